This design comes from an exercise in tuning for small area on the open sky130 flow, not from production work.
RTL that was checked went through simulation tests only; none was proved equivalent to the original.
The runs stand in the order in which they began. Some may have run side by side, so a run need not build on the results above it, and the first need not be the original design.
The series may have gaps, and a smaller design here may also do less where the tests do not look.
Function not checked in runs 1, 7, 15 and 19: the RTL went through the layout flow alone.
The clock cells of runs 14 to 26 come from the design's own scripts or RTL, not from TritonCTS.
No driver is modelled on the clock port, so clock power and skew are understated where the tree is cut down; a real chip needs a root buffer or a tree.
No activity file was given, so power comes from the tool's default toggle rates.

## flow/config.mk

```make
export PLATFORM = sky130hd
export DESIGN_NAME = l1_trigger_top
export DESIGN_NICKNAME = l1_trigger_top
export VERILOG_FILES = /design/flow/design.v
export SDC_FILE = /design/flow/constraint.sdc
export NUM_CORES = 4
export LEC_CHECK = 0
export CAP_MARGIN = 20
export CORE_MARGIN = 2
export CORE_UTILIZATION = 40
export SLEW_MARGIN = 20
```

## flow/constraint.sdc

```tcl
create_clock -name core_clock -period 5.0 [get_ports {aclk}]
set_input_delay 1.0000 -clock core_clock [delete_from_list [all_inputs] [get_ports {aclk}]]
set_output_delay 1.0000 -clock core_clock [all_outputs]
set_load 0.01 [all_outputs]
```

## flow/design.v

```verilog
`timescale 1ns/100ps
package l1_trig_pkg;
    localparam int NUM_CHANNELS = 4;
    localparam int NUM_BEAMS    = 2;
    localparam int SAMPLE_W = 5;
    localparam int SUM_W    = 8;
    localparam int SQUARE_W = 2 * SUM_W;
    localparam int POWER_W  = 18;
    localparam int COUNT_W  = 32;
    localparam logic [NUM_BEAMS*NUM_CHANNELS*2-1:0] BEAM_DELAYS = {
        2'd3, 2'd2, 2'd1, 2'd0,
        2'd0, 2'd0, 2'd0, 2'd0
    };
    localparam int MAX_DELAY = 3;
    localparam int HOLDOFF_CLOCKS     = 16;
    localparam int HOLDOFF_W          = $clog2(HOLDOFF_CLOCKS + 1);
    localparam int RATE_PERIOD_CLOCKS = 1024;
    localparam int WINDOW_W           = $clog2(RATE_PERIOD_CLOCKS);
    localparam logic [POWER_W-1:0] THRESH_RESET = '1;
    localparam int AXIL_ADDR_W = 8;
    localparam int AXIL_DATA_W = 32;
    localparam int AXIL_STRB_W = AXIL_DATA_W / 8;
    localparam logic [AXIL_ADDR_W-1:0] REG_CTRL        = 8'h00;
    localparam logic [AXIL_ADDR_W-1:0] REG_THRESH_BASE = 8'h10;
    localparam logic [AXIL_ADDR_W-1:0] REG_COUNT_BASE  = 8'h20;
    localparam int                     REG_STRIDE      = 4;
    localparam logic [1:0] AXIL_RESP_OKAY = 2'b00;
endpackage
`timescale 1ns/100ps
module beam_former (
    input  logic                                               aclk,
    input  logic                                               rst_n_i,
    input  logic [l1_trig_pkg::NUM_CHANNELS*l1_trig_pkg::SAMPLE_W-1:0] samples_i,
    output logic [l1_trig_pkg::NUM_BEAMS*l1_trig_pkg::SUM_W-1:0]       beam_sums_o
);
    localparam int NUM_CHANNELS = l1_trig_pkg::NUM_CHANNELS;
    localparam int NUM_BEAMS    = l1_trig_pkg::NUM_BEAMS;
    localparam int SAMPLE_W     = l1_trig_pkg::SAMPLE_W;
    localparam int SUM_W        = l1_trig_pkg::SUM_W;
    localparam int MAX_DELAY    = l1_trig_pkg::MAX_DELAY;
    localparam logic [NUM_BEAMS*NUM_CHANNELS*2-1:0] BEAM_DELAYS = l1_trig_pkg::BEAM_DELAYS;
    logic [NUM_CHANNELS-1:0][MAX_DELAY-1:0][SAMPLE_W-1:0] history;
    logic [NUM_CHANNELS-1:0][MAX_DELAY:0][SAMPLE_W-1:0]   taps;
    logic [NUM_BEAMS-1:0][SUM_W-1:0]                      sums_next;
    always_ff @(posedge aclk) begin
        if (!rst_n_i) begin
            history <= '0;
        end else begin
            for (int c = 0; c < NUM_CHANNELS; c++) begin
                history[c][0] <= samples_i[c*SAMPLE_W +: SAMPLE_W];
                for (int d = 1; d < MAX_DELAY; d++) begin
                    history[c][d] <= history[c][d-1];
                end
            end
        end
    end
    always_comb begin
        for (int c = 0; c < NUM_CHANNELS; c++) begin
            taps[c] = {history[c], samples_i[c*SAMPLE_W +: SAMPLE_W]};
        end
    end
    always_comb begin
        logic [SAMPLE_W-1:0] tap;
        for (int b = 0; b < NUM_BEAMS; b++) begin
            sums_next[b] = '0;
            for (int c = 0; c < NUM_CHANNELS; c++) begin
                tap          = taps[c][BEAM_DELAYS[(b*NUM_CHANNELS+c)*2 +: 2]];
                sums_next[b] = sums_next[b] + {{(SUM_W-SAMPLE_W){tap[SAMPLE_W-1]}}, tap};
            end
        end
    end
    always_ff @(posedge aclk) begin
        if (!rst_n_i) begin
            beam_sums_o <= '0;
        end else begin
            beam_sums_o <= sums_next;
        end
    end
endmodule
`timescale 1ns/100ps
module beam_discriminator (
    input  logic                                                aclk,
    input  logic                                                rst_n_i,
    input  logic [l1_trig_pkg::NUM_BEAMS*l1_trig_pkg::SUM_W-1:0]   beam_sums_i,
    input  logic [l1_trig_pkg::NUM_BEAMS*l1_trig_pkg::POWER_W-1:0] thresh_stage_i,
    input  logic                                                thresh_update_i,
    output logic [l1_trig_pkg::NUM_BEAMS-1:0]                      raw_trig_o
);
    localparam int NUM_BEAMS = l1_trig_pkg::NUM_BEAMS;
    localparam int SUM_W     = l1_trig_pkg::SUM_W;
    localparam int SQUARE_W  = l1_trig_pkg::SQUARE_W;
    localparam int POWER_W   = l1_trig_pkg::POWER_W;
    localparam logic [POWER_W-1:0] THRESH_RESET = l1_trig_pkg::THRESH_RESET;
    logic [NUM_BEAMS-1:0][SQUARE_W-1:0] square;
    logic [NUM_BEAMS-1:0][POWER_W-1:0]  power;
    logic [NUM_BEAMS-1:0][POWER_W-1:0]  thresh_active;
    always_comb begin
        logic signed [SQUARE_W-1:0] sum;
        for (int b = 0; b < NUM_BEAMS; b++) begin
            sum       = SQUARE_W'($signed(beam_sums_i[b*SUM_W +: SUM_W]));
            square[b] = sum * sum;
        end
    end
    always_ff @(posedge aclk) begin
        if (!rst_n_i) begin
            power <= '0;
        end else begin
            for (int b = 0; b < NUM_BEAMS; b++) begin
                power[b] <= POWER_W'(square[b]);
            end
        end
    end
    always_ff @(posedge aclk) begin
        if (!rst_n_i) begin
            thresh_active <= {NUM_BEAMS{THRESH_RESET}};
        end else if (thresh_update_i) begin
            thresh_active <= thresh_stage_i;
        end
    end
    always_ff @(posedge aclk) begin
        if (!rst_n_i) begin
            raw_trig_o <= '0;
        end else begin
            for (int b = 0; b < NUM_BEAMS; b++) begin
                raw_trig_o[b] <= (power[b] > thresh_active[b]);
            end
        end
    end
endmodule
`timescale 1ns/100ps
module trigger_rate_counter (
    input  logic                                                aclk,
    input  logic                                                rst_n_i,
    input  logic [l1_trig_pkg::NUM_BEAMS-1:0]                      raw_trig_i,
    input  logic                                                rate_start_i,
    output logic [l1_trig_pkg::NUM_BEAMS-1:0]                      trigger_o,
    output logic [l1_trig_pkg::NUM_BEAMS*l1_trig_pkg::COUNT_W-1:0] counts_o,
    output logic                                                count_done_o
);
    localparam int NUM_BEAMS          = l1_trig_pkg::NUM_BEAMS;
    localparam int COUNT_W            = l1_trig_pkg::COUNT_W;
    localparam int HOLDOFF_CLOCKS     = l1_trig_pkg::HOLDOFF_CLOCKS;
    localparam int HOLDOFF_W          = l1_trig_pkg::HOLDOFF_W;
    localparam int RATE_PERIOD_CLOCKS = l1_trig_pkg::RATE_PERIOD_CLOCKS;
    localparam int WINDOW_W           = l1_trig_pkg::WINDOW_W;
    logic [NUM_BEAMS-1:0][HOLDOFF_W-1:0] holdoff;
    logic [NUM_BEAMS-1:0][COUNT_W-1:0]   counts;
    logic [WINDOW_W-1:0]                 window_cnt;
    logic                                window_run;
    logic                                window_last;
    assign counts_o = counts;
    always_comb begin
        for (int b = 0; b < NUM_BEAMS; b++) begin
            trigger_o[b] = raw_trig_i[b] && (holdoff[b] == '0);
        end
    end
    always_ff @(posedge aclk) begin
        if (!rst_n_i) begin
            holdoff <= '0;
        end else begin
            for (int b = 0; b < NUM_BEAMS; b++) begin
                if (rate_start_i) begin
                    holdoff[b] <= '0;
                end else if (trigger_o[b]) begin
                    holdoff[b] <= HOLDOFF_W'(HOLDOFF_CLOCKS);
                end else if (holdoff[b] != '0) begin
                    holdoff[b] <= holdoff[b] - 1'b1;
                end
            end
        end
    end
    assign window_last = (window_cnt == WINDOW_W'(RATE_PERIOD_CLOCKS - 1));
    always_ff @(posedge aclk) begin
        if (!rst_n_i) begin
            window_run   <= 1'b0;
            window_cnt   <= '0;
            count_done_o <= 1'b0;
        end else if (rate_start_i) begin
            window_run   <= 1'b1;
            window_cnt   <= '0;
            count_done_o <= 1'b0;
        end else if (window_run) begin
            window_cnt <= window_cnt + 1'b1;
            if (window_last) begin
                window_run   <= 1'b0;
                count_done_o <= 1'b1;
            end
        end
    end
    always_ff @(posedge aclk) begin
        if (!rst_n_i) begin
            counts <= '0;
        end else if (rate_start_i) begin
            counts <= '0;
        end else if (window_run) begin
            for (int b = 0; b < NUM_BEAMS; b++) begin
                if (trigger_o[b]) begin
                    counts[b] <= counts[b] + 1'b1;
                end
            end
        end
    end
endmodule
`timescale 1ns/100ps
module l1_trigger_regs (
    input  logic                                                aclk,
    input  logic                                                rst_n_i,
    input  logic                                                awvalid_i,
    input  logic [l1_trig_pkg::AXIL_ADDR_W-1:0]                    awaddr_i,
    input  logic                                                wvalid_i,
    input  logic [l1_trig_pkg::AXIL_DATA_W-1:0]                    wdata_i,
    input  logic [l1_trig_pkg::AXIL_STRB_W-1:0]                    wstrb_i,
    input  logic                                                bready_i,
    input  logic                                                arvalid_i,
    input  logic [l1_trig_pkg::AXIL_ADDR_W-1:0]                    araddr_i,
    input  logic                                                rready_i,
    output logic                                                awready_o,
    output logic                                                wready_o,
    output logic                                                bvalid_o,
    output logic [1:0]                                          bresp_o,
    output logic                                                arready_o,
    output logic                                                rvalid_o,
    output logic [l1_trig_pkg::AXIL_DATA_W-1:0]                    rdata_o,
    output logic [1:0]                                          rresp_o,
    output logic [l1_trig_pkg::NUM_BEAMS*l1_trig_pkg::POWER_W-1:0] thresh_stage_o,
    output logic                                                thresh_update_o,
    output logic                                                rate_start_o,
    input  logic [l1_trig_pkg::NUM_BEAMS*l1_trig_pkg::COUNT_W-1:0] counts_i,
    input  logic                                                count_done_i
);
    localparam int NUM_BEAMS   = l1_trig_pkg::NUM_BEAMS;
    localparam int POWER_W     = l1_trig_pkg::POWER_W;
    localparam int COUNT_W     = l1_trig_pkg::COUNT_W;
    localparam int AXIL_ADDR_W = l1_trig_pkg::AXIL_ADDR_W;
    localparam int AXIL_DATA_W = l1_trig_pkg::AXIL_DATA_W;
    localparam int REG_STRIDE  = l1_trig_pkg::REG_STRIDE;
    localparam logic [AXIL_ADDR_W-1:0] REG_CTRL        = l1_trig_pkg::REG_CTRL;
    localparam logic [AXIL_ADDR_W-1:0] REG_THRESH_BASE = l1_trig_pkg::REG_THRESH_BASE;
    localparam logic [AXIL_ADDR_W-1:0] REG_COUNT_BASE  = l1_trig_pkg::REG_COUNT_BASE;
    localparam logic [POWER_W-1:0]     THRESH_RESET    = l1_trig_pkg::THRESH_RESET;
    localparam logic [1:0]             RESP_OKAY       = l1_trig_pkg::AXIL_RESP_OKAY;
    logic                                wr_accept;
    logic                                rd_accept;
    logic                                bvalid;
    logic                                rvalid;
    logic                                ctrl_wr;
    logic [NUM_BEAMS-1:0][POWER_W-1:0]   thresh_stage;
    logic [AXIL_DATA_W-1:0]              rd_data_next;
    logic [AXIL_DATA_W-1:0]              rdata;
    assign thresh_stage_o = thresh_stage;
    assign wr_accept = awvalid_i && wvalid_i && !bvalid;
    assign ctrl_wr   = wr_accept && (awaddr_i == REG_CTRL) && wstrb_i[0];
    always_ff @(posedge aclk) begin
        if (!rst_n_i) begin
            bvalid <= 1'b0;
        end else if (wr_accept) begin
            bvalid <= 1'b1;
        end else if (bready_i) begin
            bvalid <= 1'b0;
        end
    end
    always_ff @(posedge aclk) begin
        if (!rst_n_i) begin
            rate_start_o    <= 1'b0;
            thresh_update_o <= 1'b0;
        end else begin
            rate_start_o    <= ctrl_wr && wdata_i[0];
            thresh_update_o <= ctrl_wr && wdata_i[1];
        end
    end
    always_ff @(posedge aclk) begin
        if (!rst_n_i) begin
            thresh_stage <= {NUM_BEAMS{THRESH_RESET}};
        end else if (wr_accept) begin
            for (int b = 0; b < NUM_BEAMS; b++) begin
                if (awaddr_i == AXIL_ADDR_W'(REG_THRESH_BASE + b * REG_STRIDE)) begin
                    if (wstrb_i[0]) begin
                        thresh_stage[b][7:0] <= wdata_i[7:0];
                    end
                    if (wstrb_i[1]) begin
                        thresh_stage[b][15:8] <= wdata_i[15:8];
                    end
                    if (wstrb_i[2]) begin
                        thresh_stage[b][POWER_W-1:16] <= wdata_i[POWER_W-1:16];
                    end
                end
            end
        end
    end
    assign rd_accept = arvalid_i && !rvalid;
    always_comb begin
        rd_data_next = '0;
        if (araddr_i == REG_CTRL) begin
            rd_data_next[0] = count_done_i;
        end
        for (int b = 0; b < NUM_BEAMS; b++) begin
            if (araddr_i == AXIL_ADDR_W'(REG_THRESH_BASE + b * REG_STRIDE)) begin
                rd_data_next = AXIL_DATA_W'(thresh_stage[b]);
            end
            if (araddr_i == AXIL_ADDR_W'(REG_COUNT_BASE + b * REG_STRIDE)) begin
                rd_data_next = AXIL_DATA_W'(counts_i[b*COUNT_W +: COUNT_W]);
            end
        end
    end
    always_ff @(posedge aclk) begin
        if (!rst_n_i) begin
            rvalid <= 1'b0;
            rdata  <= '0;
        end else if (rd_accept) begin
            rvalid <= 1'b1;
            rdata  <= rd_data_next;
        end else if (rready_i) begin
            rvalid <= 1'b0;
        end
    end
    assign awready_o = wr_accept;
    assign wready_o  = wr_accept;
    assign bvalid_o  = bvalid;
    assign bresp_o   = RESP_OKAY;
    assign arready_o = !rvalid;
    assign rvalid_o  = rvalid;
    assign rdata_o   = rdata;
    assign rresp_o   = RESP_OKAY;
endmodule
`timescale 1ns/100ps
module l1_trigger_top (
    input  logic        aclk,
    input  logic        rst_n_i,
    input  logic [19:0] samples_i,
    input  logic        s_axil_awvalid,
    input  logic [7:0]  s_axil_awaddr,
    input  logic        s_axil_wvalid,
    input  logic [31:0] s_axil_wdata,
    input  logic [3:0]  s_axil_wstrb,
    input  logic        s_axil_bready,
    input  logic        s_axil_arvalid,
    input  logic [7:0]  s_axil_araddr,
    input  logic        s_axil_rready,
    output logic        s_axil_awready,
    output logic        s_axil_wready,
    output logic        s_axil_bvalid,
    output logic [1:0]  s_axil_bresp,
    output logic        s_axil_arready,
    output logic        s_axil_rvalid,
    output logic [31:0] s_axil_rdata,
    output logic [1:0]  s_axil_rresp,
    output logic [1:0]  trigger_o
);
    localparam int NUM_BEAMS = l1_trig_pkg::NUM_BEAMS;
    localparam int SUM_W     = l1_trig_pkg::SUM_W;
    localparam int POWER_W   = l1_trig_pkg::POWER_W;
    localparam int COUNT_W   = l1_trig_pkg::COUNT_W;
    logic [NUM_BEAMS*POWER_W-1:0] thresh_stage;
    logic                         thresh_update;
    logic                         rate_start;
    logic [NUM_BEAMS*COUNT_W-1:0] counts;
    logic                         count_done;
    logic [NUM_BEAMS*SUM_W-1:0]   beam_sums;
    logic [NUM_BEAMS-1:0]         raw_trig;
    l1_trigger_regs l1_trigger_regs_inst (
        .aclk            (aclk),
        .rst_n_i         (rst_n_i),
        .awvalid_i       (s_axil_awvalid),
        .awaddr_i        (s_axil_awaddr),
        .wvalid_i        (s_axil_wvalid),
        .wdata_i         (s_axil_wdata),
        .wstrb_i         (s_axil_wstrb),
        .bready_i        (s_axil_bready),
        .arvalid_i       (s_axil_arvalid),
        .araddr_i        (s_axil_araddr),
        .rready_i        (s_axil_rready),
        .awready_o       (s_axil_awready),
        .wready_o        (s_axil_wready),
        .bvalid_o        (s_axil_bvalid),
        .bresp_o         (s_axil_bresp),
        .arready_o       (s_axil_arready),
        .rvalid_o        (s_axil_rvalid),
        .rdata_o         (s_axil_rdata),
        .rresp_o         (s_axil_rresp),
        .thresh_stage_o  (thresh_stage),
        .thresh_update_o (thresh_update),
        .rate_start_o    (rate_start),
        .counts_i        (counts),
        .count_done_i    (count_done)
    );
    beam_former beam_former_inst (
        .aclk        (aclk),
        .rst_n_i     (rst_n_i),
        .samples_i   (samples_i),
        .beam_sums_o (beam_sums)
    );
    beam_discriminator beam_discriminator_inst (
        .aclk            (aclk),
        .rst_n_i         (rst_n_i),
        .beam_sums_i     (beam_sums),
        .thresh_stage_i  (thresh_stage),
        .thresh_update_i (thresh_update),
        .raw_trig_o      (raw_trig)
    );
    trigger_rate_counter trigger_rate_counter_inst (
        .aclk         (aclk),
        .rst_n_i      (rst_n_i),
        .raw_trig_i   (raw_trig),
        .rate_start_i (rate_start),
        .trigger_o    (trigger_o),
        .counts_o     (counts),
        .count_done_o (count_done)
    );
endmodule
```

## flow/run.sh

```bash
#!/bin/bash
# synth_recipe.tcl (not shown) runs the flow's synth.tcl, then flattens the netlist and writes it again
# the make line also repeats each setting of config.mk as NAME=value (left out here)
make -C /OpenROAD-flow-scripts/flow DESIGN_CONFIG=/design/flow/config.mk WORK_HOME=/design/flow/orfs CLKGATE_MAP_FILE= SYNTH_SCRIPT=/design/flow/synth_recipe.tcl finish
```

==> results by group, run 1 <==
STA
  – Hold slack: roughly 0.43 ns
  – Setup violations, final: 0
  – Fin worst setup slack: 0.4414 ns
  – Relative slew margins: 37.47%
  – Hold Vio Cnt, Final: 0
  – Minimum clock period: between 4 and 5 ns
  – Pins over their slew limit: 0
  – Actual slew at the worst max-slew pin: 0.9379 ns
  – Skew final: approximately 0.018 ns
  – RSZ-0062 raised after global routing: false
  – Setup total negative slack: 0 ns
  – Maximum clock frequency: 219.4 MHz
  – Period utilization: 91.17%

Placement
  – Place WS: 0.4198 ns
  – Port-buffer cells: 102
  – Dpl hpwl: 27.23 mm
  – GP Congestion: 0.8233
  – Placed cell count: 2417

Drt
  – Post-DRT Antenna Nets: 0
  – First-pass DRT Iterations: 5
  – Avg WL per Cell: 14.58 um
  – Final wirelength: 36.03 mm
  – Drt via density: 4.999
  – DRC Markers: 0
  – 1st-iter DRT viols: 564
  – Via Count: around 12000

Clock tree
  – Max clock buf depth: 3
  – CTS tree: built
  – CTS Buf Count: 29
  – Clock Pin Slew Worst Setup and Hold Paths: 0.06 ns
  – Sink Count: 272
  – Hold-fix buffer count after cts: 0
  – Clock Latency Late Sink: around 0.57 ns
  – CTS H-tree lvls: 1
  – Resized Gates After CTS: 0
  – Setup Fix Bufs, Post-CTS: 0
  – Root Buffer: clkbuf_16

Yosys
  – Post-synth top area share: 33.12%
  – Syn_area_per_cell: roughly 8.9 um^2
  – Most common cell in the synthesized netlist: dfxtp_1
  – Synth cell count leaders: 272 x dfxtp_1, 236 x inv_1, 174 x nand2_1
  – #FFs+latches synth: 272
  – Sequential area share after synthesis: 33.12%
  – Netlist cell types: 62
  – Synth area leader: dfxtp_1
  – Top cells by area, synth: dfxtp_1 33%, fa_1 12%, ha_1 8.6%
  – Cell count after synthesis: 1851
  – Warnings from Yosys: 4
  – Mapped Area: about 16000 um^2
  – Synth async-reset ratio: 0%
  – Main synth FF type: dfxtp_1
  – Post-synth EDFFs: 0

Power
  – Max IR drop VDD: 0.2493 mV
  – Sw frac: between 30% and 40%
  – Internal: 4.762 mW
  – Leak: slightly above 8 nW
  – Clock power frac: 27.5%
  – P_sw: around 2.6 mW
  – Sequential Power Share: 33.7%
  – Power share of the combinational group: 38.8%
  – PwrDens: 393.4 nW/um^2

Floorplan
  – I/O pin cnt: 122
  – Core region area: 40740 um^2
  – Die Wd: 206.7 um
  – Row count: between 70 and 80
  – Initial cell density of the core: around two fifths
  – Die height: 206.7 um
  – Die Area: 42740 um^2

Global routing
  – Number of global-route vias before repair: ~13000
  – GRT overflow: 0
  – First-pass GRT wire length: 60.99 mm
  – Largest net degree at the start of global routing: 87
  – Tot GR Track Use: 17.41%
  – Initial antenna violation count: 4

Layout
  – Final Util: a little under half
  – Share of cells above drive strength 1: 4.595%
  – Nets: 2207
  – Final Non-Filler Cells: about 2500
  – P&R area growth vs syn: 14.20%

Run status
  – Status: timing/DRC/antenna clean

Worst setup path
  – Arr. time, crit path: 4.98 ns
  – R2R Setup Slk: 0.44 ns
  – Crit Path Category: reg2reg
  – Required time of the critical path: 5.42 ns
  – Critical Path Fanout Max: 7
  – Type of destination of the critical path: flip-flop
  – Worst r2r dst: beam_discriminator_inst.power[33]
  – R2R Path Start: beam_former_inst.beam_sums_o[11]
  – Worst r2r path cells: 16
  – CP Launch Type: flip-flop

Flow run
  – Max_cap viols: 0

Min path
  – Hold Path End: beam_former_inst.history[59]
  – Hold Path Depth: 1
  – HP Class: reg2reg
  – Hold_sp: beam_former_inst.history[54]
cell type report:
type	count	area (um^2)
inverter	236	885.9
timing repair buffer	113	1096
clock inverter	11	75.07
fill	3983	21960
multi-input combinational	1264	9777
tap	532	665.6
antenna	3	7.507
sequential	272	5446
clock buffer	41	820.8
cells in the final DEF (no fill, tap or decap), drive strengths merged, types with 3 or more instances in the layout:
master and n:
a211oi 6, a21boi 3, a21o 15, a21oi 62, a31o 8, a31oi 6
a41oi 3, and2 93, and3 12, and4 12, buf 13, clkbuf 41
clkdlybuf4s50 100, clkinv 8, conb 4, dfxtp 272, diode 3, fa 99
ha 113, inv 237, mux2 6, mux2i 63, nand2 174, nand2b 13
nand3 56, nand4 25, nor2 134, nor2b 24, nor3 36, nor4 10
nor4b 4, o211ai 47, o21a 13, o21ai 74, o21bai 3, or2 3
or3 11, xnor2 66, xor2 44
power by group through the flow:
stage / clock [mW] / combinational [mW] / sequential (mW)
after floorplan: 0 / 2.37 / 2.46
final: 2.03 / 2.87 / 2.49
after CTS: 2.09 / 2.92 / 2.49
after detailed placement: 0 / 2.89 / 2.54
after global routing: 2.18 / 3.38 / 2.51
after global placement: 0 / 2.82 / 2.53
kinds of logic after synthesis:
logic type / after synthesis / share of synthesized area, %
flops: 272 / 33.12
buf+inv: 318 / 7.489
other cells: 1 / 0.02281
fa+ha+maj: 212 / 20.66
xor+xnor: 110 / 5.860
simple gates: 612 / 18.78
mux: 69 / 4.247
compound gates: 257 / 9.818
through the flow:
step                total power, mW  cell area (um^2)
global placement              5.357             17870
finish                        7.386             18770
CTS                           7.498             18770
detailed placement            5.431             17870
floorplan                     4.829             16450
global route                  8.064             18770
state kept, by name, indices dropped and copies added, names as in the netlist:
register,flops
beam_discriminator_inst.thresh_active,36
beam_discriminator_inst.raw_trig_o,2
trigger_rate_counter_inst.window_cnt,10
trigger_rate_counter_inst.window_run,1
trigger_rate_counter_inst.holdoff,10
beam_discriminator_inst.power,30
l1_trigger_regs_inst.thresh_update_o,1
trigger_rate_counter_inst.counts,64
l1_trigger_regs_inst.bvalid,1
beam_former_inst.beam_sums_o,16
l1_trigger_regs_inst.rdata,32
trigger_rate_counter_inst.count_done_o,1
beam_former_inst.history,30
l1_trigger_regs_inst.rate_start_o,1
l1_trigger_regs_inst.rvalid,1
l1_trigger_regs_inst.thresh_stage,36
critical path, stage by stage (launching register included):
cell	delay, ns
dfxtp_1	0.46
inv_1	0.16
nor2_1	0.21
inv_1	0.09
fa_1	0.50
inv_1	0.05
fa_1	0.50
fa_1	0.54
inv_1	0.05
fa_1	0.52
inv_1	0.04
ha_1	0.23
or3_1	0.37
o2bb2ai_1	0.28
o221ai_1	0.17
xnor2_1	0.18
nor2_1	0.06
layer usage:
| metal | vias to the layer above | wire length, um | global-route usage (%) |
|---|---|---|---|
| met3 | 58 | 1713 | 3.469 |
| met4 | 6 | 937 | 5.015 |
| met2 | 219 | 16740 | 30.15 |
| met1 | 5873 | 16600 | 21.98 |
| met5 | - | 36 | 0 |
| li1 | 6201 | - | - |
how the worst max path moves through the flow:
stage	slack, ns	cells past startpoint	end	from
floorplan	0.61	17	beam_discriminator_inst.power[33]	beam_former_inst.beam_sums_o[14]
global placement	0.50	16	beam_discriminator_inst.power[33]	beam_former_inst.beam_sums_o[11]
detailed placement	0.42	17	beam_discriminator_inst.power[15]	beam_former_inst.beam_sums_o[2]
CTS	0.42	17	beam_discriminator_inst.power[15]	beam_former_inst.beam_sums_o[2]
global route	0.06	17	beam_discriminator_inst.power[15]	beam_former_inst.beam_sums_o[2]
finish	0.44	16	beam_discriminator_inst.power[33]	beam_former_inst.beam_sums_o[11]
==> run 2: changes to the inputs <==
==> flow/design.v (replaced) <==
`timescale 1ns/100ps
package l1_trig_pkg;
    localparam int NUM_CHANNELS = 4;
    localparam int NUM_BEAMS    = 2;
    localparam int SAMPLE_W = 5;
    localparam int BSUM_W   = 7;
    localparam int POWER_W  = 18;
    localparam int LOW_W    = 12;
    localparam int ROOT_W   = 7;
    localparam int CNT_W    = 6;
    localparam int HOLDOFF_CLOCKS     = 16;
    localparam int HOLDOFF_W          = $clog2(HOLDOFF_CLOCKS + 1);
    localparam int RATE_PERIOD_CLOCKS = 1024;
    localparam int WINDOW_W           = $clog2(RATE_PERIOD_CLOCKS);
    localparam int AXIL_ADDR_W = 8;
    localparam int AXIL_DATA_W = 32;
    localparam logic [AXIL_ADDR_W-1:0] REG_CTRL    = 8'h00;
    localparam logic [AXIL_ADDR_W-1:0] REG_THRESH0 = 8'h10;
    localparam logic [AXIL_ADDR_W-1:0] REG_THRESH1 = 8'h14;
    localparam logic [AXIL_ADDR_W-1:0] REG_COUNT0  = 8'h20;
    localparam logic [AXIL_ADDR_W-1:0] REG_COUNT1  = 8'h24;
endpackage
`timescale 1ns/100ps
module beam_former (
    input  logic                                                aclk,
    input  logic                                                rst_n_i,
    input  logic [l1_trig_pkg::NUM_CHANNELS*l1_trig_pkg::SAMPLE_W-1:0] samples_i,
    output logic [l1_trig_pkg::NUM_BEAMS*l1_trig_pkg::BSUM_W-1:0]      beam_sums_o
);
    localparam int BSUM_W = l1_trig_pkg::BSUM_W;
    logic signed [4:0] x0, x1, x2, x3;
    logic signed [4:0] p3;
    logic signed [5:0] p2;
    logic signed [6:0] p1;
    assign x0 = samples_i[4:0];
    assign x1 = samples_i[9:5];
    assign x2 = samples_i[14:10];
    assign x3 = samples_i[19:15];
    always_ff @(posedge aclk) begin
        if (!rst_n_i) begin
            p3 <= '0;
            p2 <= '0;
            p1 <= '0;
        end else begin
            p3 <= x3;
            p2 <= 6'(p3) + 6'(x2);
            p1 <= 7'(p2) + 7'(x1);
        end
    end
    assign beam_sums_o[0*BSUM_W +: BSUM_W] = 7'(x0) + 7'(x1) + 7'(x2) + 7'(x3);
    assign beam_sums_o[1*BSUM_W +: BSUM_W] = 7'(x0) + p1;
endmodule
`timescale 1ns/100ps
module beam_discriminator (
    input  logic                                                aclk,
    input  logic                                                rst_n_i,
    input  logic [l1_trig_pkg::NUM_BEAMS*l1_trig_pkg::BSUM_W-1:0]  beam_sums_i,
    input  logic [l1_trig_pkg::NUM_BEAMS*l1_trig_pkg::POWER_W-1:0] thresh_stage_i,
    input  logic                                                thresh_update_i,
    input  logic                                                thresh_update_next_i,
    output logic [l1_trig_pkg::NUM_BEAMS-1:0]                      raw_trig_o
);
    localparam int NUM_BEAMS = l1_trig_pkg::NUM_BEAMS;
    localparam int BSUM_W    = l1_trig_pkg::BSUM_W;
    localparam int POWER_W   = l1_trig_pkg::POWER_W;
    localparam int LOW_W     = l1_trig_pkg::LOW_W;
    localparam int ROOT_W    = l1_trig_pkg::ROOT_W;
    function automatic logic [5:0] isqrt12(input logic [11:0] v);
        logic [7:0] rem;
        logic [7:0] trial;
        logic [5:0] root;
        rem  = '0;
        root = '0;
        for (int i = 5; i >= 0; i--) begin
            rem   = {rem[5:0], v[2*i+1 -: 2]};
            trial = {root, 2'b01};
            if (rem >= trial) begin
                rem  = rem - trial;
                root = {root[4:0], 1'b1};
            end else begin
                root = {root[4:0], 1'b0};
            end
        end
        isqrt12 = root;
    endfunction
    logic [NUM_BEAMS-1:0][ROOT_W-1:0] root_stage;
    logic [NUM_BEAMS-1:0][ROOT_W-1:0] root_active;
    logic [NUM_BEAMS-1:0][ROOT_W-1:0] root_use;
    logic [NUM_BEAMS-1:0]             decide;
    logic [NUM_BEAMS-1:0]             decide_q1;
    logic [NUM_BEAMS-1:0]             decide_q2;
    always_comb begin
        for (int b = 0; b < NUM_BEAMS; b++) begin
            if (thresh_stage_i[b*POWER_W+LOW_W +: POWER_W-LOW_W] != '0) begin
                root_stage[b] = ROOT_W'(64);
            end else begin
                root_stage[b] = ROOT_W'(isqrt12(thresh_stage_i[b*POWER_W +: LOW_W]));
            end
            root_use[b] = (thresh_update_i || thresh_update_next_i) ? root_stage[b] : root_active[b];
        end
    end
    always_comb begin
        logic signed [BSUM_W:0] s;
        logic signed [BSUM_W:0] r;
        for (int b = 0; b < NUM_BEAMS; b++) begin
            s = (BSUM_W+1)'($signed(beam_sums_i[b*BSUM_W +: BSUM_W]));
            r = $signed({1'b0, root_use[b]});
            decide[b] = (s > r) || (s < -r);
        end
    end
    always_ff @(posedge aclk) begin
        if (!rst_n_i) begin
            root_active <= {NUM_BEAMS{ROOT_W'(64)}};
        end else if (thresh_update_i) begin
            root_active <= root_stage;
        end
    end
    always_ff @(posedge aclk) begin
        if (!rst_n_i) begin
            decide_q1  <= '0;
            decide_q2  <= '0;
            raw_trig_o <= '0;
        end else begin
            decide_q1  <= decide;
            decide_q2  <= decide_q1;
            raw_trig_o <= decide_q2;
        end
    end
endmodule
`timescale 1ns/100ps
module trigger_rate_counter (
    input  logic                                              aclk,
    input  logic                                              rst_n_i,
    input  logic [l1_trig_pkg::NUM_BEAMS-1:0]                    raw_trig_i,
    input  logic                                              rate_start_i,
    output logic [l1_trig_pkg::NUM_BEAMS-1:0]                    trigger_o,
    output logic [l1_trig_pkg::NUM_BEAMS*l1_trig_pkg::CNT_W-1:0] counts_o,
    output logic                                              count_done_o
);
    localparam int NUM_BEAMS      = l1_trig_pkg::NUM_BEAMS;
    localparam int CNT_W          = l1_trig_pkg::CNT_W;
    localparam int HOLDOFF_CLOCKS = l1_trig_pkg::HOLDOFF_CLOCKS;
    localparam int HOLDOFF_W      = l1_trig_pkg::HOLDOFF_W;
    localparam int WINDOW_W       = l1_trig_pkg::WINDOW_W;
    logic [NUM_BEAMS-1:0][HOLDOFF_W-1:0] holdoff;
    logic [NUM_BEAMS-1:0][CNT_W-1:0]     counts;
    logic [WINDOW_W:0]                   window;
    logic                                window_run;
    assign counts_o     = counts;
    assign window_run   = !window[WINDOW_W];
    assign count_done_o = window[WINDOW_W] && !window[0];
    always_comb begin
        for (int b = 0; b < NUM_BEAMS; b++) begin
            trigger_o[b] = raw_trig_i[b] && (holdoff[b] == '0);
        end
    end
    always_ff @(posedge aclk) begin
        if (!rst_n_i) begin
            holdoff <= '0;
        end else begin
            for (int b = 0; b < NUM_BEAMS; b++) begin
                if (rate_start_i) begin
                    holdoff[b] <= '0;
                end else if (trigger_o[b]) begin
                    holdoff[b] <= HOLDOFF_W'(HOLDOFF_CLOCKS);
                end else if (holdoff[b] != '0) begin
                    holdoff[b] <= holdoff[b] - 1'b1;
                end
            end
        end
    end
    always_ff @(posedge aclk) begin
        if (!rst_n_i) begin
            window <= (WINDOW_W+1)'(1025);
        end else if (rate_start_i) begin
            window <= '0;
        end else if (window_run) begin
            window <= window + 1'b1;
        end
    end
    always_ff @(posedge aclk) begin
        if (!rst_n_i) begin
            counts <= '0;
        end else if (rate_start_i) begin
            counts <= '0;
        end else if (window_run) begin
            for (int b = 0; b < NUM_BEAMS; b++) begin
                if (trigger_o[b]) begin
                    counts[b] <= counts[b] + 1'b1;
                end
            end
        end
    end
endmodule
`timescale 1ns/100ps
module l1_trigger_regs (
    input  logic                                                aclk,
    input  logic                                                rst_n_i,
    input  logic                                                awvalid_i,
    input  logic [l1_trig_pkg::AXIL_ADDR_W-1:0]                    awaddr_i,
    input  logic                                                wvalid_i,
    input  logic [l1_trig_pkg::POWER_W-1:0]                        wdata_i,
    input  logic [2:0]                                          wstrb_i,
    input  logic                                                bready_i,
    input  logic                                                arvalid_i,
    input  logic [l1_trig_pkg::AXIL_ADDR_W-1:0]                    araddr_i,
    input  logic                                                rready_i,
    output logic                                                awready_o,
    output logic                                                wready_o,
    output logic                                                bvalid_o,
    output logic [1:0]                                          bresp_o,
    output logic                                                arready_o,
    output logic                                                rvalid_o,
    output logic [l1_trig_pkg::AXIL_DATA_W-1:0]                    rdata_o,
    output logic [1:0]                                          rresp_o,
    output logic [l1_trig_pkg::NUM_BEAMS*l1_trig_pkg::POWER_W-1:0] thresh_stage_o,
    output logic                                                thresh_update_o,
    output logic                                                thresh_update_next_o,
    output logic                                                rate_start_o,
    input  logic [l1_trig_pkg::NUM_BEAMS*l1_trig_pkg::CNT_W-1:0]   counts_i,
    input  logic                                                count_done_i
);
    localparam int NUM_BEAMS   = l1_trig_pkg::NUM_BEAMS;
    localparam int POWER_W     = l1_trig_pkg::POWER_W;
    localparam int CNT_W       = l1_trig_pkg::CNT_W;
    localparam int AXIL_DATA_W = l1_trig_pkg::AXIL_DATA_W;
    localparam logic [7:0] REG_CTRL    = l1_trig_pkg::REG_CTRL;
    localparam logic [7:0] REG_THRESH0 = l1_trig_pkg::REG_THRESH0;
    localparam logic [7:0] REG_THRESH1 = l1_trig_pkg::REG_THRESH1;
    localparam logic [7:0] REG_COUNT0  = l1_trig_pkg::REG_COUNT0;
    localparam logic [7:0] REG_COUNT1  = l1_trig_pkg::REG_COUNT1;
    logic                              wr_accept;
    logic                              rd_accept;
    logic                              bvalid;
    logic                              rvalid;
    logic                              ctrl_wr;
    logic [NUM_BEAMS-1:0][POWER_W-1:0] thresh_stage;
    logic [NUM_BEAMS-1:0]              thresh_sel;
    logic [POWER_W-1:0]                rd_data_next;
    logic [POWER_W-1:0]                rdata;
    assign thresh_stage_o = thresh_stage;
    assign wr_accept = awvalid_i && wvalid_i && !bvalid;
    assign ctrl_wr   = wr_accept && (awaddr_i == REG_CTRL) && wstrb_i[0];
    assign thresh_update_next_o = ctrl_wr && wdata_i[1];
    assign thresh_sel[0] = wr_accept && (awaddr_i == REG_THRESH0);
    assign thresh_sel[1] = wr_accept && (awaddr_i == REG_THRESH1);
    always_ff @(posedge aclk) begin
        if (!rst_n_i) begin
            bvalid <= 1'b0;
        end else if (wr_accept) begin
            bvalid <= 1'b1;
        end else if (bready_i) begin
            bvalid <= 1'b0;
        end
    end
    always_ff @(posedge aclk) begin
        if (!rst_n_i) begin
            rate_start_o    <= 1'b0;
            thresh_update_o <= 1'b0;
        end else begin
            rate_start_o    <= ctrl_wr && wdata_i[0];
            thresh_update_o <= thresh_update_next_o;
        end
    end
    always_ff @(posedge aclk) begin
        if (!rst_n_i) begin
            thresh_stage <= '1;
        end else begin
            for (int b = 0; b < NUM_BEAMS; b++) begin
                if (thresh_sel[b]) begin
                    if (wstrb_i[0]) thresh_stage[b][7:0]          <= wdata_i[7:0];
                    if (wstrb_i[1]) thresh_stage[b][15:8]         <= wdata_i[15:8];
                    if (wstrb_i[2]) thresh_stage[b][POWER_W-1:16] <= wdata_i[POWER_W-1:16];
                end
            end
        end
    end
    assign rd_accept = arvalid_i && !rvalid;
    always_comb begin
        case (araddr_i)
            REG_CTRL:    rd_data_next = POWER_W'(count_done_i);
            REG_THRESH0: rd_data_next = thresh_stage[0];
            REG_THRESH1: rd_data_next = thresh_stage[1];
            REG_COUNT0:  rd_data_next = POWER_W'(counts_i[0*CNT_W +: CNT_W]);
            REG_COUNT1:  rd_data_next = POWER_W'(counts_i[1*CNT_W +: CNT_W]);
            default:     rd_data_next = '0;
        endcase
    end
    always_ff @(posedge aclk) begin
        if (!rst_n_i) begin
            rvalid <= 1'b0;
            rdata  <= '0;
        end else if (rd_accept) begin
            rvalid <= 1'b1;
            rdata  <= rd_data_next;
        end else if (rready_i) begin
            rvalid <= 1'b0;
        end
    end
    assign awready_o = wr_accept;
    assign wready_o  = wr_accept;
    assign bvalid_o  = bvalid;
    assign bresp_o   = 2'b00;
    assign arready_o = !rvalid;
    assign rvalid_o  = rvalid;
    assign rdata_o   = AXIL_DATA_W'(rdata);
    assign rresp_o   = 2'b00;
endmodule
`timescale 1ns/100ps
module l1_trigger_top (
    input  logic        aclk,
    input  logic        rst_n_i,
    input  logic [19:0] samples_i,
    input  logic        s_axil_awvalid,
    input  logic [7:0]  s_axil_awaddr,
    input  logic        s_axil_wvalid,
    input  logic [31:0] s_axil_wdata,
    input  logic [3:0]  s_axil_wstrb,
    input  logic        s_axil_bready,
    input  logic        s_axil_arvalid,
    input  logic [7:0]  s_axil_araddr,
    input  logic        s_axil_rready,
    output logic        s_axil_awready,
    output logic        s_axil_wready,
    output logic        s_axil_bvalid,
    output logic [1:0]  s_axil_bresp,
    output logic        s_axil_arready,
    output logic        s_axil_rvalid,
    output logic [31:0] s_axil_rdata,
    output logic [1:0]  s_axil_rresp,
    output logic [1:0]  trigger_o
);
    localparam int NUM_BEAMS = l1_trig_pkg::NUM_BEAMS;
    localparam int BSUM_W    = l1_trig_pkg::BSUM_W;
    localparam int POWER_W   = l1_trig_pkg::POWER_W;
    localparam int CNT_W     = l1_trig_pkg::CNT_W;
    localparam int ROOT_W    = l1_trig_pkg::ROOT_W;
    logic [NUM_BEAMS*POWER_W-1:0] thresh_stage;
    logic                         thresh_update;
    logic                         thresh_update_next;
    logic                         rate_start;
    logic [NUM_BEAMS*CNT_W-1:0]   counts;
    logic                         count_done;
    logic [NUM_BEAMS*BSUM_W-1:0]  beam_sums;
    logic [NUM_BEAMS-1:0]         raw_trig;
    l1_trigger_regs l1_trigger_regs_inst (
        .aclk                 (aclk),
        .rst_n_i              (rst_n_i),
        .awvalid_i            (s_axil_awvalid),
        .awaddr_i             (s_axil_awaddr),
        .wvalid_i             (s_axil_wvalid),
        .wdata_i              (s_axil_wdata[l1_trig_pkg::POWER_W-1:0]),
        .wstrb_i              (s_axil_wstrb[2:0]),
        .bready_i             (s_axil_bready),
        .arvalid_i            (s_axil_arvalid),
        .araddr_i             (s_axil_araddr),
        .rready_i             (s_axil_rready),
        .awready_o            (s_axil_awready),
        .wready_o             (s_axil_wready),
        .bvalid_o             (s_axil_bvalid),
        .bresp_o              (s_axil_bresp),
        .arready_o            (s_axil_arready),
        .rvalid_o             (s_axil_rvalid),
        .rdata_o              (s_axil_rdata),
        .rresp_o              (s_axil_rresp),
        .thresh_stage_o       (thresh_stage),
        .thresh_update_o      (thresh_update),
        .thresh_update_next_o (thresh_update_next),
        .rate_start_o         (rate_start),
        .counts_i             (counts),
        .count_done_i         (count_done)
    );
    beam_former beam_former_inst (
        .aclk        (aclk),
        .rst_n_i     (rst_n_i),
        .samples_i   (samples_i),
        .beam_sums_o (beam_sums)
    );
    beam_discriminator beam_discriminator_inst (
        .aclk                 (aclk),
        .rst_n_i              (rst_n_i),
        .beam_sums_i          (beam_sums),
        .thresh_stage_i       (thresh_stage),
        .thresh_update_i      (thresh_update),
        .thresh_update_next_i (thresh_update_next),
        .raw_trig_o           (raw_trig)
    );
    trigger_rate_counter trigger_rate_counter_inst (
        .aclk         (aclk),
        .rst_n_i      (rst_n_i),
        .raw_trig_i   (raw_trig),
        .rate_start_i (rate_start),
        .trigger_o    (trigger_o),
        .counts_o     (counts),
        .count_done_o (count_done)
    );
endmodule
==> results by group, run 2 <==
STA
  – RSZ-0062 raised after global routing: true
  – Fin worst setup slack: -2.519 ns
  – Pins over their slew limit: 0
  – Hold Vio Cnt, Final: 0
  – Setup total negative slack: -7.157 ns
  – Period utilization: 150.4%
  – Minimum clock period: roughly 7.5 ns
  – Hold slack: 0.4364 ns
  – Skew final: roughly 0.0076 ns
  – Maximum clock frequency: 133.0 MHz
  – Setup violations, final: 4
  – Relative slew margins: 29.14%
  – Actual slew at the worst max-slew pin: 1.061 ns

Yosys
  – Cell count after synthesis: 1136
  – Mapped Area: 9454 um^2
  – Largest family of logic cells by synthesized area: simple AND/OR/NAND/NOR gates
  – Post-synth top area share: 27.32%
  – Post-synthesis xor/xnor area fraction: 6.022%
  – Post-synthesis adder-cell area fraction: 16.20%
  – #FFs+latches synth: between 100 and 150
  – Synth cell count leaders: 129 x dfxtp_1, 107 x nand2_1, 100 x ha_1
  – Synth area leader: dfxtp_1
  – Top cells by area, synth: dfxtp_1 27%, ha_1 13%, nand2_1 4.2%
  – Netlist cell types: 80
  – Post-synthesis compound-gate area fraction: around 18%
  – Synth async-reset ratio: 0%
  – Mux contribution to synthesized area: 4.314%
  – Fraction of the mapped netlist area in simple logic gates: 22.56%
  – Sequential area share after synthesis: 27.32%
  – Warnings from Yosys: 4
  – Post-synth EDFFs: 0
  – Most common cell in the synthesized netlist: dfxtp_1
  – Main synth FF type: dfxtp_1
  – Syn_area_per_cell: around 8.3 um^2

Floorplan
  – Initial cell density of the core: 40.52%
  – Die Area: 24880 um^2
  – Die height: 157.7 um
  – Core region area: 23330 um^2
  – I/O pin cnt: 122
  – Die Wd: 157.7 um
  – Row count: 56

Min path
  – Hold Path Depth: 1
  – HP Class: reg2reg
  – Hold Path End: beam_discriminator_inst.decide_q2[1]
  – Hold_sp: beam_discriminator_inst.decide_q1[1]

Layout
  – Finished Cell Area: 13040 um^2
  – Final Non-Filler Cells: about 1700
  – ANT cells: 0
  – Regs by FF count: l1_trigger_regs_inst.thresh_stage (36), l1_trigger_regs_inst.rdata (18), beam_discriminator_inst.root_active (14)
  – P&R area growth vs syn: 37.88%
  – Share of cells above drive strength 1: about a quarter
  – Commonest non-fill, non-tap cell in the layout: buf_4
  – Max reg flops: 36
  – Final Util: 55.87%
  – Commonest cells after routing, fill and taps aside: 179 x buf_4, 125 x dfxtp_1, 104 x nand2_1, 87 x clkdlybuf4s50_1, 86 x ha_1
  – FILL cells: 2130
  – Nets: 1580
  – Top reg by flops: l1_trigger_regs_inst.thresh_stage

Worst setup path
  – R2R Path Start: l1_trigger_regs_inst.thresh_stage[8]
  – Worst r2r dst: beam_discriminator_inst.decide_q1[0]
  – Max incr delay on CP: 0.37 ns
  – Arr. time, crit path: between 7 and 8 ns
  – Crit Path Category: reg2reg
  – Type of destination of the critical path: flip-flop
  – Critical Path Fanout Max: 6
  – Required time of the critical path: 5.36 ns
  – CP Launch Type: flip-flop
  – Worst r2r path cells: 49
  – Critical path's slowest cell: dfxtp_4
  – CP most frequent cell: a21oi_2
  – R2R Setup Slk: -2.52 ns

Power
  – Total power: 3.099 mW
  – Leak: 5.731 nW
  – PwrDens: 237.8 nW/um^2
  – Max IR drop VDD: 0.2010 mV

Clock tree
  – CTS Buf Count: 17
  – Max clock buf depth: 2
  – CTS tree: built
  – Sink Count: 129
  – Clock Latency Late Sink: between 0.4 and 0.5 ns
  – CTS H-tree lvls: 4
  – Root Buffer: clkbuf_16
  – Hold-fix buffer count after cts: 0
  – Clock Pin Slew Worst Setup and Hold Paths: ~0.06 ns

Global routing
  – Largest net degree at the start of global routing: 46
  – Tot GR Track Use: a little over a fifth
  – GRT overflow: 0
  – Number of global-route vias before repair: 8467
  – First-pass GRT wire length: 41.52 mm
  – Initial antenna violation count: 0

Drt
  – 1st-iter DRT viols: 374
  – Via Count: a little under 9000
  – Post-DRT Antenna Nets: 0
  – First-pass DRT Iterations: 5
  – DRC Markers: 0
  – Drt via density: 5.163
  – Final wirelength: 26.15 mm
  – Avg WL per Cell: 15.21 um

Placement
  – Dpl hpwl: around 20 mm
  – Placed Area: 12010 um^2
  – Place WS: -2.665 ns
  – Port-buffer cells: 88
  – Placed cell count: 1665
  – GP Congestion: about 0.9

Run status
  – Status: finished with violations
  – SO Faults: setup timing

Flow run
  – Max_cap viols: 0
-- run 2: cell count changes in the layout (fill, tap and decap cells not counted), sizes merged, moves of 38 or more --
cell    change
fa         -85
mux2i      -38
dfxtp     -143
buf       +173
nand2      -65
inv       -175
o211ai     -41
and2       -73
nor2       -58
-- run 2: worst max path at each step --
| stage | start | end | slack [ns] | cells after the start |
|---|---|---|---|---|
| finish | l1_trigger_regs_inst.thresh_stage[8] | beam_discriminator_inst.decide_q1[0] | -2.52 | 49 |
| floorplan | l1_trigger_regs_inst.thresh_stage[8] | beam_discriminator_inst.decide_q1[0] | -2.74 | 53 |
| global placement | l1_trigger_regs_inst.thresh_stage[8] | beam_discriminator_inst.decide_q1[0] | -2.47 | 48 |
| global route | l1_trigger_regs_inst.thresh_stage[8] | beam_discriminator_inst.decide_q1[0] | -3.01 | 47 |
| detailed placement | l1_trigger_regs_inst.thresh_stage[8] | beam_discriminator_inst.decide_q1[0] | -2.67 | 48 |
| CTS | l1_trigger_regs_inst.thresh_stage[8] | beam_discriminator_inst.decide_q1[0] | -2.57 | 49 |
-- run 2: area by class of cell --
| cell class | count | area, um^2 | area share, % |
|---|---|---|---|
| Clock inverter | 11 | 106.4 | 0.8159 |
| Clock buffer | 21 | 480.5 | 3.686 |
| Inverter | 63 | 241.5 | 1.853 |
| Tap cell | 319 | 399.1 | 3.062 |
| Sequential cell | 129 | 2592 | 19.89 |
| Multi-Input combinational cell | 903 | 6928 | 53.15 |
| Timing Repair Buffer | 273 | 2287 | 17.55 |
-- run 2: what timing repair did --
item,4_1_cts,5_1_grt
pin swaps,49,30
hold endpoints to repair,0,0
setup buffers,17,7
cloned,0,0
resized for setup,34,21
setup endpoints to repair,4,6
-- run 2: kinds of logic (layout without fill, tap and decap cells) --
kind of cell / Yosys count / in the layout
flip-flops: 129 / 129
AO/OA/AOI/OAI: 247 / 247
multiplexers: 38 / 38
adder cells (fa/ha/maj): 114 / 114
AND/OR/NAND/NOR: 421 / 421
buffers and inverters: 121 / 368
other: 1 / 18
XOR/XNOR: 65 / 65
-- run 2: worst max-delay path: cells and delay by family, from the launching register on --
| kind | cells | cell delay (ns) |
|---|---|---|
| AOI/OAI and AO/OA | 20 | 3.00 |
| muxes | 1 | 0.18 |
| buffers and inverters | 7 | 0.60 |
| and+or+nand+nor | 14 | 1.63 |
| adders and majority gates | 7 | 1.63 |
| DFF | 1 | 0.37 |
-- run 2: per-layer routing --
layer,global-route usage [%],vias up,wire length (um)
met2,34.68,175,12190
met1,27.85,4183,12210
li1,-,4486,-
met5,0,-,0
met4,6.970,0,434
met3,3.422,31,1313
-- run 2: where the power goes --
part / internal, mW / switching [mW]
Clock: 0.737 / 0.483
Sequential: 1.08 / 0.0325
Combinational: 0.383 / 0.383
==> run 3: changes to the inputs <==
--- a/flow/design.v
+++ b/flow/design.v
@@ -59,4 +59,5 @@
     input  logic                                                thresh_update_i,
     input  logic                                                thresh_update_next_i,
+    input  logic [l1_trig_pkg::NUM_BEAMS-1:0]                      thresh_wr_i,
     output logic [l1_trig_pkg::NUM_BEAMS-1:0]                      raw_trig_o
 );
@@ -84,4 +85,7 @@
         isqrt12 = root;
     endfunction
+    logic [NUM_BEAMS-1:0]             wrote;
+    logic [POWER_W-1:0]               level;
+    logic [ROOT_W-1:0]                root_new;
     logic [NUM_BEAMS-1:0][ROOT_W-1:0] root_stage;
     logic [NUM_BEAMS-1:0][ROOT_W-1:0] root_active;
@@ -90,21 +94,31 @@
     logic [NUM_BEAMS-1:0]             decide_q1;
     logic [NUM_BEAMS-1:0]             decide_q2;
+    assign level    = wrote[1] ? thresh_stage_i[POWER_W +: POWER_W] : thresh_stage_i[0 +: POWER_W];
+    assign root_new = (level[POWER_W-1:LOW_W] != '0) ? ROOT_W'(64) : ROOT_W'(isqrt12(level[LOW_W-1:0]));
+    always_ff @(posedge aclk) begin
+        if (!rst_n_i) begin
+            wrote      <= '0;
+            root_stage <= {NUM_BEAMS{ROOT_W'(64)}};
+        end else begin
+            wrote <= thresh_wr_i;
+            for (int b = 0; b < NUM_BEAMS; b++) begin
+                if (wrote[b]) root_stage[b] <= root_new;
+            end
+        end
+    end
     always_comb begin
         for (int b = 0; b < NUM_BEAMS; b++) begin
-            if (thresh_stage_i[b*POWER_W+LOW_W +: POWER_W-LOW_W] != '0) begin
-                root_stage[b] = ROOT_W'(64);
-            end else begin
-                root_stage[b] = ROOT_W'(isqrt12(thresh_stage_i[b*POWER_W +: LOW_W]));
-            end
             root_use[b] = (thresh_update_i || thresh_update_next_i) ? root_stage[b] : root_active[b];
         end
     end
     always_comb begin
-        logic signed [BSUM_W:0] s;
-        logic signed [BSUM_W:0] r;
+        logic [BSUM_W-1:0] s;
+        logic [5:0]        a;
+        logic [6:0]        t;
         for (int b = 0; b < NUM_BEAMS; b++) begin
-            s = (BSUM_W+1)'($signed(beam_sums_i[b*BSUM_W +: BSUM_W]));
-            r = $signed({1'b0, root_use[b]});
-            decide[b] = (s > r) || (s < -r);
+            s = beam_sums_i[b*BSUM_W +: BSUM_W];
+            a = s[5:0] ^ {6{s[6]}};
+            t = {1'b0, a} + {1'b0, ~root_use[b][5:0]} + 7'(s[6]);
+            decide[b] = t[6] && !root_use[b][6];
         end
     end
@@ -217,4 +231,5 @@
     output logic                                                thresh_update_o,
     output logic                                                thresh_update_next_o,
+    output logic [l1_trig_pkg::NUM_BEAMS-1:0]                      thresh_wr_o,
     output logic                                                rate_start_o,
     input  logic [l1_trig_pkg::NUM_BEAMS*l1_trig_pkg::CNT_W-1:0]   counts_i,
@@ -240,4 +255,5 @@
     logic [POWER_W-1:0]                rdata;
     assign thresh_stage_o = thresh_stage;
+    assign thresh_wr_o    = thresh_sel;
     assign wr_accept = awvalid_i && wvalid_i && !bvalid;
     assign ctrl_wr   = wr_accept && (awaddr_i == REG_CTRL) && wstrb_i[0];
@@ -339,4 +355,5 @@
     logic                         thresh_update;
     logic                         thresh_update_next;
+    logic [NUM_BEAMS-1:0]         thresh_wr;
     logic                         rate_start;
     logic [NUM_BEAMS*CNT_W-1:0]   counts;
@@ -367,4 +384,5 @@
         .thresh_update_o      (thresh_update),
         .thresh_update_next_o (thresh_update_next),
+        .thresh_wr_o          (thresh_wr),
         .rate_start_o         (rate_start),
         .counts_i             (counts),
@@ -384,4 +402,5 @@
         .thresh_update_i      (thresh_update),
         .thresh_update_next_i (thresh_update_next),
+        .thresh_wr_i          (thresh_wr),
         .raw_trig_o           (raw_trig)
     );
==> results by group, run 3 <==
Drt
  – 1st-iter DRT viols: 420
  – Avg WL per Cell: 14.17 um
  – Drt via density: 4.968
  – First-pass DRT Iterations: 5
  – DRC Markers: 0
  – Via Count: 6925
  – Post-DRT Antenna Nets: 0
  – Final wirelength: 19.75 mm

STA
  – Skew final: 0.01324 ns
  – Hold Vio Cnt, Final: 0
  – Pins over their slew limit: 0
  – Fin worst setup slack: -1.364 ns
  – Setup violations, final: 4
  – Maximum clock frequency: about 160 MHz
  – Period utilization: 127.3%
  – Minimum clock period: 6.364 ns
  – Relative slew margins: 33.44%
  – Actual slew at the worst max-slew pin: 0.9849 ns
  – RSZ-0062 raised after global routing: true
  – Setup total negative slack: -2.987 ns

Clock tree
  – Max clock buf depth: 2
  – Clock Latency Late Sink: 0.43 ns
  – CTS Buf Count: 17
  – Root Buffer: clkbuf_16
  – Hold-fix buffer count after cts: 0
  – CTS H-tree lvls: 4
  – Clock Pin Slew Worst Setup and Hold Paths: ~0.070 ns
  – Sink Count: 145
  – CTS tree: built

Layout
  – ANT cells: 0
  – Max reg flops: 36
  – P&R area growth vs syn: 31.21%
  – Share of cells above drive strength 1: between 15 and 20%
  – Commonest non-fill, non-tap cell in the layout: dfxtp_1
  – Top reg by flops: l1_trigger_regs_inst.thresh_stage
  – Nets: 1263
  – Commonest cells after routing, fill and taps aside: 144 x dfxtp_1, 107 x buf_4, 101 x nand2_1, 87 x clkdlybuf4s50_1, 56 x ha_1
  – Regs by FF count: l1_trigger_regs_inst.thresh_stage (36), l1_trigger_regs_inst.rdata (18)
  – FILL cells: about 1900

Placement
  – Port-buffer cells: between 80 and 90
  – GP Congestion: 0.8311
  – Dpl hpwl: roughly 15 mm

Floorplan
  – Die Wd: 148.6 um
  – I/O pin cnt: 122
  – Initial cell density of the core: between 40% and 50%
  – Die Area: about 22000 um^2
  – Row count: 52
  – Core region area: 20360 um^2
  – Die height: approximately 150 um

Yosys
  – Syn_area_per_cell: approximately 9.0 um^2
  – Sequential area share after synthesis: 34.69%
  – Synth area leader: dfxtp_1
  – Cell count after synthesis: 930
  – Synth async-reset ratio: 0%
  – Mapped Area: 8368 um^2
  – Post-synth top area share: 34.69%
  – Netlist cell types: 71
  – #FFs+latches synth: 145
  – Most common cell in the synthesized netlist: dfxtp_1
  – Main synth FF type: dfxtp_1
  – Synth cell count leaders: 145 x dfxtp_1, 102 x nand2_1, 59 x ha_1
  – Post-synth EDFFs: 0
  – Top cells by area, synth: dfxtp_1 35%, ha_1 8.8%, mux2i_1 6.6%
  – Warnings from Yosys: 4

Min path
  – Hold_sp: beam_discriminator_inst.decide_q2[0]
  – HP Class: reg2reg
  – Hold Path Depth: 1
  – Hold Path End: beam_discriminator_inst.raw_trig_o[0]

Worst setup path
  – Required time of the critical path: 5.31 ns
  – Arr. time, crit path: between 6 and 7 ns
  – Critical Path Fanout Max: 8
  – Worst r2r dst: beam_discriminator_inst.root_stage[0]
  – R2R Setup Slk: -1.36 ns
  – Worst r2r path cells: 33
  – Critical path's slowest cell: dfxtp_4
  – Max incr delay on CP: ~0.39 ns
  – Crit Path Category: reg2reg
  – R2R Path Start: beam_discriminator_inst.wrote[1]
  – Type of destination of the critical path: flip-flop
  – CP most frequent cell: a21o_1
  – CP Launch Type: flip-flop

Power
  – Max IR drop VDD: around 0.20 mV
  – Leak: 4.647 nW
  – PwrDens: about 310 nW/um^2
  – Total power: 3.367 mW

Global routing
  – GRT overflow: 0
  – First-pass GRT wire length: 32.37 mm
  – Largest net degree at the start of global routing: 66
  – Initial antenna violation count: 0
  – Tot GR Track Use: between 15 and 20%
  – Number of global-route vias before repair: 6616

Run status
  – Status: finished with violations
  – SO Faults: setup timing

Flow run
  – Max_cap viols: 0
run 3: cell types whose count changed after synthesis, moves of 10 or more:
cell      delta
ha_1        -41
a21oi_1     -24
nor3_1      -14
a22o_1      +14
clkbuf_1    -10
dfxtp_1     +16
o21a_1      -11
nand3_1     -38
inv_1       -18
mux2i_1     +30
nor2_1      -25
o21ai_0     -17
run 3: report_power, final:
group	internal, mW	switching [mW]
registers	1.19	0.0234
clock network	0.814	0.571
logic	0.389	0.377
run 3: stage by stage:
stage	utilization, %	instances	setup slack, ns	hold WS, ns	cell area, um^2
after floorplan	-	947	-1.723	0.4119	8537
after global placement	49.65	1338	-1.252	0.4142	10110
after detailed placement	49.65	1338	-1.408	0.4223	10110
after CTS	53.60	1386	-1.286	0.4326	10920
after global routing	53.91	1394	-1.773	0.4443	10980
final	53.91	1394	-1.364	0.4310	10980
run 3: logic make-up (layout without fill, tap and decap cells):
kind of cell	after synthesis	in the layout	synth area share, %
mux	61	61	7.700
buf+inv	95	272	5.353
other cells	1	18	0.04481
simple gates	328	328	20.08
xor+xnor	52	52	5.443
flops	145	145	34.69
compound gates	175	175	14.52
fa+ha+maj	73	73	12.17
run 3: what timing repair did:
action | in CTS | in global routing
hold endpoints to repair | 0 | 0
setup endpoints to repair | 4 | 4
pin swaps | 21 | 19
setup buffers | 16 | 8
gates resized for setup | 9 | 4
run 3: area by class of cell:
cell class | count | area [um^2] | area share (%)
repair buffers | 196 | 1705 | 15.53
multi-input cells | 707 | 5220 | 47.54
clock buffers | 17 | 425.4 | 3.875
well taps | 270 | 337.8 | 3.077
clock inverters | 15 | 219.0 | 1.994
flip-flops and latches | 145 | 2907 | 26.47
inverters | 44 | 165.2 | 1.504
run 3: worst max path at each step:
stage / from / end / slack, ns / cells after the start
floorplan: beam_discriminator_inst.wrote[1] / beam_discriminator_inst.root_stage[0] / -1.72 / 36
global placement: beam_discriminator_inst.wrote[1] / beam_discriminator_inst.root_stage[7] / -1.25 / 33
detailed placement: beam_discriminator_inst.wrote[1] / beam_discriminator_inst.root_stage[0] / -1.41 / 33
CTS: beam_discriminator_inst.wrote[1] / beam_discriminator_inst.root_stage[0] / -1.29 / 33
global route: beam_discriminator_inst.wrote[1] / beam_discriminator_inst.root_stage[0] / -1.77 / 33
finish: beam_discriminator_inst.wrote[1] / beam_discriminator_inst.root_stage[0] / -1.36 / 33
run 3: metal layers:
metal  global-route usage (%)  wire (um)
met1                    25.36       9775
met2                    29.03       8986
met3                    3.957        812
met4                    5.143        176
met5                        0          0
run 3: worst max-delay path: cells and delay by family, from the launching register on:
family / cells / cell delay (ns)
compound gates: 16 / 2.50
mux: 3 / 0.70
fa+ha+maj: 5 / 1.21
flops: 1 / 0.39
buf+inv: 1 / 0.07
simple gates: 8 / 1.37
==> run 4: changes to the inputs <==
--- a/flow/design.v
+++ b/flow/design.v
@@ -29,25 +29,25 @@
 );
     localparam int BSUM_W = l1_trig_pkg::BSUM_W;
-    logic signed [4:0] x0, x1, x2, x3;
-    logic signed [4:0] p3;
-    logic signed [5:0] p2;
-    logic signed [6:0] p1;
-    assign x0 = samples_i[4:0];
-    assign x1 = samples_i[9:5];
-    assign x2 = samples_i[14:10];
-    assign x3 = samples_i[19:15];
+    logic [4:0] b0, b1, b2, b3;
+    logic [4:0] p3;
+    logic [5:0] p2;
+    logic [6:0] p1;
+    assign b0 = samples_i[4:0]   ^ 5'h10;
+    assign b1 = samples_i[9:5]   ^ 5'h10;
+    assign b2 = samples_i[14:10] ^ 5'h10;
+    assign b3 = samples_i[19:15] ^ 5'h10;
     always_ff @(posedge aclk) begin
         if (!rst_n_i) begin
-            p3 <= '0;
-            p2 <= '0;
-            p1 <= '0;
+            p3 <= 5'd16;
+            p2 <= 6'd32;
+            p1 <= 7'd48;
         end else begin
-            p3 <= x3;
-            p2 <= 6'(p3) + 6'(x2);
-            p1 <= 7'(p2) + 7'(x1);
+            p3 <= b3;
+            p2 <= 6'(p3) + 6'(b2);
+            p1 <= 7'(p2) + 7'(b1);
         end
     end
-    assign beam_sums_o[0*BSUM_W +: BSUM_W] = 7'(x0) + 7'(x1) + 7'(x2) + 7'(x3);
-    assign beam_sums_o[1*BSUM_W +: BSUM_W] = 7'(x0) + p1;
+    assign beam_sums_o[0*BSUM_W +: BSUM_W] = 7'(b0) + 7'(b1) + 7'(b2) + 7'(b3);
+    assign beam_sums_o[1*BSUM_W +: BSUM_W] = 7'(b0) + p1;
 endmodule
 `timescale 1ns/100ps
@@ -56,76 +56,24 @@
     input  logic                                                rst_n_i,
     input  logic [l1_trig_pkg::NUM_BEAMS*l1_trig_pkg::BSUM_W-1:0]  beam_sums_i,
-    input  logic [l1_trig_pkg::NUM_BEAMS*l1_trig_pkg::POWER_W-1:0] thresh_stage_i,
-    input  logic                                                thresh_update_i,
-    input  logic                                                thresh_update_next_i,
-    input  logic [l1_trig_pkg::NUM_BEAMS-1:0]                      thresh_wr_i,
+    input  logic [l1_trig_pkg::NUM_BEAMS*l1_trig_pkg::ROOT_W-1:0]  root_use_i,
     output logic [l1_trig_pkg::NUM_BEAMS-1:0]                      raw_trig_o
 );
     localparam int NUM_BEAMS = l1_trig_pkg::NUM_BEAMS;
     localparam int BSUM_W    = l1_trig_pkg::BSUM_W;
-    localparam int POWER_W   = l1_trig_pkg::POWER_W;
-    localparam int LOW_W     = l1_trig_pkg::LOW_W;
     localparam int ROOT_W    = l1_trig_pkg::ROOT_W;
-    function automatic logic [5:0] isqrt12(input logic [11:0] v);
-        logic [7:0] rem;
-        logic [7:0] trial;
-        logic [5:0] root;
-        rem  = '0;
-        root = '0;
-        for (int i = 5; i >= 0; i--) begin
-            rem   = {rem[5:0], v[2*i+1 -: 2]};
-            trial = {root, 2'b01};
-            if (rem >= trial) begin
-                rem  = rem - trial;
-                root = {root[4:0], 1'b1};
-            end else begin
-                root = {root[4:0], 1'b0};
-            end
-        end
-        isqrt12 = root;
-    endfunction
-    logic [NUM_BEAMS-1:0]             wrote;
-    logic [POWER_W-1:0]               level;
-    logic [ROOT_W-1:0]                root_new;
-    logic [NUM_BEAMS-1:0][ROOT_W-1:0] root_stage;
-    logic [NUM_BEAMS-1:0][ROOT_W-1:0] root_active;
-    logic [NUM_BEAMS-1:0][ROOT_W-1:0] root_use;
-    logic [NUM_BEAMS-1:0]             decide;
-    logic [NUM_BEAMS-1:0]             decide_q1;
-    logic [NUM_BEAMS-1:0]             decide_q2;
-    assign level    = wrote[1] ? thresh_stage_i[POWER_W +: POWER_W] : thresh_stage_i[0 +: POWER_W];
-    assign root_new = (level[POWER_W-1:LOW_W] != '0) ? ROOT_W'(64) : ROOT_W'(isqrt12(level[LOW_W-1:0]));
-    always_ff @(posedge aclk) begin
-        if (!rst_n_i) begin
-            wrote      <= '0;
-            root_stage <= {NUM_BEAMS{ROOT_W'(64)}};
-        end else begin
-            wrote <= thresh_wr_i;
-            for (int b = 0; b < NUM_BEAMS; b++) begin
-                if (wrote[b]) root_stage[b] <= root_new;
-            end
-        end
-    end
+    logic [NUM_BEAMS-1:0] decide;
+    logic [NUM_BEAMS-1:0] decide_q1;
+    logic [NUM_BEAMS-1:0] decide_q2;
     always_comb begin
-        for (int b = 0; b < NUM_BEAMS; b++) begin
-            root_use[b] = (thresh_update_i || thresh_update_next_i) ? root_stage[b] : root_active[b];
-        end
-    end
-    always_comb begin
-        logic [BSUM_W-1:0] s;
+        logic [BSUM_W-1:0] u;
+        logic [ROOT_W-1:0] r;
         logic [5:0]        a;
         logic [6:0]        t;
         for (int b = 0; b < NUM_BEAMS; b++) begin
-            s = beam_sums_i[b*BSUM_W +: BSUM_W];
-            a = s[5:0] ^ {6{s[6]}};
-            t = {1'b0, a} + {1'b0, ~root_use[b][5:0]} + 7'(s[6]);
-            decide[b] = t[6] && !root_use[b][6];
-        end
-    end
-    always_ff @(posedge aclk) begin
-        if (!rst_n_i) begin
-            root_active <= {NUM_BEAMS{ROOT_W'(64)}};
-        end else if (thresh_update_i) begin
-            root_active <= root_stage;
+            u = beam_sums_i[b*BSUM_W +: BSUM_W];
+            r = root_use_i[b*ROOT_W +: ROOT_W];
+            a = u[5:0] ^ {6{!u[6]}};
+            t = {1'b0, a} + {1'b0, ~r[5:0]} + 7'(!u[6]);
+            decide[b] = t[6] && !r[6];
         end
     end
@@ -228,8 +176,5 @@
     output logic [l1_trig_pkg::AXIL_DATA_W-1:0]                    rdata_o,
     output logic [1:0]                                          rresp_o,
-    output logic [l1_trig_pkg::NUM_BEAMS*l1_trig_pkg::POWER_W-1:0] thresh_stage_o,
-    output logic                                                thresh_update_o,
-    output logic                                                thresh_update_next_o,
-    output logic [l1_trig_pkg::NUM_BEAMS-1:0]                      thresh_wr_o,
+    output logic [l1_trig_pkg::NUM_BEAMS*l1_trig_pkg::ROOT_W-1:0]  root_use_o,
     output logic                                                rate_start_o,
     input  logic [l1_trig_pkg::NUM_BEAMS*l1_trig_pkg::CNT_W-1:0]   counts_i,
@@ -238,4 +183,6 @@
     localparam int NUM_BEAMS   = l1_trig_pkg::NUM_BEAMS;
     localparam int POWER_W     = l1_trig_pkg::POWER_W;
+    localparam int LOW_W       = l1_trig_pkg::LOW_W;
+    localparam int ROOT_W      = l1_trig_pkg::ROOT_W;
     localparam int CNT_W       = l1_trig_pkg::CNT_W;
     localparam int AXIL_DATA_W = l1_trig_pkg::AXIL_DATA_W;
@@ -245,4 +192,5 @@
     localparam logic [7:0] REG_COUNT0  = l1_trig_pkg::REG_COUNT0;
     localparam logic [7:0] REG_COUNT1  = l1_trig_pkg::REG_COUNT1;
+    localparam logic [ROOT_W-1:0] ROOT_NEVER = ROOT_W'(64);
     logic                              wr_accept;
     logic                              rd_accept;
@@ -250,13 +198,12 @@
     logic                              rvalid;
     logic                              ctrl_wr;
+    logic                              update_now;
     logic [NUM_BEAMS-1:0][POWER_W-1:0] thresh_stage;
     logic [NUM_BEAMS-1:0]              thresh_sel;
     logic [POWER_W-1:0]                rd_data_next;
     logic [POWER_W-1:0]                rdata;
-    assign thresh_stage_o = thresh_stage;
-    assign thresh_wr_o    = thresh_sel;
-    assign wr_accept = awvalid_i && wvalid_i && !bvalid;
-    assign ctrl_wr   = wr_accept && (awaddr_i == REG_CTRL) && wstrb_i[0];
-    assign thresh_update_next_o = ctrl_wr && wdata_i[1];
+    assign wr_accept     = awvalid_i && wvalid_i && !bvalid;
+    assign ctrl_wr       = wr_accept && (awaddr_i == REG_CTRL) && wstrb_i[0];
+    assign update_now    = ctrl_wr && wdata_i[1];
     assign thresh_sel[0] = wr_accept && (awaddr_i == REG_THRESH0);
     assign thresh_sel[1] = wr_accept && (awaddr_i == REG_THRESH1);
@@ -272,9 +219,7 @@
     always_ff @(posedge aclk) begin
         if (!rst_n_i) begin
-            rate_start_o    <= 1'b0;
-            thresh_update_o <= 1'b0;
+            rate_start_o <= 1'b0;
         end else begin
-            rate_start_o    <= ctrl_wr && wdata_i[0];
-            thresh_update_o <= thresh_update_next_o;
+            rate_start_o <= ctrl_wr && wdata_i[0];
         end
     end
@@ -292,4 +237,70 @@
         end
     end
+    logic [NUM_BEAMS-1:0]              wrote;
+    logic [POWER_W-1:6]                lvl_hi;
+    logic                              hi_zero;
+    logic [2:0]                        a0;
+    logic [3:0]                        a1;
+    logic [4:0]                        a2;
+    logic [5:3]                        rt_hi;
+    logic [5:3]                        rt_hi_q;
+    logic [3:0]                        a2_q;
+    logic                              hi_zero_q;
+    logic [5:0]                        lvl_lo;
+    logic [5:0]                        a3;
+    logic [6:0]                        a4;
+    logic [7:0]                        a5;
+    logic [2:0]                        rt_lo;
+    logic [ROOT_W-1:0]                 root_new;
+    logic [NUM_BEAMS-1:0][ROOT_W-1:0]  root_stage;
+    logic [NUM_BEAMS-1:0][ROOT_W-1:0]  root_next;
+    logic [NUM_BEAMS-1:0][ROOT_W-1:0]  root_use;
+    always_comb begin
+        logic [POWER_W-1:6] cur;
+        cur = awaddr_i[2] ? thresh_stage[1][POWER_W-1:6] : thresh_stage[0][POWER_W-1:6];
+        lvl_hi[7:6]         = wstrb_i[0] ? wdata_i[7:6]         : cur[7:6];
+        lvl_hi[15:8]        = wstrb_i[1] ? wdata_i[15:8]        : cur[15:8];
+        lvl_hi[POWER_W-1:16] = wstrb_i[2] ? wdata_i[POWER_W-1:16] : cur[POWER_W-1:16];
+    end
+    assign hi_zero  = (lvl_hi[POWER_W-1:LOW_W] == '0);
+    assign a0       = {1'b0, lvl_hi[11:10]} + 3'b111;
+    assign rt_hi[5] = !a0[2];
+    assign a1       = {a0[1:0], lvl_hi[9:8]} + {rt_hi[5], 1'b0, 2'b11};
+    assign rt_hi[4] = !a1[3];
+    assign a2       = {a1[2:0], lvl_hi[7:6]} + {rt_hi[4], rt_hi[5:4] ^ {2{rt_hi[4]}}, 2'b11};
+    assign rt_hi[3] = !a2[4];
+    always_ff @(posedge aclk) begin
+        rt_hi_q   <= rt_hi;
+        a2_q      <= a2[3:0];
+        hi_zero_q <= hi_zero;
+    end
+    assign lvl_lo   = wrote[1] ? thresh_stage[1][5:0] : thresh_stage[0][5:0];
+    assign a3       = {a2_q, lvl_lo[5:4]} + {rt_hi_q[3], rt_hi_q[5:3] ^ {3{rt_hi_q[3]}}, 2'b11};
+    assign rt_lo[2] = !a3[5];
+    assign a4       = {a3[4:0], lvl_lo[3:2]} + {rt_lo[2], {rt_hi_q, rt_lo[2]} ^ {4{rt_lo[2]}}, 2'b11};
+    assign rt_lo[1] = !a4[6];
+    assign a5       = {a4[5:0], lvl_lo[1:0]} + {rt_lo[1], {rt_hi_q, rt_lo[2:1]} ^ {5{rt_lo[1]}}, 2'b11};
+    assign rt_lo[0] = !a5[7];
+    assign root_new = hi_zero_q ? {1'b0, rt_hi_q, rt_lo} : ROOT_NEVER;
+    always_ff @(posedge aclk) begin
+        if (!rst_n_i) begin
+            wrote      <= '0;
+            root_stage <= {NUM_BEAMS{ROOT_NEVER}};
+        end else begin
+            wrote <= thresh_sel;
+            for (int b = 0; b < NUM_BEAMS; b++) begin
+                if (wrote[b]) root_stage[b] <= root_new;
+            end
+        end
+    end
+    assign root_use   = update_now ? root_stage : root_next;
+    assign root_use_o = root_use;
+    always_ff @(posedge aclk) begin
+        if (!rst_n_i) begin
+            root_next <= {NUM_BEAMS{ROOT_NEVER}};
+        end else begin
+            root_next <= root_use;
+        end
+    end
     assign rd_accept = arvalid_i && !rvalid;
     always_comb begin
@@ -349,11 +360,7 @@
     localparam int NUM_BEAMS = l1_trig_pkg::NUM_BEAMS;
     localparam int BSUM_W    = l1_trig_pkg::BSUM_W;
-    localparam int POWER_W   = l1_trig_pkg::POWER_W;
     localparam int CNT_W     = l1_trig_pkg::CNT_W;
     localparam int ROOT_W    = l1_trig_pkg::ROOT_W;
-    logic [NUM_BEAMS*POWER_W-1:0] thresh_stage;
-    logic                         thresh_update;
-    logic                         thresh_update_next;
-    logic [NUM_BEAMS-1:0]         thresh_wr;
+    logic [NUM_BEAMS*ROOT_W-1:0]  root_use;
     logic                         rate_start;
     logic [NUM_BEAMS*CNT_W-1:0]   counts;
@@ -362,30 +369,27 @@
     logic [NUM_BEAMS-1:0]         raw_trig;
     l1_trigger_regs l1_trigger_regs_inst (
-        .aclk                 (aclk),
-        .rst_n_i              (rst_n_i),
-        .awvalid_i            (s_axil_awvalid),
-        .awaddr_i             (s_axil_awaddr),
-        .wvalid_i             (s_axil_wvalid),
-        .wdata_i              (s_axil_wdata[l1_trig_pkg::POWER_W-1:0]),
-        .wstrb_i              (s_axil_wstrb[2:0]),
-        .bready_i             (s_axil_bready),
-        .arvalid_i            (s_axil_arvalid),
-        .araddr_i             (s_axil_araddr),
-        .rready_i             (s_axil_rready),
-        .awready_o            (s_axil_awready),
-        .wready_o             (s_axil_wready),
-        .bvalid_o             (s_axil_bvalid),
-        .bresp_o              (s_axil_bresp),
-        .arready_o            (s_axil_arready),
-        .rvalid_o             (s_axil_rvalid),
-        .rdata_o              (s_axil_rdata),
-        .rresp_o              (s_axil_rresp),
-        .thresh_stage_o       (thresh_stage),
-        .thresh_update_o      (thresh_update),
-        .thresh_update_next_o (thresh_update_next),
-        .thresh_wr_o          (thresh_wr),
-        .rate_start_o         (rate_start),
-        .counts_i             (counts),
-        .count_done_i         (count_done)
+        .aclk         (aclk),
+        .rst_n_i      (rst_n_i),
+        .awvalid_i    (s_axil_awvalid),
+        .awaddr_i     (s_axil_awaddr),
+        .wvalid_i     (s_axil_wvalid),
+        .wdata_i      (s_axil_wdata[l1_trig_pkg::POWER_W-1:0]),
+        .wstrb_i      (s_axil_wstrb[2:0]),
+        .bready_i     (s_axil_bready),
+        .arvalid_i    (s_axil_arvalid),
+        .araddr_i     (s_axil_araddr),
+        .rready_i     (s_axil_rready),
+        .awready_o    (s_axil_awready),
+        .wready_o     (s_axil_wready),
+        .bvalid_o     (s_axil_bvalid),
+        .bresp_o      (s_axil_bresp),
+        .arready_o    (s_axil_arready),
+        .rvalid_o     (s_axil_rvalid),
+        .rdata_o      (s_axil_rdata),
+        .rresp_o      (s_axil_rresp),
+        .root_use_o   (root_use),
+        .rate_start_o (rate_start),
+        .counts_i     (counts),
+        .count_done_i (count_done)
     );
     beam_former beam_former_inst (
@@ -396,12 +400,9 @@
     );
     beam_discriminator beam_discriminator_inst (
-        .aclk                 (aclk),
-        .rst_n_i              (rst_n_i),
-        .beam_sums_i          (beam_sums),
-        .thresh_stage_i       (thresh_stage),
-        .thresh_update_i      (thresh_update),
-        .thresh_update_next_i (thresh_update_next),
-        .thresh_wr_i          (thresh_wr),
-        .raw_trig_o           (raw_trig)
+        .aclk        (aclk),
+        .rst_n_i     (rst_n_i),
+        .beam_sums_i (beam_sums),
+        .root_use_i  (root_use),
+        .raw_trig_o  (raw_trig)
     );
     trigger_rate_counter trigger_rate_counter_inst (
==> results by group, run 4 <==
Yosys
  – Syn_area_per_cell: between 8 and 9 um^2
  – Sequential area share after synthesis: 37.71%
  – Synth area leader: dfxtp_1
  – Post-synth top area share: a little under two fifths
  – Post-synth EDFFs: 0
  – Warnings from Yosys: 4
  – Mapped Area: 8070 um^2
  – Cell count after synthesis: 898
  – Top cells by area, synth: dfxtp_1 38%, ha_1 8.5%, mux2i_1 5.5%
  – Netlist cell types: 62
  – Most common cell in the synthesized netlist: dfxtp_1
  – Synth async-reset ratio: 0%
  – Main synth FF type: dfxtp_1
  – Synth cell count leaders: 152 x dfxtp_1, 96 x nand2_1, 59 x nand3_1
  – #FFs+latches synth: between 150 and 200

Worst setup path
  – WP buf/inv: 3
  – Critical path's slowest cell: fa_1
  – CP Launch Type: primary input
  – Critical-path cell list: clkdlybuf4s50_1 > ha_1 > fa_1 > a21o_1 > a21oi_1 > xnor2_1 > fa_1 > ha_1 > inv_1 > o21bai_1 > a21oi_1 > buf_4 > xor2_1 > ha_1 > a21o_1 > a221oi_1 > a21oi_1
  – Type of destination of the critical path: flip-flop
  – Arr. time, crit path: 4.90 ns
  – Crit Path Category: in2reg
  – Max incr delay on CP: ~0.46 ns
  – CP top delay family: adder cells
  – Required time of the critical path: between 5 and 6 ns
  – Critical Path Fanout Max: 6

STA
  – Setup total negative slack: 0 ns
  – Skew final: about 0.0063 ns
  – Actual slew at the worst max-slew pin: 1.005 ns
  – Minimum clock period: 4.597 ns
  – RSZ-0062 raised after global routing: false
  – Setup violations, final: 0
  – Relative slew margins: 32.91%
  – Maximum clock frequency: ~220 MHz
  – Pins over their slew limit: 0
  – Fin worst setup slack: just over 0.4 ns
  – Period utilization: 91.95%
  – Hold Vio Cnt, Final: 0

Clock tree
  – CTS H-tree lvls: 4
  – CTS Buf Count: 17
  – Sink Count: 152
  – Clock Pin Slew Worst Setup and Hold Paths: 0.06 ns
  – Clock Latency Late Sink: approximately 0.42 ns
  – Hold-fix buffer count after cts: 0
  – CTS tree: built
  – Resized Gates After CTS: 0
  – Setup Fix Bufs, Post-CTS: 0
  – Max clock buf depth: 2
  – Root Buffer: clkbuf_16

Placement
  – Placed Area: 9150 um^2
  – Dpl hpwl: 12.41 mm
  – Port-buffer cells: 88
  – Placed cell count: approximately 1200
  – Place WS: -0.01834 ns
  – GP Congestion: 0.7929

Global routing
  – GRT overflow: 0
  – Initial antenna violation count: 0
  – First-pass GRT wire length: 29.86 mm
  – Tot GR Track Use: ~17%
  – Number of global-route vias before repair: 6094
  – Largest net degree at the start of global routing: 60

Floorplan
  – Core region area: 19650 um^2
  – Initial cell density of the core: 41.06%
  – Die height: around 150 um
  – Row count: 51
  – I/O pin cnt: 122
  – Die Wd: around 150 um
  – Die Area: ~21000 um^2

Layout
  – Regs by FF count: l1_trigger_regs_inst.thresh_stage (36), l1_trigger_regs_inst.rdata (18)
  – Commonest non-fill, non-tap cell in the layout: dfxtp_1
  – P&R area growth vs syn: 20.56%
  – Share of cells above drive strength 1: 5.449%
  – Final Non-Filler Cells: 1256
  – ANT cells: 0
  – Max reg flops: 36
  – FILL cells: 1961
  – Top reg by flops: l1_trigger_regs_inst.thresh_stage
  – Commonest cells after routing, fill and taps aside: 152 x dfxtp_1, 96 x nand2_1, 87 x clkdlybuf4s50_1, 59 x nand3_1, 55 x ha_1
  – Finished Cell Area: 9729 um^2
  – Nets: 1122

Drt
  – 1st-iter DRT viols: 257
  – Drt via density: around 5
  – DRC Markers: 0
  – Avg WL per Cell: 13.99 um
  – Final wirelength: 17.57 mm
  – Via Count: 6171
  – Post-DRT Antenna Nets: 0
  – First-pass DRT Iterations: 5

Min path
  – HP Class: reg2reg

Power
  – Max IR drop VDD: 0.3235 mV
  – Leak: approximately 4.0 nW
  – PwrDens: 454.4 nW/um^2

Run status
  – Status: timing/DRC/antenna clean

Flow run
  – Max_cap viols: 0
-- run 4: cell count changes after synthesis, sizes merged, moves of 6 or more --
cell | previous run | this run
nor3 | 16 | 8
a21oi | 42 | 31
nor2b | 44 | 25
nand2 | 102 | 96
xor2 | 17 | 34
mux2i | 57 | 44
a21boi | 5 | 14
a22o | 15 | 0
nand3 | 27 | 59
dfxtp | 145 | 152
-- run 4: logic make-up (layout without fill, tap and decap cells) --
family                   after synthesis  after routing  synth area share, %
flip-flops                           152            152                37.71
other                                  1             18              0.04647
multiplexers                          48             48                6.015
XOR/XNOR                              74             74                8.450
adder cells (fa/ha/maj)               65             65                11.01
buffers and inverters                101            177                5.674
AO/OA/AOI/OAI                        135            135                11.12
AND/OR/NAND/NOR                      322            322                19.98
-- run 4: area by class of cell --
| type | count | area, um^2 | share of cell area [%] |
|---|---|---|---|
| multi-input cells | 662 | 4633 | 47.62 |
| flip-flops and latches | 152 | 3043 | 31.28 |
| repair buffers | 102 | 980.9 | 10.08 |
| clock buffers | 26 | 489.2 | 5.028 |
| well taps | 265 | 331.6 | 3.408 |
| inverters | 43 | 161.4 | 1.659 |
| clock inverters | 6 | 90.09 | 0.9259 |
-- run 4: path summary, 6_finish.rpt --
path | start | to | slack (ns) | depth (start not counted)
max | samples_i[0] | beam_discriminator_inst.decide_q1[0] | 0.40 | 17
min | beam_discriminator_inst.decide_q2[0] | beam_discriminator_inst.raw_trig_o[0] | 0.43 | 1
min reg2reg | beam_discriminator_inst.decide_q2[0] | beam_discriminator_inst.raw_trig_o[0] | 0.43 | 1
max reg2reg | l1_trigger_regs_inst.wrote[1] | l1_trigger_regs_inst.root_stage[0] | 0.41 | 19
-- run 4: report_power, final --
part           internal, mW  leakage [nW]  switching [mW]
sequential             1.26          1.24          0.0381
combinational         0.895          2.48           0.952
clock                 0.776         0.279           0.495
-- run 4: stage by stage --
stage	util (%)	power, mW	hold WS [ns]
2_1_floorplan	-	2.824	0.4119
3_3_place_gp	46.56	3.131	0.4164
3_5_place_dp	46.56	3.169	0.4189
4_1_cts	49.50	4.466	0.4364
5_1_grt	49.50	4.782	0.4399
6_report	49.50	4.421	0.4326
-- run 4: layer usage --
layer / wire, um / GRT usage [%] / up-vias
li1: - / - / 3181
met1: 8699 / 22.87 / 2841
met2: 7821 / 27.38 / 128
met3: 765 / 4.156 / 21
met4: 283 / 5.291 / 0
met5: 0 / 0 / -
==> run 5: changes to the inputs <==
--- a/flow/config.mk
+++ b/flow/config.mk
@@ -8,4 +8,6 @@
 export CAP_MARGIN = 20
 export CORE_MARGIN = 2
-export CORE_UTILIZATION = 40
+export CORE_UTILIZATION = 70
+export CTS_BUF_LIST = sky130_fd_sc_hd__clkbuf_4
+export PLACE_DENSITY = 0.8
 export SLEW_MARGIN = 20
==> results by group, run 5 <==
Drt
  – First-pass DRT Iterations: 5
  – Drt via density: 5.755
  – M1 WL: 7.205 mm
  – Final wirelength: 18.03 mm
  – DRC Markers: 0
  – Max layer used: met4
  – Post-DRT Antenna Nets: 0
  – Met3 Wirelength: roughly 840 um
  – Wire length on met2: 9.463 mm
  – Avg WL per Cell: 16.01 um
  – Via Count: about 6500
  – 1st-iter DRT viols: 466

Yosys
  – #FFs+latches synth: around 150
  – Top cells by area, synth: dfxtp_1 38%, ha_1 8.5%, mux2i_1 5.5%
  – Cell count after synthesis: 898
  – Syn_area_per_cell: 8.987 um^2
  – Main synth FF type: dfxtp_1
  – Mapped Area: 8070 um^2
  – Synth area leader: dfxtp_1
  – Synth async-reset ratio: 0%
  – Warnings from Yosys: 4
  – Post-synth top area share: 37.71%
  – Most common cell in the synthesized netlist: dfxtp_1
  – Post-synth EDFFs: 0
  – Sequential area share after synthesis: a little under two fifths
  – Netlist cell types: 62
  – Synth cell count leaders: 152 x dfxtp_1, 96 x nand2_1, 59 x nand3_1

Worst setup path
  – Worst Setup EP: l1_trigger_regs_inst.root_stage[0]
  – Arr. time, crit path: ~5.1 ns
  – CP Launch Type: flip-flop
  – Required time of the critical path: 5.44 ns
  – Worst r2r dst: l1_trigger_regs_inst.root_stage[0]
  – Type of destination of the critical path: flip-flop
  – CP startpoint: l1_trigger_regs_inst.rt_hi_q[3]
  – Critical Path Fanout Max: 6
  – Worst r2r path cells: 20
  – R2R Path Start: l1_trigger_regs_inst.rt_hi_q[3]
  – R2R Setup Slk: about 0.37 ns
  – Crit Path Category: reg2reg

Clock tree
  – Root Buffer: clkbuf_4
  – CTS H-tree lvls: 4
  – CTS Buf Count: 17
  – Hold-fix buffer count after cts: 0
  – Sink Count: between 150 and 200
  – CTS tree: built
  – Clock Latency Late Sink: approximately 0.57 ns
  – Clock Pin Slew Worst Setup and Hold Paths: 0.12 ns
  – Max clock buf depth: 2

Placement
  – Port-buffer cells: 88
  – Placed Area: 8945 um^2
  – Dpl hpwl: 13.15 mm
  – GP Congestion: between 0.8 and 0.9

STA
  – Period utilization: between 90 and 100%
  – Setup total negative slack: 0 ns
  – Minimum clock period: 4.635 ns
  – Hold Vio Cnt, Final: 0
  – Setup violations, final: 0
  – Relative slew margins: between 40% and 50%
  – RSZ-0062 raised after global routing: false
  – Hold slack: 0.4474 ns
  – Maximum clock frequency: 215.8 MHz
  – Actual slew at the worst max-slew pin: 0.8135 ns
  – Skew final: 0.01137 ns
  – Pins over their slew limit: 0

Floorplan
  – Initial cell density of the core: 71.29%
  – I/O pin cnt: 122
  – Die Area: about 12000 um^2
  – Die height: 111.4 um
  – Row count: 39
  – Core region area: 11320 um^2
  – Die Wd: 111.4 um

Power
  – Power share of the combinational group: 47.5%
  – Clock power frac: 19.4%
  – Max IR drop VDD: 0.4445 mV
  – PwrDens: 429.0 nW/um^2
  – Sw frac: between 30% and 40%
  – Total power: 3.958 mW
  – Sequential Power Share: roughly a third
  – Internal: 2.503 mW
  – P_sw: ~1.5 mW
  – Leak: 3.828 nW

Layout
  – Final Util: 81.50%
  – Share of cells above drive strength 1: 5.092%
  – P&R area growth vs syn: 14.33%
  – Commonest cells after routing, fill and taps aside: 151 x dfxtp_1, 96 x nand2_1, 87 x clkdlybuf4s50_1, 59 x nand3_1, 55 x ha_1
  – Nets: between 1000 and 1500
  – Commonest non-fill, non-tap cell in the layout: dfxtp_1
  – Max reg flops: 36
  – Top reg by flops: l1_trigger_regs_inst.thresh_stage
  – Finished Cell Area: 9226 um^2
  – Regs by FF count: l1_trigger_regs_inst.thresh_stage (36), l1_trigger_regs_inst.rdata (18)

Global routing
  – GRT overflow: 0
  – Tot GR Track Use: 30.44%
  – First-pass GRT wire length: 30.84 mm
  – Largest net degree at the start of global routing: 83
  – Number of global-route vias before repair: 6623
  – Initial antenna violation count: 1

Flow run
  – Max_cap viols: 0

Min path
  – HP Class: reg2reg
  – Hold Path Depth: 1

Run status
  – Status: timing/DRC/antenna clean
run 5: cell counts after synthesis:
No cell type changed its count.
run 5: kinds of logic after synthesis:
logic type               count (synthesis)  share of synthesized area (%)
multiplexers                            48                          6.015
other                                    1                        0.04647
AND/OR/NAND/NOR                        322                          19.98
XOR/XNOR                                74                          8.450
buffers and inverters                  101                          5.674
flip-flops                             152                          37.71
AO/OA/AOI/OAI                          135                          11.12
adder cells (fa/ha/maj)                 65                          11.01
run 5: final cells by class:
cell class	instances	area [um^2]
Antenna cell	1	2.502
Clock buffer	19	142.6
Clock inverter	11	132.6
Fill cell	756	2095
Inverter	43	161.4
Multi-Input combinational cell	662	4636
Sequential cell	152	3044
Tap cell	143	178.9
Timing Repair Buffer	95	928.4
run 5: per-stage QoR:
step	cells	setup slack (ns)
after global placement	1095	0.09961
after global routing	1126	0.002526
after floorplan	915	0.5035
final	1126	0.3650
after detailed placement	1095	-0.06367
after CTS	1125	0.3087
run 5: how the worst min path moves through the flow:
stage / from / to / slack, ns
3_3_place_gp: beam_discriminator_inst.decide_q2[0] / beam_discriminator_inst.raw_trig_o[0] / 0.42
3_5_place_dp: beam_discriminator_inst.decide_q2[0] / beam_discriminator_inst.raw_trig_o[0] / 0.42
6_report: beam_discriminator_inst.decide_q1[1] / beam_discriminator_inst.decide_q2[1] / 0.45
4_1_cts: beam_discriminator_inst.decide_q2[0] / beam_discriminator_inst.raw_trig_o[0] / 0.45
5_1_grt: beam_discriminator_inst.decide_q2[0] / beam_discriminator_inst.raw_trig_o[0] / 0.46
2_1_floorplan: beam_discriminator_inst.decide_q1[0] / beam_discriminator_inst.decide_q2[0] / 0.41
run 5: critical path, cell delays in order (launching register included):
cell	delay (ns)
dfxtp_1	0.52
xor2_1	0.20
ha_1	0.29
a41o_1	0.24
a21oi_2	0.23
xnor2_2	0.23
xnor2_1	0.12
ha_1	0.38
o21ai_0	0.17
nand2b_1	0.09
o41ai_2	0.07
xnor2_2	0.19
xnor2_4	0.30
xor2_1	0.20
ha_1	0.27
a21o_1	0.18
a31oi_1	0.16
o21ai_0	0.13
xor2_1	0.17
xnor2_1	0.25
o22ai_1	0.13
run 5: layer usage:
metal / vias to the layer above / track usage, %
met2: 193 / 54.76
li1: 3169 / -
met5: - / 0
met4: 0 / 13.09
met1: 3077 / 34.76
met3: 41 / 6.859
run 5: what timing repair did:
item / in CTS / in global routing
endpoints found under the hold margin: 0 / 0
setup buffers: 0 / 0
endpoints found under the setup margin: 0 / 1
gates resized for setup: 0 / 1
run 5: power groups by stage:
stage          clock network (mW)  registers, mW  logic, mW
3_5_place_dp                    0           1.34       1.88
4_1_cts                     0.778           1.31       1.91
3_3_place_gp                    0           1.33       1.77
6_report                    0.766           1.31       1.88
2_1_floorplan                   0           1.32       1.50
5_1_grt                     0.822           1.32       2.13
==> run 6: changes to the inputs <==
--- a/flow/config.mk
+++ b/flow/config.mk
@@ -9,5 +9,7 @@
 export CORE_MARGIN = 2
 export CORE_UTILIZATION = 70
-export CTS_BUF_LIST = sky130_fd_sc_hd__clkbuf_4
+export CTS_BUF_LIST = sky130_fd_sc_hd__clkbuf_2 sky130_fd_sc_hd__clkbuf_4
+export CTS_CLUSTER_DIAMETER = 100
+export CTS_CLUSTER_SIZE = 30
 export PLACE_DENSITY = 0.8
 export SLEW_MARGIN = 20
==> results by group, run 6 <==
Global routing
  – Tot GR Track Use: 30.44%
  – GRT overflow: 0
  – Largest net degree at the start of global routing: 83
  – Number of global-route vias before repair: about 6600
  – First-pass GRT wire length: 30.84 mm
  – Initial antenna violation count: 1

Worst setup path
  – Worst r2r dst: l1_trigger_regs_inst.root_stage[0]
  – Arr. time, crit path: 5.08 ns
  – Critical Path Fanout Max: 6
  – R2R Path Start: l1_trigger_regs_inst.rt_hi_q[3]
  – R2R Setup Slk: 0.37 ns
  – Worst Setup EP: l1_trigger_regs_inst.root_stage[0]
  – CP startpoint: l1_trigger_regs_inst.rt_hi_q[3]
  – Crit Path Category: reg2reg
  – Type of destination of the critical path: flip-flop
  – Worst r2r path cells: 20
  – CP Launch Type: flip-flop
  – Required time of the critical path: 5.44 ns

Clock tree
  – Root Buffer: clkbuf_4
  – Hold-fix buffer count after cts: 0
  – CTS Buf Count: 17
  – Sink Count: 152
  – Max clock buf depth: 2
  – CTS H-tree lvls: 4
  – CTS tree: built
  – Clock Pin Slew Worst Setup and Hold Paths: 0.12 ns
  – Clock Latency Late Sink: between 0.5 and 0.6 ns
  – Setup Fix Bufs, Post-CTS: 0

Layout
  – Share of cells above drive strength 1: ~5%
  – Max reg flops: 36
  – Top reg by flops: l1_trigger_regs_inst.thresh_stage
  – Regs by FF count: l1_trigger_regs_inst.thresh_stage (36), l1_trigger_regs_inst.rdata (18)
  – Commonest cells after routing, fill and taps aside: 151 x dfxtp_1, 96 x nand2_1, 87 x clkdlybuf4s50_1, 59 x nand3_1, 55 x ha_1
  – P&R area growth vs syn: 14.33%
  – Commonest non-fill, non-tap cell in the layout: dfxtp_1
  – Nets: 1115

Power
  – Clock power frac: between 15 and 20%
  – PwrDens: 429.0 nW/um^2
  – Power share of the combinational group: 47.5%
  – Leak: 3.828 nW
  – Sw frac: between 30% and 40%
  – P_sw: 1.455 mW
  – Max IR drop VDD: around 0.44 mV
  – Sequential Power Share: approximately a third
  – Internal: 2.503 mW

Floorplan
  – Die height: 111.4 um
  – I/O pin cnt: 122
  – Row count: 39
  – Die Wd: 111.4 um
  – Initial cell density of the core: 71.29%
  – Core region area: around 11000 um^2
  – Die Area: around 12000 um^2

STA
  – Hold Vio Cnt, Final: 0
  – Fin worst setup slack: 0.3650 ns
  – Period utilization: 92.70%
  – Hold slack: between 0.4 and 0.5 ns
  – Pins over their slew limit: 0
  – RSZ-0062 raised after global routing: false
  – Actual slew at the worst max-slew pin: a little over 0.8 ns
  – Minimum clock period: 4.635 ns
  – Relative slew margins: 45.71%
  – Setup total negative slack: 0 ns
  – Setup violations, final: 0
  – Maximum clock frequency: 215.8 MHz
  – Skew final: ~0.011 ns

Drt
  – Drt via density: 5.755
  – Final wirelength: 18.03 mm
  – Post-DRT Antenna Nets: 0
  – Met3 Wirelength: 840 um
  – Via Count: 6480
  – M1 WL: 7.205 mm
  – DRC Markers: 0
  – Wire length on met2: roughly 9.5 mm
  – Max layer used: met4
  – Avg WL per Cell: 16.01 um
  – First-pass DRT Iterations: 5
  – 1st-iter DRT viols: between 400 and 500

Yosys
  – Warnings from Yosys: 4
  – Synth async-reset ratio: 0%
  – Netlist cell types: 62
  – Post-synth top area share: between 30 and 40%
  – Most common cell in the synthesized netlist: dfxtp_1
  – Cell count after synthesis: 898
  – #FFs+latches synth: ~150
  – Synth cell count leaders: 152 x dfxtp_1, 96 x nand2_1, 59 x nand3_1
  – Top cells by area, synth: dfxtp_1 38%, ha_1 8.5%, mux2i_1 5.5%
  – Synth area leader: dfxtp_1
  – Post-synth EDFFs: 0
  – Syn_area_per_cell: 8.987 um^2
  – Sequential area share after synthesis: 37.71%
  – Mapped Area: 8070 um^2
  – Main synth FF type: dfxtp_1

Placement
  – Port-buffer cells: 88
  – Place WS: -0.06367 ns
  – GP Congestion: 0.8864
  – Dpl hpwl: roughly 13 mm

Flow run
  – Max_cap viols: 0

Min path
  – HP Class: reg2reg

Run status
  – Status: timing/DRC/antenna clean
[run 6: cell counts after synthesis]
Identical to the previous run, type by type.
[run 6: layout make-up]
class | count | area [um^2]
Multi-Input combinational cell | 662 | 4636
Sequential cell | 152 | 3044
Fill cell | 756 | 2095
Timing Repair Buffer | 95 | 928.4
Tap cell | 143 | 178.9
Inverter | 43 | 161.4
Clock buffer | 19 | 142.6
Clock inverter | 11 | 132.6
Antenna cell | 1 | 2.502
[run 6: power by group through the flow]
stage | Sequential, mW | Clock (mW) | Combinational (mW)
4_1_cts | 1.31 | 0.778 | 1.91
5_1_grt | 1.32 | 0.822 | 2.13
6_report | 1.31 | 0.766 | 1.88
3_5_place_dp | 1.34 | 0 | 1.88
3_3_place_gp | 1.33 | 0 | 1.77
2_1_floorplan | 1.32 | 0 | 1.50
[run 6: stage by stage]
step | util [%] | total power, mW | cell area, um^2 | instances
final | 81.50 | 3.958 | 9226 | 1126
after global routing | 81.50 | 4.272 | 9226 | 1126
after floorplan | - | 2.824 | 8134 | 915
after detailed placement | 79.01 | 3.220 | 8945 | 1095
after global placement | 79.01 | 3.101 | 8945 | 1095
after CTS | 81.44 | 3.998 | 9220 | 1125
[run 6: logic make-up after synthesis]
logic type,count (synthesis),share of synthesized area (%)
and+or+nand+nor,322,19.98
DFF,152,37.71
AOI/OAI and AO/OA,135,11.12
buffers and inverters,101,5.674
xor gates and xnor gates,74,8.450
adders and majority gates,65,11.01
muxes,48,6.015
other,1,0.04647
[run 6: worst max-delay path, cell delays in order (launching register included)]
cell	delay, ns
dfxtp_1	0.52
xor2_1	0.20
ha_1	0.29
a41o_1	0.24
a21oi_2	0.23
xnor2_2	0.23
xnor2_1	0.12
ha_1	0.38
o21ai_0	0.17
nand2b_1	0.09
o41ai_2	0.07
xnor2_2	0.19
xnor2_4	0.30
xor2_1	0.20
ha_1	0.27
a21o_1	0.18
a31oi_1	0.16
o21ai_0	0.13
xor2_1	0.17
xnor2_1	0.25
o22ai_1	0.13
[run 6: per-layer routing]
layer  vias up  global-route usage [%]
met2       193                   54.76
met1      3077                   34.76
met3        41                   6.859
met5         -                       0
li1       3169                       -
met4         0                   13.09
[run 6: worst min-delay path by stage]
stage | start | endpoint | slack [ns] | cells after the start
floorplan | beam_discriminator_inst.decide_q1[0] | beam_discriminator_inst.decide_q2[0] | 0.41 | 1
global placement | beam_discriminator_inst.decide_q2[0] | beam_discriminator_inst.raw_trig_o[0] | 0.42 | 1
detailed placement | beam_discriminator_inst.decide_q2[0] | beam_discriminator_inst.raw_trig_o[0] | 0.42 | 1
CTS | beam_discriminator_inst.decide_q2[0] | beam_discriminator_inst.raw_trig_o[0] | 0.45 | 1
global route | beam_discriminator_inst.decide_q2[0] | beam_discriminator_inst.raw_trig_o[0] | 0.46 | 1
finish | beam_discriminator_inst.decide_q1[1] | beam_discriminator_inst.decide_q2[1] | 0.45 | 1
[run 6: timing repair]
action	4_1_cts	5_1_grt
endpoints found under the hold margin	0	0
gates resized for setup	0	1
setup endpoints to repair	0	1
==> run 7: changes to the inputs <==
--- a/flow/design.v
+++ b/flow/design.v
@@ -20,4 +20,10 @@
     localparam logic [AXIL_ADDR_W-1:0] REG_COUNT0  = 8'h20;
     localparam logic [AXIL_ADDR_W-1:0] REG_COUNT1  = 8'h24;
+    function automatic logic [1:0] fa(input logic a, input logic b, input logic c);
+        fa = 2'(a) + 2'(b) + 2'(c);
+    endfunction
+    function automatic logic maj(input logic a, input logic b, input logic c);
+        maj = (a & b) | (a & c) | (b & c);
+    endfunction
 endpackage
 `timescale 1ns/100ps
@@ -33,8 +39,69 @@
     logic [5:0] p2;
     logic [6:0] p1;
+    logic [5:0] p2_next;
+    logic [6:0] p1_next;
+    logic [6:0] sum0;
+    logic [6:0] sum1;
     assign b0 = samples_i[4:0]   ^ 5'h10;
     assign b1 = samples_i[9:5]   ^ 5'h10;
     assign b2 = samples_i[14:10] ^ 5'h10;
     assign b3 = samples_i[19:15] ^ 5'h10;
+    always_comb begin
+        logic [1:0] t;
+        logic       c;
+        c = 1'b0;
+        for (int i = 0; i < 5; i++) begin
+            t = l1_trig_pkg::fa(p3[i], b2[i], c);
+            p2_next[i] = t[0];
+            c = t[1];
+        end
+        p2_next[5] = c;
+        c = 1'b0;
+        for (int i = 0; i < 5; i++) begin
+            t = l1_trig_pkg::fa(p2[i], b1[i], c);
+            p1_next[i] = t[0];
+            c = t[1];
+        end
+        t = l1_trig_pkg::fa(p2[5], c, 1'b0);
+        p1_next[5] = t[0];
+        p1_next[6] = t[1];
+        c = 1'b0;
+        for (int i = 0; i < 5; i++) begin
+            t = l1_trig_pkg::fa(p1[i], b0[i], c);
+            sum1[i] = t[0];
+            c = t[1];
+        end
+        t = l1_trig_pkg::fa(p1[5], c, 1'b0);
+        sum1[5] = t[0];
+        sum1[6] = p1[6] ^ t[1];
+    end
+    always_comb begin
+        logic [1:0] t;
+        logic [4:0] s1, c1;
+        logic [5:0] s2, c2;
+        logic [5:0] ra, rb, rc;
+        logic       c;
+        for (int i = 0; i < 5; i++) begin
+            t = l1_trig_pkg::fa(b0[i], b1[i], b2[i]);
+            s1[i] = t[0];
+            c1[i] = t[1];
+        end
+        ra = {1'b0, s1};
+        rb = {c1, 1'b0};
+        rc = {1'b0, b3};
+        for (int i = 0; i < 6; i++) begin
+            t = l1_trig_pkg::fa(ra[i], rb[i], rc[i]);
+            s2[i] = t[0];
+            c2[i] = t[1];
+        end
+        sum0[0] = s2[0];
+        c = 1'b0;
+        for (int i = 1; i < 6; i++) begin
+            t = l1_trig_pkg::fa(s2[i], c2[i-1], c);
+            sum0[i] = t[0];
+            c = t[1];
+        end
+        sum0[6] = c2[5] ^ c;
+    end
     always_ff @(posedge aclk) begin
         if (!rst_n_i) begin
@@ -44,10 +111,10 @@
         end else begin
             p3 <= b3;
-            p2 <= 6'(p3) + 6'(b2);
-            p1 <= 7'(p2) + 7'(b1);
+            p2 <= p2_next;
+            p1 <= p1_next;
         end
     end
-    assign beam_sums_o[0*BSUM_W +: BSUM_W] = 7'(b0) + 7'(b1) + 7'(b2) + 7'(b3);
-    assign beam_sums_o[1*BSUM_W +: BSUM_W] = 7'(b0) + p1;
+    assign beam_sums_o[0*BSUM_W +: BSUM_W] = sum0;
+    assign beam_sums_o[1*BSUM_W +: BSUM_W] = sum1;
 endmodule
 `timescale 1ns/100ps
@@ -56,5 +123,5 @@
     input  logic                                                rst_n_i,
     input  logic [l1_trig_pkg::NUM_BEAMS*l1_trig_pkg::BSUM_W-1:0]  beam_sums_i,
-    input  logic [l1_trig_pkg::NUM_BEAMS*l1_trig_pkg::ROOT_W-1:0]  root_use_i,
+    input  logic [l1_trig_pkg::NUM_BEAMS*l1_trig_pkg::ROOT_W-1:0]  root_use_n_i,
     output logic [l1_trig_pkg::NUM_BEAMS-1:0]                      raw_trig_o
 );
@@ -67,25 +134,20 @@
     always_comb begin
         logic [BSUM_W-1:0] u;
-        logic [ROOT_W-1:0] r;
-        logic [5:0]        a;
-        logic [6:0]        t;
+        logic [ROOT_W-1:0] nr;
+        logic              c;
         for (int b = 0; b < NUM_BEAMS; b++) begin
-            u = beam_sums_i[b*BSUM_W +: BSUM_W];
-            r = root_use_i[b*ROOT_W +: ROOT_W];
-            a = u[5:0] ^ {6{!u[6]}};
-            t = {1'b0, a} + {1'b0, ~r[5:0]} + 7'(!u[6]);
-            decide[b] = t[6] && !r[6];
+            u  = beam_sums_i[b*BSUM_W +: BSUM_W];
+            nr = root_use_n_i[b*ROOT_W +: ROOT_W];
+            c  = !u[6];
+            for (int i = 0; i < 6; i++) begin
+                c = l1_trig_pkg::maj(u[i] ^ !u[6], nr[i], c);
+            end
+            decide[b] = c && nr[6];
         end
     end
     always_ff @(posedge aclk) begin
-        if (!rst_n_i) begin
-            decide_q1  <= '0;
-            decide_q2  <= '0;
-            raw_trig_o <= '0;
-        end else begin
-            decide_q1  <= decide;
-            decide_q2  <= decide_q1;
-            raw_trig_o <= decide_q2;
-        end
+        decide_q1  <= decide & {NUM_BEAMS{rst_n_i}};
+        decide_q2  <= decide_q1 & {NUM_BEAMS{rst_n_i}};
+        raw_trig_o <= decide_q2 & {NUM_BEAMS{rst_n_i}};
     end
 endmodule
@@ -100,56 +162,67 @@
     output logic                                              count_done_o
 );
-    localparam int NUM_BEAMS      = l1_trig_pkg::NUM_BEAMS;
-    localparam int CNT_W          = l1_trig_pkg::CNT_W;
-    localparam int HOLDOFF_CLOCKS = l1_trig_pkg::HOLDOFF_CLOCKS;
-    localparam int HOLDOFF_W      = l1_trig_pkg::HOLDOFF_W;
-    localparam int WINDOW_W       = l1_trig_pkg::WINDOW_W;
-    logic [NUM_BEAMS-1:0][HOLDOFF_W-1:0] holdoff;
-    logic [NUM_BEAMS-1:0][CNT_W-1:0]     counts;
-    logic [WINDOW_W:0]                   window;
-    logic                                window_run;
+    localparam int NUM_BEAMS = l1_trig_pkg::NUM_BEAMS;
+    localparam int CNT_W     = l1_trig_pkg::CNT_W;
+    localparam int WINDOW_W  = l1_trig_pkg::WINDOW_W;
+    logic [NUM_BEAMS-1:0][4:0]       served;
+    logic [NUM_BEAMS-1:0][CNT_W-1:0] counts;
+    logic [WINDOW_W:0]               window;
+    logic                            window_run;
+    logic                            clear;
     assign counts_o     = counts;
     assign window_run   = !window[WINDOW_W];
     assign count_done_o = window[WINDOW_W] && !window[0];
+    assign clear        = rate_start_i || !rst_n_i;
     always_comb begin
         for (int b = 0; b < NUM_BEAMS; b++) begin
-            trigger_o[b] = raw_trig_i[b] && (holdoff[b] == '0);
+            trigger_o[b] = raw_trig_i[b] && served[b][4];
         end
     end
     always_ff @(posedge aclk) begin
-        if (!rst_n_i) begin
-            holdoff <= '0;
-        end else begin
-            for (int b = 0; b < NUM_BEAMS; b++) begin
-                if (rate_start_i) begin
-                    holdoff[b] <= '0;
-                end else if (trigger_o[b]) begin
-                    holdoff[b] <= HOLDOFF_W'(HOLDOFF_CLOCKS);
-                end else if (holdoff[b] != '0) begin
-                    holdoff[b] <= holdoff[b] - 1'b1;
-                end
+        for (int b = 0; b < NUM_BEAMS; b++) begin
+            logic       c;
+            logic [4:0] nxt;
+            c = !served[b][4];
+            for (int i = 0; i < 4; i++) begin
+                nxt[i] = served[b][i] ^ c;
+                c      = served[b][i] & c;
+            end
+            nxt[4] = served[b][4] | c;
+            if (clear) begin
+                served[b] <= 5'b10000;
+            end else if (trigger_o[b]) begin
+                served[b] <= 5'b00000;
+            end else begin
+                served[b] <= nxt;
             end
         end
     end
     always_ff @(posedge aclk) begin
+        logic              c;
+        logic [WINDOW_W:0] nxt;
+        c = window_run;
+        for (int i = 0; i < WINDOW_W; i++) begin
+            nxt[i] = window[i] ^ c;
+            c      = window[i] & c;
+        end
+        nxt[WINDOW_W] = window[WINDOW_W] | c;
         if (!rst_n_i) begin
             window <= (WINDOW_W+1)'(1025);
         end else if (rate_start_i) begin
             window <= '0;
-        end else if (window_run) begin
-            window <= window + 1'b1;
+        end else begin
+            window <= nxt;
         end
     end
     always_ff @(posedge aclk) begin
-        if (!rst_n_i) begin
-            counts <= '0;
-        end else if (rate_start_i) begin
-            counts <= '0;
-        end else if (window_run) begin
-            for (int b = 0; b < NUM_BEAMS; b++) begin
-                if (trigger_o[b]) begin
-                    counts[b] <= counts[b] + 1'b1;
-                end
+        for (int b = 0; b < NUM_BEAMS; b++) begin
+            logic             c;
+            logic [CNT_W-1:0] nxt;
+            c = window_run && trigger_o[b];
+            for (int i = 0; i < CNT_W; i++) begin
+                nxt[i] = counts[b][i] ^ c;
+                c      = counts[b][i] & c;
             end
+            counts[b] <= clear ? '0 : nxt;
         end
     end
@@ -176,5 +249,5 @@
     output logic [l1_trig_pkg::AXIL_DATA_W-1:0]                    rdata_o,
     output logic [1:0]                                          rresp_o,
-    output logic [l1_trig_pkg::NUM_BEAMS*l1_trig_pkg::ROOT_W-1:0]  root_use_o,
+    output logic [l1_trig_pkg::NUM_BEAMS*l1_trig_pkg::ROOT_W-1:0]  root_use_n_o,
     output logic                                                rate_start_o,
     input  logic [l1_trig_pkg::NUM_BEAMS*l1_trig_pkg::CNT_W-1:0]   counts_i,
@@ -201,4 +274,7 @@
     logic [NUM_BEAMS-1:0][POWER_W-1:0] thresh_stage;
     logic [NUM_BEAMS-1:0]              thresh_sel;
+    logic [NUM_BEAMS-1:0][2:0]         stage_we;
+    logic [POWER_W-1:0]                stage_d;
+    logic                              rd_en;
     logic [POWER_W-1:0]                rd_data_next;
     logic [POWER_W-1:0]                rdata;
@@ -224,17 +300,29 @@
         end
     end
-    always_ff @(posedge aclk) begin
-        if (!rst_n_i) begin
-            thresh_stage <= '1;
-        end else begin
-            for (int b = 0; b < NUM_BEAMS; b++) begin
-                if (thresh_sel[b]) begin
-                    if (wstrb_i[0]) thresh_stage[b][7:0]          <= wdata_i[7:0];
-                    if (wstrb_i[1]) thresh_stage[b][15:8]         <= wdata_i[15:8];
-                    if (wstrb_i[2]) thresh_stage[b][POWER_W-1:16] <= wdata_i[POWER_W-1:16];
-                end
+    always_comb begin
+        for (int b = 0; b < NUM_BEAMS; b++) begin
+            for (int l = 0; l < 3; l++) begin
+                stage_we[b][l] = (thresh_sel[b] && wstrb_i[l]) || !rst_n_i;
             end
         end
+        stage_d = wdata_i | {POWER_W{!rst_n_i}};
     end
+    always_ff @(posedge aclk) begin
+        for (int b = 0; b < NUM_BEAMS; b++) begin
+            if (stage_we[b][0]) thresh_stage[b][7:0]          <= stage_d[7:0];
+            if (stage_we[b][1]) thresh_stage[b][15:8]         <= stage_d[15:8];
+            if (stage_we[b][2]) thresh_stage[b][POWER_W-1:16] <= stage_d[POWER_W-1:16];
+        end
+    end
+    function automatic logic [7:0] add8(input logic [7:0] x, input logic [7:0] y);
+        logic [1:0] t;
+        logic       c;
+        c = 1'b0;
+        for (int i = 0; i < 8; i++) begin
+            t = l1_trig_pkg::fa(x[i], y[i], c);
+            add8[i] = t[0];
+            c = t[1];
+        end
+    endfunction
     logic [NUM_BEAMS-1:0]              wrote;
     logic [POWER_W-1:6]                lvl_hi;
@@ -252,13 +340,13 @@
     logic [7:0]                        a5;
     logic [2:0]                        rt_lo;
-    logic [ROOT_W-1:0]                 root_new;
-    logic [NUM_BEAMS-1:0][ROOT_W-1:0]  root_stage;
-    logic [NUM_BEAMS-1:0][ROOT_W-1:0]  root_next;
-    logic [NUM_BEAMS-1:0][ROOT_W-1:0]  root_use;
+    logic [ROOT_W-1:0]                 nroot_new;
+    logic [NUM_BEAMS-1:0][ROOT_W-1:0]  nroot_stage;
+    logic [NUM_BEAMS-1:0][ROOT_W-1:0]  nroot_next;
+    logic [NUM_BEAMS-1:0][ROOT_W-1:0]  nroot_use;
     always_comb begin
         logic [POWER_W-1:6] cur;
         cur = awaddr_i[2] ? thresh_stage[1][POWER_W-1:6] : thresh_stage[0][POWER_W-1:6];
-        lvl_hi[7:6]         = wstrb_i[0] ? wdata_i[7:6]         : cur[7:6];
-        lvl_hi[15:8]        = wstrb_i[1] ? wdata_i[15:8]        : cur[15:8];
+        lvl_hi[7:6]          = wstrb_i[0] ? wdata_i[7:6]          : cur[7:6];
+        lvl_hi[15:8]         = wstrb_i[1] ? wdata_i[15:8]         : cur[15:8];
         lvl_hi[POWER_W-1:16] = wstrb_i[2] ? wdata_i[POWER_W-1:16] : cur[POWER_W-1:16];
     end
@@ -266,7 +354,7 @@
     assign a0       = {1'b0, lvl_hi[11:10]} + 3'b111;
     assign rt_hi[5] = !a0[2];
-    assign a1       = {a0[1:0], lvl_hi[9:8]} + {rt_hi[5], 1'b0, 2'b11};
+    assign a1       = 4'(add8(8'({a0[1:0], lvl_hi[9:8]}), 8'({rt_hi[5], 1'b0, 2'b11})));
     assign rt_hi[4] = !a1[3];
-    assign a2       = {a1[2:0], lvl_hi[7:6]} + {rt_hi[4], rt_hi[5:4] ^ {2{rt_hi[4]}}, 2'b11};
+    assign a2       = 5'(add8(8'({a1[2:0], lvl_hi[7:6]}), 8'({rt_hi[4], rt_hi[5:4] ^ {2{rt_hi[4]}}, 2'b11})));
     assign rt_hi[3] = !a2[4];
     always_ff @(posedge aclk) begin
@@ -275,30 +363,25 @@
         hi_zero_q <= hi_zero;
     end
-    assign lvl_lo   = wrote[1] ? thresh_stage[1][5:0] : thresh_stage[0][5:0];
-    assign a3       = {a2_q, lvl_lo[5:4]} + {rt_hi_q[3], rt_hi_q[5:3] ^ {3{rt_hi_q[3]}}, 2'b11};
-    assign rt_lo[2] = !a3[5];
-    assign a4       = {a3[4:0], lvl_lo[3:2]} + {rt_lo[2], {rt_hi_q, rt_lo[2]} ^ {4{rt_lo[2]}}, 2'b11};
-    assign rt_lo[1] = !a4[6];
-    assign a5       = {a4[5:0], lvl_lo[1:0]} + {rt_lo[1], {rt_hi_q, rt_lo[2:1]} ^ {5{rt_lo[1]}}, 2'b11};
-    assign rt_lo[0] = !a5[7];
-    assign root_new = hi_zero_q ? {1'b0, rt_hi_q, rt_lo} : ROOT_NEVER;
+    assign lvl_lo    = wrote[1] ? thresh_stage[1][5:0] : thresh_stage[0][5:0];
+    assign a3        = 6'(add8(8'({a2_q, lvl_lo[5:4]}), 8'({rt_hi_q[3], rt_hi_q[5:3] ^ {3{rt_hi_q[3]}}, 2'b11})));
+    assign rt_lo[2]  = !a3[5];
+    assign a4        = 7'(add8(8'({a3[4:0], lvl_lo[3:2]}), 8'({rt_lo[2], {rt_hi_q, rt_lo[2]} ^ {4{rt_lo[2]}}, 2'b11})));
+    assign rt_lo[1]  = !a4[6];
+    assign a5        = add8({a4[5:0], lvl_lo[1:0]}, {rt_lo[1], {rt_hi_q, rt_lo[2:1]} ^ {5{rt_lo[1]}}, 2'b11});
+    assign rt_lo[0]  = !a5[7];
+    assign nroot_new = hi_zero_q ? {1'b1, ~rt_hi_q, ~rt_lo} : ~ROOT_NEVER;
     always_ff @(posedge aclk) begin
-        if (!rst_n_i) begin
-            wrote      <= '0;
-            root_stage <= {NUM_BEAMS{ROOT_NEVER}};
-        end else begin
-            wrote <= thresh_sel;
-            for (int b = 0; b < NUM_BEAMS; b++) begin
-                if (wrote[b]) root_stage[b] <= root_new;
+        wrote <= thresh_sel & {NUM_BEAMS{rst_n_i}};
+        for (int b = 0; b < NUM_BEAMS; b++) begin
+            if (wrote[b] || !rst_n_i) begin
+                nroot_stage[b] <= {nroot_new[6] && rst_n_i, nroot_new[5:0] | {6{!rst_n_i}}};
             end
         end
     end
-    assign root_use   = update_now ? root_stage : root_next;
-    assign root_use_o = root_use;
+    assign nroot_use    = update_now ? nroot_stage : nroot_next;
+    assign root_use_n_o = nroot_use;
     always_ff @(posedge aclk) begin
-        if (!rst_n_i) begin
-            root_next <= {NUM_BEAMS{ROOT_NEVER}};
-        end else begin
-            root_next <= root_use;
+        for (int b = 0; b < NUM_BEAMS; b++) begin
+            nroot_next[b] <= {nroot_use[b][6] && rst_n_i, nroot_use[b][5:0] | {6{!rst_n_i}}};
         end
     end
@@ -313,12 +396,17 @@
             default:     rd_data_next = '0;
         endcase
+        rd_data_next = rd_data_next & {POWER_W{rst_n_i}};
+    end
+    assign rd_en = rd_accept || !rst_n_i;
+    always_ff @(posedge aclk) begin
+        if (rd_en) begin
+            rdata <= rd_data_next;
+        end
     end
     always_ff @(posedge aclk) begin
         if (!rst_n_i) begin
             rvalid <= 1'b0;
-            rdata  <= '0;
         end else if (rd_accept) begin
             rvalid <= 1'b1;
-            rdata  <= rd_data_next;
         end else if (rready_i) begin
             rvalid <= 1'b0;
@@ -362,5 +450,5 @@
     localparam int CNT_W     = l1_trig_pkg::CNT_W;
     localparam int ROOT_W    = l1_trig_pkg::ROOT_W;
-    logic [NUM_BEAMS*ROOT_W-1:0]  root_use;
+    logic [NUM_BEAMS*ROOT_W-1:0]  root_use_n;
     logic                         rate_start;
     logic [NUM_BEAMS*CNT_W-1:0]   counts;
@@ -388,5 +476,5 @@
         .rdata_o      (s_axil_rdata),
         .rresp_o      (s_axil_rresp),
-        .root_use_o   (root_use),
+        .root_use_n_o (root_use_n),
         .rate_start_o (rate_start),
         .counts_i     (counts),
@@ -403,5 +491,5 @@
         .rst_n_i     (rst_n_i),
         .beam_sums_i (beam_sums),
-        .root_use_i  (root_use),
+        .root_use_n_i (root_use_n),
         .raw_trig_o  (raw_trig)
     );
==> flow/config.mk (replaced) <==
export PLATFORM = sky130hd
export DESIGN_NAME = l1_trigger_top
export DESIGN_NICKNAME = l1_trigger_top
export VERILOG_FILES = /design/flow/design.v
export SDC_FILE = /design/flow/constraint.sdc
export NUM_CORES = 4
export LEC_CHECK = 0
export CAP_MARGIN = 20
export CORE_MARGIN = 2
export CORE_UTILIZATION = 85
export CTS_BUF_LIST = sky130_fd_sc_hd__clkbuf_8
export PLACE_DENSITY = 0.92
export SLEW_MARGIN = 20
==> results by group, run 7 <==
Run status
  – Status: did not finish
  – Failed at: 3_3_place_gp
  – Stop Error: [ERROR GPL-0301] Utilization 102.792 % exceeds 100%.

Yosys
  – Top cells by area, synth: edfxtp_1 27%, dfxtp_1 22%, fa_1 8.2%
  – #FFs+latches synth: about 150
  – Most common cell in the synthesized netlist: dfxtp_1
  – Post-synth top area share: 27.05%
  – Syn_area_per_cell: 11.27 um^2
  – Netlist cell types: 51
  – Warnings from Yosys: 4
  – Synth area leader: edfxtp_1
  – Cell count after synthesis: 670
  – Synth async-reset ratio: 0%
  – Post-synth EDFFs: 68
  – Synth cell count leaders: 84 x dfxtp_1, 68 x edfxtp_1, 63 x inv_1
  – Mapped Area: 7548 um^2
  – Sequential area share after synthesis: approximately half
  – Main synth FF type: dfxtp_1

Floorplan
  – Initial cell density of the core: 86.98%
  – Die height: 98.24 um
  – Die Wd: 98.24 um
  – I/O pin cnt: about 120
  – Row count: 34

Placement
  – Port-buffer cells: 88
[run 7: changes by cell type after synthesis, moves of 20 or more]
cell / before / now
nor2b_1: 25 / 0
edfxtp_1: 0 / 68
inv_1: 43 / 63
nand3_1: 59 / 6
nand2_1: 96 / 52
xnor2_1: 37 / 14
fa_1: 10 / 31
dfxtp_1: 152 / 84
xor2_1: 34 / 10
[run 7: cells by family after synthesis]
| family | count (synthesis) | synth area share, % |
|---|---|---|
| simple gates | 199 | 13.59 |
| flops | 152 | 49.33 |
| buf+inv | 104 | 6.150 |
| fa+ha+maj | 79 | 16.16 |
| compound gates | 61 | 5.238 |
| mux | 50 | 6.696 |
| xor+xnor | 24 | 2.785 |
| other cells | 1 | 0.04968 |
==> run 8: changes to the inputs <==
--- a/flow/design.v
+++ b/flow/design.v
@@ -81,5 +81,4 @@
         logic [5:0] s2, c2;
         logic [5:0] ra, rb, rc;
-        logic       c;
         for (int i = 0; i < 5; i++) begin
             t = l1_trig_pkg::fa(b0[i], b1[i], b2[i]);
@@ -95,12 +94,5 @@
             c2[i] = t[1];
         end
-        sum0[0] = s2[0];
-        c = 1'b0;
-        for (int i = 1; i < 6; i++) begin
-            t = l1_trig_pkg::fa(s2[i], c2[i-1], c);
-            sum0[i] = t[0];
-            c = t[1];
-        end
-        sum0[6] = c2[5] ^ c;
+        sum0 = 7'(s2) + {c2, 1'b0};
     end
     always_ff @(posedge aclk) begin
@@ -364,9 +356,9 @@
     end
     assign lvl_lo    = wrote[1] ? thresh_stage[1][5:0] : thresh_stage[0][5:0];
-    assign a3        = 6'(add8(8'({a2_q, lvl_lo[5:4]}), 8'({rt_hi_q[3], rt_hi_q[5:3] ^ {3{rt_hi_q[3]}}, 2'b11})));
+    assign a3        = {a2_q, lvl_lo[5:4]} + {rt_hi_q[3], rt_hi_q[5:3] ^ {3{rt_hi_q[3]}}, 2'b11};
     assign rt_lo[2]  = !a3[5];
-    assign a4        = 7'(add8(8'({a3[4:0], lvl_lo[3:2]}), 8'({rt_lo[2], {rt_hi_q, rt_lo[2]} ^ {4{rt_lo[2]}}, 2'b11})));
+    assign a4        = {a3[4:0], lvl_lo[3:2]} + {rt_lo[2], {rt_hi_q, rt_lo[2]} ^ {4{rt_lo[2]}}, 2'b11};
     assign rt_lo[1]  = !a4[6];
-    assign a5        = add8({a4[5:0], lvl_lo[1:0]}, {rt_lo[1], {rt_hi_q, rt_lo[2:1]} ^ {5{rt_lo[1]}}, 2'b11});
+    assign a5        = {a4[5:0], lvl_lo[1:0]} + {rt_lo[1], {rt_hi_q, rt_lo[2:1]} ^ {5{rt_lo[1]}}, 2'b11};
     assign rt_lo[0]  = !a5[7];
     assign nroot_new = hi_zero_q ? {1'b1, ~rt_hi_q, ~rt_lo} : ~ROOT_NEVER;
--- a/flow/config.mk
+++ b/flow/config.mk
@@ -8,6 +8,6 @@
 export CAP_MARGIN = 20
 export CORE_MARGIN = 2
-export CORE_UTILIZATION = 85
+export CORE_UTILIZATION = 70
 export CTS_BUF_LIST = sky130_fd_sc_hd__clkbuf_8
-export PLACE_DENSITY = 0.92
+export PLACE_DENSITY = 0.8
 export SLEW_MARGIN = 20
==> results by group, run 8 <==
Run status
  – Status: timing/DRC/antenna clean

Yosys
  – Post-synthesis adder-cell area fraction: 15.34%
  – Cell count after synthesis: 680
  – Synth async-reset ratio: 0%
  – Post-synthesis compound-gate area fraction: 8.199%
  – Post-synth EDFFs: 68
  – Fraction of the mapped netlist area in simple logic gates: 13.33%
  – Mapped Area: 7538 um^2
  – Main synth FF type: dfxtp_1
  – Warnings from Yosys: 4
  – Syn_area_per_cell: 11.09 um^2
  – Synth cell count leaders: 84 x dfxtp_1, 68 x edfxtp_1, 54 x ha_1, 54 x nor2_1, 50 x inv_1
  – Synth area leader: edfxtp_1
  – Sequential area share after synthesis: 49.39%
  – Most common cell in the synthesized netlist: dfxtp_1
  – Largest family of logic cells by synthesized area: adder cells
  – Post-synthesis xor/xnor area fraction: around 4.5%
  – #FFs+latches synth: 152
  – Top cells by area, synth: edfxtp_1 27%, dfxtp_1 22%, ha_1 9.0%
  – Mux contribution to synthesized area: between 3 and 4%
  – Post-synth top area share: roughly 27%
  – Netlist cell types: 54

Placement
  – Port-buffer cells: 88
  – Dpl hpwl: 11.53 mm
  – GP Congestion: 0.8498
  – Place WS: -0.006193 ns
  – Placed cell count: 889

Floorplan
  – Die Wd: 107.8 um
  – I/O pin cnt: 122
  – Die height: 107.8 um
  – Die Area: ~12000 um^2
  – Row count: 37
  – Core region area: 10370 um^2
  – Initial cell density of the core: between 70% and 80%

STA
  – Maximum clock frequency: about 210 MHz
  – Relative slew margins: 50.82%
  – Skew final: 0.01565 ns
  – Actual slew at the worst max-slew pin: 0.7377 ns
  – Pins over their slew limit: 0
  – Minimum clock period: 4.662 ns
  – Period utilization: 93.24%
  – Fin worst setup slack: 0.3382 ns
  – Hold Vio Cnt, Final: 0
  – Setup violations, final: 0
  – RSZ-0062 raised after global routing: false

Layout
  – P&R area growth vs syn: 17.76%
  – Top reg by flops: l1_trigger_regs_inst.thresh_stage
  – Final Non-Filler Cells: 921
  – Commonest cells after routing, fill and taps aside: 87 x clkdlybuf4s50_1, 84 x dfxtp_1, 68 x edfxtp_1, 54 x nor2_1, 54 x ha_1
  – ANT cells: 0
  – Max reg flops: 36
  – Nets: 928
  – Commonest non-fill, non-tap cell in the layout: clkdlybuf4s50_1
  – Share of cells above drive strength 1: 6.242%
  – Regs by FF count: l1_trigger_regs_inst.thresh_stage (36), l1_trigger_regs_inst.rdata (18)

Clock tree
  – CTS tree: built
  – CTS Buf Count: 17
  – CTS H-tree lvls: 4
  – Hold-fix buffer count after cts: 0
  – Resized Gates After CTS: 0
  – Sink Count: roughly 150
  – Clock Pin Slew Worst Setup and Hold Paths: 0.09 ns
  – Max clock buf depth: 2
  – Clock Latency Late Sink: 0.46 ns
  – Setup Fix Bufs, Post-CTS: 0
  – Root Buffer: clkbuf_8

Worst setup path
  – Critical Path Fanout Max: 6
  – CP most frequent cell: xnor2_1
  – WP buf/inv: 1
  – CP Launch Type: flip-flop
  – Crit Path Category: reg2reg
  – Max incr delay on CP: 0.57 ns
  – Critical-path cell list: mux2i_2 > a21bo_2 > o21ai_1 > xnor2_2 > buf_4 > xnor2_1 > ha_1 > a21oi_1 > o21ai_0 > xnor2_1 > xnor2_2 > xnor2_1 > ha_1 > a21o_1 > a31oi_1 > o21ai_0 > xnor2_1 > xnor2_1 > nand2_1
  – Type of destination of the critical path: flip-flop
  – Required time of the critical path: 5.18 ns
  – Arr. time, crit path: 4.85 ns
  – Critical path's slowest cell: dfxtp_1
  – CP top delay family: XOR/XNOR gates

Power
  – Power share of the combinational group: 45.4%
  – Sequential Power Share: 32.8%
  – P_sw: 1.496 mW
  – Max IR drop VDD: approximately 1.2 mV
  – Internal: 2.817 mW
  – Clock power frac: a little over a fifth
  – Sw frac: 34.68%
  – PwrDens: 485.8 nW/um^2
  – Leak: 3.813 nW
  – Total power: 4.312 mW

Drt
  – Final wirelength: ~16 mm
  – Drt via density: 5.712
  – Post-DRT Antenna Nets: 0
  – First-pass DRT Iterations: 6
  – DRC Markers: 0
  – 1st-iter DRT viols: 328
  – Avg WL per Cell: 17.13 um
  – Via Count: 5261

Global routing
  – GRT overflow: 0
  – Largest net degree at the start of global routing: 67
  – Tot GR Track Use: 29.23%
  – Initial antenna violation count: 0
  – First-pass GRT wire length: 25.89 mm
  – Number of global-route vias before repair: between 5000 and 6000

Min path
  – HP Class: reg2reg

Flow run
  – Max_cap viols: 0
[run 8: cell count changes after synthesis, moves of 3 or more]
cell	change
ha_1	+7
nand2_1	-7
inv_1	-13
a21oi_1	+8
fa_1	-8
xnor2_1	+11
nor2_1	+6
a31oi_1	+6
a22oi_1	+22
mux2i_1	-25
nor2b_1	+3
o22a_1	-5
[run 8: power by group through the flow]
stage / Clock, mW / Combinational [mW] / Sequential (mW)
floorplan: 0 / 1.59 / 1.43
global route: 0.994 / 2.22 / 1.42
CTS: 0.951 / 1.97 / 1.41
finish: 0.941 / 1.96 / 1.41
global placement: 0 / 1.86 / 1.44
detailed placement: 0 / 1.95 / 1.44
[run 8: cell type report]
cell class              instances  area [um^2]
inverters                      51        191.4
well taps                     136        170.2
fillers                       548         1493
clock buffers                  20        275.3
flip-flops and latches        152         3724
multi-input cells             455         3462
clock inverters                12        126.4
repair buffers                 95        928.4
[run 8: per-layer routing]
layer | track usage, % | share of wire (%)
met5 | 0 | 0
met4 | 12.45 | 2.3
met3 | 6.659 | 7.3
met2 | 50.09 | 51
met1 | 35.44 | 40
[run 8: path summary, 6_finish.rpt]
path | cells after the start | to | start | slack (ns)
max reg2reg | 19 | l1_trigger_regs_inst.nroot_stage[0] | l1_trigger_regs_inst.wrote[1] | 0.34
min | 1 | beam_discriminator_inst.raw_trig_o[0] | beam_discriminator_inst.decide_q2[0] | 0.44
max | 19 | l1_trigger_regs_inst.nroot_stage[0] | l1_trigger_regs_inst.wrote[1] | 0.34
min reg2reg | 1 | beam_discriminator_inst.raw_trig_o[0] | beam_discriminator_inst.decide_q2[0] | 0.44
[run 8: through the flow]
step                 TNS [ns]  area, um^2  hold WS (ns)  utilization (%)
floorplan                   0        7602        0.4119                -
global placement            0        8476        0.4175            81.73
detailed placement  -0.006193        8476        0.4302            81.73
CTS                         0        8877        0.4468            85.61
global route                0        8877        0.4636            85.61
finish                      0        8877        0.4434            85.61
[run 8: logic make-up after synthesis]
| logic type | count (synthesis) |
|---|---|
| fa+ha+maj | 79 |
| compound gates | 96 |
| mux | 27 |
| simple gates | 198 |
| other cells | 1 |
| flops | 152 |
| xor+xnor | 37 |
| buf+inv | 90 |
==> run 9: changes to the inputs <==
==> flow/flow/run.sh (new file) <==
#!/bin/bash
# The standard synthesis and layout (standard.sh), with three changes:
#  - the port buffers are buf_1 cells instead of the resizer's default pick,
#  - the buffers ABC adds in synthesis are removed at floorplan (the
#    resizer's repair buffers again where it needs to),
#  - after the standard synthesis, invopt.py removes the inverter pairs that
#    Yosys's full-adder extraction leaves around the adders. Registers are
#    untouched; the result is checked against the synthesized netlist with a
#    combinational equivalence proof (flip-flops cut), and dropped if the
#    proof fails.
# Each tool's output goes to its own log in this folder.
set -euo pipefail
export BUFFER_PORTS_ARGS="-buffer_cell sky130_fd_sc_hd__buf_1"
export REMOVE_ABC_BUFFERS=1
YOSYS="${YOSYS_EXE:-$FLOW_HOME/../tools/install/yosys/bin/yosys}"
R=orfs/results/${FLOW_PLATFORM}/l1_trigger_top/base

bash standard.sh synth > synth.log 2>&1

cp "$R/1_2_yosys.v" synth_netlist.v
if python3 flow/invopt.py synth_netlist.v invopt.v > invopt.log 2>&1 &&
   python3 flow/cut_ffs.py synth_netlist.v eq_a.v >> invopt.log 2>&1 &&
   python3 flow/cut_ffs.py invopt.v eq_b.v >> invopt.log 2>&1; then
  cat > eq.ys <<EOT
read_liberty -ignore_miss_func $FLOW_HOME/platforms/sky130hd/lib/sky130_fd_sc_hd__tt_025C_1v80.lib
read_verilog eq_a.v
rename $FLOW_TOP gold
read_verilog eq_b.v
rename $FLOW_TOP gate
proc
flatten
miter -equiv -flatten -make_assert gold gate miter
hierarchy -top miter
sat -verify -prove-asserts miter
EOT
  if "$YOSYS" -s eq.ys > eq.log 2>&1; then
    echo "invopt netlist proven equivalent; using it" >> invopt.log
    cp invopt.v "$R/1_2_yosys.v"
    rm -f "$R/1_synth.odb" "$R/1_synth.sdc"
  else
    echo "equivalence proof failed; keeping the synthesized netlist" >> invopt.log
  fi
fi

bash standard.sh > flow.log 2>&1
==> flow/flow/cut_ffs.py (new file) <==
#!/usr/bin/env python3
"""Cut every flip-flop of a flat gate netlist into ports (Q an input, D and DE
outputs, numbered by instance name), so two netlists with the same registers can
be compared combinationally.

usage: cut_ffs.py IN.v OUT.v
"""
import re, sys
src = open(sys.argv[1]).read()
cell_re = re.compile(r"^\s*(sky130_fd_sc_hd__\w+)\s+(\S+)\s*\((.*?)\);\s*$", re.S | re.M)
pin_re = re.compile(r"\.(\w+)\(\s*(.*?)\s*\)(?=\s*,|\s*$)", re.S)
ffs = []
def sub(m):
    t = m.group(1)
    if re.search(r"__(e?dfxtp|dfrtp|dfstp|dfbbp|edfxbp|dfxbp|sdf\w*)_\d+$", t):
        pins = dict(pin_re.findall(m.group(3)))
        ffs.append((m.group(2), t, {k: v.strip() for k, v in pins.items()}))
        return ""
    return m.group(0)
body = cell_re.sub(sub, src)
ffs.sort()
extra_ports, decls, assigns = [], [], []
for k, (name, t, pins) in enumerate(ffs):
    q = pins.get("Q")
    extra_ports.append(f"ffq_{k}")
    decls.append(f"  input ffq_{k};")
    assigns.append(f"  assign {q} = ffq_{k};")
    for p in ("D", "DE"):
        if p in pins:
            extra_ports.append(f"ff{p.lower()}_{k}")
            decls.append(f"  output ff{p.lower()}_{k};")
            assigns.append(f"  assign ff{p.lower()}_{k} = {pins[p]} ;")
body = re.sub(r"^(module\s+\S+\s*\()", lambda m: m.group(1) + ", ".join(extra_ports) + ", ", body, count=1, flags=re.M)
body = body.replace("endmodule", "\n".join(decls + assigns) + "\nendmodule", 1)
open(sys.argv[2], "w").write(body)
print(len(ffs), "flops cut", file=sys.stderr)
==> flow/flow/invopt.py (new file) <==
#!/usr/bin/env python3
"""Inverter clean-up around full adders in a flat gate netlist.

A full adder is self-dual: FA(~a, ~b, ~c) = ~FA(a, b, c) on both outputs. Yosys's
adder extraction often leaves full adders fed and followed by inverters. This pass
removes every plain inverter, chooses for each full adder whether it works on its
inputs or on their complements (flipping both outputs), greedily so that the fewest
nets need an inverted copy, and puts back one inverter per net that still needs one.
Registers and all other cells are left as they are.

usage: invopt.py IN.v OUT.v
"""
import re
import sys
from collections import defaultdict

OUT_PINS = {"X", "Y", "Q", "Q_N", "COUT", "SUM", "HI", "LO"}
src = open(sys.argv[1]).read()

mod = re.search(r"^module\s+(\S+)\s*\((.*?)\);", src, re.S | re.M)
ports = {p.strip() for p in mod.group(2).split(",")}
port_bits = set()
for m in re.finditer(r"^\s*(input|output|inout)\s+(\[(\d+):(\d+)\]\s+)?(\S+)\s*;", src, re.M):
    name = m.group(5)
    if m.group(2):
        hi, lo = int(m.group(3)), int(m.group(4))
        for i in range(min(hi, lo), max(hi, lo) + 1):
            port_bits.add(f"{name}[{i}]")
    port_bits.add(name)

cell_re = re.compile(r"^\s*(sky130_fd_sc_hd__\w+)\s+(\S+)\s*\((.*?)\);\s*$", re.S | re.M)
pin_re = re.compile(r"\.(\w+)\(\s*(.*?)\s*\)(?=\s*,|\s*$)", re.S)


def norm(net):
    net = net.strip()
    return net


cells = []
for m in cell_re.finditer(src):
    pins = {p: norm(n) for p, n in pin_re.findall(m.group(3))}
    cells.append({"type": m.group(1), "name": m.group(2), "pins": pins, "span": m.span()})

is_inv = lambda c: re.fullmatch(r"sky130_fd_sc_hd__inv_\d+", c["type"]) is not None
is_fa = lambda c: re.fullmatch(r"sky130_fd_sc_hd__fa_\d+", c["type"]) is not None

# inverters we may remove: output not a port
inv_of = {}  # out net -> in net
removable = set()
for i, c in enumerate(cells):
    if is_inv(c) and c["pins"]["Y"] not in port_bits:
        inv_of[c["pins"]["Y"]] = c["pins"]["A"]
        removable.add(i)


def literal(net):
    pol = 0
    seen = 0
    while net in inv_of and seen < 100:
        net = inv_of[net]
        pol ^= 1
        seen += 1
    return net, pol


# consumers: (cell index, pin) -> (root, need)
cons = []  # list of [cell, pin, root, need]
for i, c in enumerate(cells):
    if i in removable:
        continue
    for p, n in c["pins"].items():
        if p in OUT_PINS:
            continue
        if re.fullmatch(r"\d+'[bh][0-9a-fA-F]+", n):
            continue
        r, need = literal(n)
        cons.append([i, p, r, need])

# output ports driven through removable inverters must stay positive
port_need = []
for pb in port_bits:
    if pb in inv_of:
        r, need = literal(pb)
        port_need.append((pb, r, need))

fa_idx = [i for i, c in enumerate(cells) if is_fa(c)]
fa_out = {}
for i in fa_idx:
    for p in ("COUT", "SUM"):
        fa_out[cells[i]["pins"][p]] = i
flip = {i: 0 for i in fa_idx}
# an FA whose output is a port (or feeds a port through inverters) keeps its polarity
fixed = set()
for i in fa_idx:
    for p in ("COUT", "SUM"):
        if cells[i]["pins"][p] in port_bits:
            fixed.add(i)

by_root = defaultdict(list)
for k, (i, p, r, need) in enumerate(cons):
    by_root[r].append(k)
port_by_root = defaultdict(list)
for pb, r, need in port_need:
    port_by_root[r].append(need)


def carried(r):
    i = fa_out.get(r)
    return flip[i] if i is not None else 0


def root_cost(r):
    c = carried(r)
    needs = set()
    for k in by_root[r]:
        i, p, _, need = cons[k]
        if i in flip:
            need ^= flip[i]
        needs.add(need)
    for need in port_by_root[r]:
        needs.add(need)
    return 1 if (needs - {c}) else 0


def fa_roots(i):
    rs = set()
    for p, n in cells[i]["pins"].items():
        if p in OUT_PINS:
            rs.add(n)
        else:
            rs.add(literal(n)[0])
    return rs


total = sum(root_cost(r) for r in set(by_root) | set(port_by_root))
before_invs = len(removable)
changed = True
rounds = 0
while changed and rounds < 50:
    changed = False
    rounds += 1
    for i in fa_idx:
        if i in fixed:
            continue
        rs = fa_roots(i)
        old = sum(root_cost(r) for r in rs)
        flip[i] ^= 1
        new = sum(root_cost(r) for r in rs)
        if new < old:
            total += new - old
            changed = True
        else:
            flip[i] ^= 1

# build the new netlist
out_parts = []
new_wires = []
inv_net = {}
n_new = 0


def net_for(r, need):
    global n_new
    if need == carried(r):
        return r
    if r not in inv_net:
        n_new += 1
        w = f"_invopt_{n_new}_"
        inv_net[r] = w
        new_wires.append(w)
    return inv_net[r]


conn = {}
for k, (i, p, r, need) in enumerate(cons):
    if i in flip:
        need ^= flip[i]
    conn[(i, p)] = net_for(r, need)
port_drv = {}
for pb, r, need in port_need:
    port_drv[pb] = net_for(r, need)

pos = 0
text = []
for i, c in enumerate(cells):
    s, e = c["span"]
    text.append(src[pos:s])
    pos = e
    if i in removable:
        continue
    pins = []
    for p, n in c["pins"].items():
        pins.append(f"    .{p}({conn.get((i, p), n)} )")
    text.append(f"  {c['type']} {c['name']} (\n" + ",\n".join(pins) + "\n  );")
rest = src[pos:]
extra = []
for r, w in inv_net.items():
    extra.append(f"  sky130_fd_sc_hd__inv_1 {w}cell (\n    .A({r} ),\n    .Y({w} )\n  );")
for pb, n in port_drv.items():
    extra.append(f"  assign {pb} = {n};")
rest = rest.replace("endmodule", "\n".join(extra) + "\nendmodule", 1)
body = "".join(text) + rest
# declare the new wires after the module header's declarations
decl = "".join(f"  wire {w};\n" for w in new_wires)
body = re.sub(r"(^module\s+\S+\s*\(.*?\);\n)", lambda m: m.group(1) + decl, body, count=1, flags=re.S | re.M)
open(sys.argv[2], "w").write(body)
print(f"invopt: {before_invs} removable inverters, {len(inv_net)} after; {sum(flip.values())} full adders flipped", file=sys.stderr)
==> flow/standard.sh (new file) <==
#!/bin/bash
# synth_recipe.tcl (not shown) runs the flow's synth.tcl, then flattens the netlist and writes it again
# the make line also repeats each setting of config.mk as NAME=value (left out here)
make -C /OpenROAD-flow-scripts/flow DESIGN_CONFIG=/design/flow/config.mk WORK_HOME=/design/flow/orfs CLKGATE_MAP_FILE= SYNTH_SCRIPT=/design/flow/synth_recipe.tcl "${@:-finish}"
--- a/flow/config.mk
+++ b/flow/config.mk
@@ -8,6 +8,6 @@
 export CAP_MARGIN = 20
 export CORE_MARGIN = 2
-export CORE_UTILIZATION = 70
+export CORE_UTILIZATION = 80
 export CTS_BUF_LIST = sky130_fd_sc_hd__clkbuf_8
-export PLACE_DENSITY = 0.8
+export PLACE_DENSITY = 0.88
 export SLEW_MARGIN = 20
removed: flow/run.sh
==> results by group, run 9 <==
STA
  – Minimum clock period: 4.772 ns
  – Hold Vio Cnt, Final: 0
  – Setup violations, final: 0
  – Actual slew at the worst max-slew pin: approximately 0.86 ns
  – Relative slew margins: 42.35%
  – Maximum clock frequency: about 210 MHz
  – Skew final: around 0.013 ns
  – Hold slack: 0.4840 ns
  – Period utilization: 95.44%
  – Pins over their slew limit: 0
  – Setup total negative slack: 0 ns

Yosys
  – Mapped Area: 7478 um^2
  – Syn_area_per_cell: about 11 um^2
  – Warnings from Yosys: 4
  – Cell count after synthesis: 664

Worst setup path
  – Crit Path Category: reg2reg
  – CP top delay family: XOR/XNOR gates
  – Crit. path cell count: 19
  – Critical path's slowest cell: dfxtp_1
  – CP Launch Type: flip-flop
  – Max incr delay on CP: 0.50 ns
  – Worst r2r path cells: 19
  – Arr. time, crit path: 4.95 ns
  – Critical Path Fanout Max: 6
  – Critical-path cell list: xor2_1 > ha_1 > a21oi_1 > o21ai_1 > xnor2_2 > xnor2_1 > ha_1 > a31oi_1 > o21ai_0 > xnor2_1 > xnor2_2 > xnor2_1 > ha_1 > a21o_1 > a31oi_1 > o21ai_0 > xnor2_1 > xnor2_1 > nand2_1
  – Required time of the critical path: 5.18 ns
  – CP most frequent cell: xnor2_1
  – Type of destination of the critical path: flip-flop
  – WP buf/inv: 0

Layout
  – Top reg by flops: l1_trigger_regs_inst.thresh_stage
  – Commonest non-fill, non-tap cell in the layout: buf_1
  – ANT cells: 0
  – Final Util: 89.69%
  – Nets: 909
  – FILL cells: 418
  – Commonest cells after routing, fill and taps aside: 87 x buf_1, 84 x dfxtp_1, 68 x edfxtp_1, 54 x ha_1, 52 x nor2_1
  – Share of cells above drive strength 1: under 10%
  – P&R area growth vs syn: 9.771%
  – Max reg flops: 36
  – Regs by FF count: l1_trigger_regs_inst.thresh_stage (36), l1_trigger_regs_inst.rdata (18)

Clock tree
  – Sink Count: around 150
  – CTS Buf Count: 17
  – CTS H-tree lvls: 4
  – Hold-fix buffer count after cts: 0
  – Root Buffer: clkbuf_8
  – CTS tree: built
  – Clock Latency Late Sink: 0.45 ns
  – Clock Pin Slew Worst Setup and Hold Paths: around 0.090 ns
  – Max clock buf depth: 2

Floorplan
  – I/O pin cnt: 122
  – Die Area: 10140 um^2
  – Die height: 100.7 um
  – Row count: 35
  – Initial cell density of the core: 81.71%
  – Core region area: 9153 um^2
  – Die Wd: 100.7 um

Global routing
  – First-pass GRT wire length: 27.19 mm
  – Tot GR Track Use: between 30% and 40%
  – Number of global-route vias before repair: 5589
  – GRT overflow: 0
  – Largest net degree at the start of global routing: 50
  – Initial antenna violation count: 0

Drt
  – Final wirelength: about 17 mm
  – Post-DRT Antenna Nets: 0
  – First-pass DRT Iterations: 5
  – Via Count: 5455
  – Avg WL per Cell: ~20 um
  – Drt via density: 6.220
  – 1st-iter DRT viols: roughly 460
  – DRC Markers: 0

Power
  – Max IR drop VDD: roughly 0.47 mV
  – Sequential Power Share: between 30% and 40%
  – Sw frac: between 30% and 40%
  – Clock power frac: 20.0%
  – Internal: 2.774 mW
  – Leak: approximately 3.5 nW
  – PwrDens: about 550 nW/um^2
  – Power share of the combinational group: 48.4%
  – P_sw: 1.712 mW

Run status
  – Status: timing/DRC/antenna clean

Placement
  – Dpl hpwl: 11.05 mm
  – GP Congestion: 0.8509
  – Port-buffer cells: slightly below 90

Min path
  – Hold Path Depth: 1
  – HP Class: reg2reg

Flow run
  – Max_cap viols: 0
run 9: final cells by class:
class	instances	area (um^2)	share of cell area, %
clock inverter	12	102.6	1.250
tap	111	138.9	1.692
multi-input combinational	455	3476	42.34
clock buffer	20	275.3	3.353
timing repair buffer	92	361.6	4.405
sequential	152	3724	45.36
inverter	35	131.4	1.600
run 9: worst paths after layout:
path                                                 to  slack [ns]                            startpoint
setup reg to reg    l1_trigger_regs_inst.nroot_stage[0]        0.23       l1_trigger_regs_inst.rt_hi_q[3]
hold / removal    beam_discriminator_inst.raw_trig_o[1]        0.48  beam_discriminator_inst.decide_q2[1]
setup / recovery    l1_trigger_regs_inst.nroot_stage[0]        0.23       l1_trigger_regs_inst.rt_hi_q[3]
hold reg to reg   beam_discriminator_inst.raw_trig_o[1]        0.48  beam_discriminator_inst.decide_q2[1]
run 9: stage by stage:
stage	setup slack [ns]	instances	instance area [um^2]	power, mW
after floorplan	0.5133	642	7317	2.994
final	0.2278	877	8209	4.486
after global placement	0.2376	844	7810	3.211
after detailed placement	0.006144	844	7815	3.386
after global routing	-0.06382	877	8209	4.713
after CTS	0.1299	876	8193	4.395
run 9: power groups by stage:
stage / sequential, mW / combinational (mW) / clock, mW
final: 1.42 / 2.17 / 0.897
after global routing: 1.42 / 2.34 / 0.953
after CTS: 1.41 / 2.09 / 0.895
after detailed placement: 1.44 / 1.95 / 0
after global placement: 1.43 / 1.78 / 0
after floorplan: 1.43 / 1.56 / 0
run 9: per-layer routing:
metal	up-vias	GRT usage, %	part of all wire (%)
li1	2452	-	-
met1	2559	41.98	35
met2	353	59.54	51
met3	91	8.460	9.3
met4	0	19.92	4.7
met5	-	0	0
run 9: repair_timing:
item	CTS	global route
setup buffers	0	1
resized for setup	0	1
endpoints found under the setup margin	0	2
==> run 10: changes to the inputs <==
--- a/flow/config.mk
+++ b/flow/config.mk
@@ -8,6 +8,8 @@
 export CAP_MARGIN = 20
 export CORE_MARGIN = 2
-export CORE_UTILIZATION = 80
+export CORE_UTILIZATION = 70
 export CTS_BUF_LIST = sky130_fd_sc_hd__clkbuf_8
-export PLACE_DENSITY = 0.88
+export CTS_CLUSTER_DIAMETER = 60
+export CTS_CLUSTER_SIZE = 30
+export PLACE_DENSITY = 0.8
 export SLEW_MARGIN = 20
==> results by group, run 10 <==
Placement
  – GP Congestion: around 0.9
  – Port-buffer cells: 88
  – Dpl hpwl: 10.93 mm

Worst setup path
  – CP startpoint: l1_trigger_regs_inst.rt_hi_q[3]
  – Arr. time, crit path: 4.75 ns
  – CP Launch Type: flip-flop
  – Crit Path Category: reg2reg
  – Critical-path cell list: xor2_1 > ha_1 > a21oi_1 > o21ai_1 > xnor2_2 > xnor2_1 > ha_1 > a31oi_1 > o21ai_0 > xnor2_1 > xnor2_2 > xnor2_1 > ha_1 > a21o_1 > a31oi_1 > o21ai_0 > xnor2_1 > xnor2_1 > nand2_1
  – Critical path's slowest cell: dfxtp_1
  – CP most frequent cell: xnor2_1
  – Max incr delay on CP: 0.50 ns
  – R2R Path Start: l1_trigger_regs_inst.rt_hi_q[3]
  – Critical Path Fanout Max: 6
  – Type of destination of the critical path: flip-flop
  – Required time of the critical path: roughly 5.2 ns

Clock tree
  – Hold-fix buffer count after cts: 0
  – CTS H-tree lvls: 4
  – Clock Pin Slew Worst Setup and Hold Paths: 0.09 ns
  – CTS tree: built
  – Clock Latency Late Sink: 0.45 ns
  – CTS Buf Count: 17
  – Max clock buf depth: 2
  – Sink Count: 152
  – Root Buffer: clkbuf_8

Drt
  – Final wirelength: 14.85 mm
  – Via Count: 5066
  – Drt via density: 5.592
  – 1st-iter DRT viols: between 300 and 400
  – Avg WL per Cell: 16.39 um
  – DRC Markers: 0
  – First-pass DRT Iterations: 5
  – Post-DRT Antenna Nets: 0

STA
  – Setup violations, final: 0
  – Actual slew at the worst max-slew pin: between 0.8 and 0.9 ns
  – Hold Vio Cnt, Final: 0
  – Setup total negative slack: 0 ns
  – Pins over their slew limit: 0
  – Relative slew margins: 42.92%
  – Skew final: about 0.011 ns
  – Maximum clock frequency: 218.7 MHz
  – Minimum clock period: 4.573 ns
  – Period utilization: 91.46%
  – RSZ-0062 raised after global routing: false

Layout
  – Regs by FF count: l1_trigger_regs_inst.thresh_stage (36), l1_trigger_regs_inst.rdata (18)
  – Commonest cells after routing, fill and taps aside: 87 x buf_1, 84 x dfxtp_1, 68 x edfxtp_1, 54 x nor2_1, 54 x ha_1
  – P&R area growth vs syn: 10.72%
  – Commonest non-fill, non-tap cell in the layout: buf_1
  – Max reg flops: 36
  – Nets: a little over 900
  – Top reg by flops: l1_trigger_regs_inst.thresh_stage
  – FILL cells: 660
  – ANT cells: 0
  – Share of cells above drive strength 1: 6.623%

Power
  – Clock power frac: 21.9%
  – Internal: 2.780 mW
  – Power share of the combinational group: 45.3%
  – PwrDens: 520.3 nW/um^2
  – Sw frac: 35.47%
  – Leak: 3.521 nW
  – Sequential Power Share: about a third
  – Total power: 4.308 mW
  – Max IR drop VDD: 0.7203 mV
  – P_sw: 1.528 mW

Floorplan
  – Initial cell density of the core: 72.12%
  – Die Wd: 107.4 um
  – Row count: 37
  – I/O pin cnt: between 100 and 150
  – Die height: 107.4 um
  – Die Area: 11530 um^2
  – Core region area: 10370 um^2

Global routing
  – GRT overflow: 0
  – Initial antenna violation count: 0
  – Number of global-route vias before repair: just over 5000
  – Largest net degree at the start of global routing: 67
  – First-pass GRT wire length: 24.30 mm
  – Tot GR Track Use: 27.57%

Min path
  – Hold_sp: beam_discriminator_inst.decide_q1[0]
  – HP Class: reg2reg

Yosys
  – Syn_area_per_cell: 11.26 um^2
  – Warnings from Yosys: 4
  – Cell count after synthesis: around 660
  – Mapped Area: 7478 um^2

Flow run
  – Max_cap viols: 0

Run status
  – Status: timing/DRC/antenna clean
-- run 10: worst max-delay path: cells and delay by family, from the launching register on --
| kind | cells | cell delay [ns] |
|---|---|---|
| fa+ha+maj | 3 | 1.00 |
| xor+xnor | 8 | 1.57 |
| simple gates | 1 | 0.08 |
| flops | 1 | 0.50 |
| compound gates | 7 | 1.16 |
-- run 10: worst paths after layout --
path                                                              to  slack (ns)  cells past startpoint
worst min register to register  beam_discriminator_inst.decide_q2[0]        0.44                      1
worst min-delay path            beam_discriminator_inst.decide_q2[0]        0.44                      1
worst max-delay path             l1_trigger_regs_inst.nroot_stage[7]        0.43                     19
worst max register to register   l1_trigger_regs_inst.nroot_stage[7]        0.43                     19
-- run 10: final cells by class --
cell class	count	area, um^2	share of cell area (%)
clock buffers	19	261.5	3.158
clock inverters	13	140.1	1.692
inverters	35	131.4	1.587
multi-input cells	455	3462	41.81
flip-flops and latches	152	3724	44.97
well taps	136	170.2	2.055
repair buffers	96	391.6	4.730
-- run 10: through the flow --
| stage | utilization, % | hold WS (ns) | worst slack, ns | instances | area [um^2] |
|---|---|---|---|---|---|
| final | 79.85 | 0.4417 | 0.4270 | 906 | 8280 |
| after global routing | 79.85 | 0.4667 | 0.05118 | 906 | 8280 |
| after detailed placement | 75.90 | 0.4228 | 0.06665 | 873 | 7871 |
| after CTS | 79.78 | 0.4422 | 0.3422 | 905 | 8273 |
| after global placement | 75.90 | 0.4185 | 0.1847 | 873 | 7871 |
| after floorplan | - | 0.4118 | 0.5133 | 642 | 7317 |
-- run 10: power by group through the flow --
stage                     combinational [mW]  clock [mW]  sequential, mW
final                                   1.95       0.945            1.41
after detailed placement                1.91           0            1.44
after floorplan                         1.56           0            1.43
after CTS                               1.93       0.955            1.41
after global placement                  1.79           0            1.43
after global routing                    2.19        1.00            1.42
-- run 10: routing by layer --
layer  share of wire, %  up-vias  track usage, %
li1                   -     2456               -
met1                 44     2420           35.78
met2                 49      166           45.80
met3                5.2       24           5.751
met4                1.6        0           10.53
met5                  0        -               0
-- run 10: what timing repair did --
item	in CTS	in global routing
gates resized for setup	0	0
setup buffers	0	1
endpoints found under the hold margin	0	0
endpoints found under the setup margin	0	2
==> run 11: changes to the inputs <==
--- a/flow/flow/run.sh
+++ b/flow/flow/run.sh
@@ -1,5 +1,6 @@
 #!/bin/bash
-# The standard synthesis and layout (standard.sh), with three changes:
+# The standard synthesis and layout (standard.sh), with these changes:
 #  - the port buffers are buf_1 cells instead of the resizer's default pick,
+#  - the clock tree uses clkbuf_8 and no dummy loads,
 #  - the buffers ABC adds in synthesis are removed at floorplan (the
 #    resizer's repair buffers again where it needs to),
@@ -13,4 +14,5 @@
 export BUFFER_PORTS_ARGS="-buffer_cell sky130_fd_sc_hd__buf_1"
 export REMOVE_ABC_BUFFERS=1
+export CTS_ARGS="-sink_clustering_enable -repair_clock_nets -dont_use_dummy_load -buf_list sky130_fd_sc_hd__clkbuf_8 -sink_clustering_size 50 -sink_clustering_max_diameter 150"
 YOSYS="${YOSYS_EXE:-$FLOW_HOME/../tools/install/yosys/bin/yosys}"
 R=orfs/results/${FLOW_PLATFORM}/l1_trigger_top/base
==> results by group, run 11 <==
Layout
  – Commonest cells after routing, fill and taps aside: 87 x buf_1, 84 x dfxtp_1, 68 x edfxtp_1, 54 x nor2_1, 54 x ha_1
  – Regs by FF count: l1_trigger_regs_inst.thresh_stage (36), l1_trigger_regs_inst.rdata (18)
  – Commonest non-fill, non-tap cell in the layout: buf_1
  – Final Non-Filler Cells: 891
  – ANT cells: 0
  – Nets: 913
  – Max reg flops: 36
  – Share of cells above drive strength 1: 5.033%
  – Top reg by flops: l1_trigger_regs_inst.thresh_stage
  – P&R area growth vs syn: 8.483%

Global routing
  – First-pass GRT wire length: 23.96 mm
  – Number of global-route vias before repair: 5068
  – Tot GR Track Use: 27.31%
  – Largest net degree at the start of global routing: 67
  – Initial antenna violation count: 0
  – GRT overflow: 0

Power
  – PwrDens: between 400 and 500 nW/um^2
  – Total power: 4.028 mW
  – Max IR drop VDD: 0.7197 mV
  – Leak: 3.432 nW

Yosys
  – Syn_area_per_cell: 11.26 um^2
  – Warnings from Yosys: 4
  – Cell count after synthesis: 664
  – Mapped Area: ~7500 um^2

Worst setup path
  – Critical Path Fanout Max: 6
  – CP top delay family: XOR/XNOR gates
  – Required time of the critical path: 5.15 ns
  – Critical-path cell list: xor2_1 > ha_1 > a21oi_1 > o21ai_1 > xnor2_2 > xnor2_1 > ha_1 > a31oi_1 > o21ai_0 > xnor2_1 > xnor2_2 > xnor2_1 > ha_1 > a21o_1 > a31oi_1 > o21ai_0 > xnor2_1 > xnor2_1 > nand2_1
  – Max incr delay on CP: 0.49 ns
  – Critical path's slowest cell: dfxtp_1
  – Arr. time, crit path: around 4.8 ns
  – Crit Path Category: reg2reg
  – Type of destination of the critical path: flip-flop
  – CP Launch Type: flip-flop
  – CP most frequent cell: xnor2_1
  – WP buf/inv: 0

Floorplan
  – Die height: 107.4 um
  – Die Area: 11530 um^2
  – I/O pin cnt: ~120
  – Row count: 37
  – Core region area: a little over 10000 um^2
  – Initial cell density of the core: 72.12%
  – Die Wd: 107.4 um

Clock tree
  – Max clock buf depth: 2
  – CTS H-tree lvls: 4
  – CTS tree: built
  – Resized Gates After CTS: 0
  – CTS Buf Count: 17
  – Clock Latency Late Sink: 0.44 ns
  – Root Buffer: clkbuf_8
  – Clock Pin Slew Worst Setup and Hold Paths: 0.07 ns
  – Sink Count: 152

STA
  – Setup violations, final: 0
  – Setup total negative slack: 0 ns
  – Hold Vio Cnt, Final: 0
  – Actual slew at the worst max-slew pin: roughly 0.85 ns
  – Relative slew margins: 43.39%
  – Fin worst setup slack: approximately 0.4 ns
  – Pins over their slew limit: 0
  – RSZ-0062 raised after global routing: false
  – Period utilization: between 90% and 100%
  – Minimum clock period: ~4.6 ns
  – Maximum clock frequency: 217.6 MHz
  – Skew final: 0.02512 ns

Drt
  – Drt via density: 5.653
  – DRC Markers: 0
  – Via Count: between 5000 and 6000
  – 1st-iter DRT viols: about 300
  – Avg WL per Cell: about 16 um
  – First-pass DRT Iterations: 5
  – Post-DRT Antenna Nets: 0
  – Final wirelength: 14.54 mm

Flow run
  – Max_cap viols: 0

Run status
  – Status: timing/DRC/antenna clean

Placement
  – Port-buffer cells: 88
  – Placed cell count: roughly 870
  – Place WS: 0.06665 ns
  – Dpl hpwl: ~11 mm
  – GP Congestion: 0.8794

Min path
  – HP Class: reg2reg
## run 11: worst reg2reg max path: cells and delay by family, from the launching register on
| kind | cells | cell delay (ns) |
|---|---|---|
| DFF | 1 | 0.49 |
| adders and majority gates | 3 | 0.93 |
| and+or+nand+nor | 1 | 0.08 |
| xor gates and xnor gates | 8 | 1.68 |
| AOI/OAI and AO/OA | 7 | 1.16 |
## run 11: worst paths after layout
kind / endpoint / from / slack (ns) / cells after the start
worst max-delay path: l1_trigger_regs_inst.nroot_stage[7] / l1_trigger_regs_inst.rt_hi_q[3] / 0.40 / 19
worst min-delay path: beam_discriminator_inst.decide_q2[0] / beam_discriminator_inst.decide_q1[0] / 0.43 / 1
worst max register to register: l1_trigger_regs_inst.nroot_stage[7] / l1_trigger_regs_inst.rt_hi_q[3] / 0.40 / 19
worst min register to register: beam_discriminator_inst.decide_q2[0] / beam_discriminator_inst.decide_q1[0] / 0.43 / 1
## run 11: per-stage QoR
| stage | util (%) | hold slack (ns) | area [um^2] |
|---|---|---|---|
| CTS | 78.16 | 0.4406 | 8105 |
| global route | 78.23 | 0.4651 | 8113 |
| detailed placement | 75.90 | 0.4228 | 7871 |
| global placement | 75.90 | 0.4185 | 7871 |
| floorplan | - | 0.4118 | 7317 |
| finish | 78.23 | 0.4349 | 8113 |
## run 11: cell type report
cell class / instances / area (um^2)
flip-flops and latches: 152 / 3724
fillers: 695 / 2257
well taps: 136 / 170.2
clock buffers: 17 / 234.0
inverters: 35 / 131.4
multi-input cells: 455 / 3462
repair buffers: 96 / 391.6
## run 11: what timing repair did
item                       4_1_cts  5_1_grt
setup endpoints to repair        0        2
setup buffers                    0        1
hold buffers                     0        0
hold endpoints to repair         0        0
## run 11: power by group
group | total [mW] | internal, mW | switching, mW
sequential | 1.41 | 1.37 | 0.0402
combinational | 1.94 | 0.934 | 1.01
clock | 0.673 | 0.300 | 0.373
## run 11: routing by layer
layer | up-vias | track usage, % | share of wire (%)
li1 | 2436 | - | -
met1 | 2388 | 35.80 | 43
met2 | 174 | 44.71 | 49
met3 | 39 | 6.416 | 5.9
met4 | 0 | 9.890 | 2.6
met5 | - | 0 | 0
==> run 12: changes to the inputs <==
--- a/flow/flow/run.sh
+++ b/flow/flow/run.sh
@@ -14,5 +14,5 @@
 export BUFFER_PORTS_ARGS="-buffer_cell sky130_fd_sc_hd__buf_1"
 export REMOVE_ABC_BUFFERS=1
-export CTS_ARGS="-sink_clustering_enable -repair_clock_nets -dont_use_dummy_load -buf_list sky130_fd_sc_hd__clkbuf_8 -sink_clustering_size 50 -sink_clustering_max_diameter 150"
+export CTS_ARGS="-sink_clustering_enable -repair_clock_nets -dont_use_dummy_load -buf_list sky130_fd_sc_hd__clkbuf_8 -sink_clustering_size 30 -sink_clustering_max_diameter 100"
 YOSYS="${YOSYS_EXE:-$FLOW_HOME/../tools/install/yosys/bin/yosys}"
 R=orfs/results/${FLOW_PLATFORM}/l1_trigger_top/base
==> results by group, run 12 <==
Run status
  – Status: timing/DRC/antenna clean

Yosys
  – Warnings from Yosys: 4
  – Syn_area_per_cell: 11.26 um^2
  – Cell count after synthesis: 664
  – Mapped Area: 7478 um^2

Clock tree
  – Root Buffer: clkbuf_8
  – CTS Buf Count: 17
  – Hold-fix buffer count after cts: 0
  – CTS H-tree lvls: 4
  – CTS tree: built
  – Max clock buf depth: 2
  – Clock Latency Late Sink: roughly 0.44 ns
  – Sink Count: 152
  – Clock Pin Slew Worst Setup and Hold Paths: around 0.070 ns

Layout
  – Commonest cells after routing, fill and taps aside: 87 x buf_1, 84 x dfxtp_1, 68 x edfxtp_1, 54 x nor2_1, 54 x ha_1
  – Nets: just over 900
  – Regs by FF count: l1_trigger_regs_inst.thresh_stage (36), l1_trigger_regs_inst.rdata (18)
  – Max reg flops: 36
  – Top reg by flops: l1_trigger_regs_inst.thresh_stage
  – Share of cells above drive strength 1: around 5%
  – Commonest non-fill, non-tap cell in the layout: buf_1
  – P&R area growth vs syn: 8.483%
  – Finished Cell Area: 8113 um^2
  – ANT cells: 0
  – FILL cells: 695

Drt
  – First-pass DRT Iterations: 5
  – Final wirelength: 14.54 mm
  – 1st-iter DRT viols: 299
  – Post-DRT Antenna Nets: 0
  – DRC Markers: 0
  – Drt via density: 5.653
  – Via Count: 5037
  – Avg WL per Cell: 16.32 um

Global routing
  – Number of global-route vias before repair: slightly above 5000
  – First-pass GRT wire length: 23.96 mm
  – Largest net degree at the start of global routing: between 60 and 70
  – Initial antenna violation count: 0
  – Tot GR Track Use: 27.31%
  – GRT overflow: 0

Floorplan
  – I/O pin cnt: 122
  – Core region area: 10370 um^2
  – Initial cell density of the core: 72.12%
  – Row count: 37
  – Die height: 107.4 um
  – Die Wd: 107.4 um
  – Die Area: 11530 um^2

Flow run
  – Max_cap viols: 0

Placement
  – Place WS: 0.06665 ns
  – Placed Area: 7871 um^2
  – GP Congestion: 0.8794
  – Dpl hpwl: 10.93 mm
  – Port-buffer cells: 88

STA
  – Setup total negative slack: 0 ns
  – Relative slew margins: 43.39%
  – Hold slack: 0.4349 ns
  – Setup violations, final: 0
  – Hold Vio Cnt, Final: 0
  – Pins over their slew limit: 0
  – Fin worst setup slack: 0.4034 ns
  – Actual slew at the worst max-slew pin: 0.8492 ns
  – Maximum clock frequency: roughly 220 MHz
  – Minimum clock period: 4.597 ns
  – Skew final: ~0.025 ns
  – Period utilization: 91.93%
  – RSZ-0062 raised after global routing: false

Worst setup path
  – Required time of the critical path: 5.15 ns
  – CP Launch Type: flip-flop
  – Type of destination of the critical path: flip-flop
  – Crit Path Category: reg2reg
  – Arr. time, crit path: about 4.8 ns
  – Critical Path Fanout Max: 6

Power
  – Sw frac: between 30% and 40%
  – Clock power frac: 16.7%
  – Power share of the combinational group: 48.2%
  – Internal: 2.605 mW
  – P_sw: 1.423 mW
  – Max IR drop VDD: a little over 0.7 mV
  – PwrDens: 496.5 nW/um^2
  – Sequential Power Share: about a third
  – Leak: 3.432 nW
  – Total power: 4.028 mW

Min path
  – HP Class: reg2reg
run 12: area by class of cell:
cell class                 instances  area [um^2]  area share (%)
clock buffer                      17        234.0           2.884
inverter                          35        131.4           1.619
multi-input combinational        455         3462           42.67
sequential                       152         3724           45.90
tap                              136        170.2           2.097
timing repair buffer              96        391.6           4.827
run 12: worst paths after layout:
check / startpoint / to / slack, ns / cells past startpoint
worst min-delay path: beam_discriminator_inst.decide_q1[0] / beam_discriminator_inst.decide_q2[0] / 0.43 / 1
worst max register to register: l1_trigger_regs_inst.rt_hi_q[3] / l1_trigger_regs_inst.nroot_stage[7] / 0.40 / 19
worst min register to register: beam_discriminator_inst.decide_q1[0] / beam_discriminator_inst.decide_q2[0] / 0.43 / 1
worst max-delay path: l1_trigger_regs_inst.rt_hi_q[3] / l1_trigger_regs_inst.nroot_stage[7] / 0.40 / 19
run 12: power by group through the flow:
stage,sequential [mW],combinational (mW),clock (mW)
4_1_cts,1.41,1.92,0.689
5_1_grt,1.42,2.19,0.735
6_report,1.41,1.94,0.673
2_1_floorplan,1.43,1.56,0
3_5_place_dp,1.44,1.91,0
3_3_place_gp,1.43,1.79,0
run 12: timing repair:
action	CTS	global route
resized for setup	0	0
setup endpoints to repair	0	2
setup buffers	0	1
run 12: per-stage QoR:
step / std cells / util [%]
2_1_floorplan: 642 / -
3_3_place_gp: 873 / 75.90
3_5_place_dp: 873 / 75.90
4_1_cts: 890 / 78.16
5_1_grt: 891 / 78.23
6_report: 891 / 78.23
run 12: critical path, cell delays in order, from the launching register on:
cell and delay (ns):
dfxtp_1 0.49, xor2_1 0.19, ha_1 0.29, a21oi_1 0.18
o21ai_1 0.13, xnor2_2 0.28, xnor2_1 0.13, ha_1 0.36
a31oi_1 0.26, o21ai_0 0.15, xnor2_1 0.32, xnor2_2 0.22
xnor2_1 0.19, ha_1 0.28, a21o_1 0.18, a31oi_1 0.13
o21ai_0 0.13, xnor2_1 0.20, xnor2_1 0.14, nand2_1 0.08
run 12: metal layers:
layer | vias up | global-route usage (%) | wire length, um
li1 | 2436 | - | -
met1 | 2388 | 35.80 | 6226
met2 | 174 | 44.71 | 7084
met3 | 39 | 6.416 | 852
met4 | 0 | 9.890 | 373
met5 | - | 0 | 0
==> run 13: changes to the inputs <==
--- a/flow/config.mk
+++ b/flow/config.mk
@@ -8,8 +8,5 @@
 export CAP_MARGIN = 20
 export CORE_MARGIN = 2
-export CORE_UTILIZATION = 70
-export CTS_BUF_LIST = sky130_fd_sc_hd__clkbuf_8
-export CTS_CLUSTER_DIAMETER = 60
-export CTS_CLUSTER_SIZE = 30
-export PLACE_DENSITY = 0.8
+export CORE_UTILIZATION = 80
+export PLACE_DENSITY = 0.88
 export SLEW_MARGIN = 20
==> results by group, run 13 <==
Run status
  – Status: timing/DRC/antenna clean

Layout
  – Nets: 910
  – P&R area growth vs syn: 7.947%
  – Top reg by flops: l1_trigger_regs_inst.thresh_stage
  – Finished Cell Area: 8073 um^2
  – Max reg flops: 36
  – Share of cells above drive strength 1: 4.920%
  – Commonest non-fill, non-tap cell in the layout: buf_1
  – Final Util: 88.20%
  – ANT cells: 0
  – Regs by FF count: l1_trigger_regs_inst.thresh_stage (36), l1_trigger_regs_inst.rdata (18)
  – Commonest cells after routing, fill and taps aside: 87 x buf_1, 84 x dfxtp_1, 68 x edfxtp_1, 54 x ha_1, 52 x nor2_1
  – Final Non-Filler Cells: 863

Yosys
  – Warnings from Yosys: 4
  – Syn_area_per_cell: 11.26 um^2
  – Mapped Area: 7478 um^2
  – Cell count after synthesis: 664

Worst setup path
  – Crit Path Category: reg2reg
  – Worst r2r path cells: 19
  – Type of destination of the critical path: flip-flop
  – CP startpoint: l1_trigger_regs_inst.rt_hi_q[3]
  – Arr. time, crit path: 4.94 ns
  – Critical Path Fanout Max: 6
  – R2R Path Start: l1_trigger_regs_inst.rt_hi_q[3]
  – Required time of the critical path: about 5 ns
  – CP Launch Type: flip-flop

Floorplan
  – Die Wd: 100.7 um
  – Die Area: 10140 um^2
  – I/O pin cnt: 122
  – Initial cell density of the core: between 80% and 90%
  – Row count: 35
  – Die height: about 100 um
  – Core region area: 9153 um^2

STA
  – Pins over their slew limit: 0
  – Hold Vio Cnt, Final: 0
  – Setup violations, final: 0
  – Actual slew at the worst max-slew pin: 0.8246 ns
  – Relative slew margins: 44.96%
  – Hold slack: ~0.45 ns
  – Period utilization: a little over nine tenths
  – Maximum clock frequency: 208.8 MHz
  – Minimum clock period: 4.790 ns
  – Skew final: 0.02462 ns

Power
  – Leak: about 3.4 nW
  – Clock power frac: roughly 16%
  – Max IR drop VDD: roughly 0.54 mV
  – Sw frac: 36.94%
  – Total power: ~4.2 mW
  – Sequential Power Share: 34.0%
  – PwrDens: 515.2 nW/um^2
  – Internal: 2.623 mW
  – P_sw: approximately 1.5 mW
  – Power share of the combinational group: approximately 50%

Drt
  – DRC Markers: 0
  – Drt via density: 6.081
  – Final wirelength: 15.54 mm
  – 1st-iter DRT viols: approximately 320
  – Avg WL per Cell: 18.01 um
  – Post-DRT Antenna Nets: 0
  – Via Count: 5248
  – First-pass DRT Iterations: 5

Global routing
  – Tot GR Track Use: 32.14%
  – Initial antenna violation count: 0
  – Number of global-route vias before repair: 5286
  – Largest net degree at the start of global routing: 50
  – GRT overflow: 0
  – First-pass GRT wire length: 24.92 mm

Clock tree
  – Max clock buf depth: 2
  – CTS Buf Count: 17
  – Root Buffer: clkbuf_8
  – Sink Count: 152
  – Clock Latency Late Sink: 0.44 ns
  – CTS tree: built
  – Clock Pin Slew Worst Setup and Hold Paths: 0.06 ns
  – CTS H-tree lvls: 4

Placement
  – Placed Area: 7815 um^2
  – Dpl hpwl: 11.05 mm
  – GP Congestion: 0.8509
  – Port-buffer cells: 88
  – Placed cell count: 844

Min path
  – Hold Path Depth: 1
  – Hold_sp: beam_discriminator_inst.decide_q2[0]
  – HP Class: reg2reg

Flow run
  – Max_cap viols: 0
-- run 13: layout make-up --
| cell class | instances | area, um^2 |
|---|---|---|
| fillers | 456 | 1080 |
| clock buffers | 17 | 234.0 |
| repair buffers | 93 | 369.1 |
| multi-input cells | 455 | 3476 |
| flip-flops and latches | 152 | 3724 |
| inverters | 35 | 131.4 |
| well taps | 111 | 138.9 |
-- run 13: per-stage QoR --
stage | setup WS, ns | setup TNS, ns
3_5_place_dp | 0.006144 | 0
6_report | 0.2101 | 0
4_1_cts | 0.2248 | 0
3_3_place_gp | 0.2376 | 0
5_1_grt | -0.03863 | -0.07355
2_1_floorplan | 0.5133 | 0
-- run 13: critical path, cell delays in order (launching register included) --
cell	delay (ns)
dfxtp_1	0.49
xor2_1	0.20
ha_1	0.30
a21oi_1	0.16
o21ai_1	0.13
xnor2_2	0.33
xnor2_1	0.11
ha_1	0.35
a31oi_1	0.28
o21ai_0	0.21
xnor2_1	0.34
xnor2_2	0.23
xnor2_1	0.14
ha_1	0.32
a21o_1	0.18
a31oi_1	0.14
o21ai_0	0.15
xnor2_1	0.21
xnor2_1	0.15
nand2_1	0.12
-- run 13: path summary, 6_finish.rpt --
check                                     endpoint  slack, ns
min reg2reg  beam_discriminator_inst.raw_trig_o[0]       0.45
max reg2reg    l1_trigger_regs_inst.nroot_stage[0]       0.21
max            l1_trigger_regs_inst.nroot_stage[0]       0.21
min          beam_discriminator_inst.raw_trig_o[0]       0.45
-- run 13: power by group through the flow --
stage / sequential, mW / combinational [mW] / clock, mW
after floorplan: 1.43 / 1.56 / 0
after global placement: 1.43 / 1.78 / 0
after detailed placement: 1.44 / 1.95 / 0
after CTS: 1.41 / 2.00 / 0.674
after global routing: 1.42 / 2.26 / 0.728
final: 1.42 / 2.07 / 0.672
-- run 13: timing repair --
item	4_1_cts	5_1_grt
setup buffers	0	2
gates resized for setup	0	1
endpoints found under the setup margin	0	2
endpoints found under the hold margin	0	0
hold buffers	0	0
-- run 13: layer usage --
metal	part of all wire (%)	up-vias	GRT usage (%)
met5	0	-	0
met4	2.4	0	10.85
met3	6.0	37	7.628
met2	51	219	54.56
met1	40	2557	40.74
li1	-	2435	-
==> run 14: changes to the inputs <==
--- a/flow/flow/run.sh
+++ b/flow/flow/run.sh
@@ -2,5 +2,7 @@
 # The standard synthesis and layout (standard.sh), with these changes:
 #  - the port buffers are buf_1 cells instead of the resizer's default pick,
-#  - the clock tree uses clkbuf_8 and no dummy loads,
+#  - the clock tree is built by mytree.tcl in place of clock_tree_synthesis:
+#    the clock port drives one clkbuf_8, which drives clkbuf_8 leaves, each
+#    leaf driving one cluster of about 15 neighbouring flip-flops,
 #  - the buffers ABC adds in synthesis are removed at floorplan (the
 #    resizer's repair buffers again where it needs to),
@@ -14,5 +16,4 @@
 export BUFFER_PORTS_ARGS="-buffer_cell sky130_fd_sc_hd__buf_1"
 export REMOVE_ABC_BUFFERS=1
-export CTS_ARGS="-sink_clustering_enable -repair_clock_nets -dont_use_dummy_load -buf_list sky130_fd_sc_hd__clkbuf_8 -sink_clustering_size 30 -sink_clustering_max_diameter 100"
 YOSYS="${YOSYS_EXE:-$FLOW_HOME/../tools/install/yosys/bin/yosys}"
 R=orfs/results/${FLOW_PLATFORM}/l1_trigger_top/base
@@ -45,3 +46,17 @@
 fi
 
-bash standard.sh > flow.log 2>&1
+# Layout: ORFS's scripts, with cts.tcl's clock_tree_synthesis call replaced
+rm -rf myscripts
+cp -r "$FLOW_HOME/scripts" myscripts
+python3 - <<'PY'
+p = "myscripts/cts.tcl"
+s = open(p).read()
+old = "log_cmd clock_tree_synthesis {*}$cts_args"
+assert s.count(old) == 1
+s = s.replace(old, "source $::env(MYTREE_TCL)\n"
+              "mytree_build sky130_fd_sc_hd__clkbuf_8 sky130_fd_sc_hd__clkbuf_8 15\n"
+              "set_propagated_clock [all_clocks]")
+open(p, "w").write(s)
+PY
+export MYTREE_TCL="$PWD/flow/mytree.tcl"
+SCRIPTS_DIR="$PWD/myscripts" bash standard.sh > flow.log 2>&1
==> flow/flow/mytree.tcl (new file) <==
# A two-level clock tree: the clock port drives one root buffer, which drives
# a few leaf buffers, each driving the flip-flops of one placement cluster
# (k-means on the flip-flop locations). Replaces clock_tree_synthesis.
proc mytree_build { leaf_cell root_cell per_leaf } {
  set db [ord::get_db]
  set block [ord::get_db_block]
  set clk_port [$block findBTerm aclk]
  set clk_net [$clk_port getNet]
  set sinks {}
  foreach it [$clk_net getITerms] {
    if { [$it isInputSignal] && [[$it getInst] isPlaced] } { lappend sinks $it }
  }
  set n [llength $sinks]
  set k [expr { int(ceil(double($n) / $per_leaf)) }]
  if { $k < 1 } { set k 1 }
  set xs {}; set ys {}
  foreach it $sinks {
    set box [[$it getInst] getBBox]
    lappend xs [expr { ([$box xMin] + [$box xMax]) / 2.0 }]
    lappend ys [expr { ([$box yMin] + [$box yMax]) / 2.0 }]
  }
  # k-means, seeded along the sorted x order
  set order [lsort -indices -real $xs]
  set cx {}; set cy {}
  for {set c 0} {$c < $k} {incr c} {
    set i [lindex $order [expr { int(($c + 0.5) * $n / $k) }]]
    lappend cx [lindex $xs $i]; lappend cy [lindex $ys $i]
  }
  set cap [expr { int(ceil(double($n) / $k)) + 2 }]
  for {set iter 0} {$iter < 30} {incr iter} {
    # balanced assignment: nearest centre with room, sinks in order of distance gap
    set asg [lrepeat $n -1]
    set cnt [lrepeat $k 0]
    set pairs {}
    for {set i 0} {$i < $n} {incr i} {
      for {set c 0} {$c < $k} {incr c} {
        set d [expr { abs([lindex $xs $i] - [lindex $cx $c]) + abs([lindex $ys $i] - [lindex $cy $c]) }]
        lappend pairs [list $d $i $c]
      }
    }
    foreach p [lsort -real -index 0 $pairs] {
      lassign $p d i c
      if { [lindex $asg $i] >= 0 } { continue }
      if { [lindex $cnt $c] >= $cap } { continue }
      lset asg $i $c
      lset cnt $c [expr { [lindex $cnt $c] + 1 }]
    }
    set sx [lrepeat $k 0.0]; set sy [lrepeat $k 0.0]
    for {set i 0} {$i < $n} {incr i} {
      set c [lindex $asg $i]
      lset sx $c [expr { [lindex $sx $c] + [lindex $xs $i] }]
      lset sy $c [expr { [lindex $sy $c] + [lindex $ys $i] }]
    }
    for {set c 0} {$c < $k} {incr c} {
      if { [lindex $cnt $c] > 0 } {
        lset cx $c [expr { [lindex $sx $c] / [lindex $cnt $c] }]
        lset cy $c [expr { [lindex $sy $c] / [lindex $cnt $c] }]
      }
    }
  }
  set leaf_m [$db findMaster $leaf_cell]
  set root_m [$db findMaster $root_cell]
  set root [odb::dbInst_create $block $root_m "clktree_root"]
  set root_net [odb::dbNet_create $block "clktree_root_net"]
  $root_net setSigType CLOCK
  [$root findITerm A] connect $clk_net
  [$root findITerm X] connect $root_net
  set rx 0.0; set ry 0.0
  for {set c 0} {$c < $k} {incr c} {
    set leaf [odb::dbInst_create $block $leaf_m "clktree_leaf_$c"]
    set net [odb::dbNet_create $block "clktree_net_$c"]
    $net setSigType CLOCK
    [$leaf findITerm A] connect $root_net
    [$leaf findITerm X] connect $net
    $leaf setLocation [expr { int([lindex $cx $c]) }] [expr { int([lindex $cy $c]) }]
    $leaf setPlacementStatus PLACED
    set rx [expr { $rx + [lindex $cx $c] / $k }]
    set ry [expr { $ry + [lindex $cy $c] / $k }]
    for {set i 0} {$i < $n} {incr i} {
      if { [lindex $asg $i] == $c } {
        set it [lindex $sinks $i]
        $it disconnect
        $it connect $net
      }
    }
  }
  $root setLocation [expr { int($rx) }] [expr { int($ry) }]
  $root setPlacementStatus PLACED
  puts "mytree: $n sinks, $k leaves of $leaf_cell, root $root_cell"
}
==> results by group, run 14 <==
Global routing
  – Tot GR Track Use: 29.41%
  – Number of global-route vias before repair: 5069
  – Largest net degree at the start of global routing: 50
  – Initial antenna violation count: 0
  – GRT overflow: 0
  – First-pass GRT wire length: 23.67 mm

Power
  – Total power: 4.330 mW
  – PwrDens: 539.5 nW/um^2
  – Leak: 3.390 nW
  – Max IR drop VDD: 0.5171 mV
  – Internal: 2.637 mW
  – Sequential Power Share: 32.7%
  – P_sw: about 1.7 mW
  – Sw frac: 39.10%
  – Clock power frac: 13.2%
  – Power share of the combinational group: 54.1%

Drt
  – 1st-iter DRT viols: 317
  – DRC Markers: 0
  – Via Count: around 5200
  – Post-DRT Antenna Nets: 0
  – Final wirelength: 15.22 mm
  – Drt via density: between 6 and 7
  – First-pass DRT Iterations: 5
  – Avg WL per Cell: 17.70 um

Floorplan
  – Die height: 100.7 um
  – Die Area: 10140 um^2
  – I/O pin cnt: around 120
  – Die Wd: 100.7 um
  – Row count: 35
  – Initial cell density of the core: slightly above 80%
  – Core region area: ~9200 um^2

Placement
  – Placed cell count: 844
  – Dpl hpwl: 11.05 mm
  – Placed Area: 7815 um^2
  – Place WS: roughly 0.0061 ns
  – Port-buffer cells: 88
  – GP Congestion: around 0.85

STA
  – Hold Vio Cnt, Final: 0
  – Skew final: 0.02802 ns
  – Setup total negative slack: 0 ns
  – Minimum clock period: 4.859 ns
  – Setup violations, final: 0
  – Actual slew at the worst max-slew pin: roughly 0.8 ns
  – Hold slack: 0.4485 ns
  – Pins over their slew limit: 0
  – Relative slew margins: 46.84%
  – Maximum clock frequency: just over 200 MHz
  – Period utilization: 97.18%
  – Fin worst setup slack: 0.1410 ns

Yosys
  – Cell count after synthesis: 664
  – Warnings from Yosys: 4
  – Syn_area_per_cell: 11.26 um^2
  – Mapped Area: approximately 7500 um^2

Layout
  – Top reg by flops: l1_trigger_regs_inst.thresh_stage
  – Commonest cells after routing, fill and taps aside: 87 x buf_1, 83 x dfxtp_1, 68 x edfxtp_1, 54 x ha_1, 52 x nor2_1
  – Finished Cell Area: about 8000 um^2
  – Sequential Area: 3725 um^2
  – Max reg flops: 36
  – Share of cells above drive strength 1: 4.806%
  – P&R area growth vs syn: 7.328%
  – ANT cells: 0
  – Final Util: roughly 88%
  – Final Non-Filler Cells: 860
  – Regs by FF count: l1_trigger_regs_inst.thresh_stage (36), l1_trigger_regs_inst.rdata (18)
  – Area of the multi-input gates: between 3000 and 4000 um^2
  – FILL cells: 473
  – Commonest non-fill, non-tap cell in the layout: buf_1
  – Nets: 907

Worst setup path
  – CP Launch Type: flip-flop
  – Arr. time, crit path: between 5 and 6 ns
  – Type of destination of the critical path: flip-flop
  – R2R Path Start: l1_trigger_regs_inst.wrote[1]
  – Critical Path Fanout Max: 6
  – R2R Setup Slk: 0.14 ns
  – Worst r2r path cells: 18
  – Worst Setup EP: l1_trigger_regs_inst.nroot_stage[0]
  – Crit Path Category: reg2reg
  – Required time of the critical path: about 5.2 ns
  – CP startpoint: l1_trigger_regs_inst.wrote[1]
  – Worst r2r dst: l1_trigger_regs_inst.nroot_stage[0]

Min path
  – HP Class: reg2reg

Clock tree
  – Clock Latency Late Sink: 0.43 ns
  – Clock Pin Slew Worst Setup and Hold Paths: ~0.1 ns

Flow run
  – Max_cap viols: 0

Run status
  – Status: timing/DRC/antenna clean
run 14: routing by layer:
layer	global-route usage, %	part of all wire [%]	routed length [um]	vias up
met2	52.56	52	7847	219
met5	0	0	0	-
li1	-	-	-	2426
met3	4.022	6.4	972	39
met4	7.271	2.3	356	0
met1	38.05	40	6045	2484
run 14: critical path, stage by stage (launching register included):
cell	delay [ns]
dfxtp_1	0.56
mux2i_4	0.38
a21bo_2	0.21
o21ai_1	0.11
xnor2_2	0.32
xnor2_1	0.12
ha_1	0.36
a31oi_2	0.25
o21ai_0	0.20
xnor2_1	0.36
xnor2_2	0.19
xnor2_1	0.17
ha_1	0.28
a21o_1	0.18
a31oi_1	0.14
o21ai_0	0.20
xnor2_1	0.19
xnor2_1	0.24
nand2_1	0.13
run 14: power by group through the flow:
| stage | Combinational, mW | Sequential (mW) | Clock (mW) |
|---|---|---|---|
| floorplan | 1.56 | 1.43 | 0 |
| global placement | 1.78 | 1.43 | 0 |
| detailed placement | 1.95 | 1.44 | 0 |
| CTS | 1.99 | 1.41 | 0.577 |
| global route | 2.50 | 1.42 | 0.621 |
| finish | 2.34 | 1.41 | 0.571 |
run 14: final cells by class:
class	count	share of cell area, %
plain buffers	12	2.058
inverters	35	1.637
multi-input cells	455	43.38
flip-flops and latches	152	46.41
well taps	111	1.730
repair buffers	95	4.786
run 14: how the worst min path moves through the flow:
stage / slack [ns] / cells after the start / from / end
5_1_grt: 0.47 / 1 / beam_discriminator_inst.decide_q2[0] / beam_discriminator_inst.raw_trig_o[0]
3_5_place_dp: 0.42 / 1 / beam_discriminator_inst.decide_q2[1] / beam_discriminator_inst.raw_trig_o[1]
4_1_cts: 0.45 / 1 / beam_discriminator_inst.decide_q2[1] / beam_discriminator_inst.raw_trig_o[1]
3_3_place_gp: 0.42 / 1 / beam_discriminator_inst.decide_q2[0] / beam_discriminator_inst.raw_trig_o[0]
6_report: 0.45 / 1 / beam_discriminator_inst.decide_q2[1] / beam_discriminator_inst.raw_trig_o[1]
2_1_floorplan: 0.41 / 1 / beam_discriminator_inst.decide_q1[0] / beam_discriminator_inst.decide_q2[0]
run 14: what timing repair did:
action                     CTS  global route
gates resized for setup      0             3
setup endpoints to repair    0             2
setup buffers                0             4
hold buffers                 0             0
==> run 15: changes to the inputs <==
--- a/flow/design.v
+++ b/flow/design.v
@@ -318,18 +318,18 @@
     endfunction
     logic [NUM_BEAMS-1:0]              wrote;
-    logic [POWER_W-1:6]                lvl_hi;
+    logic [POWER_W-1:4]                lvl_hi;
     logic                              hi_zero;
     logic [2:0]                        a0;
     logic [3:0]                        a1;
     logic [4:0]                        a2;
-    logic [5:3]                        rt_hi;
-    logic [5:3]                        rt_hi_q;
-    logic [3:0]                        a2_q;
-    logic                              hi_zero_q;
-    logic [5:0]                        lvl_lo;
     logic [5:0]                        a3;
+    logic [5:2]                        rt_hi;
+    logic [5:2]                        rt_hi_q;
+    logic [4:0]                        a3_q;
+    logic                              hi_zero_q;
+    logic [3:0]                        lvl_lo;
     logic [6:0]                        a4;
     logic [7:0]                        a5;
-    logic [2:0]                        rt_lo;
+    logic [1:0]                        rt_lo;
     logic [ROOT_W-1:0]                 nroot_new;
     logic [NUM_BEAMS-1:0][ROOT_W-1:0]  nroot_stage;
@@ -337,7 +337,7 @@
     logic [NUM_BEAMS-1:0][ROOT_W-1:0]  nroot_use;
     always_comb begin
-        logic [POWER_W-1:6] cur;
-        cur = awaddr_i[2] ? thresh_stage[1][POWER_W-1:6] : thresh_stage[0][POWER_W-1:6];
-        lvl_hi[7:6]          = wstrb_i[0] ? wdata_i[7:6]          : cur[7:6];
+        logic [POWER_W-1:4] cur;
+        cur = awaddr_i[2] ? thresh_stage[1][POWER_W-1:4] : thresh_stage[0][POWER_W-1:4];
+        lvl_hi[7:4]          = wstrb_i[0] ? wdata_i[7:4]          : cur[7:4];
         lvl_hi[15:8]         = wstrb_i[1] ? wdata_i[15:8]         : cur[15:8];
         lvl_hi[POWER_W-1:16] = wstrb_i[2] ? wdata_i[POWER_W-1:16] : cur[POWER_W-1:16];
@@ -350,15 +350,15 @@
     assign a2       = 5'(add8(8'({a1[2:0], lvl_hi[7:6]}), 8'({rt_hi[4], rt_hi[5:4] ^ {2{rt_hi[4]}}, 2'b11})));
     assign rt_hi[3] = !a2[4];
+    assign a3       = 6'(add8(8'({a2[3:0], lvl_hi[5:4]}), 8'({rt_hi[3], rt_hi[5:3] ^ {3{rt_hi[3]}}, 2'b11})));
+    assign rt_hi[2] = !a3[5];
     always_ff @(posedge aclk) begin
         rt_hi_q   <= rt_hi;
-        a2_q      <= a2[3:0];
+        a3_q      <= a3[4:0];
         hi_zero_q <= hi_zero;
     end
-    assign lvl_lo    = wrote[1] ? thresh_stage[1][5:0] : thresh_stage[0][5:0];
-    assign a3        = {a2_q, lvl_lo[5:4]} + {rt_hi_q[3], rt_hi_q[5:3] ^ {3{rt_hi_q[3]}}, 2'b11};
-    assign rt_lo[2]  = !a3[5];
-    assign a4        = {a3[4:0], lvl_lo[3:2]} + {rt_lo[2], {rt_hi_q, rt_lo[2]} ^ {4{rt_lo[2]}}, 2'b11};
+    assign lvl_lo    = wrote[1] ? thresh_stage[1][3:0] : thresh_stage[0][3:0];
+    assign a4        = {a3_q, lvl_lo[3:2]} + {rt_hi_q[2], rt_hi_q[5:2] ^ {4{rt_hi_q[2]}}, 2'b11};
     assign rt_lo[1]  = !a4[6];
-    assign a5        = {a4[5:0], lvl_lo[1:0]} + {rt_lo[1], {rt_hi_q, rt_lo[2:1]} ^ {5{rt_lo[1]}}, 2'b11};
+    assign a5        = {a4[5:0], lvl_lo[1:0]} + {rt_lo[1], {rt_hi_q, rt_lo[1]} ^ {5{rt_lo[1]}}, 2'b11};
     assign rt_lo[0]  = !a5[7];
     assign nroot_new = hi_zero_q ? {1'b1, ~rt_hi_q, ~rt_lo} : ~ROOT_NEVER;
==> results by group, run 15 <==
Clock tree
  – Clock Latency Late Sink: 0.44 ns
  – Setup Fix Bufs, Post-CTS: 0
  – Hold-fix buffer count after cts: 0
  – Resized Gates After CTS: 0
  – Clock Pin Slew Worst Setup and Hold Paths: approximately 0.09 ns

Power
  – PwrDens: 383.2 nW/um^2
  – Sequential Power Share: roughly 46%
  – Max IR drop VDD: 0.2820 mV
  – P_sw: roughly 1.0 mW
  – Power share of the combinational group: 36.0%
  – Sw frac: roughly a third
  – Internal: 2.106 mW
  – Clock power frac: 18.3%
  – Leak: 3.403 nW

STA
  – Period utilization: 85.75%
  – Pins over their slew limit: 0
  – Relative slew margins: 43.38%
  – RSZ-0062 raised after global routing: false
  – Setup violations, final: 0
  – Hold slack: about 0.45 ns
  – Hold Vio Cnt, Final: 0
  – Actual slew at the worst max-slew pin: between 0.8 and 0.9 ns
  – Skew final: 0.03035 ns
  – Setup total negative slack: 0 ns
  – Fin worst setup slack: between 0.7 and 0.8 ns
  – Maximum clock frequency: approximately 230 MHz
  – Minimum clock period: approximately 4.3 ns

Drt
  – Final wirelength: 15.88 mm
  – Avg WL per Cell: 17.73 um
  – Met3 Wirelength: 1.276 mm
  – First-pass DRT Iterations: 5
  – Post-DRT Antenna Nets: 0
  – Max layer used: met4
  – M1 WL: 5.927 mm
  – Drt via density: between 6 and 7
  – 1st-iter DRT viols: 321
  – DRC Markers: 0
  – Via Count: 5467
  – Wire length on met2: 8.183 mm

Worst setup path
  – Critical Path Fanout Max: 9
  – CP Launch Type: primary input
  – Required time of the critical path: around 5.4 ns
  – Arr. time, crit path: between 4 and 5 ns
  – Worst r2r path cells: 14
  – Type of destination of the critical path: flip-flop
  – Crit Path Category: in2reg

Layout
  – Commonest non-fill, non-tap cell in the layout: buf_1
  – Top reg by flops: l1_trigger_regs_inst.thresh_stage
  – FILL cells: 475
  – Commonest cells after routing, fill and taps aside: 87 x buf_1, 86 x dfxtp_1, 68 x edfxtp_1, 53 x ha_1, 50 x nor2_1
  – Regs by FF count: l1_trigger_regs_inst.thresh_stage (36), l1_trigger_regs_inst.rdata (18)
  – Max reg flops: 36
  – Share of cells above drive strength 1: approximately 5.7%
  – P&R area growth vs syn: 7.168%
  – ANT cells: 0
  – Nets: roughly 930

Floorplan
  – Row count: 35
  – Die height: around 100 um
  – I/O pin cnt: 122
  – Initial cell density of the core: about 83%
  – Die Area: 10400 um^2
  – Core region area: 9284 um^2
  – Die Wd: 102.0 um

Global routing
  – Tot GR Track Use: roughly a third
  – Initial antenna violation count: 0
  – Number of global-route vias before repair: 5510
  – GRT overflow: 0
  – First-pass GRT wire length: around 26 mm
  – Largest net degree at the start of global routing: 35

Yosys
  – Warnings from Yosys: 4
  – Syn_area_per_cell: 11.23 um^2
  – Cell count after synthesis: 684
  – Mapped Area: 7680 um^2

Placement
  – Port-buffer cells: 88
  – Place WS: between 0.3 and 0.4 ns
  – Dpl hpwl: 12.06 mm
  – GP Congestion: 0.8949

Run status
  – Status: timing/DRC/antenna clean

Min path
  – Hold Path Depth: 1
  – HP Class: reg2reg

Flow run
  – Max_cap viols: 0
-- run 15: cell type report --
class                      instances  area, um^2  area share (%)
buffer                            12       165.2           2.007
inverter                          43       161.4           1.961
multi-input combinational        459        3565           43.31
sequential                       154        3764           45.73
tap                              129       161.4           1.961
timing repair buffer              99       414.1           5.032
-- run 15: metrics by stage --
stage / instances / power, mW / cell area, um^2 / utilization (%)
after floorplan: 656 / 2.276 / 7485 / -
after global placement: 884 / 2.449 / 8060 / 86.82
after CTS: 896 / 3.134 / 8228 / 88.63
after global routing: 896 / 3.331 / 8230 / 88.65
final: 896 / 3.154 / 8230 / 88.65
after detailed placement: 884 / 2.556 / 8063 / 86.85
-- run 15: power groups by stage --
stage	registers, mW	logic (mW)	clock network, mW
floorplan	1.46	0.816	0
global placement	1.46	0.987	0
detailed placement	1.47	1.09	0
CTS	1.44	1.11	0.583
global route	1.45	1.26	0.622
finish	1.44	1.13	0.578
-- run 15: path summary, 6_finish.rpt --
kind,from,slack [ns],to
worst min register to register,beam_discriminator_inst.decide_q1[1],0.45,beam_discriminator_inst.decide_q2[1]
worst min-delay path,beam_discriminator_inst.decide_q1[1],0.45,beam_discriminator_inst.decide_q2[1]
worst max-delay path,s_axil_awaddr[2],0.71,l1_trigger_regs_inst.rt_hi_q[2]
worst max register to register,beam_former_inst.p1[0],1.33,beam_discriminator_inst.decide_q1[1]
-- run 15: routing by layer --
| metal | vias up | GRT usage, % |
|---|---|---|
| met3 | 55 | 4.309 |
| met1 | 2609 | 38.53 |
| met2 | 299 | 58.86 |
| met5 | - | 0 |
| met4 | 0 | 9.333 |
| li1 | 2504 | - |
-- run 15: worst max-delay path, stage by stage --
cell	delay (ns)
buf_1	0.53
mux2i_1	0.26
nor2_1	0.05
a21oi_1	0.26
ha_1	0.29
nand2_1	0.09
xnor2_1	0.15
fa_1	0.44
xor2_1	0.17
xnor2_1	0.16
inv_1	0.07
fa_1	0.39
fa_1	0.44
xnor2_1	0.20
xnor2_1	0.14
==> run 16: changes to the inputs <==
==> flow/design.v: back to that of run 8 <==
--- a/flow/flow/run.sh
+++ b/flow/flow/run.sh
@@ -5,4 +5,5 @@
 #    the clock port drives one clkbuf_8, which drives clkbuf_8 leaves, each
 #    leaf driving one cluster of about 15 neighbouring flip-flops,
+#  - one tie cell drives all constant outputs (no tie fanout repair),
 #  - the buffers ABC adds in synthesis are removed at floorplan (the
 #    resizer's repair buffers again where it needs to),
@@ -16,4 +17,5 @@
 export BUFFER_PORTS_ARGS="-buffer_cell sky130_fd_sc_hd__buf_1"
 export REMOVE_ABC_BUFFERS=1
+export SKIP_REPAIR_TIE_FANOUT=1
 YOSYS="${YOSYS_EXE:-$FLOW_HOME/../tools/install/yosys/bin/yosys}"
 R=orfs/results/${FLOW_PLATFORM}/l1_trigger_top/base
==> results by group, run 16 <==
Power
  – PwrDens: 499.9 nW/um^2
  – Max IR drop VDD: 0.4749 mV
  – Leak: 3.331 nW
  – Total power: a little under 4 mW

Clock tree
  – Clock Latency Late Sink: 0.43 ns
  – Clock Pin Slew Worst Setup and Hold Paths: ~0.10 ns

Layout
  – ANT cells: 0
  – Max reg flops: 36
  – Finished Cell Area: 7948 um^2
  – Nets: 888
  – Commonest cells after routing, fill and taps aside: 87 x buf_1, 82 x dfxtp_1, 68 x edfxtp_1, 54 x ha_1, 53 x nor2_1
  – Top reg by flops: l1_trigger_regs_inst.thresh_stage
  – Share of cells above drive strength 1: 4.658%
  – Commonest non-fill, non-tap cell in the layout: buf_1
  – P&R area growth vs syn: 6.274%
  – Regs by FF count: l1_trigger_regs_inst.thresh_stage (36), l1_trigger_regs_inst.rdata (18)
  – FILL cells: between 400 and 500

STA
  – Hold Vio Cnt, Final: 0
  – Minimum clock period: 4.611 ns
  – Actual slew at the worst max-slew pin: roughly 0.87 ns
  – RSZ-0062 raised after global routing: false
  – Maximum clock frequency: 216.9 MHz
  – Relative slew margins: 42.11%
  – Pins over their slew limit: 0
  – Setup violations, final: 0
  – Period utilization: ~92%
  – Skew final: 0.02096 ns
  – Fin worst setup slack: about 0.4 ns

Worst setup path
  – Critical Path Fanout Max: 5
  – R2R Path Start: l1_trigger_regs_inst.rt_hi_q[5]
  – Type of destination of the critical path: flip-flop
  – Critical-path cell list: xor2_1 > ha_1 > a21oi_1 > o21ai_1 > xnor2_2 > xnor2_1 > ha_1 > a31oi_1 > o21ai_0 > xnor2_2 > xnor2_2 > xnor2_1 > ha_1 > a21o_1 > a31oi_1 > o21ai_0 > xnor2_1 > xnor2_1 > nand2_1
  – Crit Path Category: reg2reg
  – Arr. time, crit path: 4.76 ns
  – CP most frequent cell: xnor2_1
  – Critical path's slowest cell: dfxtp_1
  – WP buf/inv: 0
  – Max incr delay on CP: 0.38 ns
  – Crit. path cell count: 19
  – Worst r2r path cells: 19
  – CP Launch Type: flip-flop
  – Worst r2r dst: l1_trigger_regs_inst.nroot_stage[7]
  – R2R Setup Slk: 0.39 ns
  – CP top delay family: XOR/XNOR gates
  – Required time of the critical path: 5.15 ns

Floorplan
  – Row count: 35
  – I/O pin cnt: roughly 120
  – Core region area: 9153 um^2
  – Die Wd: 100.7 um
  – Die Area: 10140 um^2
  – Die height: approximately 100 um
  – Initial cell density of the core: 81.71%

Drt
  – Via Count: approximately 5000
  – DRC Markers: 0
  – Final wirelength: 14.70 mm
  – 1st-iter DRT viols: 335
  – First-pass DRT Iterations: 5
  – Drt via density: 5.982
  – Post-DRT Antenna Nets: 0
  – Avg WL per Cell: 17.48 um

Min path
  – Hold_sp: beam_discriminator_inst.decide_q2[1]
  – Hold Path End: beam_discriminator_inst.raw_trig_o[1]
  – HP Class: reg2reg
  – Hold Path Depth: 1

Placement
  – Place WS: -0.02938 ns
  – Placed Area: 7756 um^2
  – Port-buffer cells: 88
  – GP Congestion: approximately 0.84
  – Dpl hpwl: 10.68 mm

Global routing
  – Initial antenna violation count: 0
  – GRT overflow: 0
  – Number of global-route vias before repair: approximately 5100
  – First-pass GRT wire length: 23.74 mm
  – Tot GR Track Use: 29.65%
  – Largest net degree at the start of global routing: 67

Run status
  – Status: timing/DRC/antenna clean

Yosys
  – Syn_area_per_cell: 11.26 um^2
  – Mapped Area: 7478 um^2
  – Cell count after synthesis: between 600 and 700
  – Warnings from Yosys: 4

Flow run
  – Max_cap viols: 0
-- run 16: cell type report --
| cell class | count | area [um^2] | area share [%] |
|---|---|---|---|
| Timing Repair Buffer | 93 | 369.1 | 4.644 |
| Multi-Input combinational cell | 438 | 3417 | 42.99 |
| Sequential cell | 152 | 3726 | 46.88 |
| Tap cell | 111 | 138.9 | 1.747 |
| Buffer | 12 | 165.2 | 2.078 |
| Inverter | 35 | 131.4 | 1.653 |
-- run 16: worst max path at each step --
stage | from | to | slack [ns]
floorplan | samples_i[0] | beam_discriminator_inst.decide_q1[1] | 0.51
global placement | samples_i[0] | beam_discriminator_inst.decide_q1[1] | 0.23
detailed placement | samples_i[0] | beam_discriminator_inst.decide_q1[1] | -0.03
CTS | l1_trigger_regs_inst.wrote[1] | l1_trigger_regs_inst.nroot_stage[7] | 0.07
global route | l1_trigger_regs_inst.rt_hi_q[5] | l1_trigger_regs_inst.nroot_stage[7] | 0.01
finish | l1_trigger_regs_inst.rt_hi_q[5] | l1_trigger_regs_inst.nroot_stage[7] | 0.39
-- run 16: stage by stage --
stage	cells	util (%)	hold slack (ns)	setup TNS, ns
after global routing	841	86.84	0.4607	0
after detailed placement	828	84.74	0.4196	-0.02938
after floorplan	625	-	0.4118	0
final	841	86.84	0.4320	0
after global placement	828	84.72	0.4186	0
after CTS	840	86.55	0.4362	0
-- run 16: where the power goes --
part	internal, mW	switching (mW)	total, mW
logic	0.939	1.04	1.98
registers	1.37	0.0437	1.41
clock network	0.215	0.361	0.576
-- run 16: metal layers --
metal / global-route usage [%] / routed length (um) / vias to the layer above
met5: 0 / 0 / -
met3: 5.340 / 1072 / 44
li1: - / - / 2406
met1: 37.98 / 5834 / 2395
met4: 8.430 / 388 / 0
met2: 51.90 / 7403 / 186
-- run 16: what timing repair did --
item | in CTS | in global routing
endpoints found under the setup margin | 0 | 2
setup buffers | 0 | 1
hold buffers | 0 | 0
gates resized for setup | 0 | 4
==> run 17: changes to the inputs <==
--- a/flow/config.mk
+++ b/flow/config.mk
@@ -8,5 +8,5 @@
 export CAP_MARGIN = 20
 export CORE_MARGIN = 2
-export CORE_UTILIZATION = 80
-export PLACE_DENSITY = 0.88
+export CORE_UTILIZATION = 86
+export PLACE_DENSITY = 0.92
 export SLEW_MARGIN = 20
==> results by group, run 17 <==
Run status
  – Status: timing/DRC/antenna clean

Power
  – Max IR drop VDD: approximately 0.74 mV
  – PwrDens: 535.4 nW/um^2
  – Total power: 4.255 mW
  – Leak: 3.330 nW

Worst setup path
  – Max incr delay on CP: about 0.47 ns
  – Type of destination of the critical path: flip-flop
  – Crit Path Category: reg2reg
  – Required time of the critical path: 5.14 ns
  – Arr. time, crit path: 4.76 ns
  – CP most frequent cell: xnor2_1
  – Critical path's slowest cell: dfxtp_2
  – CP Launch Type: flip-flop
  – Critical Path Fanout Max: 6
  – Critical-path cell list: mux2i_4 > a21bo_2 > o21ai_1 > xnor2_2 > xnor2_1 > ha_1 > a31oi_1 > o21ai_0 > xnor2_1 > xnor2_2 > xnor2_1 > ha_1 > a21o_1 > a31oi_1 > o21ai_0 > xnor2_1 > xnor2_1 > nand2_1

Placement
  – GP Congestion: 0.9374
  – Placed Area: just under 8000 um^2
  – Place WS: 0.07966 ns
  – Port-buffer cells: 88
  – Placed cell count: 824
  – Dpl hpwl: 12.05 mm

Drt
  – Post-DRT Antenna Nets: 0
  – First-pass DRT Iterations: 5
  – Final wirelength: 18.18 mm
  – Avg WL per Cell: 21.67 um
  – 1st-iter DRT viols: 447
  – DRC Markers: 0
  – Via Count: about 5500
  – Drt via density: 6.522

Global routing
  – GRT overflow: 0
  – Number of global-route vias before repair: 5551
  – Initial antenna violation count: 0
  – First-pass GRT wire length: 27.69 mm
  – Largest net degree at the start of global routing: 67
  – Tot GR Track Use: 36.71%

Min path
  – HP Class: reg2reg

Yosys
  – Mapped Area: 7478 um^2
  – Cell count after synthesis: 664
  – Syn_area_per_cell: 11.26 um^2
  – Warnings from Yosys: 4

Floorplan
  – Die height: 97.25 um
  – I/O pin cnt: between 100 and 150
  – Die Area: 9458 um^2
  – Row count: 34
  – Core region area: 8593 um^2
  – Die Wd: about 97 um
  – Initial cell density of the core: 87.03%

STA
  – Actual slew at the worst max-slew pin: 0.9097 ns
  – Pins over their slew limit: 0
  – Setup violations, final: 0
  – Relative slew margins: around two fifths
  – Period utilization: 92.32%
  – Hold Vio Cnt, Final: 0
  – Minimum clock period: 4.616 ns
  – Skew final: 0.02922 ns
  – RSZ-0062 raised after global routing: false
  – Fin worst setup slack: 0.3839 ns
  – Hold slack: 0.4959 ns
  – Setup total negative slack: 0 ns
  – Maximum clock frequency: 216.6 MHz

Layout
  – Commonest non-fill, non-tap cell in the layout: buf_1
  – Max reg flops: 36
  – Sequential Area: 3726 um^2
  – Top reg by flops: l1_trigger_regs_inst.thresh_stage
  – Final Util: 92.47%
  – P&R area growth vs syn: 6.257%
  – Area of the multi-input gates: 3412 um^2
  – Share of cells above drive strength 1: 4.788%
  – Commonest cells after routing, fill and taps aside: 87 x buf_1, 82 x dfxtp_1, 68 x edfxtp_1, 54 x ha_1, 52 x nor2_1
  – Final Non-Filler Cells: 839
  – Nets: 889
  – FILL cells: 301
  – Regs by FF count: l1_trigger_regs_inst.thresh_stage (36), l1_trigger_regs_inst.rdata (18)
  – Finished Cell Area: ~8000 um^2
  – ANT cells: 0

Flow run
  – Max_cap viols: 0

Clock tree
  – Clock Pin Slew Worst Setup and Hold Paths: about 0.080 ns
  – Clock Latency Late Sink: 0.45 ns
-- run 17: final cells by class --
cell class | count | share of cell area [%]
Inverter | 35 | 1.653
Sequential cell | 152 | 46.89
Buffer | 12 | 2.078
Multi-Input combinational cell | 438 | 42.94
Timing Repair Buffer | 94 | 4.739
Tap cell | 108 | 1.701
-- run 17: power by group --
group	internal [mW]	leakage (nW)	total [mW]	switching (mW)
Combinational	1.09	1.89	2.25	1.16
Sequential	1.37	1.35	1.42	0.0458
Clock	0.215	0.0863	0.584	0.370
-- run 17: timing repair --
action / in CTS / in global routing
gates resized for setup: 0 / 3
setup buffers: 0 / 3
setup endpoints to repair: 0 / 2
hold buffers: 0 / 0
-- run 17: final timing paths --
kind,from,to,slack (ns),depth (start not counted)
worst max-delay path,l1_trigger_regs_inst.wrote[1],l1_trigger_regs_inst.nroot_stage[0],0.38,18
worst min-delay path,beam_discriminator_inst.decide_q1[0],beam_discriminator_inst.decide_q2[0],0.50,1
worst max register to register,l1_trigger_regs_inst.wrote[1],l1_trigger_regs_inst.nroot_stage[0],0.38,18
worst min register to register,beam_discriminator_inst.decide_q1[0],beam_discriminator_inst.decide_q2[0],0.50,1
-- run 17: layer usage --
layer / track usage, % / up-vias / part of all wire [%]
li1: - / 2399 / -
met1: 46.95 / 2626 / 36
met2: 65.76 / 344 / 50
met3: 3.885 / 103 / 8.2
met4: 12.82 / 0 / 5.7
met5: 0 / - / 0
-- run 17: critical path: cells and delay by family (launching register included) --
| kind | cells | cell delay [ns] |
|---|---|---|
| adders and majority gates | 2 | 0.68 |
| xor gates and xnor gates | 7 | 1.45 |
| and+or+nand+nor | 1 | 0.11 |
| DFF | 1 | 0.47 |
| muxes | 1 | 0.36 |
| AOI/OAI and AO/OA | 7 | 1.24 |
==> run 18: changes to the inputs <==
--- a/flow/flow/run.sh
+++ b/flow/flow/run.sh
@@ -57,5 +57,5 @@
 assert s.count(old) == 1
 s = s.replace(old, "source $::env(MYTREE_TCL)\n"
-              "mytree_build sky130_fd_sc_hd__clkbuf_8 sky130_fd_sc_hd__clkbuf_8 15\n"
+              "mytree_build sky130_fd_sc_hd__clkbuf_4 sky130_fd_sc_hd__clkbuf_8 9\n"
               "set_propagated_clock [all_clocks]")
 open(p, "w").write(s)
--- a/flow/config.mk
+++ b/flow/config.mk
@@ -8,5 +8,5 @@
 export CAP_MARGIN = 20
 export CORE_MARGIN = 2
-export CORE_UTILIZATION = 86
-export PLACE_DENSITY = 0.92
+export CORE_UTILIZATION = 80
+export PLACE_DENSITY = 0.88
 export SLEW_MARGIN = 20
==> results by group, run 18 <==
Layout
  – ANT cells: 0
  – Share of cells above drive strength 1: approximately 5.4%
  – Commonest non-fill, non-tap cell in the layout: buf_1
  – Area of the multi-input gates: 3417 um^2
  – FILL cells: 488
  – Max reg flops: 36
  – P&R area growth vs syn: 6.040%
  – Nets: 895
  – Regs by FF count: l1_trigger_regs_inst.thresh_stage (36), l1_trigger_regs_inst.rdata (18)
  – Top reg by flops: l1_trigger_regs_inst.thresh_stage
  – Sequential Area: 3725 um^2
  – Finished Cell Area: 7930 um^2
  – Commonest cells after routing, fill and taps aside: 87 x buf_1, 83 x dfxtp_1, 68 x edfxtp_1, 54 x ha_1, 53 x nor2_1

Power
  – Internal: ~2.5 mW
  – PwrDens: 503.3 nW/um^2
  – Leak: 3.335 nW
  – Clock power frac: between 10% and 20%
  – Sw frac: 37.04%
  – Max IR drop VDD: around 0.51 mV
  – Sequential Power Share: 35.4%
  – P_sw: 1.478 mW
  – Power share of the combinational group: 51.2%

Drt
  – DRC Markers: 0
  – 1st-iter DRT viols: 253
  – Post-DRT Antenna Nets: 0
  – Final wirelength: 14.60 mm
  – First-pass DRT Iterations: 5
  – Avg WL per Cell: 17.22 um
  – Drt via density: a little under 6
  – Via Count: 5036

Floorplan
  – Row count: 35
  – Die Area: about 10000 um^2
  – Die Wd: between 100 and 150 um
  – Die height: around 100 um
  – Initial cell density of the core: 81.71%
  – Core region area: 9153 um^2
  – I/O pin cnt: 122

Min path
  – HP Class: reg2reg
  – Hold Path End: beam_discriminator_inst.decide_q2[1]
  – Hold Path Depth: 1
  – Hold_sp: beam_discriminator_inst.decide_q1[1]

STA
  – Minimum clock period: around 4.7 ns
  – Pins over their slew limit: 0
  – Maximum clock frequency: roughly 220 MHz
  – Period utilization: approximately 93%
  – Fin worst setup slack: 0.3497 ns
  – Setup violations, final: 0
  – Actual slew at the worst max-slew pin: ~0.83 ns
  – RSZ-0062 raised after global routing: false
  – Hold Vio Cnt, Final: 0
  – Skew final: 0.06222 ns
  – Relative slew margins: roughly 45%

Clock tree
  – Clock Pin Slew Worst Setup and Hold Paths: 0.12 ns
  – Hold-fix buffer count after cts: 0
  – Clock Latency Late Sink: 0.45 ns

Worst setup path
  – Arr. time, crit path: 4.82 ns
  – R2R Path Start: l1_trigger_regs_inst.wrote[1]
  – CP top delay family: XOR/XNOR gates
  – Required time of the critical path: roughly 5.2 ns
  – Worst r2r dst: l1_trigger_regs_inst.nroot_stage[7]
  – Critical path's slowest cell: dfxtp_1
  – CP most frequent cell: xnor2_1
  – Critical Path Fanout Max: 6
  – Type of destination of the critical path: flip-flop
  – Max incr delay on CP: about 0.56 ns
  – WP buf/inv: 0
  – Crit Path Category: reg2reg
  – Worst r2r path cells: 18
  – R2R Setup Slk: 0.35 ns
  – CP Launch Type: flip-flop
  – Critical-path cell list: mux2i_4 > a21bo_2 > o21ai_1 > xnor2_2 > xnor2_1 > ha_1 > a31oi_1 > o21ai_0 > xnor2_2 > xnor2_2 > xnor2_1 > ha_1 > a21o_1 > a31oi_1 > o21ai_0 > xnor2_1 > xnor2_1 > nand2_1

Global routing
  – Tot GR Track Use: 29.60%
  – Largest net degree at the start of global routing: 67
  – GRT overflow: 0
  – First-pass GRT wire length: 23.81 mm
  – Initial antenna violation count: 0
  – Number of global-route vias before repair: about 5200

Placement
  – Placed Area: 7756 um^2
  – Dpl hpwl: 10.68 mm
  – Place WS: -0.02938 ns
  – Port-buffer cells: 88
  – GP Congestion: 0.8430

Run status
  – Status: timing/DRC/antenna clean

Yosys
  – Cell count after synthesis: 664
  – Warnings from Yosys: 4
  – Mapped Area: between 7000 and 8000 um^2
  – Syn_area_per_cell: approximately 11 um^2

Flow run
  – Max_cap viols: 0
run 18: layer usage:
metal	wire length (um)	vias to the layer above	global-route usage, %	part of all wire, %
li1	-	2419	-	-
met1	5855	2398	37.63	40
met2	7454	185	52.10	51
met3	1011	34	5.756	6.9
met4	279	0	7.798	1.9
met5	0	-	0	0
run 18: power groups by stage:
stage / clock (mW) / sequential [mW] / combinational, mW
after floorplan: 0 / 1.43 / 1.56
after global placement: 0 / 1.43 / 1.78
after detailed placement: 0 / 1.44 / 1.90
final: 0.534 / 1.41 / 2.04
after global routing: 0.587 / 1.42 / 2.30
after CTS: 0.542 / 1.41 / 1.95
run 18: stage by stage:
| step | TNS (ns) | utilization, % | hold WS (ns) | total power [mW] | instances |
|---|---|---|---|---|---|
| detailed placement | -0.02938 | 84.74 | 0.4196 | 3.335 | 828 |
| global placement | 0 | 84.72 | 0.4186 | 3.219 | 828 |
| CTS | 0 | 86.29 | 0.4404 | 3.898 | 846 |
| global route | 0 | 86.64 | 0.4622 | 4.308 | 848 |
| floorplan | 0 | - | 0.4118 | 2.994 | 625 |
| finish | 0 | 86.64 | 0.4316 | 3.991 | 848 |
run 18: layout make-up:
type | count | share of cell area, %
multi-input combinational | 438 | 43.09
sequential | 152 | 46.97
inverter | 35 | 1.657
tap | 111 | 1.751
timing repair buffer | 94 | 4.749
buffer | 18 | 1.783
run 18: worst max-delay path by stage:
stage	start	endpoint	cells after the start
after floorplan	samples_i[0]	beam_discriminator_inst.decide_q1[1]	12
after CTS	l1_trigger_regs_inst.wrote[1]	l1_trigger_regs_inst.nroot_stage[7]	18
after global placement	samples_i[0]	beam_discriminator_inst.decide_q1[1]	13
after detailed placement	samples_i[0]	beam_discriminator_inst.decide_q1[1]	13
final	l1_trigger_regs_inst.wrote[1]	l1_trigger_regs_inst.nroot_stage[7]	18
after global routing	l1_trigger_regs_inst.wrote[1]	l1_trigger_regs_inst.nroot_stage[7]	18
run 18: repair_timing:
action	in CTS	in global routing
setup buffers	0	2
setup endpoints to repair	0	2
resized for setup	0	3
==> run 19: changes to the inputs <==
--- a/flow/design.v
+++ b/flow/design.v
@@ -81,4 +81,5 @@
         logic [5:0] s2, c2;
         logic [5:0] ra, rb, rc;
+        logic       c;
         for (int i = 0; i < 5; i++) begin
             t = l1_trig_pkg::fa(b0[i], b1[i], b2[i]);
@@ -94,5 +95,12 @@
             c2[i] = t[1];
         end
-        sum0 = 7'(s2) + {c2, 1'b0};
+        sum0[0] = s2[0];
+        c = 1'b0;
+        for (int i = 1; i < 6; i++) begin
+            t = l1_trig_pkg::fa(s2[i], c2[i-1], c);
+            sum0[i] = t[0];
+            c = t[1];
+        end
+        sum0[6] = c2[5] ^ c;
     end
     always_ff @(posedge aclk) begin
--- a/flow/flow/run.sh
+++ b/flow/flow/run.sh
@@ -57,5 +57,5 @@
 assert s.count(old) == 1
 s = s.replace(old, "source $::env(MYTREE_TCL)\n"
-              "mytree_build sky130_fd_sc_hd__clkbuf_4 sky130_fd_sc_hd__clkbuf_8 9\n"
+              "mytree_build sky130_fd_sc_hd__clkbuf_8 sky130_fd_sc_hd__clkbuf_8 15\n"
               "set_propagated_clock [all_clocks]")
 open(p, "w").write(s)
==> results by group, run 19 <==
STA
  – Pins over their slew limit: 0
  – Period utilization: 96.25%
  – Actual slew at the worst max-slew pin: 0.8221 ns
  – Minimum clock period: 4.813 ns
  – RSZ-0062 raised after global routing: false
  – Maximum clock frequency: about 210 MHz
  – Hold slack: between 0.4 and 0.5 ns
  – Setup total negative slack: 0 ns
  – Relative slew margins: 44.82%
  – Hold Vio Cnt, Final: 0
  – Skew final: approximately 0.025 ns
  – Setup violations, final: 0

Yosys
  – Syn_area_per_cell: 11.40 um^2
  – Warnings from Yosys: 4
  – Mapped Area: about 7500 um^2
  – Cell count after synthesis: roughly 660

Worst setup path
  – Worst r2r dst: l1_trigger_regs_inst.nroot_stage[0]
  – Crit Path Category: reg2reg
  – CP startpoint: l1_trigger_regs_inst.rt_hi_q[3]
  – Type of destination of the critical path: flip-flop
  – CP Launch Type: flip-flop
  – R2R Setup Slk: 0.19 ns
  – R2R Path Start: l1_trigger_regs_inst.rt_hi_q[3]
  – Worst r2r path cells: 19
  – Required time of the critical path: 5.15 ns
  – Critical Path Fanout Max: 5
  – Arr. time, crit path: 4.96 ns
  – Worst Setup EP: l1_trigger_regs_inst.nroot_stage[0]

Global routing
  – Met1 Use GR: a little under two fifths
  – Initial antenna violation count: 0
  – First-pass GRT wire length: between 20 and 25 mm
  – GRT overflow: 0
  – Busiest grt layer: met2
  – Routing usage on met3: between 3 and 4%
  – Number of global-route vias before repair: 5430
  – Largest net degree at the start of global routing: 40
  – Tot GR Track Use: 30.93%
  – Global-route met2 utilization: between 50 and 60%

Run status
  – Status: timing/DRC/antenna clean

Placement
  – Port-buffer cells: slightly below 90
  – GP Congestion: 0.8254
  – Placed Area: roughly 7900 um^2
  – Dpl hpwl: 11.23 mm

Floorplan
  – Initial cell density of the core: 81.85%
  – Die Wd: approximately 100 um
  – I/O pin cnt: between 100 and 150
  – Core region area: just over 9000 um^2
  – Row count: 35
  – Die height: 100.8 um
  – Die Area: 10150 um^2

Layout
  – Finished Cell Area: 8109 um^2
  – ANT cells: 0
  – Commonest non-fill, non-tap cell in the layout: buf_1
  – Share of cells above drive strength 1: between 7 and 8%
  – Nets: 900
  – FILL cells: approximately 440
  – Max reg flops: 36
  – Regs by FF count: l1_trigger_regs_inst.thresh_stage (36), l1_trigger_regs_inst.rdata (18)
  – P&R area growth vs syn: 8.251%
  – Top reg by flops: l1_trigger_regs_inst.thresh_stage
  – Final Util: 88.60%
  – Commonest cells after routing, fill and taps aside: 87 x buf_1, 83 x dfxtp_1, 68 x edfxtp_1, 50 x ha_1, 42 x nand2_1

Drt
  – 1st-iter DRT viols: 323
  – Drt via density: roughly 6
  – First-pass DRT Iterations: 5
  – DRC Markers: 0
  – Final wirelength: 15.34 mm
  – Avg WL per Cell: 17.97 um
  – Post-DRT Antenna Nets: 0
  – Via Count: between 5000 and 6000

Clock tree
  – Clock Pin Slew Worst Setup and Hold Paths: 0.09 ns
  – Clock Latency Late Sink: 0.43 ns
  – Hold-fix buffer count after cts: 0

Min path
  – HP Class: reg2reg

Flow run
  – Max_cap viols: 0

Power
  – Max IR drop VDD: 0.5346 mV
  – PwrDens: between 400 and 500 nW/um^2
  – Total power: 4.039 mW
  – Leak: between 3 and 4 nW
run 19: critical path, stage by stage (launching register included):
cell,delay [ns]
dfxtp_1,0.48
xor2_1,0.19
ha_1,0.29
a31o_2,0.26
a21oi_2,0.19
xor2_1,0.22
ha_1,0.31
a31oi_1,0.35
o21bai_1,0.10
a21oi_1,0.34
xnor2_2,0.18
xnor2_2,0.23
xnor2_1,0.18
ha_1,0.27
a21o_1,0.18
a21o_1,0.19
a21oi_1,0.19
xnor2_1,0.16
xnor2_1,0.15
nand2_1,0.09
run 19: worst min path at each step:
stage,from,end,depth (start not counted)
finish,beam_discriminator_inst.decide_q2[0],beam_discriminator_inst.raw_trig_o[0],1
global route,beam_discriminator_inst.decide_q1[0],beam_discriminator_inst.decide_q2[0],1
CTS,beam_discriminator_inst.decide_q1[0],beam_discriminator_inst.decide_q2[0],1
detailed placement,beam_discriminator_inst.decide_q2[0],beam_discriminator_inst.raw_trig_o[0],1
global placement,beam_discriminator_inst.decide_q2[1],beam_discriminator_inst.raw_trig_o[1],1
floorplan,beam_discriminator_inst.decide_q1[0],beam_discriminator_inst.decide_q2[0],1
run 19: timing repair:
action	4_1_cts	5_1_grt
setup endpoints to repair	0	3
setup buffers	0	2
resized for setup	0	4
run 19: cell type report:
type | count | area [um^2] | area share (%)
flip-flops and latches | 152 | 3725 | 45.93
plain buffers | 12 | 165.2 | 2.037
multi-input cells | 424 | 3396 | 41.88
inverters | 40 | 150.1 | 1.852
repair buffers | 115 | 534.3 | 6.588
well taps | 111 | 138.9 | 1.713
run 19: per-stage QoR:
stage	setup WS, ns	std cells
after detailed placement	-0.2777	840
after CTS	0.1312	852
after global placement	-0.2323	840
after floorplan	0.02525	616
after global routing	0.006869	854
final	0.1873	854
run 19: metal layers:
layer	share of wire [%]	wire [um]	vias up
li1	-	-	2417
met1	38	5890	2452
met2	53	8067	214
met3	6.5	994	42
met4	2.6	392	0
met5	0	0	-
run 19: power breakdown:
group | switching (mW) | leakage, nW | total, mW | internal (mW)
clock | 0.353 | 0.0863 | 0.568 | 0.215
sequential | 0.0421 | 1.35 | 1.41 | 1.37
combinational | 1.05 | 1.89 | 2.06 | 1.01
==> run 20: changes to the inputs <==
--- a/flow/design.v
+++ b/flow/design.v
@@ -81,5 +81,4 @@
         logic [5:0] s2, c2;
         logic [5:0] ra, rb, rc;
-        logic       c;
         for (int i = 0; i < 5; i++) begin
             t = l1_trig_pkg::fa(b0[i], b1[i], b2[i]);
@@ -95,12 +94,5 @@
             c2[i] = t[1];
         end
-        sum0[0] = s2[0];
-        c = 1'b0;
-        for (int i = 1; i < 6; i++) begin
-            t = l1_trig_pkg::fa(s2[i], c2[i-1], c);
-            sum0[i] = t[0];
-            c = t[1];
-        end
-        sum0[6] = c2[5] ^ c;
+        sum0 = 7'(s2) + {c2, 1'b0};
     end
     always_ff @(posedge aclk) begin
--- a/flow/flow/run.sh
+++ b/flow/flow/run.sh
@@ -12,5 +12,7 @@
 #    untouched; the result is checked against the synthesized netlist with a
 #    combinational equivalence proof (flip-flops cut), and dropped if the
-#    proof fails.
+#    proof fails,
+#  - then the logic between registers and adder cells is mapped again by
+#    ABC for area (remap.ys.in, remap.abc), checked the same way.
 # Each tool's output goes to its own log in this folder.
 set -euo pipefail
@@ -24,9 +26,13 @@
 
 cp "$R/1_2_yosys.v" synth_netlist.v
-if python3 flow/invopt.py synth_netlist.v invopt.v > invopt.log 2>&1 &&
-   python3 flow/cut_ffs.py synth_netlist.v eq_a.v >> invopt.log 2>&1 &&
-   python3 flow/cut_ffs.py invopt.v eq_b.v >> invopt.log 2>&1; then
+LIB="$FLOW_HOME/platforms/sky130hd/lib/sky130_fd_sc_hd__tt_025C_1v80.lib"
+
+# Combinational equivalence of a netlist with the synthesized one (flip-flops
+# cut into ports); 0 when proven
+equiv() {
+  python3 flow/cut_ffs.py synth_netlist.v eq_a.v >> "$2" 2>&1 &&
+  python3 flow/cut_ffs.py "$1" eq_b.v >> "$2" 2>&1 || return 1
   cat > eq.ys <<EOT
-read_liberty -ignore_miss_func $FLOW_HOME/platforms/sky130hd/lib/sky130_fd_sc_hd__tt_025C_1v80.lib
+read_liberty -ignore_miss_func $LIB
 read_verilog eq_a.v
 rename $FLOW_TOP gold
@@ -39,11 +45,30 @@
 sat -verify -prove-asserts miter
 EOT
-  if "$YOSYS" -s eq.ys > eq.log 2>&1; then
-    echo "invopt netlist proven equivalent; using it" >> invopt.log
-    cp invopt.v "$R/1_2_yosys.v"
-    rm -f "$R/1_synth.odb" "$R/1_synth.sdc"
-  else
-    echo "equivalence proof failed; keeping the synthesized netlist" >> invopt.log
-  fi
+  "$YOSYS" -s eq.ys >> "$2" 2>&1
+}
+
+best=synth_netlist.v
+# 1. inverter clean-up around the full adders
+if python3 flow/invopt.py synth_netlist.v invopt.v > invopt.log 2>&1 &&
+   equiv invopt.v invopt.log; then
+  echo "invopt netlist proven equivalent; using it" >> invopt.log
+  best=invopt.v
+else
+  echo "invopt not used" >> invopt.log
+fi
+# 2. area-oriented remap of the logic between the registers and adder cells
+DONTUSE=$(grep -o 'cell *( *"sky130_fd_sc_hd__\(lpflow\|probe\)[a-z0-9_]*' "$LIB" | sed 's/.*"/-dont_use /' | tr '\n' ' ')
+sed -e "s#@LIB@#$LIB#g" -e "s#@IN@#$best#" -e "s#@TOP@#$FLOW_TOP#" \
+    -e "s#@SCRIPT@#$PWD/flow/remap.abc#" -e "s#@DONTUSE@#$DONTUSE#" -e "s#@OUT@#remap.v#" \
+    flow/remap.ys.in > remap.ys
+if "$YOSYS" -s remap.ys > remap.log 2>&1 && equiv remap.v remap.log; then
+  echo "remap netlist proven equivalent; using it" >> remap.log
+  best=remap.v
+else
+  echo "remap not used" >> remap.log
+fi
+if [[ "$best" != synth_netlist.v ]]; then
+  cp "$best" "$R/1_2_yosys.v"
+  rm -f "$R/1_synth.odb" "$R/1_synth.sdc"
 fi
 
==> flow/flow/remap.abc (new file) <==
&get -n
&st
&dch -f
&nf -a
&put
==> flow/flow/remap.ys.in (new file) <==
read_liberty -ignore_miss_func @LIB@
read_verilog @IN@
hierarchy -top @TOP@
blackbox sky130_fd_sc_hd__dfxtp_1 sky130_fd_sc_hd__edfxtp_1 sky130_fd_sc_hd__fa_1 sky130_fd_sc_hd__ha_1 sky130_fd_sc_hd__conb_1
flatten
opt -fast
abc -liberty @LIB@ -script @SCRIPT@ @DONTUSE@
opt_clean -purge
splitnets
opt_clean -purge
insbuf -buf sky130_fd_sc_hd__buf_4 A X
opt_clean -purge
tee -o remap_stat.txt stat -liberty @LIB@
write_verilog -noexpr -nohex -nodec -noattr @OUT@
==> results by group, run 20 <==
Placement
  – Port-buffer cells: between 80 and 90
  – GP Congestion: 0.8676
  – Dpl hpwl: 10.88 mm

Drt
  – Final wirelength: 15.23 mm
  – DRC Markers: 0
  – 1st-iter DRT viols: 295
  – Drt via density: around 6.1
  – First-pass DRT Iterations: 8
  – Avg WL per Cell: around 18 um
  – Post-DRT Antenna Nets: 0
  – Via Count: 5049

Layout
  – Commonest non-fill, non-tap cell in the layout: buf_1
  – P&R area growth vs syn: 7.837%
  – Nets: just under 900
  – Regs by FF count: l1_trigger_regs_inst.thresh_stage (36), l1_trigger_regs_inst.rdata (18)
  – ANT cells: 0
  – Max reg flops: 36
  – Commonest cells after routing, fill and taps aside: 87 x buf_1, 83 x dfxtp_1, 68 x edfxtp_1, 54 x ha_1, 53 x nor2_1
  – Share of cells above drive strength 1: under 10%
  – Top reg by flops: l1_trigger_regs_inst.thresh_stage
  – FILL cells: approximately 420

Worst setup path
  – Critical Path Fanout Max: 7
  – Type of destination of the critical path: flip-flop
  – Required time of the critical path: 5.15 ns
  – Worst r2r path cells: 20
  – Critical-path cell list: mux2_1 > nand2b_1 > nand2_1 > o21ai_0 > xnor2_1 > buf_4 > xnor2_1 > ha_1 > a21oi_1 > o21ai_0 > xnor2_1 > xnor2_1 > buf_4 > xor2_1 > ha_1 > a21oi_1 > o21ai_0 > xnor2_1 > xnor2_1 > nand2_1
  – Max incr delay on CP: 0.44 ns
  – WP buf/inv: 2
  – Arr. time, crit path: 4.88 ns
  – CP top delay family: XOR/XNOR gates
  – Crit Path Category: reg2reg
  – Crit. path cell count: 20
  – CP Launch Type: flip-flop
  – Critical path's slowest cell: mux2_1
  – CP most frequent cell: xnor2_1

Global routing
  – GRT overflow: 0
  – Largest net degree at the start of global routing: 44
  – Tot GR Track Use: 31.43%
  – First-pass GRT wire length: 24.67 mm
  – Initial antenna violation count: 0
  – Number of global-route vias before repair: 5311

Floorplan
  – Die Area: 9859 um^2
  – Row count: 34
  – I/O pin cnt: between 100 and 150
  – Initial cell density of the core: 82.90%
  – Core region area: 8763 um^2
  – Die Wd: 99.29 um
  – Die height: 99.29 um

Yosys
  – Syn_area_per_cell: 11.59 um^2
  – Warnings from Yosys: 4
  – Mapped Area: 7264 um^2
  – Cell count after synthesis: ~630

Flow run
  – Max_cap viols: 0

Clock tree
  – Clock Latency Late Sink: 0.42 ns
  – Clock Pin Slew Worst Setup and Hold Paths: 0.09 ns
  – Setup Fix Bufs, Post-CTS: 0

STA
  – Setup violations, final: 0
  – RSZ-0062 raised after global routing: false
  – Period utilization: between 90% and 100%
  – Relative slew margins: 30.20%
  – Maximum clock frequency: 211.5 MHz
  – Minimum clock period: about 4.7 ns
  – Skew final: approximately 0.033 ns
  – Actual slew at the worst max-slew pin: roughly 1.0 ns
  – Setup total negative slack: 0 ns
  – Hold Vio Cnt, Final: 0
  – Pins over their slew limit: 0

Run status
  – Status: timing/DRC/antenna clean

Power
  – Leak: ~3 nW
  – Total power: 4.011 mW
  – Max IR drop VDD: 0.4795 mV
  – PwrDens: 512.0 nW/um^2

Min path
  – Hold Path Depth: 1
  – HP Class: reg2reg
## run 20: repair_timing
item	CTS	global route
resized for setup	0	1
hold buffers	0	0
setup endpoints to repair	0	2
## run 20: per-stage QoR
step                instances  hold slack [ns]  util (%)  cell area, um^2  worst slack, ns
finish                    825           0.4441     89.39             7834           0.2717
global route              825           0.4635     89.39             7834          0.04302
CTS                       825           0.4435     89.38             7833           0.2562
detailed placement        813           0.4223     87.49             7667           0.3336
global placement          813           0.4176     87.49             7667           0.5316
floorplan                 608           0.4126         -             7122           0.6049
## run 20: path summary, 6_finish.rpt
check | start | endpoint | slack, ns
worst max-delay path | l1_trigger_regs_inst.wrote[1] | l1_trigger_regs_inst.nroot_stage[7] | 0.27
worst max register to register | l1_trigger_regs_inst.wrote[1] | l1_trigger_regs_inst.nroot_stage[7] | 0.27
worst min register to register | beam_discriminator_inst.decide_q2[0] | beam_discriminator_inst.raw_trig_o[0] | 0.44
worst min-delay path | beam_discriminator_inst.decide_q2[0] | beam_discriminator_inst.raw_trig_o[0] | 0.44
## run 20: worst reg2reg max path: cells and delay by family, from the launching register on
family                     cells  cell delay [ns]
buffers and inverters          2             0.34
adders and majority gates      2             0.62
AOI/OAI and AO/OA              5             0.89
muxes                          1             0.44
xor gates and xnor gates       7             1.31
and+or+nand+nor                3             0.43
DFF                            1             0.42
## run 20: final cells by class
type                    instances  area, um^2  area share, %
multi-input cells             431        3316          42.33
plain buffers                  12       165.2          2.108
well taps                     108       135.1          1.725
flip-flops and latches        152        3725          47.55
repair buffers                 97       399.1          5.095
inverters                      25       93.84          1.198
## run 20: report_power, final
group          leakage [nW]  internal [mW]  switching, mW
registers              1.36           1.38         0.0429
clock network        0.0863          0.215          0.355
logic                  1.57          0.905           1.11
total                  3.02           2.50           1.51
## run 20: per-layer routing
| metal | wire (um) | vias to the layer above | track usage, % |
|---|---|---|---|
| li1 | - | 2365 | - |
| met1 | 5791 | 2434 | 37.65 |
| met2 | 7973 | 211 | 58.78 |
| met3 | 1058 | 39 | 3.654 |
| met4 | 407 | 0 | 10.64 |
| met5 | 0 | - | 0 |
==> run 21: changes to the inputs <==
==> flow/flow/remap.abc (replaced) <==
&get -n
&st
&dch -f
&nf -a
&put
&get -n
&st
&dch -f
&nf -a
&put
--- a/flow/flow/remap.ys.in
+++ b/flow/flow/remap.ys.in
@@ -2,5 +2,5 @@
 read_verilog @IN@
 hierarchy -top @TOP@
-blackbox sky130_fd_sc_hd__dfxtp_1 sky130_fd_sc_hd__edfxtp_1 sky130_fd_sc_hd__fa_1 sky130_fd_sc_hd__ha_1 sky130_fd_sc_hd__conb_1
+blackbox sky130_fd_sc_hd__dfxtp_1 sky130_fd_sc_hd__edfxtp_1 sky130_fd_sc_hd__fa_1 sky130_fd_sc_hd__conb_1
 flatten
 opt -fast
==> results by group, run 21 <==
Yosys
  – Syn_area_per_cell: 10.83 um^2
  – Cell count after synthesis: 651
  – Warnings from Yosys: 4
  – Mapped Area: around 7000 um^2

Layout
  – Share of cells above drive strength 1: 3.108%
  – Nets: 844
  – ANT cells: 0
  – FILL cells: between 400 and 500
  – Commonest cells after routing, fill and taps aside: 87 x buf_1, 84 x dfxtp_1, 74 x nand2_1, 68 x edfxtp_1, 56 x nor2_1
  – Commonest non-fill, non-tap cell in the layout: buf_1
  – Regs by FF count: l1_trigger_regs_inst.thresh_stage (36), l1_trigger_regs_inst.rdata (18)
  – Top reg by flops: l1_trigger_regs_inst.thresh_stage
  – Max reg flops: 36
  – P&R area growth vs syn: 7.897%

STA
  – Skew final: between 0.015 and 0.02 ns
  – Period utilization: 94.80%
  – Maximum clock frequency: 211.0 MHz
  – Relative slew margins: 39.52%
  – Hold Vio Cnt, Final: 0
  – RSZ-0062 raised after global routing: false
  – Fin worst setup slack: 0.2598 ns
  – Setup total negative slack: 0 ns
  – Pins over their slew limit: 0
  – Minimum clock period: 4.740 ns
  – Setup violations, final: 0
  – Actual slew at the worst max-slew pin: 0.9072 ns

Worst setup path
  – Required time of the critical path: 5.16 ns
  – Max incr delay on CP: 0.57 ns
  – Critical-path cell list: mux2_1 > o221ai_1 > a31oi_1 > xnor3_1 > maj3_1 > o311a_1 > xnor3_1 > xnor2_1 > maj3_1 > a311oi_1 > xnor2_1 > nand2_1
  – Critical Path Fanout Max: 9
  – Type of destination of the critical path: flip-flop
  – CP top delay family: compound AO/OA/AOI/OAI gates
  – Arr. time, crit path: approximately 4.9 ns
  – CP Launch Type: flip-flop
  – Critical path's slowest cell: dfxtp_1
  – WP buf/inv: 0
  – Crit Path Category: reg2reg

Drt
  – DRC Markers: 0
  – 1st-iter DRT viols: 300
  – First-pass DRT Iterations: 7
  – Drt via density: 6.157
  – Avg WL per Cell: about 18 um
  – Via Count: 5221
  – Final wirelength: about 16 mm
  – Post-DRT Antenna Nets: 0

Clock tree
  – Resized Gates After CTS: 0
  – Clock Pin Slew Worst Setup and Hold Paths: 0.09 ns
  – Clock Latency Late Sink: 0.43 ns
  – Hold-fix buffer count after cts: 0
  – Setup Fix Bufs, Post-CTS: 0

Placement
  – Place WS: 0.3424 ns
  – Dpl hpwl: roughly 11 mm
  – Port-buffer cells: 88
  – GP Congestion: 0.8166

Run status
  – Status: timing/DRC/antenna clean

Power
  – Internal: ~2.2 mW
  – Leak: 2.709 nW
  – Sequential Power Share: 40.9%
  – Max IR drop VDD: between 0.3 and 0.4 mV
  – Power share of the combinational group: 42.5%
  – Clock power frac: 16.7%
  – Sw frac: a little over a third
  – P_sw: 1.205 mW
  – PwrDens: 453.5 nW/um^2

Floorplan
  – Die Wd: 97.88 um
  – I/O pin cnt: 122
  – Core region area: 8636 um^2
  – Initial cell density of the core: 81.64%
  – Row count: 34
  – Die height: about 98 um
  – Die Area: between 9000 and 10000 um^2

Global routing
  – GRT overflow: 0
  – Tot GR Track Use: 32.45%
  – Initial antenna violation count: 0
  – Number of global-route vias before repair: 5355
  – First-pass GRT wire length: 25.13 mm
  – Largest net degree at the start of global routing: 74

Min path
  – HP Class: reg2reg

Flow run
  – Max_cap viols: 0
-- run 21: area by class of cell --
class                   count  area (um^2)  share of cell area [%]
plain buffers              12        165.2                   2.171
inverters                  15        56.30                  0.7401
multi-input cells         465         3136                   41.22
flip-flops and latches    152         3724                   48.95
well taps                 108        135.1                   1.776
repair buffers             96        391.6                   5.148
-- run 21: power by group through the flow --
| stage | combinational (mW) | clock (mW) | sequential (mW) |
|---|---|---|---|
| 6_report | 1.46 | 0.576 | 1.41 |
| 5_1_grt | 1.57 | 0.616 | 1.42 |
| 4_1_cts | 1.44 | 0.573 | 1.41 |
| 3_5_place_dp | 1.42 | 0 | 1.44 |
| 3_3_place_gp | 1.30 | 0 | 1.43 |
| 2_1_floorplan | 1.12 | 0 | 1.43 |
-- run 21: layer usage --
metal | part of all wire [%] | track usage (%) | vias up
li1 | - | - | 2444
met1 | 36 | 37.88 | 2504
met2 | 54 | 63.12 | 232
met5 | 0 | 0 | -
met3 | 6.9 | 3.364 | 41
met4 | 2.5 | 8.761 | 0
-- run 21: final timing paths --
check | start | end | slack, ns | cells after the start
setup / recovery | l1_trigger_regs_inst.wrote[1] | l1_trigger_regs_inst.nroot_stage[0] | 0.26 | 12
hold / removal | beam_discriminator_inst.decide_q2[0] | beam_discriminator_inst.raw_trig_o[0] | 0.43 | 1
setup reg to reg | l1_trigger_regs_inst.wrote[1] | l1_trigger_regs_inst.nroot_stage[0] | 0.26 | 12
hold reg to reg | beam_discriminator_inst.decide_q2[0] | beam_discriminator_inst.raw_trig_o[0] | 0.43 | 1
-- run 21: through the flow --
stage	hold WS, ns	cells	total power, mW	instance area, um^2	util [%]
after floorplan	0.4126	632	2.556	6908	-
after global placement	0.4153	836	2.733	7440	86.15
after detailed placement	0.4198	836	2.855	7440	86.15
after CTS	0.4319	848	3.420	7605	88.06
after global routing	0.4451	848	3.607	7607	88.09
final	0.4296	848	3.450	7607	88.09
==> run 22: changes to the inputs <==
==> flow/flow/remap.abc (replaced) <==
&get -n
&st
&dch -f
&nf -a
&put
==> results by group, run 22 <==
Worst setup path
  – Arr. time, crit path: 4.93 ns
  – CP Launch Type: flip-flop
  – Critical-path cell list: mux2i_1 > a211o_1 > a31o_1 > xnor3_1 > maj3_1 > a311oi_1 > buf_4 > xnor3_1 > xnor2_1 > maj3_1 > a31oi_1 > xnor3_1 > nand2_1
  – Worst r2r path cells: 13
  – CP most frequent cell: xnor3_1
  – Critical Path Fanout Max: 7
  – Required time of the critical path: 5.17 ns
  – R2R Path Start: l1_trigger_regs_inst.wrote[1]
  – R2R Setup Slk: 0.24 ns
  – Worst r2r dst: l1_trigger_regs_inst.nroot_stage[0]
  – Type of destination of the critical path: flip-flop
  – Crit Path Category: reg2reg
  – Critical path's slowest cell: mux2i_1
  – Max incr delay on CP: between 0.6 and 0.7 ns

Run status
  – Status: timing/DRC/antenna clean

Power
  – Max IR drop VDD: 0.6971 mV
  – Total power: 3.828 mW
  – PwrDens: 499.6 nW/um^2
  – Leak: 2.826 nW

Drt
  – First-pass DRT Iterations: 7
  – Final wirelength: 15.49 mm
  – DRC Markers: 0
  – Avg WL per Cell: 18.30 um
  – Via Count: 5360
  – Drt via density: 6.336
  – 1st-iter DRT viols: 371
  – Post-DRT Antenna Nets: 0

Min path
  – Hold Path End: beam_discriminator_inst.raw_trig_o[1]
  – Hold Path Depth: 1
  – HP Class: reg2reg
  – Hold_sp: beam_discriminator_inst.decide_q2[1]

Yosys
  – Cell count after synthesis: 648
  – Warnings from Yosys: 4
  – Mapped Area: just over 7000 um^2
  – Syn_area_per_cell: ~11 um^2

Floorplan
  – Core region area: 8678 um^2
  – Die height: about 98 um
  – I/O pin cnt: 122
  – Die Area: around 9600 um^2
  – Initial cell density of the core: between 80 and 90%
  – Row count: 34
  – Die Wd: 98.18 um

STA
  – Period utilization: 95.22%
  – Maximum clock frequency: 210.0 MHz
  – Relative slew margins: 49.50%
  – Hold slack: 0.4426 ns
  – Minimum clock period: ~4.8 ns
  – Actual slew at the worst max-slew pin: 0.7365 ns
  – Pins over their slew limit: 0
  – Setup total negative slack: 0 ns
  – Skew final: 0.03048 ns
  – Setup violations, final: 0
  – RSZ-0062 raised after global routing: false
  – Hold Vio Cnt, Final: 0

Layout
  – Finished Cell Area: approximately 7700 um^2
  – Regs by FF count: l1_trigger_regs_inst.thresh_stage (36), l1_trigger_regs_inst.rdata (18)
  – Nets: 842
  – ANT cells: 0
  – FILL cells: 422
  – Share of cells above drive strength 1: around 3.3%
  – Top reg by flops: l1_trigger_regs_inst.thresh_stage
  – Max reg flops: 36
  – Final Util: 88.29%
  – Commonest non-fill, non-tap cell in the layout: buf_1
  – Commonest cells after routing, fill and taps aside: 87 x buf_1, 84 x dfxtp_1, 68 x edfxtp_1, 65 x nand2_1, 58 x nor2_1
  – P&R area growth vs syn: 7.988%

Flow run
  – Max_cap viols: 0

Clock tree
  – Hold-fix buffer count after cts: 0
  – Clock Pin Slew Worst Setup and Hold Paths: about 0.10 ns
  – Resized Gates After CTS: 0
  – Clock Latency Late Sink: 0.43 ns
  – Setup Fix Bufs, Post-CTS: 0

Placement
  – Dpl hpwl: roughly 11 mm
  – Placed Area: 7495 um^2
  – GP Congestion: between 0.8 and 0.9
  – Port-buffer cells: 88

Global routing
  – Number of global-route vias before repair: 5393
  – First-pass GRT wire length: 25.19 mm
  – GRT overflow: 0
  – Tot GR Track Use: 32.04%
  – Largest net degree at the start of global routing: 71
  – Initial antenna violation count: 0
run 22: area by class of cell:
cell class	count	area [um^2]	share of cell area, %
Sequential cell	152	3724	48.60
Multi-Input combinational cell	459	3172	41.39
Timing Repair Buffer	97	399.1	5.209
Buffer	12	165.2	2.155
Tap cell	108	135.1	1.764
Inverter	18	67.56	0.8818
run 22: worst max-delay path by stage:
stage,start,end,slack (ns)
floorplan,samples_i[0],beam_discriminator_inst.decide_q1[1],0.72
global placement,l1_trigger_regs_inst.wrote[1],l1_trigger_regs_inst.nroot_stage[0],0.55
detailed placement,l1_trigger_regs_inst.wrote[1],l1_trigger_regs_inst.nroot_stage[0],0.37
CTS,l1_trigger_regs_inst.wrote[1],l1_trigger_regs_inst.nroot_stage[0],0.34
global route,l1_trigger_regs_inst.wrote[1],l1_trigger_regs_inst.nroot_stage[0],0.08
finish,l1_trigger_regs_inst.wrote[1],l1_trigger_regs_inst.nroot_stage[0],0.24
run 22: power by group:
group	internal, mW	switching (mW)
clock	0.215	0.363
combinational	0.923	0.915
sequential	1.37	0.0431
run 22: worst max-delay path: cells and delay by family, from the launching register on:
kind | cells | cell delay [ns]
AND/OR/NAND/NOR | 1 | 0.08
buffers and inverters | 1 | 0.18
multiplexers | 1 | 0.68
adder cells (fa/ha/maj) | 2 | 0.76
flip-flops | 1 | 0.51
XOR/XNOR | 4 | 1.32
AO/OA/AOI/OAI | 4 | 0.98
run 22: per-layer routing:
metal | global-route usage (%) | wire length, um | vias up
met5 | 0 | 0 | -
met4 | 7.692 | 410 | 0
met3 | 3.937 | 1154 | 49
met2 | 60.96 | 8230 | 272
met1 | 38.86 | 5690 | 2579
li1 | - | - | 2460
run 22: per-stage QoR:
stage | setup slack, ns | std cells
2_1_floorplan | 0.7200 | 629
3_3_place_gp | 0.5487 | 834
3_5_place_dp | 0.3686 | 834
4_1_cts | 0.3363 | 846
5_1_grt | 0.08104 | 846
6_report | 0.2391 | 846
==> run 23: changes to the inputs <==
--- a/flow/flow/run.sh
+++ b/flow/flow/run.sh
@@ -13,6 +13,7 @@
 #    combinational equivalence proof (flip-flops cut), and dropped if the
 #    proof fails,
-#  - then the logic between registers and adder cells is mapped again by
-#    ABC for area (remap.ys.in, remap.abc), checked the same way.
+#  - then all logic but the registers, the full-adder cells and the tie cell
+#    is mapped again by ABC for area (remap.ys.in, remap.abc: two rounds of
+#    choice computation and area-oriented mapping), checked the same way.
 # Each tool's output goes to its own log in this folder.
 set -euo pipefail
@@ -57,5 +58,5 @@
   echo "invopt not used" >> invopt.log
 fi
-# 2. area-oriented remap of the logic between the registers and adder cells
+# 2. area-oriented remap of the logic around the registers and full adders
 DONTUSE=$(grep -o 'cell *( *"sky130_fd_sc_hd__\(lpflow\|probe\)[a-z0-9_]*' "$LIB" | sed 's/.*"/-dont_use /' | tr '\n' ' ')
 sed -e "s#@LIB@#$LIB#g" -e "s#@IN@#$best#" -e "s#@TOP@#$FLOW_TOP#" \
==> flow/flow/remap.abc (replaced) <==
&get -n
&st
&dch -f
&nf -a
&put
&get -n
&st
&dch -f
&nf -a
&put
==> results by group, run 23 <==
STA
  – Hold Vio Cnt, Final: 0
  – Period utilization: a little over nine tenths
  – Maximum clock frequency: between 200 and 250 MHz
  – Setup violations, final: 0
  – Pins over their slew limit: 0
  – Setup total negative slack: 0 ns
  – Minimum clock period: between 4 and 5 ns
  – Actual slew at the worst max-slew pin: around 0.91 ns
  – RSZ-0062 raised after global routing: false
  – Skew final: 0.01688 ns
  – Relative slew margins: 39.52%

Clock tree
  – Setup Fix Bufs, Post-CTS: 0
  – Clock Latency Late Sink: ~0.43 ns
  – Clock Pin Slew Worst Setup and Hold Paths: 0.09 ns
  – Resized Gates After CTS: 0
  – Hold-fix buffer count after cts: 0

Power
  – PwrDens: 453.5 nW/um^2
  – Max IR drop VDD: roughly 0.32 mV
  – Leak: 2.709 nW

Layout
  – Max reg flops: 36
  – Share of cells above drive strength 1: 3.108%
  – P&R area growth vs syn: 7.897%
  – Commonest cells after routing, fill and taps aside: 87 x buf_1, 84 x dfxtp_1, 74 x nand2_1, 68 x edfxtp_1, 56 x nor2_1
  – Top reg by flops: l1_trigger_regs_inst.thresh_stage
  – Final Util: between 80% and 90%
  – Finished Cell Area: 7607 um^2
  – ANT cells: 0
  – Commonest non-fill, non-tap cell in the layout: buf_1
  – Regs by FF count: l1_trigger_regs_inst.thresh_stage (36), l1_trigger_regs_inst.rdata (18)
  – FILL cells: ~430
  – Nets: 844

Drt
  – DRC Markers: 0
  – 1st-iter DRT viols: 300
  – Drt via density: just over 6
  – Post-DRT Antenna Nets: 0
  – Final wirelength: between 15 and 20 mm
  – First-pass DRT Iterations: 7
  – Avg WL per Cell: around 18 um
  – Via Count: 5221

Placement
  – Port-buffer cells: 88
  – Dpl hpwl: 10.94 mm
  – GP Congestion: 0.8166
  – Placed Area: about 7400 um^2

Worst setup path
  – Critical Path Fanout Max: 9
  – Crit Path Category: reg2reg
  – CP Launch Type: flip-flop
  – Arr. time, crit path: 4.90 ns
  – R2R Setup Slk: about 0.26 ns
  – Type of destination of the critical path: flip-flop
  – Worst r2r path cells: 12
  – Required time of the critical path: 5.16 ns

Min path
  – HP Class: reg2reg
  – Hold Path Depth: 1

Global routing
  – Number of global-route vias before repair: 5355
  – First-pass GRT wire length: 25.13 mm
  – Largest net degree at the start of global routing: 74
  – Initial antenna violation count: 0
  – Tot GR Track Use: 32.45%
  – GRT overflow: 0

Yosys
  – Cell count after synthesis: 651
  – Syn_area_per_cell: approximately 11 um^2
  – Warnings from Yosys: 4
  – Mapped Area: 7051 um^2

Floorplan
  – Core region area: 8636 um^2
  – Row count: 34
  – Die Area: 9580 um^2
  – Initial cell density of the core: between 80 and 90%
  – Die Wd: 97.88 um
  – I/O pin cnt: 122
  – Die height: 97.88 um

Flow run
  – Max_cap viols: 0

Run status
  – Status: timing/DRC/antenna clean
## run 23: cell types whose count changed in the layout (fill, tap and decap cells not counted), moves of 3 or more
| cell | change |
|---|---|
| nand2_1 | +9 |
| mux2_1 | +4 |
| o21ai_0 | +4 |
| clkinv_1 | -3 |
| nand2b_1 | -3 |
| nor3_1 | +3 |
## run 23: metrics by stage
step | power [mW] | hold WS, ns | setup WS, ns | std cells
CTS | 3.420 | 0.4319 | 0.3316 | 848
global placement | 2.733 | 0.4153 | 0.5153 | 836
floorplan | 2.556 | 0.4126 | 0.6549 | 632
detailed placement | 2.855 | 0.4198 | 0.3424 | 836
finish | 3.450 | 0.4296 | 0.2598 | 848
global route | 3.607 | 0.4451 | 0.04445 | 848
## run 23: layout make-up
| cell class | count | area [um^2] | area share (%) |
|---|---|---|---|
| Buffer | 12 | 165.2 | 2.171 |
| Inverter | 15 | 56.30 | 0.7401 |
| Multi-Input combinational cell | 465 | 3136 | 41.22 |
| Sequential cell | 152 | 3724 | 48.95 |
| Tap cell | 108 | 135.1 | 1.776 |
| Timing Repair Buffer | 96 | 391.6 | 5.148 |
## run 23: critical path, stage by stage (launching register included)
cell      delay (ns)
dfxtp_1         0.57
mux2_1          0.30
o221ai_1        0.15
a31oi_1         0.53
xnor3_1         0.48
maj3_1          0.41
o311a_1         0.43
xnor3_1         0.45
xnor2_1         0.17
maj3_1          0.38
a311oi_1        0.34
xnor2_1         0.16
nand2_1         0.10
## run 23: worst paths after layout
check,end,start
worst max-delay path,l1_trigger_regs_inst.nroot_stage[0],l1_trigger_regs_inst.wrote[1]
worst min-delay path,beam_discriminator_inst.raw_trig_o[0],beam_discriminator_inst.decide_q2[0]
worst max register to register,l1_trigger_regs_inst.nroot_stage[0],l1_trigger_regs_inst.wrote[1]
worst min register to register,beam_discriminator_inst.raw_trig_o[0],beam_discriminator_inst.decide_q2[0]
## run 23: per-layer routing
| metal | GRT usage, % | vias up | share of wire, % |
|---|---|---|---|
| li1 | - | 2444 | - |
| met1 | 37.88 | 2504 | 36 |
| met2 | 63.12 | 232 | 54 |
| met3 | 3.364 | 41 | 6.9 |
| met4 | 8.761 | 0 | 2.5 |
| met5 | 0 | - | 0 |
## run 23: power by group
part,switching [mW],total [mW],internal (mW)
combinational,0.803,1.46,0.661
sequential,0.0403,1.41,1.37
clock,0.361,0.576,0.214
total,1.20,3.45,2.24
==> run 24: changes to the inputs <==
--- a/flow/config.mk
+++ b/flow/config.mk
@@ -8,5 +8,5 @@
 export CAP_MARGIN = 20
 export CORE_MARGIN = 2
-export CORE_UTILIZATION = 80
-export PLACE_DENSITY = 0.88
+export CORE_UTILIZATION = 86
+export PLACE_DENSITY = 0.92
 export SLEW_MARGIN = 20
==> results by group, run 24 <==
Run status
  – Status: timing/DRC/antenna clean

Clock tree
  – Clock Pin Slew Worst Setup and Hold Paths: 0.09 ns
  – Clock Latency Late Sink: 0.43 ns
  – Setup Fix Bufs, Post-CTS: 0

STA
  – Maximum clock frequency: 205.0 MHz
  – RSZ-0062 raised after global routing: false
  – Hold slack: 0.4571 ns
  – Actual slew at the worst max-slew pin: 1.130 ns
  – Minimum clock period: 4.879 ns
  – Fin worst setup slack: 0.1208 ns
  – Pins over their slew limit: 0
  – Skew final: 0.01489 ns
  – Period utilization: approximately 98%
  – Hold Vio Cnt, Final: 0
  – Setup total negative slack: 0 ns
  – Relative slew margins: around 25%
  – Setup violations, final: 0

Worst setup path
  – Critical path's slowest cell: dfxtp_1
  – Critical-path cell list: mux2_1 > o221ai_1 > a31oi_2 > xnor3_1 > maj3_1 > o311a_1 > xnor3_1 > xnor2_1 > maj3_1 > a311oi_1 > xnor2_1 > nand2_1
  – Type of destination of the critical path: flip-flop
  – R2R Setup Slk: 0.12 ns
  – Max incr delay on CP: 0.59 ns
  – Arr. time, crit path: 5.03 ns
  – CP Launch Type: flip-flop
  – Required time of the critical path: 5.15 ns
  – Crit Path Category: reg2reg
  – Critical Path Fanout Max: 9

Drt
  – First-pass DRT Iterations: 6
  – 1st-iter DRT viols: between 600 and 700
  – Drt via density: 6.954
  – Final wirelength: 19.69 mm
  – Via Count: 5876
  – Post-DRT Antenna Nets: 0
  – Avg WL per Cell: between 20 and 25 um
  – DRC Markers: 0

Placement
  – Placed cell count: 833
  – Port-buffer cells: 88
  – Dpl hpwl: 11.89 mm
  – GP Congestion: 0.8817
  – Placed Area: about 7400 um^2
  – Place WS: approximately 0.37 ns

Power
  – P_sw: 1.322 mW
  – Clock power frac: between 15 and 20%
  – PwrDens: 469.4 nW/um^2
  – Power share of the combinational group: a little over two fifths
  – Max IR drop VDD: 0.3265 mV
  – Sequential Power Share: roughly two fifths
  – Internal: 2.249 mW
  – Leak: around 2.7 nW
  – Sw frac: a little under two fifths

Floorplan
  – Die Area: between 8000 and 9000 um^2
  – Initial cell density of the core: 87.12%
  – Core region area: approximately 8000 um^2
  – I/O pin cnt: approximately 120
  – Die Wd: 94.55 um
  – Die height: roughly 95 um
  – Row count: 33

Layout
  – ANT cells: 0
  – P&R area growth vs syn: 7.897%
  – Max reg flops: 36
  – Commonest non-fill, non-tap cell in the layout: buf_1
  – Regs by FF count: l1_trigger_regs_inst.thresh_stage (36), l1_trigger_regs_inst.rdata (18)
  – Final Non-Filler Cells: ~850
  – Finished Cell Area: 7607 um^2
  – FILL cells: 243
  – Commonest cells after routing, fill and taps aside: 87 x buf_1, 84 x dfxtp_1, 74 x nand2_1, 68 x edfxtp_1, 56 x nor2_1
  – Top reg by flops: l1_trigger_regs_inst.thresh_stage
  – Nets: around 840
  – Share of cells above drive strength 1: 3.108%

Global routing
  – Initial antenna violation count: 0
  – Tot GR Track Use: 43.08%
  – Largest net degree at the start of global routing: 44
  – Number of global-route vias before repair: 5862
  – First-pass GRT wire length: 29.28 mm
  – GRT overflow: 0

Yosys
  – Syn_area_per_cell: 10.83 um^2
  – Cell count after synthesis: 651
  – Warnings from Yosys: 4
  – Mapped Area: 7051 um^2

Flow run
  – Max_cap viols: 0

Min path
  – HP Class: reg2reg
run 24: cell type report:
| cell class | count | area (um^2) | share of cell area (%) |
|---|---|---|---|
| Inverter | 15 | 56.30 | 0.7401 |
| Tap cell | 105 | 131.4 | 1.727 |
| Timing Repair Buffer | 96 | 391.6 | 5.148 |
| Sequential cell | 152 | 3724 | 48.95 |
| Multi-Input combinational cell | 465 | 3139 | 41.27 |
| Buffer | 12 | 165.2 | 2.171 |
run 24: worst paths after layout:
kind,startpoint,end,cells past startpoint
worst max register to register,l1_trigger_regs_inst.wrote[1],l1_trigger_regs_inst.nroot_stage[0],12
worst max-delay path,l1_trigger_regs_inst.wrote[1],l1_trigger_regs_inst.nroot_stage[0],12
worst min-delay path,beam_discriminator_inst.decide_q2[1],beam_discriminator_inst.raw_trig_o[1],1
worst min register to register,beam_discriminator_inst.decide_q2[1],beam_discriminator_inst.raw_trig_o[1],1
run 24: through the flow:
stage / utilization, % / power, mW
after floorplan: - / 2.556
after global placement: 91.88 / 2.723
after detailed placement: 91.88 / 2.853
after CTS: 93.92 / 3.461
after global routing: 94.00 / 3.656
final: 94.00 / 3.571
run 24: timing repair:
item / 4_1_cts / 5_1_grt
setup endpoints to repair: 0 / 2
hold buffers: 0 / 0
endpoints found under the hold margin: 0 / 0
gates resized for setup: 0 / 1
run 24: metal layers:
metal  share of wire, %  track usage, %  vias up
li1                   -               -     2456
met1                 32           47.78     2757
met2                 51           79.35      516
met3                 11           7.342      147
met4                6.3           22.10        0
met5                  0               0        -
run 24: worst max-delay path, delay by kind of cell, from the launching register on:
| kind | cells | cell delay [ns] |
|---|---|---|
| flops | 1 | 0.59 |
| xor+xnor | 4 | 1.31 |
| fa+ha+maj | 2 | 0.78 |
| compound gates | 4 | 1.40 |
| mux | 1 | 0.43 |
| simple gates | 1 | 0.09 |
run 24: power groups by stage:
stage | combinational (mW) | clock [mW] | sequential (mW)
finish | 1.57 | 0.587 | 1.41
floorplan | 1.12 | 0 | 1.43
CTS | 1.48 | 0.568 | 1.41
global route | 1.63 | 0.613 | 1.42
detailed placement | 1.42 | 0 | 1.44
global placement | 1.29 | 0 | 1.43
==> run 25: changes to the inputs <==
--- a/flow/flow/run.sh
+++ b/flow/flow/run.sh
@@ -4,5 +4,5 @@
 #  - the clock tree is built by mytree.tcl in place of clock_tree_synthesis:
 #    the clock port drives one clkbuf_8, which drives clkbuf_8 leaves, each
-#    leaf driving one cluster of about 15 neighbouring flip-flops,
+#    leaf driving one cluster of about 18 neighbouring flip-flops,
 #  - one tie cell drives all constant outputs (no tie fanout repair),
 #  - the buffers ABC adds in synthesis are removed at floorplan (the
@@ -83,5 +83,5 @@
 assert s.count(old) == 1
 s = s.replace(old, "source $::env(MYTREE_TCL)\n"
-              "mytree_build sky130_fd_sc_hd__clkbuf_8 sky130_fd_sc_hd__clkbuf_8 15\n"
+              "mytree_build sky130_fd_sc_hd__clkbuf_8 sky130_fd_sc_hd__clkbuf_8 18\n"
               "set_propagated_clock [all_clocks]")
 open(p, "w").write(s)
--- a/flow/config.mk
+++ b/flow/config.mk
@@ -8,5 +8,5 @@
 export CAP_MARGIN = 20
 export CORE_MARGIN = 2
-export CORE_UTILIZATION = 86
-export PLACE_DENSITY = 0.92
+export CORE_UTILIZATION = 80
+export PLACE_DENSITY = 0.88
 export SLEW_MARGIN = 20
==> results by group, run 25 <==
Worst setup path
  – R2R Path Start: l1_trigger_regs_inst.wrote[1]
  – Critical Path Fanout Max: 9
  – Arr. time, crit path: ~4.9 ns
  – Worst r2r path cells: 12
  – CP top delay family: compound AO/OA/AOI/OAI gates
  – Worst Setup EP: l1_trigger_regs_inst.nroot_stage[0]
  – R2R Setup Slk: 0.29 ns
  – Critical path's slowest cell: dfxtp_1
  – Crit Path Category: reg2reg
  – Max incr delay on CP: 0.57 ns
  – CP Launch Type: flip-flop
  – Critical-path cell list: mux2_1 > o221ai_1 > a31oi_1 > xnor3_1 > maj3_1 > o311a_1 > xnor3_1 > xnor2_1 > maj3_1 > a311oi_1 > xnor2_1 > nand2_1
  – CP startpoint: l1_trigger_regs_inst.wrote[1]
  – Type of destination of the critical path: flip-flop
  – Crit. path cell count: 12
  – WP buf/inv: 0
  – Required time of the critical path: ~5.1 ns
  – Worst r2r dst: l1_trigger_regs_inst.nroot_stage[0]

Drt
  – Post-DRT Antenna Nets: 0
  – Drt via density: between 6 and 7
  – First-pass DRT Iterations: 6
  – DRC Markers: 0
  – Avg WL per Cell: 17.12 um
  – 1st-iter DRT viols: 387
  – Final wirelength: between 10 and 15 mm
  – Via Count: 5117

Power
  – Total power: 3.380 mW
  – Leak: roughly 2.7 nW
  – Internal: approximately 2.2 mW
  – PwrDens: 445.9 nW/um^2
  – Sequential Power Share: between 40% and 50%
  – Sw frac: 34.65%
  – Clock power frac: approximately 16%
  – Max IR drop VDD: 0.3330 mV
  – P_sw: 1.171 mW
  – Power share of the combinational group: 42.8%

Layout
  – Share of cells above drive strength 1: 2.846%
  – P&R area growth vs syn: 7.507%
  – Commonest non-fill, non-tap cell in the layout: buf_1
  – ANT cells: 0
  – Regs by FF count: l1_trigger_regs_inst.thresh_stage (36), l1_trigger_regs_inst.rdata (18)
  – FILL cells: around 450
  – Commonest cells after routing, fill and taps aside: 87 x buf_1, 84 x dfxtp_1, 74 x nand2_1, 68 x edfxtp_1, 56 x nor2_1
  – Max reg flops: 36
  – Top reg by flops: l1_trigger_regs_inst.thresh_stage
  – Nets: 842

Run status
  – Status: timing/DRC/antenna clean

STA
  – Period utilization: 94.17%
  – Skew final: 0.02361 ns
  – Setup total negative slack: 0 ns
  – Relative slew margins: about 44%
  – Hold Vio Cnt, Final: 0
  – Pins over their slew limit: 0
  – Hold slack: 0.4440 ns
  – RSZ-0062 raised after global routing: false
  – Maximum clock frequency: 212.4 MHz
  – Minimum clock period: 4.708 ns
  – Setup violations, final: 0
  – Actual slew at the worst max-slew pin: ~0.83 ns

Floorplan
  – Die Wd: 97.88 um
  – I/O pin cnt: 122
  – Die Area: 9580 um^2
  – Core region area: around 8600 um^2
  – Die height: 97.88 um
  – Row count: 34
  – Initial cell density of the core: between 80% and 90%

Clock tree
  – Resized Gates After CTS: 0
  – Setup Fix Bufs, Post-CTS: 0
  – Hold-fix buffer count after cts: 0
  – Clock Latency Late Sink: 0.41 ns
  – Clock Pin Slew Worst Setup and Hold Paths: 0.10 ns

Global routing
  – Number of global-route vias before repair: 5280
  – First-pass GRT wire length: 23.70 mm
  – GRT overflow: 0
  – Busiest grt layer: met2
  – Global-route met2 utilization: 58.17%
  – Met1 Use GR: 36.51%
  – Initial antenna violation count: 0
  – Routing usage on met3: 2.219%
  – Tot GR Track Use: 30.18%
  – Largest net degree at the start of global routing: 74

Yosys
  – Cell count after synthesis: 651
  – Warnings from Yosys: 4
  – Mapped Area: about 7000 um^2
  – Syn_area_per_cell: 10.83 um^2

Placement
  – GP Congestion: 0.8166
  – Dpl hpwl: 10.94 mm
  – Port-buffer cells: 88

Min path
  – Hold Path Depth: 1
  – HP Class: reg2reg

Flow run
  – Max_cap viols: 0
-- run 25: cell types whose count changed in the layout (fill, tap and decap cells not counted) --
cell,before,now
clkbuf_8,12,10
a31oi_1,4,5
a31oi_2,1,0
and2_0,28,27
and2_1,0,1
nor2b_1,8,7
nor2b_2,0,1
-- run 25: power groups by stage --
stage	Clock (mW)	Sequential (mW)	Combinational, mW
after global routing	0.574	1.42	1.56
after global placement	0	1.43	1.30
final	0.528	1.41	1.45
after floorplan	0	1.43	1.12
after detailed placement	0	1.44	1.42
after CTS	0.533	1.41	1.43
-- run 25: layout make-up --
cell class	count	area (um^2)	area share, %
buffer	10	137.6	1.816
inverter	15	56.30	0.7428
multi-input combinational	465	3136	41.37
sequential	152	3724	49.13
tap	108	135.1	1.783
timing repair buffer	96	391.6	5.167
-- run 25: how the worst min path moves through the flow --
stage | startpoint | to | slack [ns]
floorplan | beam_discriminator_inst.decide_q1[0] | beam_discriminator_inst.decide_q2[0] | 0.41
detailed placement | beam_discriminator_inst.decide_q2[0] | beam_discriminator_inst.raw_trig_o[0] | 0.42
global placement | beam_discriminator_inst.decide_q1[0] | beam_discriminator_inst.decide_q2[0] | 0.42
CTS | beam_discriminator_inst.decide_q2[0] | beam_discriminator_inst.raw_trig_o[0] | 0.45
finish | beam_discriminator_inst.decide_q2[0] | beam_discriminator_inst.raw_trig_o[0] | 0.44
global route | beam_discriminator_inst.decide_q2[0] | beam_discriminator_inst.raw_trig_o[0] | 0.46
-- run 25: metrics by stage --
stage / setup slack, ns / utilization, % / area (um^2) / cells
after detailed placement: 0.3424 / 86.15 / 7440 / 836
after floorplan: 0.6549 / - / 6908 / 632
after global routing: 0.08249 / 87.77 / 7580 / 846
after global placement: 0.5153 / 86.15 / 7440 / 836
final: 0.2916 / 87.77 / 7580 / 846
after CTS: 0.3415 / 87.74 / 7577 / 846
-- run 25: metal layers --
| layer | up-vias | wire (um) |
|---|---|---|
| met5 | - | 0 |
| met4 | 0 | 381 |
| met3 | 35 | 931 |
| met2 | 209 | 7732 |
| met1 | 2434 | 5436 |
| li1 | 2439 | - |
==> run 26: changes to the inputs <==
--- a/flow/config.mk
+++ b/flow/config.mk
@@ -9,4 +9,5 @@
 export CORE_MARGIN = 2
 export CORE_UTILIZATION = 80
+export GPL_TIMING_DRIVEN = 0
 export PLACE_DENSITY = 0.88
 export SLEW_MARGIN = 20
==> results by group, run 26 <==
Layout
  – Final Util: 87.76%
  – Regs by FF count: l1_trigger_regs_inst.thresh_stage (36), l1_trigger_regs_inst.rdata (18)
  – P&R area growth vs syn: 7.489%
  – Nets: 836
  – Top reg by flops: l1_trigger_regs_inst.thresh_stage
  – Max reg flops: 36
  – ANT cells: 0
  – Finished Cell Area: ~7600 um^2
  – FILL cells: 434
  – Commonest non-fill, non-tap cell in the layout: buf_1
  – Share of cells above drive strength 1: roughly 2.2%
  – Commonest cells after routing, fill and taps aside: 87 x buf_1, 84 x dfxtp_1, 74 x nand2_1, 68 x edfxtp_1, 56 x nor2_1

Yosys
  – Syn_area_per_cell: ~11 um^2
  – Cell count after synthesis: 651
  – Mapped Area: 7051 um^2
  – Warnings from Yosys: 4

Placement
  – Dpl hpwl: a little over 10 mm
  – GP Congestion: 0.8484
  – Placed Area: 7435 um^2
  – Port-buffer cells: 88

Drt
  – 1st-iter DRT viols: ~330
  – Post-DRT Antenna Nets: 0
  – Via Count: 5068
  – First-pass DRT Iterations: 5
  – DRC Markers: 0
  – Avg WL per Cell: 16.49 um
  – Final wirelength: 13.85 mm
  – Drt via density: approximately 6.0

Floorplan
  – Die height: 97.88 um
  – Initial cell density of the core: around four fifths
  – Row count: 34
  – Die Area: 9580 um^2
  – I/O pin cnt: 122
  – Core region area: 8636 um^2
  – Die Wd: slightly below 100 um

Global routing
  – Largest net degree at the start of global routing: 44
  – Met1 Use GR: 36.22%
  – First-pass GRT wire length: 22.98 mm
  – GRT overflow: 0
  – Global-route met2 utilization: between 50 and 60%
  – Tot GR Track Use: between 20% and 30%
  – Number of global-route vias before repair: between 5000 and 6000
  – Routing usage on met3: 3.078%
  – Initial antenna violation count: 0
  – Busiest grt layer: met2

STA
  – RSZ-0062 raised after global routing: false
  – Actual slew at the worst max-slew pin: approximately 1.1 ns
  – Pins over their slew limit: 0
  – Minimum clock period: 4.754 ns
  – Period utilization: 95.08%
  – Skew final: 0.01967 ns
  – Maximum clock frequency: between 200 and 250 MHz
  – Setup violations, final: 0
  – Hold Vio Cnt, Final: 0
  – Relative slew margins: 26.04%

Worst setup path
  – Type of destination of the critical path: flip-flop
  – Worst r2r path cells: 12
  – CP Launch Type: flip-flop
  – Required time of the critical path: between 5 and 6 ns
  – Crit Path Category: reg2reg
  – Critical Path Fanout Max: 9
  – Arr. time, crit path: between 4 and 5 ns
  – R2R Setup Slk: 0.25 ns

Flow run
  – Max_cap viols: 0

Clock tree
  – Clock Latency Late Sink: 0.41 ns
  – Setup Fix Bufs, Post-CTS: 0
  – Resized Gates After CTS: 0
  – Clock Pin Slew Worst Setup and Hold Paths: 0.11 ns
  – Hold-fix buffer count after cts: 0

Power
  – P_sw: 1.138 mW
  – Internal: around 2.2 mW
  – Power share of the combinational group: 42.3%
  – Clock power frac: 15.6%
  – Sequential Power Share: between 40% and 50%
  – Max IR drop VDD: 0.3384 mV
  – Sw frac: 34.05%
  – Leak: approximately 2.7 nW
  – PwrDens: approximately 440 nW/um^2

Run status
  – Status: timing/DRC/antenna clean

Min path
  – HP Class: reg2reg
  – Hold Path Depth: 1
-- run 26: power groups by stage --
stage	logic (mW)	registers (mW)	clock network, mW
finish	1.41	1.41	0.521
detailed placement	1.38	1.43	0
global route	1.53	1.41	0.566
CTS	1.40	1.41	0.520
global placement	1.30	1.43	0
floorplan	1.12	1.43	0
-- run 26: worst paths after layout --
check / startpoint / endpoint
setup / recovery: l1_trigger_regs_inst.wrote[1] / l1_trigger_regs_inst.nroot_stage[0]
hold / removal: trigger_rate_counter_inst.window[9] / trigger_rate_counter_inst.window[9]
setup reg to reg: l1_trigger_regs_inst.wrote[1] / l1_trigger_regs_inst.nroot_stage[0]
hold reg to reg: trigger_rate_counter_inst.window[9] / trigger_rate_counter_inst.window[9]
-- run 26: area by class of cell --
class | count | area (um^2) | share of cell area (%)
flip-flops and latches | 152 | 3724 | 49.13
multi-input cells | 465 | 3152 | 41.59
repair buffers | 90 | 374.1 | 4.936
plain buffers | 10 | 137.6 | 1.816
well taps | 108 | 135.1 | 1.783
inverters | 15 | 56.30 | 0.7429
-- run 26: metrics by stage --
| stage | setup slack (ns) | total power, mW | setup TNS (ns) | hold WS (ns) | instances |
|---|---|---|---|---|---|
| floorplan | 0.6549 | 2.556 | 0 | 0.4126 | 632 |
| global placement | -0.8222 | 2.734 | -14.80 | 0.4271 | 828 |
| detailed placement | -0.1217 | 2.814 | -0.1217 | 0.4257 | 830 |
| CTS | 0.2714 | 3.322 | 0 | 0.4482 | 840 |
| global route | 0.08766 | 3.513 | 0 | 0.4741 | 840 |
| finish | 0.2459 | 3.341 | 0 | 0.4567 | 840 |
-- run 26: critical path, cell delays in order (launching register included) --
cell and delay [ns]:
dfxtp_1 0.58, mux2_1 0.31, o221ai_1 0.16, a31oi_1 0.51, xnor3_1 0.48, maj3_1 0.42, o311a_1 0.42, xnor3_1 0.44
xnor2_1 0.17, maj3_1 0.35, a311oi_1 0.37, xnor2_1 0.16, nand2_1 0.11
-- run 26: routing by layer --
metal | share of wire [%] | up-vias
li1 | - | 2432
met1 | 40 | 2400
met2 | 52 | 197
met3 | 5.6 | 39
met4 | 2.6 | 0
met5 | 0 | -

separate check: timing with driven ports:
In the flow no input, the clock included, has a driving cell. The finished layouts below were timed again as built, in two steps.
Step 1, drivers: a clkbuf_16 drives aclk and a buf_2 each remaining input, both assumed.
Step 2 adds t to the input delays and takes it off the output delays; t is the mean of the earliest and latest rising clock arrival at the registers after step 1. Input paths then give back, and output paths get back, about the clock's delay inside the block.
a / b / c = ideal ports / drivers / drivers and shift; a / b = the first two.
run | t (ns) | slack for setup (ns) | worst setup path after step 2 | worst slew at a driven data input, ns | pins driven straight from the clock port
run 1 | 0.607 | 0.441 / 0.441 / 0.441 | register to register | 0.10 | 1
run 2 | 0.465 | -2.519 / -2.519 / -2.519 | register to register | 0.05 | 1
run 3 | 0.465 | -1.364 / -1.364 / -1.364 | register to register | 0.08 | 1
run 4 | 0.464 | 0.403 / 0.408 / -0.044 | input to register | 0.05 | 1
run 5 | 0.603 | 0.365 / 0.365 / -0.143 | input to register | 0.05 | 1
run 6 | 0.603 | 0.365 / 0.365 / -0.143 | input to register | 0.05 | 1
run 8 | 0.487 | 0.338 / 0.338 / -0.014 | input to register | 0.06 | 1
run 9 | 0.475 | 0.228 / 0.228 / -0.094 | input to register | 0.06 | 1
run 10 | 0.480 | 0.427 / 0.427 / 0.043 | input to register | 0.06 | 1
run 11 | 0.461 | 0.403 / 0.403 / 0.078 | input to register | 0.06 | 1
run 12 | 0.461 | 0.403 / 0.403 / 0.078 | input to register | 0.06 | 1
run 13 | 0.465 | 0.210 / 0.210 / -0.028 | input to register | 0.04 | 1
run 14 | 0.449 | 0.141 / 0.141 / -0.076 | input to register | 0.04 | 1
run 15 | 0.459 | 0.713 / 0.717 / 0.258 | input to register | 0.04 | 1
run 16 | 0.456 | 0.389 / 0.389 / -0.029 | input to register | 0.05 | 1
run 17 | 0.466 | 0.384 / 0.384 / 0.013 | input to register | 0.06 | 1
run 18 | 0.454 | 0.350 / 0.350 / 0.002 | input to register | 0.04 | 1
run 19 | 0.442 | 0.187 / 0.187 / -0.232 | input to register | 0.04 | 1
run 20 | 0.439 | 0.272 / 0.272 / 0.272 | register to register | 0.05 | 1
run 21 | 0.462 | 0.260 / 0.260 / 0.260 | register to register | 0.05 | 1
run 22 | 0.446 | 0.239 / 0.239 / 0.239 | register to register | 0.05 | 1
run 23 | 0.462 | 0.260 / 0.260 / 0.260 | register to register | 0.05 | 1
run 24 | 0.462 | 0.121 / 0.121 / 0.035 | input to register | 0.06 | 1
run 25 | 0.433 | 0.292 / 0.292 / 0.292 | register to register | 0.05 | 1
run 26 | 0.432 | 0.246 / 0.246 / -0.010 | input to register | 0.05 | 1
Met with ideal ports but missed after step 2: setup timing in 10 of these runs.
